This is an optimization exercise on Yosys and OpenROAD, whose aim is small area, a short achievable clock period and few clock cycles per item, not a production implementation.
RTL that was checked went through simulation tests only; none was proved equivalent to the original.
Runs are listed by start time; runs that overlapped did not see each other's results, and the first one shown may already differ from the original design.
Some runs may be left out. An edit can pass the tests and still lose a function that they never use.
Function not checked in runs 9 to 11 and 14: the RTL went through the layout flow alone.
Power figures rest on the tool's default switching activity, not on a simulated workload.

===== design/flow/run.sh =====
#!/bin/bash
# synth_recipe.tcl (not shown) runs the flow's synth.tcl, then flattens the netlist and writes it again
# the make line also repeats each setting of config.mk as NAME=value (left out here)
make -C /OpenROAD-flow-scripts/flow DESIGN_CONFIG=/design/flow/config.mk WORK_HOME=/design/flow/orfs CLKGATE_MAP_FILE= SYNTH_SCRIPT=/design/flow/synth_recipe.tcl finish

===== design/flow/config.mk =====
export PLATFORM = sky130hd
export DESIGN_NAME = occupancy_box_and_mask_pack
export DESIGN_NICKNAME = occupancy_box_and_mask_pack
export VERILOG_FILES = /design/flow/design.v
export SDC_FILE = /design/flow/constraint.sdc
export NUM_CORES = 4
export LEC_CHECK = 0
export CAP_MARGIN = 20
export CORE_MARGIN = 2
export CORE_UTILIZATION = 40
export SLEW_MARGIN = 20

===== design/flow/constraint.sdc =====
create_clock -name core_clock -period 4.5 [get_ports {i_clk}]
set_input_delay 0.9000 -clock core_clock [delete_from_list [all_inputs] [get_ports {i_clk}]]
set_output_delay 0.9000 -clock core_clock [all_outputs]
set_load 0.01 [all_outputs]

===== design/flow/design.v =====
`default_nettype none
package obpk_pkg;
    localparam int MAP_W         = 64;
    localparam int ROW_STRIDE    = 8;
    localparam int GRID_SIDE_DEF = 8;
    localparam int TYPE_W  = 16;
    localparam int POS_W   = 3;
    localparam int SPAN_W  = 4;
    localparam int OFF_W   = 6;
    localparam int AREA_W  = 7;
    localparam int BYTES_W = 9;
    localparam logic [TYPE_W-1:0] NO_FLOAT_TYPE = 16'd2;
    function automatic logic [MAP_W-1:0] grid_mask(input int side);
        grid_mask = '0;
        for (int z = 0; z < side; z++) begin
            for (int x = 0; x < side; x++) begin
                grid_mask[z*ROW_STRIDE+x] = 1'b1;
            end
        end
    endfunction
endpackage
`default_nettype wire
`default_nettype none
module obpk_pack #(
    parameter int GRID_SIDE = obpk_pkg::GRID_SIDE_DEF
) (
    input  wire logic                             i_clk,
    input  wire logic [obpk_pkg::MAP_W-1:0]       i_map,
    input  wire logic [obpk_pkg::POS_W-1:0]       i_lo_x,
    input  wire logic [obpk_pkg::POS_W-1:0]       i_lo_z,
    input  wire logic [obpk_pkg::SPAN_W-1:0]      i_width,
    input  wire logic                             i_keep,
    output logic      [obpk_pkg::MAP_W-1:0]       o_packed
);
    logic [obpk_pkg::MAP_W-1:0]  shifted;
    logic [GRID_SIDE-1:0][GRID_SIDE-1:0]       n_row;
    logic [GRID_SIDE-1:0][obpk_pkg::OFF_W-1:0] n_off;
    logic [GRID_SIDE-1:0][GRID_SIDE-1:0]       r_row;
    logic [GRID_SIDE-1:0][obpk_pkg::OFF_W-1:0] r_off;
    logic                        r_keep;
    logic [obpk_pkg::MAP_W-1:0]  n_packed;
    always_comb begin
        shifted = i_map >> {i_lo_z, 3'b000};
        for (int r = 0; r < GRID_SIDE; r++) begin
            n_row[r] = shifted[r*obpk_pkg::ROW_STRIDE +: GRID_SIDE] >> i_lo_x;
            n_off[r] = obpk_pkg::OFF_W'(r * int'(i_width));
        end
    end
    always_ff @(posedge i_clk) begin
        r_row  <= n_row;
        r_off  <= n_off;
        r_keep <= i_keep;
    end
    always_comb begin
        n_packed = '0;
        for (int r = 0; r < GRID_SIDE; r++) begin
            n_packed = n_packed |
                ({{(obpk_pkg::MAP_W-GRID_SIDE){1'b0}}, r_row[r]} << r_off[r]);
        end
        if (!r_keep) begin
            n_packed = '0;
        end
    end
    always_ff @(posedge i_clk) begin
        o_packed <= n_packed;
    end
endmodule
`default_nettype wire
`default_nettype none
module occupancy_box_and_mask_pack #(
    parameter int GRID_SIDE = obpk_pkg::GRID_SIDE_DEF
) (
    input  wire logic                                i_clk,
    input  wire logic                                i_rst_n,
    input  wire logic                                start,
    output logic                                     busy,
    input  wire logic [obpk_pkg::MAP_W-1:0]          i_occupancy,
    input  wire logic [obpk_pkg::TYPE_W-1:0]         i_liquid_type,
    output logic                                     o_strobe,
    output logic      [obpk_pkg::POS_W-1:0]          o_box_x,
    output logic      [obpk_pkg::POS_W-1:0]          o_box_z,
    output logic      [obpk_pkg::SPAN_W-1:0]         o_box_width,
    output logic      [obpk_pkg::SPAN_W-1:0]         o_box_height,
    output logic                                     o_all_filled,
    output logic                                     o_grid_empty,
    output logic                                     o_mask_present,
    output logic      [obpk_pkg::MAP_W-1:0]          o_packed_mask,
    output logic      [obpk_pkg::BYTES_W-1:0]        o_heightmap_bytes
);
    localparam logic [obpk_pkg::MAP_W-1:0] GRID_MASK = obpk_pkg::grid_mask(GRID_SIDE);
    logic                           r1_vld;
    logic [obpk_pkg::MAP_W-1:0]     r1_map;
    logic [GRID_SIDE-1:0]           r1_rows;
    logic [GRID_SIDE-1:0]           r1_cols;
    logic                           r1_full;
    logic                           r1_depth_only;
    logic [obpk_pkg::MAP_W-1:0]     n1_map;
    logic [GRID_SIDE-1:0]           n1_rows;
    logic [GRID_SIDE-1:0]           n1_cols;
    logic                           r2_vld;
    logic [obpk_pkg::MAP_W-1:0]     r2_map;
    logic [obpk_pkg::POS_W-1:0]     r2_lo_x;
    logic [obpk_pkg::POS_W-1:0]     r2_lo_z;
    logic [obpk_pkg::SPAN_W-1:0]    r2_w;
    logic [obpk_pkg::SPAN_W-1:0]    r2_h;
    logic                           r2_full;
    logic                           r2_any;
    logic                           r2_depth_only;
    logic [obpk_pkg::POS_W-1:0]     n2_lo_x;
    logic [obpk_pkg::POS_W-1:0]     n2_lo_z;
    logic [obpk_pkg::SPAN_W-1:0]    n2_hi_x;
    logic [obpk_pkg::SPAN_W-1:0]    n2_hi_z;
    logic                           n2_any;
    logic                           r3_vld;
    logic [obpk_pkg::POS_W-1:0]     r3_lo_x;
    logic [obpk_pkg::POS_W-1:0]     r3_lo_z;
    logic [obpk_pkg::SPAN_W-1:0]    r3_w;
    logic [obpk_pkg::SPAN_W-1:0]    r3_h;
    logic                           r3_full;
    logic                           r3_any;
    logic                           r3_depth_only;
    logic [obpk_pkg::AREA_W-1:0]    r3_area;
    logic [obpk_pkg::BYTES_W-1:0]   n4_bytes;
    assign busy = 1'b0;
    always_comb begin
        n1_map  = i_occupancy & GRID_MASK;
        n1_rows = '0;
        n1_cols = '0;
        for (int z = 0; z < GRID_SIDE; z++) begin
            for (int x = 0; x < GRID_SIDE; x++) begin
                n1_rows[z] = n1_rows[z] | n1_map[z*obpk_pkg::ROW_STRIDE+x];
                n1_cols[x] = n1_cols[x] | n1_map[z*obpk_pkg::ROW_STRIDE+x];
            end
        end
    end
    always_ff @(posedge i_clk) begin
        if (!i_rst_n) begin
            r1_vld <= 1'b0;
        end else begin
            r1_vld <= start;
        end
        r1_map        <= n1_map;
        r1_rows       <= n1_rows;
        r1_cols       <= n1_cols;
        r1_full       <= (n1_map == GRID_MASK);
        r1_depth_only <= (i_liquid_type == obpk_pkg::NO_FLOAT_TYPE);
    end
    always_comb begin
        n2_lo_x = '0;
        n2_lo_z = '0;
        n2_hi_x = '0;
        n2_hi_z = '0;
        for (int i = GRID_SIDE - 1; i >= 0; i--) begin
            if (r1_cols[i]) begin
                n2_lo_x = obpk_pkg::POS_W'(i);
            end
            if (r1_rows[i]) begin
                n2_lo_z = obpk_pkg::POS_W'(i);
            end
        end
        for (int i = 0; i < GRID_SIDE; i++) begin
            if (r1_cols[i]) begin
                n2_hi_x = obpk_pkg::SPAN_W'(i + 1);
            end
            if (r1_rows[i]) begin
                n2_hi_z = obpk_pkg::SPAN_W'(i + 1);
            end
        end
        n2_any = |r1_rows;
    end
    always_ff @(posedge i_clk) begin
        if (!i_rst_n) begin
            r2_vld <= 1'b0;
        end else begin
            r2_vld <= r1_vld;
        end
        r2_map        <= r1_map;
        r2_lo_x       <= n2_lo_x;
        r2_lo_z       <= n2_lo_z;
        r2_w          <= n2_hi_x - {1'b0, n2_lo_x};
        r2_h          <= n2_hi_z - {1'b0, n2_lo_z};
        r2_full       <= r1_full;
        r2_any        <= n2_any;
        r2_depth_only <= r1_depth_only;
    end
    obpk_pack #(
        .GRID_SIDE (GRID_SIDE)
    ) u_pack (
        .i_clk    (i_clk),
        .i_map    (r2_map),
        .i_lo_x   (r2_lo_x),
        .i_lo_z   (r2_lo_z),
        .i_width  (r2_w),
        .i_keep   (r2_any & ~r2_full),
        .o_packed (o_packed_mask)
    );
    always_ff @(posedge i_clk) begin
        if (!i_rst_n) begin
            r3_vld <= 1'b0;
        end else begin
            r3_vld <= r2_vld;
        end
        r3_lo_x       <= r2_lo_x;
        r3_lo_z       <= r2_lo_z;
        r3_w          <= r2_w;
        r3_h          <= r2_h;
        r3_full       <= r2_full;
        r3_any        <= r2_any;
        r3_depth_only <= r2_depth_only;
        r3_area       <= ({{(obpk_pkg::AREA_W-obpk_pkg::SPAN_W){1'b0}}, r2_w}
                          + obpk_pkg::AREA_W'(1))
                       * ({{(obpk_pkg::AREA_W-obpk_pkg::SPAN_W){1'b0}}, r2_h}
                          + obpk_pkg::AREA_W'(1));
    end
    always_comb begin
        if (!r3_any) begin
            n4_bytes = '0;
        end else if (r3_depth_only) begin
            n4_bytes = {2'b00, r3_area};
        end else begin
            n4_bytes = {r3_area, 2'b00} + {2'b00, r3_area};
        end
    end
    always_ff @(posedge i_clk) begin
        if (!i_rst_n) begin
            o_strobe <= 1'b0;
        end else begin
            o_strobe <= r3_vld;
        end
        o_box_x           <= r3_lo_x;
        o_box_z           <= r3_lo_z;
        o_box_width       <= r3_w;
        o_box_height      <= r3_h;
        o_all_filled      <= r3_full;
        o_grid_empty      <= ~r3_any;
        o_mask_present    <= r3_any & ~r3_full;
        o_heightmap_bytes <= n4_bytes;
    end
endmodule
`default_nettype wire

==> results of run 1 <==
==> per-stage QoR <==
stage	util [%]	cell area, sq um	setup WS (ps)
after global placement	45.1	21500	692
final	48.0	22900	651
after detailed placement	45.1	21500	629
after global routing	48.0	22900	385
after CTS	48.0	22900	638
after floorplan	-	19300	725
==> path summary, 6_finish.rpt <==
check	startpoint	endpoint	slack, ps
setup reg to reg	r2_h[0]	r3_area[6]	650
hold reg to reg	r3_h[0]	o_box_height[0]	320
hold / removal	r3_h[0]	o_box_height[0]	320
setup / recovery	r2_h[0]	r3_area[6]	650
==> where the power goes <==
group	switching [mW]	leakage, nW	internal, mW
registers	0.123	3.00	3.34
logic	0.518	4.88	0.391
clock network	1.33	0.661	2.03
total	1.97	8.54	5.76
==> worst reg2reg max path: stages, from the launching register on <==
cell and delay (ps):
dfxtp_1 490, ha_1 360, xor2_1 210, nand2_1 100
fa_1 560, fa_1 440, fa_1 490, inv_1 40
ha_1 310, a21o_1 170, a21oi_1 170, xnor2_1 150
xnor2_1 150, xnor2_1 130
==> flip-flops by register name, indices dropped and copies added, names as in the netlist, 4 cells and up <==
register and flops:
u_pack.r_off 14, r1_cols 8, r1_map 64, r3_h 4, r3_area 7, u_pack.r_row 64, r1_rows 8, o_box_width 4
r2_w 4, o_heightmap_bytes 9, r2_map 64, o_box_height 4, u_pack.o_packed 64, r2_h 4
==> final cells by class <==
type                       count  share of cell area, %
timing repair buffer         226                   9.42
tap                          615                   3.36
clock inverter                15                   1.07
multi-input combinational   1587                   48.7
inverter                      66                   1.08
clock buffer                  51                   4.86
sequential                   359                   31.5
==> layer usage <==
layer  track usage, %  up-vias  share of wire, %
li1                 -     8238                 -
met1             41.0     8780                39
met2             55.3     1068                46
met3             5.76      306               7.5
met4             23.6        2               8.0
met5                0        -             0.054
==> cell usage after synthesis, drive strengths merged, types with 5 or more instances <==
library cell	instances	area share (%)
a2bb2oi	9	0.41
dfxtp	359	37
mux4	40	4.8
o21a	15	0.58
o32ai	17	0.77
xnor2	13	0.59
nand3	45	1.2
o21bai	5	0.19
a32oi	10	0.45
o22ai	62	2.0
buf	57	1.7
o31ai	8	0.31
clkbuf	96	1.9
o31a	19	0.86
o221ai	15	0.68
or2	10	0.32
nor3	79	2.1
a211o	5	0.23
nand2	172	3.4
a21o	12	0.47
o2bb2ai	9	0.41
a22oi	29	1.1
a22o	11	0.50
a211oi	22	0.86
fa	16	1.7
ha	34	2.2
nor2	198	3.9
mux2	53	3.1
a21oi	116	3.0
inv	62	1.2
nor2b	33	1.1
and2	19	0.62
o22a	7	0.32
nand3b	10	0.39
nand2b	37	1.2
or3	8	0.26
a31oi	28	0.91
a221oi	10	0.45
mux2i	142	7.5
xor2	12	0.55
o211ai	14	0.55
and3	11	0.36
nand4	24	0.78
o21ai	108	2.8
nor4	49	1.6
==> cells by family after synthesis <==
logic type	Yosys count
XOR/XNOR	25
AND/OR/NAND/NOR	711
flip-flops	359
AO/OA/AOI/OAI	565
adder cells (fa/ha/maj)	50
multiplexers	235
buffers and inverters	219
other	1
==> impl_metrics.yaml, run 1 <==
critical_path:
  path_cells: "ha_1 -> xor2_1 -> nand2_1 -> fa_1 -> fa_1 -> fa_1 -> inv_1 -> ha_1 -> a21o_1 -> a21oi_1 -> xnor2_1 -> xnor2_1 -> xnor2_1"
  critPathLaunchType: "flop"
  crit_path_top_delay_cell: "fa_1"
  crit_buf_inv: 1
  path_depth: 13
  crit_family: "adder cells"
  cpPeakStageDelay_ps: 560
  ff2ff_path_depth: 13
  cp.arrival_ps: 4350
  crit_required_ps: 5000
  cp_max_fo: 8
  end_kind: "flop"
  worst-setup-path-type: "flop to flop"
floorplan:
  core_area_sq_um: 47600
  num_io_pins: 175
  chipWidth_um: 223
  fp.dieArea_sq_um: 49900
  start_util_pct: 40.4
  fp-row-count: 80
  die_y_um: 223
timing:
  hold_ws_ps: 316
  tightest_slew_ps: 1260
  period_share_pct: 85.5
  finalSetupViolations: 0
  setup_tns_ps: 0
  fin_skew_ps: 20.2
  hold_violations: 0
  fmax_ghz: 0.260
  layout_min_cycle_time_ps: 3850
  slew_viol_final: 0
  rsz0062_at_grt: "no"
  slew_headroom_pct: 15.1
synth:
  synthCells: 2165
  synth_xor_area_share_pct: 1.14
  synth_comb_area_leader: "compound AO/OA/AOI/OAI gates"
  synthArstFlopShare_pct: 0
  ys_seq_area_share_pct: 37.3
  synthMuxAreaShare_pct: 15.4
  synth-seq-cells: 359
  synthAdderAreaFrac_pct: 3.87
  yosys_warnings: 2
  syn_nets: 2298
  syn_avg_cell_area_sq_um: 8.90
  synth-edff-count: 0
  synth_flop_cell: "dfxtp_1"
  synth-compound-area-share_pct: 19.7
  yosys.area_share.simple_pct: 17.7
  netlist_area_sq_um: 19300
  synth_cell_types: 80
detailed_routing:
  drt_iter0_drc: 2038
  ant_nets: 0
  dr.pass1.iters: 5
  via_per_inst: 6.30
  wire_per_inst_um: 29.6
  wl_um: 86400
  num_vias: 18400
  drcViolationCount: 0
layout:
  final_cells: 2919
  ff_latch_area_sq_um: 7210
  mostFrequentLayoutCell: "dfxtp_1"
  diodes: 0
  mostFrequentLayoutCells: "dfxtp_1 (349), nor2_1 (197), clkdlybuf4s50_1 (173)"
  multiInputGateArea_sq_um: 11100
  nets: 2411
  drive_gt1_share_pct: 10.1
  n_fill_cell: 4587
  area_growth_pct: 18.7
clock_network:
  cts_max_level: 2
  cts_tree: "done"
  clock_latency_ps: 580
  clockBufferDepth: 3
  holdBufCountCts: 0
  numCtsBuffers: 38
  cts.root.buffer_cell: "clkbuf_16"
  path_clk_slew_ps: 60
  post-cts-setup-buffer-count: 0
  cts_resized: 0
  cts.sink_count: 359
pwr:
  finalPower_mw: 7.73
  power_leakage_nw: 8.54
  irDropWorstVdd_uv: 349
  power.density_nw_per_um2: 338
job:
  cap_violations: 0
global_route:
  grt_pass1_vias: 17800
  grt.total_usage_pct: 34.0
  grt_pass1_wl_um: 124000
  grt_start_max_net_pins: 63
  grt_overflow: 0
  antenna_found_initial: 1
placement:
  place.detailed.hpwl_um: 67100
  port_buffers: 173
  gp_congestion: 1.04
  place_inst: 2853
min_path:
  hp-class: "flop to flop"
  min_path_cells: 0
run_status:
  status: "finished clean"
Testbench counts, summed over its fixed seeds: cycles 16,032, items 16,000.
==> run 2: changes to the inputs <==
==> design/flow/design.v (replaced) <==
`default_nettype none
package obpk_pkg;
    localparam int MAP_W         = 64;
    localparam int ROW_STRIDE    = 8;
    localparam int GRID_SIDE_DEF = 8;
    localparam int TYPE_W  = 16;
    localparam int POS_W   = 3;
    localparam int SPAN_W  = 4;
    localparam int OFF_W   = 6;
    localparam int AREA_W  = 7;
    localparam int BYTES_W = 9;
    localparam logic [TYPE_W-1:0] NO_FLOAT_TYPE = 16'd2;
    function automatic logic [2:0] first_set(input logic [7:0] v);
        logic [3:0] nib;
        logic [1:0] pair;
        first_set[2] = ~|v[3:0];
        nib          = first_set[2] ? v[7:4] : v[3:0];
        first_set[1] = ~|nib[1:0];
        pair         = first_set[1] ? nib[3:2] : nib[1:0];
        first_set[0] = ~pair[0];
        if (v == 8'd0) first_set = 3'd0;
    endfunction
    function automatic logic [2:0] last_set(input logic [7:0] v);
        logic [3:0] nib;
        logic [1:0] pair;
        last_set[2] = |v[7:4];
        nib         = last_set[2] ? v[7:4] : v[3:0];
        last_set[1] = |nib[3:2];
        pair        = last_set[1] ? nib[3:2] : nib[1:0];
        last_set[0] = pair[1];
    endfunction
endpackage
`default_nettype wire
`default_nettype none
module obpk_pack (
    input  wire logic [obpk_pkg::MAP_W-1:0]   i_aligned,
    input  wire logic [obpk_pkg::SPAN_W-1:0]  i_width,
    input  wire logic                         i_keep,
    output logic      [obpk_pkg::MAP_W-1:0]   o_packed
);
    logic [8:1][obpk_pkg::MAP_W-1:0] at_width;
    for (genvar k = 1; k <= 8; k++) begin : g_w
        for (genvar r = 0; r < 8; r++) begin : g_row
            assign at_width[k][r*k +: k] = i_aligned[r*8 +: k];
        end
        if (k < 8) begin : g_pad
            assign at_width[k][obpk_pkg::MAP_W-1:8*k] = '0;
        end
    end
    always_comb begin
        o_packed = '0;
        for (int k = 1; k <= 8; k++) begin
            if (i_keep && i_width == obpk_pkg::SPAN_W'(k)) begin
                o_packed = o_packed | at_width[k];
            end
        end
    end
endmodule
`default_nettype wire
`default_nettype none
module occupancy_box_and_mask_pack (
    input  wire logic                                i_clk,
    input  wire logic                                i_rst_n,
    input  wire logic                                start,
    output logic                                     busy,
    input  wire logic [obpk_pkg::MAP_W-1:0]          i_occupancy,
    input  wire logic [obpk_pkg::TYPE_W-1:0]         i_liquid_type,
    output logic                                     o_strobe,
    output logic      [obpk_pkg::POS_W-1:0]          o_box_x,
    output logic      [obpk_pkg::POS_W-1:0]          o_box_z,
    output logic      [obpk_pkg::SPAN_W-1:0]         o_box_width,
    output logic      [obpk_pkg::SPAN_W-1:0]         o_box_height,
    output logic                                     o_all_filled,
    output logic                                     o_grid_empty,
    output logic                                     o_mask_present,
    output logic      [obpk_pkg::MAP_W-1:0]          o_packed_mask,
    output logic      [obpk_pkg::BYTES_W-1:0]        o_heightmap_bytes
);
    logic [7:0]                     n_rows;
    logic [7:0]                     n_cols;
    logic [obpk_pkg::POS_W-1:0]     n_lo_x;
    logic [obpk_pkg::POS_W-1:0]     n_lo_z;
    logic [obpk_pkg::SPAN_W-1:0]    n_hi_x;
    logic [obpk_pkg::SPAN_W-1:0]    n_hi_z;
    logic [obpk_pkg::MAP_W-1:0]     n_zmap;
    logic                           r_vld;
    logic [obpk_pkg::MAP_W-1:0]     r_zmap;
    logic [obpk_pkg::POS_W-1:0]     r_lo_x;
    logic [obpk_pkg::POS_W-1:0]     r_lo_z;
    logic [obpk_pkg::SPAN_W-1:0]    r_w;
    logic [obpk_pkg::SPAN_W-1:0]    r_h;
    logic                           r_any;
    logic                           r_full;
    logic                           r_depth_only;
    logic [obpk_pkg::MAP_W-1:0]     aligned;
    logic [obpk_pkg::AREA_W-1:0]    area;
    assign busy = 1'b0;
    for (genvar z = 0; z < 8; z++) begin : g_row
        assign n_rows[z] = |i_occupancy[z*8 +: 8];
    end
    assign n_cols = i_occupancy[7:0]   | i_occupancy[15:8]  | i_occupancy[23:16]
                  | i_occupancy[31:24] | i_occupancy[39:32] | i_occupancy[47:40]
                  | i_occupancy[55:48] | i_occupancy[63:56];
    assign n_lo_x = obpk_pkg::first_set(n_cols);
    assign n_lo_z = obpk_pkg::first_set(n_rows);
    assign n_hi_x = (|n_cols) ? {1'b0, obpk_pkg::last_set(n_cols)} + 4'd1 : 4'd0;
    assign n_hi_z = (|n_rows) ? {1'b0, obpk_pkg::last_set(n_rows)} + 4'd1 : 4'd0;
    assign n_zmap = i_occupancy >> {n_lo_z, 3'b000};
    always_ff @(posedge i_clk) begin
        if (!i_rst_n) begin
            r_vld <= 1'b0;
        end else begin
            r_vld <= start;
        end
        r_zmap       <= n_zmap;
        r_lo_x       <= n_lo_x;
        r_lo_z       <= n_lo_z;
        r_w          <= n_hi_x - {1'b0, n_lo_x};
        r_h          <= n_hi_z - {1'b0, n_lo_z};
        r_any        <= |n_rows;
        r_full       <= &i_occupancy;
        r_depth_only <= (i_liquid_type == obpk_pkg::NO_FLOAT_TYPE);
    end
    assign aligned = r_zmap >> r_lo_x;
    obpk_pack u_pack (
        .i_aligned (aligned),
        .i_width   (r_w),
        .i_keep    (~r_full),
        .o_packed  (o_packed_mask)
    );
    assign area = ({3'b000, r_w} + 7'd1) * ({3'b000, r_h} + 7'd1);
    assign o_strobe       = r_vld;
    assign o_box_x        = r_lo_x;
    assign o_box_z        = r_lo_z;
    assign o_box_width    = r_w;
    assign o_box_height   = r_h;
    assign o_all_filled   = r_full;
    assign o_grid_empty   = ~r_any;
    assign o_mask_present = r_any & ~r_full;
    assign o_heightmap_bytes = !r_any        ? '0 :
                               r_depth_only  ? {2'b00, area} :
                                               {area, 2'b00} + {2'b00, area};
endmodule
`default_nettype wire
==> run 2 against run 1 <==
Against the previous run:
- now fails the layout checks on setup timing
- largest power group unchanged
- sequential power is 77% lower
- first-iteration DRC count down 58%
- sequential share of layout area down 17 points
- non-clock buffer count is 62 higher
- area after synthesis decreased by 55%
- utilization up 7.9 points
- synthesized cell count is 52% lower
- hold slack better by 810 ps
- die area is 54% lower
- cell count shrank 47%
- clock power is 79% lower
==> impl_metrics.yaml, run 2 <==
synth:
  synth_flop_cell: "dfxtp_1"
  synthTopCellsByArea: "dfxtp_1 (19%), mux2i_1 (17%), o22ai_1 (4.3%)"
  ys_seq_area_share_pct: 19.0
  synth_top_cell_area_share_pct: 19.0
  syn_nets: 1161
  yosysMostFrequentCell: "mux2i_1"
  synthAdderAreaFrac_pct: 6.38
  synth_xor_area_share_pct: 2.03
  synth_common_cells: "mux2i_1 (147), dfxtp_1 (82), nor2_1 (75)"
  synth-edff-count: 0
  synth-compound-area-share_pct: 23.8
  synth_top_area_cell: "dfxtp_1"
  synth-seq-cells: 82
  syn_avg_cell_area_sq_um: 8.29
  synthMuxAreaShare_pct: 24.5
  yosys_warnings: 2
  yosys.area_share.simple_pct: 18.4
  netlist_area_sq_um: 8620
  synthCells: 1040
  synth_cell_types: 68
  synthArstFlopShare_pct: 0
  synth_comb_area_leader: "multiplexers"
timing:
  hold_violations: 0
  setup_tns_ps: -4200
  finalSetupViolations: 6
  rsz0062_at_grt: "yes"
  period_share_pct: 121
  tightest_slew_ps: 792
  slew_headroom_pct: 45.7
  timing.final.ws_setup_ps: -941
  layout_min_cycle_time_ps: 5440
  fmax_ghz: 0.184
  hold_ws_ps: 1120
  slew_viol_final: 0
layout:
  mostFrequentLayoutCells: "clkdlybuf4s50_1 (167), mux2i_1 (146), buf_4 (110)"
  mostFrequentLayoutCell: "clkdlybuf4s50_1"
  area_growth_pct: 36.7
  nets: 1381
  largest-register: "r_zmap"
  diodes: 0
  n_fill_cell: 1987
  drive_gt1_share_pct: 18.7
  largest_reg_flops: 64
  reg_top3: "r_zmap: 64 flops, r_h: 4 flops, r_w: 4 flops"
placement:
  dp_slack_ps: -1030
  place.detailed.hpwl_um: 25900
  port_buffers: 173
  gp_congestion: 0.940
critical_path:
  worst-setup-path-type: "flop to output pin"
  critPathLaunchType: "flop"
  crit_required_ps: 3600
  cp.arrival_ps: 4540
  end_kind: "output pin"
  cp_max_fo: 5
global_route:
  grt_pass1_wl_um: 50500
  antenna_found_initial: 0
  grt_pass1_vias: 8920
  grt_start_max_net_pins: 66
  grt.total_usage_pct: 28.1
  grt_overflow: 0
job:
  cap_violations: 0
pwr:
  finalPower_mw: 2.09
  power_leakage_nw: 4.50
  power.density_nw_per_um2: 177
  irDropWorstVdd_uv: 178
clock_network:
  cts_max_level: 3
  holdBufCountCts: 0
  path_clk_slew_ps: 70
  cts.root.buffer_cell: "clkbuf_16"
  cts_tree: "done"
  cts.sink_count: 82
  numCtsBuffers: 9
  clockBufferDepth: 2
detailed_routing:
  drt_iter0_drc: 863
  ant_nets: 0
  wl_um: 32800
  via_per_inst: 6.08
  dr.pass1.iters: 6
  num_vias: 9366
  wire_per_inst_um: 21.3
  drcViolationCount: 0
floorplan:
  chipWidth_um: 151
  core_area_sq_um: 21100
  start_util_pct: 40.9
  fp-row-count: 53
  num_io_pins: 175
  fp.dieArea_sq_um: 22700
  die_y_um: 151
min_path:
  min_path_cells: 2
  hold_end: "r_vld"
  min_from: "start"
  hp-class: "input port to flop"
run_status:
  violations: "setup timing"
  status: "finished with violations"
-- run 2: cell types whose count changed in the layout (fill, tap and decap cells not counted), sizes merged, moves of 32 or more --
cell and delta:
dfxtp -277, nor2 -122, nand2 -101, nor3 -70, buf +68, o21ai -63, a21oi -58, clkbuf -41
nand3 -34, inv -32, nand2b -32
-- run 2: per-stage QoR --
stage          cells  util, %  cell area (sq um)
2_1_floorplan   1040        -               8730
3_3_place_gp    1516     53.4              11300
3_5_place_dp    1516     53.4              11300
4_1_cts         1536     55.4              11700
5_1_grt         1540     55.9              11800
6_report        1540     55.9              11800
-- run 2: logic make-up after synthesis --
kind of cell               Yosys count
AOI/OAI and AO/OA                  300
xor gates and xnor gates            20
adders and majority gates           38
buffers and inverters              108
DFF                                 82
muxes                              189
other                                1
and+or+nand+nor                    302
-- run 2: repair_timing --
action / 4_1_cts / 5_1_grt
cloned: 0 / 0
resized for setup: 43 / 12
endpoints found under the setup margin: 6 / 7
setup buffers: 4 / 4
pin swaps: 22 / 15
-- run 2: metal layers --
metal | vias up | GRT usage [%] | part of all wire (%)
met2 | 469 | 43.7 | 44
met4 | 0 | 10.0 | 3.5
met5 | - | 0 | 0
li1 | 4449 | - | -
met3 | 65 | 1.93 | 6.3
met1 | 4383 | 41.2 | 47
-- run 2: worst max-delay path by stage --
stage / from / depth (start not counted) / to
3_3_place_gp: r_h[0] / 19 / o_heightmap_bytes[8]
5_1_grt: r_h[2] / 19 / o_heightmap_bytes[8]
4_1_cts: r_h[1] / 19 / o_heightmap_bytes[8]
6_report: r_h[2] / 19 / o_heightmap_bytes[8]
2_1_floorplan: r_w[0] / 19 / o_heightmap_bytes[8]
3_5_place_dp: r_h[0] / 19 / o_heightmap_bytes[8]
-- run 2: report_power, final --
part	switching (mW)	leakage (nW)	internal, mW
Combinational	0.297	3.66	0.294
Sequential	0.0259	0.692	0.755
Clock	0.299	0.147	0.418
-- run 2: layout make-up --
class	instances	area, sq um	area share, %
multi-input cells	850	6750	57.3
repair buffers	288	2610	22.1
flip-flops and latches	82	1670	14.2
well taps	275	344	2.92
clock buffers	10	250	2.12
inverters	29	109	0.923
clock inverters	6	53.8	0.456
-- run 2: worst max-delay path, cell delays in order, from the launching register on --
cell	delay (ps)
dfxtp_4	380
nand3_1	120
xnor2_2	210
nand2_1	110
fa_1	550
fa_1	430
fa_1	500
inv_2	50
ha_4	210
a21o_1	200
a21oi_4	120
xnor2_1	140
xnor2_1	150
xnor2_1	170
ha_1	300
a21oi_1	140
nor2b_1	70
xnor2_1	120
nor2_1	100
buf_2	130
Testbench counts for the RTL of run 2, summed over its fixed seeds: cycles 16,008, items 16,000.
==> run 3: changes to the inputs <==
--- a/design/flow/design.v
+++ b/design/flow/design.v
@@ -30,2 +30,23 @@
         last_set[0] = pair[1];
+    endfunction
+    function automatic logic [3:0] span(input logic [2:0] lo, input logic [2:0] hi);
+        span = '0;
+        for (int i = 0; i < 8; i++) begin
+            for (int j = i; j < 8; j++) begin
+                if (lo == 3'(i) && hi == 3'(j)) span = span | 4'(j - i + 1);
+            end
+        end
+    endfunction
+    function automatic logic [8:0] heightmap_bytes(input logic [3:0] w,
+                                                    input logic [3:0] h,
+                                                    input logic       depth_only);
+        heightmap_bytes = '0;
+        for (int i = 1; i <= 8; i++) begin
+            for (int j = 1; j <= 8; j++) begin
+                if (w == 4'(i) && h == 4'(j)) begin
+                    heightmap_bytes = heightmap_bytes
+                        | (depth_only ? 9'((i + 1) * (j + 1)) : 9'((i + 1) * (j + 1) * 5));
+                end
+            end
+        end
     endfunction
@@ -82,4 +103,2 @@
     logic [obpk_pkg::POS_W-1:0]     n_lo_z;
-    logic [obpk_pkg::SPAN_W-1:0]    n_hi_x;
-    logic [obpk_pkg::SPAN_W-1:0]    n_hi_z;
     logic [obpk_pkg::MAP_W-1:0]     n_zmap;
@@ -89,4 +108,4 @@
     logic [obpk_pkg::POS_W-1:0]     r_lo_z;
-    logic [obpk_pkg::SPAN_W-1:0]    r_w;
-    logic [obpk_pkg::SPAN_W-1:0]    r_h;
+    logic [obpk_pkg::POS_W-1:0]     r_hi_x;
+    logic [obpk_pkg::POS_W-1:0]     r_hi_z;
     logic                           r_any;
@@ -94,4 +113,5 @@
     logic                           r_depth_only;
+    logic [obpk_pkg::SPAN_W-1:0]    w;
+    logic [obpk_pkg::SPAN_W-1:0]    h;
     logic [obpk_pkg::MAP_W-1:0]     aligned;
-    logic [obpk_pkg::AREA_W-1:0]    area;
     assign busy = 1'b0;
@@ -105,4 +125,2 @@
     assign n_lo_z = obpk_pkg::first_set(n_rows);
-    assign n_hi_x = (|n_cols) ? {1'b0, obpk_pkg::last_set(n_cols)} + 4'd1 : 4'd0;
-    assign n_hi_z = (|n_rows) ? {1'b0, obpk_pkg::last_set(n_rows)} + 4'd1 : 4'd0;
     assign n_zmap = i_occupancy >> {n_lo_z, 3'b000};
@@ -117,4 +135,4 @@
         r_lo_z       <= n_lo_z;
-        r_w          <= n_hi_x - {1'b0, n_lo_x};
-        r_h          <= n_hi_z - {1'b0, n_lo_z};
+        r_hi_x       <= obpk_pkg::last_set(n_cols);
+        r_hi_z       <= obpk_pkg::last_set(n_rows);
         r_any        <= |n_rows;
@@ -123,2 +141,4 @@
     end
+    assign w = r_any ? obpk_pkg::span(r_lo_x, r_hi_x) : 4'd0;
+    assign h = r_any ? obpk_pkg::span(r_lo_z, r_hi_z) : 4'd0;
     assign aligned = r_zmap >> r_lo_x;
@@ -126,3 +146,3 @@
         .i_aligned (aligned),
-        .i_width   (r_w),
+        .i_width   (w),
         .i_keep    (~r_full),
@@ -130,3 +150,2 @@
     );
-    assign area = ({3'b000, r_w} + 7'd1) * ({3'b000, r_h} + 7'd1);
     assign o_strobe       = r_vld;
@@ -134,4 +153,4 @@
     assign o_box_z        = r_lo_z;
-    assign o_box_width    = r_w;
-    assign o_box_height   = r_h;
+    assign o_box_width    = w;
+    assign o_box_height   = h;
     assign o_all_filled   = r_full;
@@ -139,5 +158,3 @@
     assign o_mask_present = r_any & ~r_full;
-    assign o_heightmap_bytes = !r_any        ? '0 :
-                               r_depth_only  ? {2'b00, area} :
-                                               {area, 2'b00} + {2'b00, area};
+    assign o_heightmap_bytes = obpk_pkg::heightmap_bytes(w, h, r_depth_only);
 endmodule
==> run 3 against run 2 <==
Against the previous run:
- now clean on timing, DRC and antenna
- clock power increased by 3.9%
- utilization decreased by 2.4 points
- routed wire length grew 7.1%
- area after synthesis rose by 0.62%
- via count rose by 8.7%
- count of clock-buffer cells in the layout shrank 1
- sequential share of layout area is 0.067 points higher
- largest power group unchanged
- synthesized cell count up 5.8%
==> impl_metrics.yaml, run 3 <==
pwr:
  finalPower_mw: 2.03
  power.density_nw_per_um2: 179
  p_clk_share_pct: 36.7
  comb_power_share_pct: 25.2
  irDropWorstVdd_uv: 193
  swShare_pct: 29.1
  seqPwrFrac_pct: 38.0
  cellInternalPower_mw: 1.44
  power_switching_mw: 0.591
  power_leakage_nw: 3.87
min_path:
  hp-class: "input port to flop"
  min_path_cells: 2
  hold_end: "r_vld"
  min_from: "start"
layout:
  largest_reg_flops: 64
  n_fill_cell: 2026
  drive_gt1_share_pct: 13.7
  mostFrequentLayoutCell: "clkdlybuf4s50_1"
  largest-register: "r_zmap"
  area_growth_pct: 30.5
  nets: 1351
  final_cells: 1548
  multiInputGateArea_sq_um: 6650
  ff_latch_area_sq_um: 1610
  diodes: 0
  mostFrequentLayoutCells: "clkdlybuf4s50_1 (173), mux2i_1 (116), nor2_1 (101)"
detailed_routing:
  ant_nets: 0
  drcViolationCount: 0
  num_vias: 10200
  wl_um: 35100
  drt_iter0_drc: 961
  wire_per_inst_um: 22.7
  dr.pass1.iters: 7
  via_per_inst: 6.58
timing:
  rsz0062_at_grt: "no"
  fmax_ghz: 0.236
  layout_min_cycle_time_ps: 4240
  slew_viol_final: 0
  period_share_pct: 94.3
  finalSetupViolations: 0
  slew_headroom_pct: 41.3
  hold_violations: 0
  setup_tns_ps: 0
  tightest_slew_ps: 873
job:
  cap_violations: 0
floorplan:
  core_area_sq_um: 21200
  fp.dieArea_sq_um: 22900
  die_y_um: 151
  num_io_pins: 175
  chipWidth_um: 151
  start_util_pct: 41.0
  fp-row-count: 53
synth:
  yosys_warnings: 2
  synth_top_cell_area_share_pct: 18.5
  syn_avg_cell_area_sq_um: 7.89
  synth_flop_cell: "dfxtp_1"
  synth_top_area_cell: "dfxtp_1"
  synth-seq-cells: 80
  synth_common_cells: "mux2i_1 (118), nor2_1 (101), nand2_1 (82)"
  synthCells: 1100
  synthTopCellsByArea: "dfxtp_1 (18%), mux2i_1 (14%), mux4_2 (9.9%)"
  ys_seq_area_share_pct: 18.5
  syn_nets: 1183
  synth_cell_types: 70
  yosysMostFrequentCell: "mux2i_1"
  netlist_area_sq_um: 8680
  synthArstFlopShare_pct: 0
  synth-edff-count: 0
placement:
  port_buffers: 173
  place_inst: 1532
  place.detailed.hpwl_um: 27200
  gp_congestion: 1.05
run_status:
  status: "finished clean"
clock_network:
  cts.sink_count: 80
  numCtsBuffers: 9
  cts_max_level: 3
  path_clk_slew_ps: 70
  clockBufferDepth: 2
  cts_tree: "done"
  holdBufCountCts: 0
  cts.root.buffer_cell: "clkbuf_16"
critical_path:
  cp.arrival_ps: 3340
  worst-setup-path-type: "flop to output pin"
  cp_max_fo: 8
  crit_required_ps: 3600
  critPathLaunchType: "flop"
  end_kind: "output pin"
global_route:
  grt.total_usage_pct: 30.1
  grt_pass1_vias: 9145
  grt_overflow: 0
  grt_pass1_wl_um: 53500
  antenna_found_initial: 0
  grt_start_max_net_pins: 71
[run 3: cell count changes in the layout (fill, tap and decap cells not counted), sizes merged, moves of 19 or more]
cell | previous run | this run
buf | 121 | 74
ha | 28 | 0
inv | 33 | 14
mux2i | 147 | 118
mux4 | 15 | 38
nor2 | 76 | 101
nor3 | 9 | 35
o21ai | 45 | 65
[run 3: logic make-up after synthesis]
kind of cell / count (synthesis) / share of synthesized area, %
flip-flops: 80 / 18.5
XOR/XNOR: 4 / 0.404
buffers and inverters: 104 / 5.41
other: 1 / 0.0432
AO/OA/AOI/OAI: 345 / 26.9
AND/OR/NAND/NOR: 390 / 22.7
multiplexers: 176 / 26.1
[run 3: repair_timing]
action / 4_1_cts / 5_1_grt
gates resized for setup: 0 / 7
setup buffers: 0 / 0
endpoints found under the setup margin: 0 / 7
[run 3: routing by layer]
layer	routed length, um	GRT usage (%)
met3	3020	2.95
met1	15600	43.7
met2	15300	46.4
met4	1210	10.5
met5	0	0
[run 3: worst max-delay path: stages, from the launching register on]
cell and delay [ps]:
dfxtp_1 500, nand2b_1 200, o21ai_1 120, or2_2 340, clkinv_1 160, mux2_2 360, a32o_1 290, nor3_1 390
o211ai_1 140, clkdlybuf4s50_1 510
[run 3: power groups by stage]
stage	Clock [mW]	Combinational [mW]	Sequential, mW
after floorplan	0	0.221	0.772
after global routing	0.788	0.542	0.775
after global placement	0	0.500	0.787
after detailed placement	0	0.501	0.787
final	0.745	0.512	0.772
after CTS	0.758	0.502	0.771
[run 3: cell type report]
| class | count | share of cell area [%] |
|---|---|---|
| multi-input cells | 916 | 58.7 |
| repair buffers | 247 | 20.8 |
| flip-flops and latches | 80 | 14.2 |
| well taps | 275 | 3.04 |
| clock buffers | 9 | 1.99 |
| clock inverters | 7 | 0.774 |
| inverters | 14 | 0.464 |
[run 3: through the flow]
stage          hold slack [ps]  worst slack (ps)  util (%)  cell area (sq um)
2_1_floorplan              993               934         -               8680
3_3_place_gp              1470               331      51.9              11000
3_5_place_dp              1470               306      51.9              11000
5_1_grt                   1120              34.4      53.5              11300
6_report                  1120               256      53.5              11300
4_1_cts                   1110               161      53.4              11300
[run 3: worst max-delay path by stage]
stage | startpoint | end | slack (ps) | cells after the start
floorplan | r_lo_x[0] | o_packed_mask[31] | 930 | 7
global placement | i_occupancy[41] | r_zmap[3] | 330 | 9
detailed placement | i_occupancy[52] | r_zmap[34] | 310 | 10
CTS | r_hi_z[0] | o_heightmap_bytes[5] | 160 | 9
global route | r_lo_x[0] | o_packed_mask[6] | 30 | 10
finish | r_hi_z[1] | o_heightmap_bytes[6] | 260 | 9
Testbench counts for the RTL of run 3, summed over its fixed seeds: cycles 16,008, items 16,000.
==> run 4: changes to the inputs <==
--- a/design/flow/design.v
+++ b/design/flow/design.v
@@ -39,3 +39,3 @@
     endfunction
-    function automatic logic [8:0] heightmap_bytes(input logic [3:0] w,
+    function automatic logic [8:0] heightmap_bytes(input logic [8:1] w_hot,
                                                     input logic [3:0] h,
@@ -45,3 +45,3 @@
             for (int j = 1; j <= 8; j++) begin
-                if (w == 4'(i) && h == 4'(j)) begin
+                if (w_hot[i] && h == 4'(j)) begin
                     heightmap_bytes = heightmap_bytes
@@ -49,2 +49,17 @@
                 end
+            end
+        end
+    endfunction
+    function automatic logic [3:0] width_of(input logic [8:1] w_hot);
+        width_of = '0;
+        for (int i = 1; i <= 8; i++) begin
+            if (w_hot[i]) width_of = width_of | 4'(i);
+        end
+    endfunction
+    function automatic logic [8:1] width_hot(input logic [2:0] lo, input logic [2:0] hi,
+                                             input logic any);
+        width_hot = '0;
+        for (int i = 0; i < 8; i++) begin
+            for (int j = i; j < 8; j++) begin
+                if (any && lo == 3'(i) && hi == 3'(j)) width_hot[j - i + 1] = 1'b1;
             end
@@ -57,4 +72,3 @@
     input  wire logic [obpk_pkg::MAP_W-1:0]   i_aligned,
-    input  wire logic [obpk_pkg::SPAN_W-1:0]  i_width,
-    input  wire logic                         i_keep,
+    input  wire logic [8:1]                   i_sel,
     output logic      [obpk_pkg::MAP_W-1:0]   o_packed
@@ -73,3 +87,3 @@
         for (int k = 1; k <= 8; k++) begin
-            if (i_keep && i_width == obpk_pkg::SPAN_W'(k)) begin
+            if (i_sel[k]) begin
                 o_packed = o_packed | at_width[k];
@@ -101,17 +115,22 @@
     logic [7:0]                     n_cols;
-    logic [obpk_pkg::POS_W-1:0]     n_lo_x;
     logic [obpk_pkg::POS_W-1:0]     n_lo_z;
-    logic [obpk_pkg::MAP_W-1:0]     n_zmap;
-    logic                           r_vld;
-    logic [obpk_pkg::MAP_W-1:0]     r_zmap;
-    logic [obpk_pkg::POS_W-1:0]     r_lo_x;
-    logic [obpk_pkg::POS_W-1:0]     r_lo_z;
-    logic [obpk_pkg::POS_W-1:0]     r_hi_x;
-    logic [obpk_pkg::POS_W-1:0]     r_hi_z;
-    logic                           r_any;
-    logic                           r_full;
-    logic                           r_depth_only;
+    logic                           r1_vld;
+    logic [obpk_pkg::MAP_W-1:0]     r1_map;
+    logic [obpk_pkg::POS_W-1:0]     r1_lo_x;
+    logic [obpk_pkg::POS_W-1:0]     r1_lo_z;
+    logic [obpk_pkg::POS_W-1:0]     r1_hi_x;
+    logic [obpk_pkg::POS_W-1:0]     r1_hi_z;
+    logic                           r1_any;
+    logic                           r1_full;
+    logic                           r1_depth_only;
+    logic [obpk_pkg::MAP_W-1:0]     zmap;
+    logic                           r2_vld;
+    logic [obpk_pkg::MAP_W-1:0]     r2_aligned;
+    logic [obpk_pkg::POS_W-1:0]     r2_lo_x;
+    logic [obpk_pkg::POS_W-1:0]     r2_lo_z;
+    logic [8:1]                     r2_w_hot;
     logic [obpk_pkg::SPAN_W-1:0]    w;
-    logic [obpk_pkg::SPAN_W-1:0]    h;
-    logic [obpk_pkg::MAP_W-1:0]     aligned;
+    logic [obpk_pkg::SPAN_W-1:0]    r2_h;
+    logic                           r2_full;
+    logic                           r2_depth_only;
     assign busy = 1'b0;
@@ -123,38 +142,48 @@
                   | i_occupancy[55:48] | i_occupancy[63:56];
-    assign n_lo_x = obpk_pkg::first_set(n_cols);
     assign n_lo_z = obpk_pkg::first_set(n_rows);
-    assign n_zmap = i_occupancy >> {n_lo_z, 3'b000};
     always_ff @(posedge i_clk) begin
         if (!i_rst_n) begin
-            r_vld <= 1'b0;
+            r1_vld <= 1'b0;
         end else begin
-            r_vld <= start;
+            r1_vld <= start;
         end
-        r_zmap       <= n_zmap;
-        r_lo_x       <= n_lo_x;
-        r_lo_z       <= n_lo_z;
-        r_hi_x       <= obpk_pkg::last_set(n_cols);
-        r_hi_z       <= obpk_pkg::last_set(n_rows);
-        r_any        <= |n_rows;
-        r_full       <= &i_occupancy;
-        r_depth_only <= (i_liquid_type == obpk_pkg::NO_FLOAT_TYPE);
+        r1_map        <= n_lo_z[2] ? {32'd0, i_occupancy[63:32]} : i_occupancy;
+        r1_lo_x       <= obpk_pkg::first_set(n_cols);
+        r1_lo_z       <= n_lo_z;
+        r1_hi_x       <= obpk_pkg::last_set(n_cols);
+        r1_hi_z       <= obpk_pkg::last_set(n_rows);
+        r1_any        <= |n_rows;
+        r1_full       <= &i_occupancy;
+        r1_depth_only <= (i_liquid_type == obpk_pkg::NO_FLOAT_TYPE);
     end
-    assign w = r_any ? obpk_pkg::span(r_lo_x, r_hi_x) : 4'd0;
-    assign h = r_any ? obpk_pkg::span(r_lo_z, r_hi_z) : 4'd0;
-    assign aligned = r_zmap >> r_lo_x;
+    assign zmap = r1_map >> {r1_lo_z[1:0], 3'b000};
+    always_ff @(posedge i_clk) begin
+        if (!i_rst_n) begin
+            r2_vld <= 1'b0;
+        end else begin
+            r2_vld <= r1_vld;
+        end
+        r2_aligned    <= zmap >> r1_lo_x;
+        r2_lo_x       <= r1_lo_x;
+        r2_lo_z       <= r1_lo_z;
+        r2_w_hot      <= obpk_pkg::width_hot(r1_lo_x, r1_hi_x, r1_any);
+        r2_h          <= r1_any ? obpk_pkg::span(r1_lo_z, r1_hi_z) : 4'd0;
+        r2_full       <= r1_full;
+        r2_depth_only <= r1_depth_only;
+    end
     obpk_pack u_pack (
-        .i_aligned (aligned),
-        .i_width   (w),
-        .i_keep    (~r_full),
+        .i_aligned (r2_aligned),
+        .i_sel     (r2_w_hot & {8{~r2_full}}),
         .o_packed  (o_packed_mask)
     );
-    assign o_strobe       = r_vld;
-    assign o_box_x        = r_lo_x;
-    assign o_box_z        = r_lo_z;
-    assign o_box_width    = w;
-    assign o_box_height   = h;
-    assign o_all_filled   = r_full;
-    assign o_grid_empty   = ~r_any;
-    assign o_mask_present = r_any & ~r_full;
-    assign o_heightmap_bytes = obpk_pkg::heightmap_bytes(w, h, r_depth_only);
+    assign w = obpk_pkg::width_of(r2_w_hot);
+    assign o_strobe          = r2_vld;
+    assign o_box_x           = r2_lo_x;
+    assign o_box_z           = r2_lo_z;
+    assign o_box_width       = w;
+    assign o_box_height      = r2_h;
+    assign o_all_filled      = r2_full;
+    assign o_grid_empty      = ~|r2_w_hot;
+    assign o_mask_present    = |r2_w_hot & ~r2_full;
+    assign o_heightmap_bytes = obpk_pkg::heightmap_bytes(r2_w_hot, r2_h, r2_depth_only);
 endmodule
==> run 4 against run 3 <==
Against the previous run:
- routed wire length is 15% higher
- largest power group unchanged
- flip-flop and latch count up 85
- cell area is 22% higher
- critical path type unchanged
- sequential power increased by 110%
- global-route usage fell by 3.1 points
- highest routed layer unchanged
- combinational power fell by 9.8%
- hold slack got worse by 790 ps
- die area rose by 29%
- worst setup slack improved by 28 ps
- non-clock buffer count is 35 lower
- cell count increased by 18%
- sequential share of layout area rose by 9.8 points
==> impl_metrics.yaml, run 4 <==
pwr:
  power.density_nw_per_um2: 257
  power_leakage_nw: 5.08
  irDropWorstVdd_uv: 226
critical_path:
  r2r-start: "r1_lo_z[1]"
  critPathLaunchType: "flop"
  end_kind: "output pin"
  worst-setup-path-type: "flop to output pin"
  cp_max_fo: 24
  ff2ff_path_depth: 6
  reg2reg_to: "r2_aligned[45]"
  cpPeakStageDelay_ps: 860
  cp.arrival_ps: 3320
  crit_path_top_delay_cell: "dfxtp_1"
  path_cells: "buf_4 -> nand4bb_1 -> a21oi_1 -> or4_1 -> nor4_1 -> o211ai_1 -> clkdlybuf4s50_1"
  crit_required_ps: 3600
  r2r_slack_ps: 1860
timing:
  layout_min_cycle_time_ps: 4220
  finalSetupViolations: 0
  rsz0062_at_grt: "no"
  fmax_ghz: 0.237
  slew_headroom_pct: 29.2
  slew_viol_final: 0
  fin_skew_ps: 12.3
  setup_tns_ps: 0
  period_share_pct: 93.7
  hold_violations: 0
  tightest_slew_ps: 1060
  hold_ws_ps: 327
synth:
  netlist_area_sq_um: 11300
  yosys_warnings: 2
  synth_common_cells: "nand2_1 (182), dfxtp_1 (165), a22oi_1 (82)"
  synth_top_cell_area_share_pct: 29.3
  yosysMostFrequentCell: "nand2_1"
  synthCells: 1343
  synth_cell_types: 82
  synthTopCellsByArea: "dfxtp_1 (29%), mux4_2 (9.4%), nand2_1 (6.1%)"
  synthArstFlopShare_pct: 0
  syn_nets: 1426
  synth-edff-count: 0
  syn_avg_cell_area_sq_um: 8.41
  ys_seq_area_share_pct: 29.3
  synth_top_area_cell: "dfxtp_1"
  synth-seq-cells: 165
  synth_flop_cell: "dfxtp_1"
min_path:
  min_from: "r1_depth_only"
  min_path_cells: 0
  hp-class: "flop to flop"
  hold_end: "r2_depth_only"
layout:
  fin_area_sq_um: 13800
  mostFrequentLayoutCell: "nand2_1"
  postLayoutCoreUtil_pct: 49.7
  diodes: 0
  area_growth_pct: 22.2
  reg_top3: "r1_map: 64 flops, r2_aligned: 64 flops, r2_w_hot: 8 flops"
  mostFrequentLayoutCells: "nand2_1 (182), clkdlybuf4s50_1 (173), dfxtp_1 (161)"
  nets: 1523
  drive_gt1_share_pct: 10.6
detailed_routing:
  ant_nets: 0
  wl_um: 40200
  dr.pass1.iters: 9
  drt_iter0_drc: 1405
  num_vias: 11400
  drcViolationCount: 0
  wire_per_inst_um: 22.0
  via_per_inst: 6.20
global_route:
  antenna_found_initial: 0
  grt_pass1_wl_um: 61800
  grt_pass1_vias: 10400
  grt_start_max_net_pins: 66
  grt_overflow: 0
  grt.total_usage_pct: 27.0
floorplan:
  fp.dieArea_sq_um: 29600
  num_io_pins: 175
  fp-row-count: 61
  chipWidth_um: 172
  core_area_sq_um: 27800
  die_y_um: 172
  start_util_pct: 40.6
placement:
  port_buffers: 173
  gp_congestion: 0.990
  dpl_cell_area_sq_um: 13200
  place.detailed.hpwl_um: 30200
job:
  cap_violations: 0
clock_network:
  clockBufferDepth: 2
  cts.sink_count: 165
  cts_resized: 0
  post-cts-setup-buffer-count: 0
  cts_tree: "done"
  holdBufCountCts: 0
  clock_latency_ps: 430
  cts.root.buffer_cell: "clkbuf_16"
  path_clk_slew_ps: 60
  numCtsBuffers: 17
  cts_max_level: 4
run_status:
  status: "finished clean"
==> run 4: changes by cell type after synthesis, moves of 20 or more <==
cell | before | now
nor2b_1 | 14 | 55
o221ai_1 | 26 | 3
nand2_1 | 82 | 182
dfxtp_1 | 80 | 165
nor3_1 | 35 | 8
a21oi_1 | 59 | 39
o21ai_0 | 63 | 35
mux2i_1 | 118 | 39
nor2_1 | 101 | 75
a22oi_1 | 11 | 82
a21o_1 | 5 | 38
==> run 4: worst max-delay path by stage <==
stage,start,endpoint,cells past startpoint
after floorplan,r2_h[3],o_heightmap_bytes[3],7
after global placement,r2_h[1],o_heightmap_bytes[3],7
after detailed placement,r2_h[1],o_heightmap_bytes[5],7
after CTS,r2_h[1],o_heightmap_bytes[5],7
after global routing,r2_h[1],o_heightmap_bytes[5],7
final,r2_h[1],o_heightmap_bytes[2],7
==> run 4: cell families after synthesis <==
group | share of synthesized area [%]
simple gates | 24.7
compound gates | 25.1
flops | 29.3
buf+inv | 6.23
mux | 13.9
xor+xnor | 0.698
fa+ha+maj | 0.0887
other cells | 0.0332
==> run 4: area by class of cell <==
type	instances	area [sq um]
Clock inverter	15	189
Sequential cell	165	3310
Tap cell	378	473
Timing Repair Buffer	212	2040
Clock buffer	17	425
Fill cell	2660	14000
Multi-Input combinational cell	1033	7310
Inverter	11	41.3
==> run 4: critical path: cells and delay by family, from the launching register on <==
| kind | cells | cell delay, ps |
|---|---|---|
| AO/OA/AOI/OAI | 2 | 270 |
| buffers and inverters | 2 | 860 |
| flip-flops | 1 | 860 |
| AND/OR/NAND/NOR | 3 | 920 |
==> run 4: metal layers <==
metal / track usage [%] / part of all wire (%) / up-vias
li1: - / - / 5325
met1: 40.1 / 47 / 5429
met2: 40.5 / 43 / 542
met3: 3.02 / 6.6 / 62
met4: 9.35 / 2.5 / 0
met5: 0 / 0 / -
==> run 4: report_power, final <==
| part | total (mW) | leakage (nW) | switching (mW) | internal (mW) |
|---|---|---|---|---|
| clock network | 1.47 | 0.300 | 0.709 | 0.764 |
| logic | 0.462 | 3.40 | 0.214 | 0.248 |
| registers | 1.61 | 1.38 | 0.0870 | 1.52 |
| total | 3.55 | 5.08 | 1.01 | 2.54 |
==> run 4: per-stage QoR <==
| stage | setup slack (ps) | total power, mW | instances |
|---|---|---|---|
| detailed placement | 835 | 2.10 | 1798 |
| global route | 107 | 3.67 | 1831 |
| finish | 284 | 3.55 | 1831 |
| global placement | 827 | 2.10 | 1798 |
| CTS | 373 | 3.56 | 1830 |
| floorplan | 1760 | 1.82 | 1343 |
Testbench counts for the RTL of run 4, summed over its fixed seeds: cycles 16,016, items 16,000.
==> run 5: changes to the inputs <==
==> design/flow/design.v: back to that of run 3 <==
==> design/flow/flow/run.sh (new file) <==
#!/bin/bash
# Standard layout, with plain buffers on the ports instead of the
# delay-cell buffers that buffer_ports picks on its own.
set -euo pipefail
export BUFFER_PORTS_ARGS="-buffer_cell sky130_fd_sc_hd__buf_2"
bash standard.sh > standard_flow.log 2>&1
==> design/flow/standard.sh (new file) <==
#!/bin/bash
# synth_recipe.tcl (not shown) runs the flow's synth.tcl, then flattens the netlist and writes it again
# the make line also repeats each setting of config.mk as NAME=value (left out here)
make -C /OpenROAD-flow-scripts/flow DESIGN_CONFIG=/design/flow/config.mk WORK_HOME=/design/flow/orfs CLKGATE_MAP_FILE= SYNTH_SCRIPT=/design/flow/synth_recipe.tcl "${@:-finish}"
removed: design/flow/run.sh
==> run 5 against run 4 <==
Against the previous run:
- still clean
- largest cell class unchanged
- count of clock-buffer cells in the layout fell by 8
- utilization fell by 1.4 points
- first-iteration DRC count fell by 3.0%
- cell count fell by 17%
- highest routed layer unchanged
- sequential power fell by 52%
- sequential share of layout area fell by 8.2 points
==> impl_metrics.yaml, run 5 <==
run_status:
  status: "finished clean"
layout:
  nets: 1322
  largest-register: "r_zmap"
  mostFrequentLayoutCell: "buf_2"
  largest_reg_flops: 64
  n_fill_cell: 2091
  diodes: 0
  area_growth_pct: 17.8
  mostFrequentLayoutCells: "buf_2 (173), mux2i_1 (118), nor2_1 (101)"
  drive_gt1_share_pct: 25.2
detailed_routing:
  wl_um: 34900
  num_vias: 10200
  ant_nets: 0
  wire_per_inst_um: 23.0
  drcViolationCount: 0
  drt_iter0_drc: 1363
  dr.pass1.iters: 6
  via_per_inst: 6.74
global_route:
  grt_pass1_vias: 8912
  grt_pass1_wl_um: 52000
  antenna_found_initial: 0
  grt_overflow: 0
  grt.total_usage_pct: 29.1
  grt_start_max_net_pins: 68
placement:
  place.detailed.hpwl_um: 26400
  port_buffers: 173
  gp_congestion: 1.03
timing:
  fmax_ghz: 0.235
  setup_tns_ps: 0
  hold_violations: 0
  tightest_slew_ps: 886
  slew_headroom_pct: 39.3
  period_share_pct: 94.5
  layout_min_cycle_time_ps: 4250
  hold_ws_ps: 765
  slew_viol_final: 0
  rsz0062_at_grt: "no"
  finalSetupViolations: 0
floorplan:
  fp.dieArea_sq_um: 22900
  num_io_pins: 175
  core_area_sq_um: 21200
  die_y_um: 151
  fp-row-count: 53
  start_util_pct: 41.0
  chipWidth_um: 151
critical_path:
  path_cells: "buf_4 -> mux4_2 -> mux2i_1 -> o21ai_0 -> nor3_1 -> o221ai_1 -> buf_2"
  cp.arrival_ps: 3350
  crit_required_ps: 3600
  cpPeakStageDelay_ps: 680
  cp_max_fo: 40
  end_kind: "output pin"
  worst-setup-path-type: "flop to output pin"
  crit_path_top_delay_cell: "mux2i_1"
  crit_family: "multiplexers"
  critPathLaunchType: "flop"
  crit_buf_inv: 2
synth:
  synth_common_cells: "mux2i_1 (118), nor2_1 (101), nand2_1 (82)"
  synthArstFlopShare_pct: 0
  synthCells: 1100
  synth_top_area_cell: "dfxtp_1"
  yosysMostFrequentCell: "mux2i_1"
  ys_seq_area_share_pct: 18.5
  netlist_area_sq_um: 8680
  synth_flop_cell: "dfxtp_1"
  synth_top_cell_area_share_pct: 18.5
  synthTopCellsByArea: "dfxtp_1 (18%), mux2i_1 (14%), mux4_2 (9.9%)"
  yosys_warnings: 2
  synth-edff-count: 0
  synth-seq-cells: 80
  syn_avg_cell_area_sq_um: 7.89
  synth_cell_types: 70
  syn_nets: 1183
clock_network:
  cts_max_level: 3
  path_clk_slew_ps: 60
  cts_tree: "done"
  clockBufferDepth: 2
  cts.root.buffer_cell: "clkbuf_16"
  numCtsBuffers: 9
  cts.sink_count: 80
min_path:
  hp-class: "input port to flop"
pwr:
  power.density_nw_per_um2: 200
  irDropWorstVdd_uv: 204
  power_leakage_nw: 3.75
job:
  cap_violations: 0
[run 5: cell count changes in the layout (fill, tap and decap cells not counted), moves of 71 or more]
cell | previous run | this run
nand2_1 | 182 | 82
dfxtp_1 | 161 | 77
a22oi_1 | 82 | 11
mux2i_1 | 39 | 118
buf_2 | 0 | 173
clkdlybuf4s50_1 | 173 | 0
[run 5: area by class of cell]
cell class	instances	area, sq um	area share, %
multi-input cells	916	6630	64.9
repair buffers	218	1230	12.0
clock buffers	9	225	2.20
flip-flops and latches	80	1610	15.8
clock inverters	7	124	1.21
inverters	14	52.6	0.514
well taps	275	344	3.37
[run 5: cell families (layout without fill, tap and decap cells)]
group / count (synthesis) / count (layout) / share of synthesized area [%]
AOI/OAI and AO/OA: 345 / 345 / 26.9
buffers and inverters: 104 / 248 / 5.41
and+or+nand+nor: 390 / 390 / 22.7
muxes: 176 / 176 / 26.1
xor gates and xnor gates: 4 / 4 / 0.404
other: 1 / 1 / 0.0432
DFF: 80 / 80 / 18.5
[run 5: power by group]
| group | internal (mW) | total [mW] | switching, mW |
|---|---|---|---|
| Clock | 0.547 | 0.840 | 0.293 |
| Combinational | 0.171 | 0.429 | 0.258 |
| Sequential | 0.740 | 0.770 | 0.0303 |
| Total | 1.46 | 2.04 | 0.581 |
[run 5: path summary, 6_finish.rpt]
check | to | from | slack [ps] | depth (start not counted)
max | o_packed_mask[15] | r_lo_x[1] | 250 | 7
min | r_vld | start | 770 | 2
[run 5: timing repair]
action | CTS | global route
hold buffers | 0 | 0
setup endpoints to repair | 0 | 15
setup buffers | 0 | 0
resized for setup | 0 | 1
[run 5: through the flow]
step / power, mW / worst slack, ps / cell area, sq um / std cells / util (%)
4_1_cts: 2.04 / 172 / 10200 / 1519 / 48.2
5_1_grt: 2.10 / 45.6 / 10200 / 1519 / 48.3
3_5_place_dp: 1.20 / 540 / 9860 / 1503 / 46.6
6_report: 2.04 / 249 / 10200 / 1519 / 48.3
3_3_place_gp: 1.20 / 512 / 9860 / 1503 / 46.6
2_1_floorplan: 0.994 / 934 / 8680 / 1100 / -
[run 5: per-layer routing]
| layer | vias to the layer above | routed length, um | track usage [%] | part of all wire (%) |
|---|---|---|---|---|
| met5 | - | 0 | 0 | 0 |
| li1 | 4615 | - | - | - |
| met3 | 107 | 3480 | 3.22 | 10 |
| met4 | 0 | 1130 | 10.1 | 3.2 |
| met2 | 714 | 14900 | 43.9 | 43 |
| met1 | 4806 | 15300 | 43.0 | 44 |
Testbench counts for the RTL of run 5, summed over its fixed seeds: cycles 16,008, items 16,000.
==> run 6: changes to the inputs <==
==> design/flow/design.v: back to that of run 4 <==
--- a/design/flow/config.mk
+++ b/design/flow/config.mk
@@ -10,2 +10,3 @@
 export CORE_UTILIZATION = 40
+export SETUP_SLACK_MARGIN = 1.5
 export SLEW_MARGIN = 20
==> run 6 against run 5 <==
Against the previous run:
- cell area is 32% higher
- critical path depth is 2 higher
- combinational power is 7.2% lower
- worst setup slack better by 940 ps
- synthesized cell count is 22% higher
- count of clock-buffer cells in the layout is 8 higher
- utilization is 0.41 points higher
- total power is 71% higher
- routed wire length is 19% higher
- cell count is 22% higher
- highest routed layer unchanged
- largest power group is now registers
- non-clock buffer count is 16 higher
==> impl_metrics.yaml, run 6 <==
critical_path:
  reg2reg_to: "r2_aligned[30]"
  path_cells: "buf_8 -> buf_4 -> buf_4 -> nor4b_2 -> and3_1 -> a311o_1 -> nor4_2 -> o211ai_1 -> buf_2"
  r2r-start: "r1_lo_z[1]"
  worst-setup-path-type: "flop to output pin"
  critPathLaunchType: "flop"
  cp_max_fo: 4
  ff2ff_path_depth: 7
  end_kind: "output pin"
  cpMostUsedCell: "buf_4"
  r2r_slack_ps: 1820
  cp.arrival_ps: 2410
  cpPeakStageDelay_ps: 490
  crit_path_top_delay_cell: "nor4b_2"
  crit_required_ps: 3600
layout:
  mostFrequentLayoutCells: "nand2_1 (181), buf_2 (173), dfxtp_1 (149)"
  drive_gt1_share_pct: 26.7
  nets: 1547
  final_cells: 1855
  postLayoutCoreUtil_pct: 48.7
  mostFrequentLayoutCell: "nand2_1"
  area_growth_pct: 19.9
  diodes: 0
  reg_top3: "r1_map: 64 flops, r2_aligned: 64 flops, r2_w_hot: 8 flops"
synth:
  yosysMostFrequentCell: "nand2_1"
  synth_top_cell_area_share_pct: 29.3
  netlist_area_sq_um: 11300
  ys_seq_area_share_pct: 29.3
  synth_common_cells: "nand2_1 (182), dfxtp_1 (165), a22oi_1 (82)"
  synth_top_area_cell: "dfxtp_1"
  synth-edff-count: 0
  syn_nets: 1426
  synthTopCellsByArea: "dfxtp_1 (29%), mux4_2 (9.4%), nand2_1 (6.1%)"
  syn_avg_cell_area_sq_um: 8.41
  synthArstFlopShare_pct: 0
  synth_cell_types: 82
  synth-seq-cells: 165
  synth_flop_cell: "dfxtp_1"
  synthCells: 1343
  yosys_warnings: 2
detailed_routing:
  via_per_inst: 6.31
  wire_per_inst_um: 22.4
  drcViolationCount: 0
  dr.pass1.iters: 9
  drt_iter0_drc: 1583
  wl_um: 41500
  num_vias: 11700
  ant_nets: 0
global_route:
  grt.total_usage_pct: 27.7
  grt_overflow: 0
  grt_start_max_net_pins: 66
  grt_pass1_vias: 10600
  grt_pass1_wl_um: 63400
  antenna_found_initial: 0
min_path:
  hp-class: "flop to flop"
  min_from: "r1_depth_only"
  hold_end: "r2_depth_only"
  min_path_cells: 0
floorplan:
  core_area_sq_um: 27800
  die_y_um: 172
  start_util_pct: 40.6
  num_io_pins: 175
  fp-row-count: 61
  fp.dieArea_sq_um: 29600
  chipWidth_um: 172
clock_network:
  cts.sink_count: 165
  numCtsBuffers: 17
  cts_max_level: 4
  holdBufCountCts: 0
  cts_tree: "done"
  clock_latency_ps: 430
  path_clk_slew_ps: 70
  cts.root.buffer_cell: "clkbuf_16"
  clockBufferDepth: 2
pwr:
  power_leakage_nw: 5.36
  power.density_nw_per_um2: 257
  finalPower_mw: 3.48
  irDropWorstVdd_uv: 195
timing:
  layout_min_cycle_time_ps: 3310
  period_share_pct: 73.7
  hold_violations: 0
  rsz0062_at_grt: "yes"
  fin_skew_ps: 14.0
  fmax_ghz: 0.302
  finalSetupViolations: 0
  tightest_slew_ps: 1100
  hold_ws_ps: 330
  slew_headroom_pct: 26.7
  setup_tns_ps: 0
  slew_viol_final: 0
placement:
  port_buffers: 173
  gp_congestion: 0.972
  place.detailed.hpwl_um: 29600
  place_inst: 1787
job:
  cap_violations: 0
run_status:
  status: "finished clean"
## run 6: cell count changes after synthesis, moves of 27 or more
| cell | before | now |
|---|---|---|
| nor3_1 | 35 | 8 |
| dfxtp_1 | 80 | 165 |
| a21o_1 | 5 | 38 |
| nor2b_1 | 14 | 55 |
| nand2_1 | 82 | 182 |
| o21ai_0 | 63 | 35 |
| a22oi_1 | 11 | 82 |
| mux2i_1 | 118 | 39 |
## run 6: cell type report
class                           count  area, sq um
Tap cell                          378          473
Timing Repair Buffer              234         1530
Fill cell                        2790        14200
Inverter                           11         41.3
Clock buffer                       17          425
Clock inverter                     15          188
Sequential cell                   165         3350
Multi-Input combinational cell   1035         7530
## run 6: worst max-delay path, delay by kind of cell, from the launching register on
kind	cells	cell delay (ps)
AOI/OAI and AO/OA	2	270
and+or+nand+nor	3	770
buffers and inverters	4	560
DFF	1	370
## run 6: repair_timing
action / in CTS / in global routing
gates resized for setup: 60 / 21
pin swaps: 14 / 7
hold endpoints to repair: 0 / 0
setup endpoints to repair: 72 / 56
cloned: 6 / 1
setup buffers: 20 / 9
## run 6: power by group
part | switching (mW) | internal, mW
registers | 0.0868 | 1.52
clock network | 0.681 | 0.799
logic | 0.217 | 0.181
## run 6: cells by family (layout without fill, tap and decap cells)
family	after synthesis	count (layout)	share of synthesized area [%]
AOI/OAI and AO/OA	394	394	25.1
adders and majority gates	1	1	0.0887
DFF	165	165	29.3
xor gates and xnor gates	9	9	0.698
muxes	97	97	13.9
buffers and inverters	145	277	6.23
and+or+nand+nor	531	533	24.7
other	1	1	0.0332
## run 6: worst max path at each step
stage,cells past startpoint,endpoint,startpoint
4_1_cts,7,o_heightmap_bytes[2],r2_h[1]
6_report,9,o_heightmap_bytes[2],r2_h[3]
2_1_floorplan,7,o_heightmap_bytes[3],r2_h[3]
3_5_place_dp,7,o_heightmap_bytes[4],r2_h[0]
3_3_place_gp,6,o_heightmap_bytes[6],r2_w_hot[5]
5_1_grt,7,o_heightmap_bytes[2],r2_h[1]
## run 6: stage by stage
step	setup slack, ps	cell area (sq um)
3_5_place_dp	1100	12200
4_1_cts	1220	13400
2_1_floorplan	1760	11300
3_3_place_gp	1090	12200
6_report	1190	13500
5_1_grt	1120	13500
## run 6: routing by layer
layer / vias to the layer above / wire length, um / global-route usage [%]
met5: - / 0 / 0
met1: 5593 / 19300 / 41.4
li1: 5377 / - / -
met2: 666 / 17500 / 39.9
met4: 0 / 1270 / 10.4
met3: 73 / 3500 / 4.19
Testbench counts for the RTL of run 6, summed over its fixed seeds: cycles 16,016, items 16,000.
==> run 7: changes to the inputs <==
==> design/flow/design.v: back to that of run 3 <==
--- a/design/flow/config.mk
+++ b/design/flow/config.mk
@@ -12 +12,2 @@
 export SLEW_MARGIN = 20
+export TNS_END_PERCENT = 5
==> run 7 against run 6 <==
Against the previous run:
- maximum frequency fell by 5.3%
- highest routed layer unchanged
- cell count fell by 15%
- still clean on timing, DRC and antenna
- first-iteration DRC count down 36%
- cell area down 14%
- non-clock buffer count rose by 41
==> impl_metrics.yaml, run 7 <==
critical_path:
  worst-setup-path-type: "flop to output pin"
  cp-endpoint: "o_heightmap_bytes[0]"
  critPathLaunchType: "flop"
  crit_required_ps: 3600
  end_kind: "output pin"
  crit_start: "r_lo_x[2]"
  cp_max_fo: 9
  cp.arrival_ps: 2600
synth:
  synth_common_cells: "mux2i_1 (118), nor2_1 (101), nand2_1 (82)"
  synth_cell_types: 70
  syn_avg_cell_area_sq_um: 7.89
  yosys_warnings: 2
  synth_top_cell_area_share_pct: 18.5
  synth-edff-count: 0
  synthCells: 1100
  syn_nets: 1183
  synthTopCellsByArea: "dfxtp_1 (18%), mux2i_1 (14%), mux4_2 (9.9%)"
  synth-seq-cells: 80
  yosysMostFrequentCell: "mux2i_1"
  synth_flop_cell: "dfxtp_1"
  ys_seq_area_share_pct: 18.5
  synth_top_area_cell: "dfxtp_1"
  synthArstFlopShare_pct: 0
  netlist_area_sq_um: 8680
timing:
  period_share_pct: 77.8
  slew_viol_final: 0
  layout_min_cycle_time_ps: 3500
  slew_headroom_pct: 48.9
  fmax_ghz: 0.286
  finalSetupViolations: 0
  rsz0062_at_grt: "yes"
  hold_ws_ps: 757
  setup_tns_ps: 0
  hold_violations: 0
  tightest_slew_ps: 759
global_route:
  grt_pass1_vias: 9730
  grt_start_max_net_pins: 68
  antenna_found_initial: 0
  grt.total_usage_pct: 32.3
  grt_overflow: 0
  grt_pass1_wl_um: 57400
detailed_routing:
  ant_nets: 0
  num_vias: 10600
  drcViolationCount: 0
  wl_um: 37700
  dr.pass1.iters: 6
  wire_per_inst_um: 23.9
  via_per_inst: 6.73
  drt_iter0_drc: 1019
placement:
  place_inst: 1496
  gp_congestion: 0.948
  place.detailed.hpwl_um: 26800
  port_buffers: 173
clock_network:
  cts.sink_count: 80
  path_clk_slew_ps: 70
  cts.root.buffer_cell: "clkbuf_16"
  cts_tree: "done"
  cts_max_level: 3
  clockBufferDepth: 2
  numCtsBuffers: 9
min_path:
  hp-class: "input port to flop"
layout:
  postLayoutCoreUtil_pct: 54.7
  diodes: 0
  mostFrequentLayoutCell: "buf_2"
  largest-register: "r_zmap"
  final_cells: 1576
  nets: 1379
  mostFrequentLayoutCells: "buf_2 (173), nor2_1 (92), mux2i_1 (90)"
  largest_reg_flops: 64
  drive_gt1_share_pct: 36.1
  area_growth_pct: 33.4
floorplan:
  start_util_pct: 41.0
  die_y_um: 151
  num_io_pins: 175
  core_area_sq_um: 21200
  fp-row-count: 53
  chipWidth_um: 151
  fp.dieArea_sq_um: 22900
job:
  cap_violations: 0
pwr:
  irDropWorstVdd_uv: 209
  power.density_nw_per_um2: 176
  power_leakage_nw: 4.36
run_status:
  status: "finished clean"
-- run 7: cell types whose count changed after synthesis, moves of 17 or more --
| cell | previous run | this run |
|---|---|---|
| a22oi_1 | 82 | 11 |
| nor3_1 | 8 | 35 |
| nand3_1 | 38 | 19 |
| nand2_1 | 182 | 82 |
| a21oi_1 | 39 | 59 |
| nor2_1 | 75 | 101 |
| dfxtp_1 | 165 | 80 |
| mux2i_1 | 39 | 118 |
| o21ai_0 | 35 | 63 |
| a21o_1 | 38 | 5 |
| o221ai_1 | 3 | 26 |
| buf_2 | 32 | 15 |
| nor2b_1 | 55 | 14 |
-- run 7: cell type report --
cell class                      count  area [sq um]
Timing Repair Buffer              275          1930
Sequential cell                    80          1630
Tap cell                          275           344
Clock inverter                      6          90.1
Fill cell                        2003          9580
Inverter                           14          67.6
Multi-Input combinational cell    916          7270
Clock buffer                       10           239
-- run 7: report_power, final --
group          internal [mW]  switching [mW]
Clock                  0.503           0.289
Sequential             0.737          0.0340
Combinational          0.197           0.272
-- run 7: routing by layer --
layer	routed length [um]	vias up	GRT usage, %	share of wire, %
met5	0	-	0	0
met3	3500	102	5.03	9.3
met4	1200	0	11.1	3.2
met1	16100	5032	46.3	43
met2	16900	711	49.2	45
li1	-	4757	-	-
-- run 7: cell families after synthesis --
group / after synthesis / share of synthesized area, %
AO/OA/AOI/OAI: 345 / 26.9
XOR/XNOR: 4 / 0.404
buffers and inverters: 104 / 5.41
flip-flops: 80 / 18.5
multiplexers: 176 / 26.1
other: 1 / 0.0432
AND/OR/NAND/NOR: 390 / 22.7
-- run 7: stage by stage --
| stage | worst slack [ps] | area [sq um] | total power, mW |
|---|---|---|---|
| floorplan | 1290 | 8860 | 1.00 |
| CTS | 1050 | 11400 | 2.01 |
| global route | 874 | 11600 | 2.10 |
| detailed placement | 499 | 9960 | 1.21 |
| global placement | 604 | 9960 | 1.21 |
| finish | 1000 | 11600 | 2.03 |
-- run 7: worst max-delay path, cell delays in order (launching register included) --
cell,delay (ps)
dfxtp_4,410
nand2b_4,220
mux2i_4,320
o32ai_4,190
buf_4,220
nor2_1,170
o22ai_2,110
or4_1,460
buf_2,150
-- run 7: what timing repair did --
action | CTS | global route
gates cloned | 5 | 0
pin swaps | 20 | 12
hold buffers | 0 | 0
gates resized for setup | 125 | 32
setup buffers | 54 | 5
endpoints found under the setup margin | 139 | 137
-- run 7: worst min path at each step --
stage                               from        end  cells after the start
after global placement             start      r_vld                      2
after CTS                          start      r_vld                      2
after detailed placement           start      r_vld                      2
final                              start      r_vld                      2
after floorplan           i_occupancy[4]  r_zmap[4]                      2
after global routing               start      r_vld                      2
Testbench counts for the RTL of run 7, summed over its fixed seeds: cycles 16,008, items 16,000.
==> run 8: changes to the inputs <==
--- a/design/flow/design.v
+++ b/design/flow/design.v
@@ -39,3 +39,3 @@
     endfunction
-    function automatic logic [8:0] heightmap_bytes(input logic [3:0] w,
+    function automatic logic [8:0] heightmap_bytes(input logic [8:1] w_hot,
                                                     input logic [3:0] h,
@@ -45,3 +45,3 @@
             for (int j = 1; j <= 8; j++) begin
-                if (w == 4'(i) && h == 4'(j)) begin
+                if (w_hot[i] && h == 4'(j)) begin
                     heightmap_bytes = heightmap_bytes
@@ -49,2 +49,17 @@
                 end
+            end
+        end
+    endfunction
+    function automatic logic [3:0] width_of(input logic [8:1] w_hot);
+        width_of = '0;
+        for (int i = 1; i <= 8; i++) begin
+            if (w_hot[i]) width_of = width_of | 4'(i);
+        end
+    endfunction
+    function automatic logic [8:1] width_hot(input logic [2:0] lo, input logic [2:0] hi,
+                                             input logic any);
+        width_hot = '0;
+        for (int i = 0; i < 8; i++) begin
+            for (int j = i; j < 8; j++) begin
+                if (any && lo == 3'(i) && hi == 3'(j)) width_hot[j - i + 1] = 1'b1;
             end
@@ -57,4 +72,3 @@
     input  wire logic [obpk_pkg::MAP_W-1:0]   i_aligned,
-    input  wire logic [obpk_pkg::SPAN_W-1:0]  i_width,
-    input  wire logic                         i_keep,
+    input  wire logic [8:1]                   i_sel,
     output logic      [obpk_pkg::MAP_W-1:0]   o_packed
@@ -73,3 +87,3 @@
         for (int k = 1; k <= 8; k++) begin
-            if (i_keep && i_width == obpk_pkg::SPAN_W'(k)) begin
+            if (i_sel[k]) begin
                 o_packed = o_packed | at_width[k];
@@ -101,17 +115,22 @@
     logic [7:0]                     n_cols;
-    logic [obpk_pkg::POS_W-1:0]     n_lo_x;
-    logic [obpk_pkg::POS_W-1:0]     n_lo_z;
-    logic [obpk_pkg::MAP_W-1:0]     n_zmap;
-    logic                           r_vld;
-    logic [obpk_pkg::MAP_W-1:0]     r_zmap;
-    logic [obpk_pkg::POS_W-1:0]     r_lo_x;
-    logic [obpk_pkg::POS_W-1:0]     r_lo_z;
-    logic [obpk_pkg::POS_W-1:0]     r_hi_x;
-    logic [obpk_pkg::POS_W-1:0]     r_hi_z;
-    logic                           r_any;
-    logic                           r_full;
-    logic                           r_depth_only;
-    logic [obpk_pkg::SPAN_W-1:0]    w;
-    logic [obpk_pkg::SPAN_W-1:0]    h;
+    logic                           r1_vld;
+    logic [obpk_pkg::MAP_W-1:0]     r1_map;
+    logic [obpk_pkg::POS_W-1:0]     r1_lo_x;
+    logic [obpk_pkg::POS_W-1:0]     r1_lo_z;
+    logic [obpk_pkg::POS_W-1:0]     r1_hi_x;
+    logic [obpk_pkg::POS_W-1:0]     r1_hi_z;
+    logic                           r1_any;
+    logic                           r1_full;
+    logic                           r1_depth_only;
+    logic [obpk_pkg::MAP_W-1:0]     zmap;
+    logic                           r2_vld;
+    logic [obpk_pkg::MAP_W-1:0]     r2_map;
+    logic [obpk_pkg::POS_W-1:0]     r2_lo_x;
+    logic [obpk_pkg::POS_W-1:0]     r2_lo_z;
+    logic [8:1]                     r2_w_hot;
+    logic [obpk_pkg::SPAN_W-1:0]    r2_h;
+    logic                           r2_full;
+    logic                           r2_depth_only;
     logic [obpk_pkg::MAP_W-1:0]     aligned;
+    logic [obpk_pkg::MAP_W-1:0]     packed_mask;
     assign busy = 1'b0;
@@ -123,38 +142,54 @@
                   | i_occupancy[55:48] | i_occupancy[63:56];
-    assign n_lo_x = obpk_pkg::first_set(n_cols);
-    assign n_lo_z = obpk_pkg::first_set(n_rows);
-    assign n_zmap = i_occupancy >> {n_lo_z, 3'b000};
     always_ff @(posedge i_clk) begin
         if (!i_rst_n) begin
-            r_vld <= 1'b0;
+            r1_vld <= 1'b0;
         end else begin
-            r_vld <= start;
+            r1_vld <= start;
         end
-        r_zmap       <= n_zmap;
-        r_lo_x       <= n_lo_x;
-        r_lo_z       <= n_lo_z;
-        r_hi_x       <= obpk_pkg::last_set(n_cols);
-        r_hi_z       <= obpk_pkg::last_set(n_rows);
-        r_any        <= |n_rows;
-        r_full       <= &i_occupancy;
-        r_depth_only <= (i_liquid_type == obpk_pkg::NO_FLOAT_TYPE);
+        r1_map        <= i_occupancy;
+        r1_lo_x       <= obpk_pkg::first_set(n_cols);
+        r1_lo_z       <= obpk_pkg::first_set(n_rows);
+        r1_hi_x       <= obpk_pkg::last_set(n_cols);
+        r1_hi_z       <= obpk_pkg::last_set(n_rows);
+        r1_any        <= |n_rows;
+        r1_full       <= &i_occupancy;
+        r1_depth_only <= (i_liquid_type == obpk_pkg::NO_FLOAT_TYPE);
     end
-    assign w = r_any ? obpk_pkg::span(r_lo_x, r_hi_x) : 4'd0;
-    assign h = r_any ? obpk_pkg::span(r_lo_z, r_hi_z) : 4'd0;
-    assign aligned = r_zmap >> r_lo_x;
+    assign zmap = r1_map >> {r1_lo_z, 3'b000};
+    always_ff @(posedge i_clk) begin
+        if (!i_rst_n) begin
+            r2_vld <= 1'b0;
+        end else begin
+            r2_vld <= r1_vld;
+        end
+        r2_map        <= zmap >> {r1_lo_x[2], 2'b00};
+        r2_lo_x       <= r1_lo_x;
+        r2_lo_z       <= r1_lo_z;
+        r2_w_hot      <= obpk_pkg::width_hot(r1_lo_x, r1_hi_x, r1_any);
+        r2_h          <= r1_any ? obpk_pkg::span(r1_lo_z, r1_hi_z) : 4'd0;
+        r2_full       <= r1_full;
+        r2_depth_only <= r1_depth_only;
+    end
+    assign aligned = r2_map >> r2_lo_x[1:0];
     obpk_pack u_pack (
         .i_aligned (aligned),
-        .i_width   (w),
-        .i_keep    (~r_full),
-        .o_packed  (o_packed_mask)
+        .i_sel     (r2_w_hot & {8{~r2_full}}),
+        .o_packed  (packed_mask)
     );
-    assign o_strobe       = r_vld;
-    assign o_box_x        = r_lo_x;
-    assign o_box_z        = r_lo_z;
-    assign o_box_width    = w;
-    assign o_box_height   = h;
-    assign o_all_filled   = r_full;
-    assign o_grid_empty   = ~r_any;
-    assign o_mask_present = r_any & ~r_full;
-    assign o_heightmap_bytes = obpk_pkg::heightmap_bytes(w, h, r_depth_only);
+    always_ff @(posedge i_clk) begin
+        if (!i_rst_n) begin
+            o_strobe <= 1'b0;
+        end else begin
+            o_strobe <= r2_vld;
+        end
+        o_box_x           <= r2_lo_x;
+        o_box_z           <= r2_lo_z;
+        o_box_width       <= obpk_pkg::width_of(r2_w_hot);
+        o_box_height      <= r2_h;
+        o_all_filled      <= r2_full;
+        o_grid_empty      <= ~|r2_w_hot;
+        o_mask_present    <= (|r2_w_hot) & ~r2_full;
+        o_packed_mask     <= packed_mask;
+        o_heightmap_bytes <= obpk_pkg::heightmap_bytes(r2_w_hot, r2_h, r2_depth_only);
+    end
 endmodule
--- a/design/flow/config.mk
+++ b/design/flow/config.mk
@@ -10,3 +10,3 @@
 export CORE_UTILIZATION = 40
-export SETUP_SLACK_MARGIN = 1.5
+export SETUP_SLACK_MARGIN = 2.0
 export SLEW_MARGIN = 20
==> run 8 against run 7 <==
Against the previous run:
- maximum frequency up 40%
- count of clock-buffer cells in the layout up 29
- die area up 48%
- total power rose to 2.6 times the previous value
==> impl_metrics.yaml, run 8 <==
layout:
  ff_latch_area_sq_um: 5150
  n_fill_cell: 3097
  multiInputGateArea_sq_um: 7230
  mostFrequentLayoutCell: "dfxtp_1"
  reg_top3: "o_packed_mask: 64 flops, r1_map: 64 flops, r2_map: 64 flops"
  nets: 1662
  postLayoutCoreUtil_pct: 47.0
  area_growth_pct: 15.1
  diodes: 0
  drive_gt1_share_pct: 20.3
  mostFrequentLayoutCells: "dfxtp_1 (247), buf_2 (173), nand2_1 (136)"
detailed_routing:
  dr.pass1.iters: 6
  num_vias: 11800
  wire_per_inst_um: 21.4
  drt_iter0_drc: 1218
  wl_um: 42900
  via_per_inst: 5.90
  ant_nets: 0
  drcViolationCount: 0
synth:
  synth_cell_types: 69
  synth_common_cells: "dfxtp_1 (256), nand2_1 (136), nor2_1 (124)"
  yosys_warnings: 2
  synthCells: 1480
  synth_top_area_cell: "dfxtp_1"
  synth-compound-area-share_pct: 19.8
  synthAdderAreaFrac_pct: 0.0772
  synth_top_cell_area_share_pct: 39.5
  yosys.area_share.simple_pct: 19.5
  synth-edff-count: 0
  ys_seq_area_share_pct: 39.5
  syn_nets: 1563
  synth_comb_area_leader: "compound AO/OA/AOI/OAI gates"
  synthArstFlopShare_pct: 0
  yosysMostFrequentCell: "dfxtp_1"
  synthMuxAreaShare_pct: 15.9
  synthTopCellsByArea: "dfxtp_1 (40%), mux2i_1 (9.0%), a22oi_1 (4.2%)"
  synth_xor_area_share_pct: 0.270
  syn_avg_cell_area_sq_um: 8.76
  synth_flop_cell: "dfxtp_1"
  netlist_area_sq_um: 13000
  synth-seq-cells: 256
pwr:
  irDropWorstVdd_uv: 268
  seqPwrFrac_pct: 46.9
  comb_power_share_pct: 7.9
  power_switching_mw: 1.21
  power_leakage_nw: 5.47
  power.density_nw_per_um2: 347
  p_clk_share_pct: 45.2
  cellInternalPower_mw: 3.97
  swShare_pct: 23.4
global_route:
  grt_pass1_vias: 10900
  grt_start_max_net_pins: 91
  grt.total_usage_pct: 24.7
  grt_overflow: 0
  antenna_found_initial: 0
  grt_pass1_wl_um: 65300
placement:
  place.detailed.hpwl_um: 31100
  port_buffers: 173
  gp_congestion: 0.961
clock_network:
  clockBufferDepth: 3
  holdBufCountCts: 0
  cts.sink_count: 256
  cts.root.buffer_cell: "clkbuf_16"
  clock_latency_ps: 550
  cts_tree: "done"
  numCtsBuffers: 27
  cts_max_level: 1
  path_clk_slew_ps: 70
floorplan:
  num_io_pins: 175
  core_area_sq_um: 31700
  fp.dieArea_sq_um: 33900
  start_util_pct: 40.9
  chipWidth_um: 184
  fp-row-count: 65
  die_y_um: 184
timing:
  slew_headroom_pct: 22.7
  tightest_slew_ps: 1160
  rsz0062_at_grt: "yes"
  finalSetupViolations: 0
  fmax_ghz: 0.400
  setup_tns_ps: 0
  slew_viol_final: 0
  hold_violations: 0
  period_share_pct: 55.5
  fin_skew_ps: 31.9
  layout_min_cycle_time_ps: 2500
critical_path:
  cp_max_fo: 26
  crit_required_ps: 4900
  crit_path_top_delay_cell: "dfxtp_2"
  end_kind: "flop"
  cp.arrival_ps: 2900
  critPathLaunchType: "flop"
  path_cells: "buf_4 -> nor3b_1 -> a32oi_1 -> nor2_1 -> nor3_1 -> nand4_1 -> or4_1"
  worst-setup-path-type: "flop to flop"
  cpPeakStageDelay_ps: 620
job:
  cap_violations: 0
min_path:
  hp-class: "flop to flop"
run_status:
  status: "finished clean"
==> run 8: layout make-up <==
type / count / area share, %
clock inverter: 9 / 1.03
tap: 402 / 3.37
sequential: 256 / 34.5
timing repair buffer: 197 / 7.18
multi-input combinational: 1090 / 48.4
inverter: 7 / 0.176
clock buffer: 39 / 5.30
==> run 8: repair_timing <==
action,in CTS,in global routing
gates cloned,0,0
endpoints found under the setup margin,21,45
resized for setup,2,3
setup buffers,0,1
==> run 8: worst max-delay path: cells and delay by family, from the launching register on <==
| family | cells | cell delay [ps] |
|---|---|---|
| AOI/OAI and AO/OA | 1 | 200 |
| buffers and inverters | 1 | 360 |
| and+or+nand+nor | 5 | 1180 |
| DFF | 1 | 620 |
==> run 8: kinds of logic after synthesis <==
kind of cell,count (synthesis)
AO/OA/AOI/OAI,395
adder cells (fa/ha/maj),1
XOR/XNOR,4
other,1
AND/OR/NAND/NOR,514
multiplexers,175
buffers and inverters,134
flip-flops,256
==> run 8: per-stage QoR <==
stage | cells | worst slack [ps] | cell area, sq um | hold slack, ps | total power, mW
floorplan | 1480 | 2390 | 13000 | 310 | 2.67
global placement | 1951 | 1720 | 13900 | 312 | 2.88
detailed placement | 1951 | 1710 | 13900 | 312 | 2.88
CTS | 1999 | 1850 | 14900 | 323 | 5.22
global route | 2000 | 1870 | 14900 | 335 | 5.37
finish | 2000 | 2000 | 14900 | 323 | 5.18
==> run 8: final timing paths <==
| kind | startpoint | endpoint | slack (ps) | cells after the start |
|---|---|---|---|---|
| min | r2_lo_z[2] | o_box_z[2] | 320 | 0 |
| max | r2_h[1] | o_heightmap_bytes[3] | 2000 | 7 |
| max reg2reg | r2_h[1] | o_heightmap_bytes[3] | 2000 | 7 |
| min reg2reg | r2_lo_z[2] | o_box_z[2] | 320 | 0 |
==> run 8: per-layer routing <==
| metal | vias up | GRT usage (%) | wire (um) |
|---|---|---|---|
| met2 | 539 | 36.8 | 18300 |
| met1 | 5510 | 36.8 | 20400 |
| met5 | - | 0 | 0 |
| met3 | 87 | 3.29 | 3040 |
| met4 | 0 | 7.68 | 1210 |
| li1 | 5661 | - | - |
==> run 8: power groups by stage <==
| stage | clock network [mW] | registers, mW | logic (mW) |
|---|---|---|---|
| floorplan | 0 | 2.48 | 0.197 |
| global placement | 0 | 2.48 | 0.399 |
| detailed placement | 0 | 2.48 | 0.398 |
| CTS | 2.39 | 2.43 | 0.400 |
| global route | 2.49 | 2.44 | 0.441 |
| finish | 2.34 | 2.43 | 0.408 |
Testbench counts for the RTL of run 8, summed over its fixed seeds: cycles 16,024, items 16,000.
==> run 9: changes to the inputs <==
--- a/design/flow/design.v
+++ b/design/flow/design.v
@@ -40,3 +40,3 @@
     function automatic logic [8:0] heightmap_bytes(input logic [8:1] w_hot,
-                                                    input logic [3:0] h,
+                                                    input logic [8:1] h_hot,
                                                     input logic       depth_only);
@@ -45,3 +45,3 @@
             for (int j = 1; j <= 8; j++) begin
-                if (w_hot[i] && h == 4'(j)) begin
+                if (w_hot[i] && h_hot[j]) begin
                     heightmap_bytes = heightmap_bytes
@@ -115,2 +115,3 @@
     logic [7:0]                     n_cols;
+    logic [obpk_pkg::POS_W-1:0]     n_lo_z;
     logic                           r1_vld;
@@ -129,6 +130,7 @@
     logic [obpk_pkg::POS_W-1:0]     r2_lo_z;
-    logic [8:1]                     r2_w_hot;
-    logic [obpk_pkg::SPAN_W-1:0]    r2_h;
+    logic [8:1]                     r2_sel;      
+    logic [8:1]                     r2_h_hot;
     logic                           r2_full;
     logic                           r2_depth_only;
+    logic [8:1]                     w_hot;
     logic [obpk_pkg::MAP_W-1:0]     aligned;
@@ -142,2 +144,3 @@
                   | i_occupancy[55:48] | i_occupancy[63:56];
+    assign n_lo_z = obpk_pkg::first_set(n_rows);
     always_ff @(posedge i_clk) begin
@@ -148,5 +151,5 @@
         end
-        r1_map        <= i_occupancy;
+        r1_map        <= n_lo_z[2] ? {32'd0, i_occupancy[63:32]} : i_occupancy;
         r1_lo_x       <= obpk_pkg::first_set(n_cols);
-        r1_lo_z       <= obpk_pkg::first_set(n_rows);
+        r1_lo_z       <= n_lo_z;
         r1_hi_x       <= obpk_pkg::last_set(n_cols);
@@ -157,3 +160,3 @@
     end
-    assign zmap = r1_map >> {r1_lo_z, 3'b000};
+    assign zmap = r1_map >> {r1_lo_z[1:0], 3'b000};
     always_ff @(posedge i_clk) begin
@@ -167,4 +170,4 @@
         r2_lo_z       <= r1_lo_z;
-        r2_w_hot      <= obpk_pkg::width_hot(r1_lo_x, r1_hi_x, r1_any);
-        r2_h          <= r1_any ? obpk_pkg::span(r1_lo_z, r1_hi_z) : 4'd0;
+        r2_sel        <= obpk_pkg::width_hot(r1_lo_x, r1_hi_x, r1_any & ~r1_full);
+        r2_h_hot      <= obpk_pkg::width_hot(r1_lo_z, r1_hi_z, r1_any);
         r2_full       <= r1_full;
@@ -175,5 +178,6 @@
         .i_aligned (aligned),
-        .i_sel     (r2_w_hot & {8{~r2_full}}),
+        .i_sel     (r2_sel),
         .o_packed  (packed_mask)
     );
+    assign w_hot = {r2_sel[8] | r2_full, r2_sel[7:1]};
     always_ff @(posedge i_clk) begin
@@ -186,9 +190,9 @@
         o_box_z           <= r2_lo_z;
-        o_box_width       <= obpk_pkg::width_of(r2_w_hot);
-        o_box_height      <= r2_h;
+        o_box_width       <= obpk_pkg::width_of(w_hot);
+        o_box_height      <= obpk_pkg::width_of(r2_h_hot);
         o_all_filled      <= r2_full;
-        o_grid_empty      <= ~|r2_w_hot;
-        o_mask_present    <= (|r2_w_hot) & ~r2_full;
+        o_grid_empty      <= ~|r2_h_hot;
+        o_mask_present    <= |r2_sel;
         o_packed_mask     <= packed_mask;
-        o_heightmap_bytes <= obpk_pkg::heightmap_bytes(r2_w_hot, r2_h, r2_depth_only);
+        o_heightmap_bytes <= obpk_pkg::heightmap_bytes(w_hot, r2_h_hot, r2_depth_only);
     end
==> run 9 against run 8 <==
Against the previous run:
- die area down 4.0%
- routed wire length decreased by 9.8%
- first-iteration DRC count up 20%
- area after synthesis shrank 4.1%
- global-route usage is 2.1 points lower
- utilization rose by 0.47 points
- flip-flop and latch count increased by 4
- still clean
- largest cell class unchanged
- non-clock buffer count is 4 lower
- critical path depth fell by 2
- sequential power up 2%
==> impl_metrics.yaml, run 9 <==
detailed_routing:
  drt_iter0_drc: 1462
  drcViolationCount: 0
  num_vias: 10800
  wl_um: 38700
  via_per_inst: 5.96
  wire_per_inst_um: 21.4
  dr.pass1.iters: 7
  ant_nets: 0
timing:
  setup_tns_ps: 0
  timing.final.ws_setup_ps: 2110
  hold_violations: 0
  layout_min_cycle_time_ps: 2390
  rsz0062_at_grt: "yes"
  period_share_pct: 53.1
  slew_viol_final: 0
  tightest_slew_ps: 1020
  fin_skew_ps: 12.5
  fmax_ghz: 0.418
  slew_headroom_pct: 29.9
  finalSetupViolations: 0
clock_network:
  cts_tree: "done"
  cts.root.buffer_cell: "clkbuf_16"
  cts.sink_count: 260
  path_clk_slew_ps: 60
  numCtsBuffers: 28
  clock_latency_ps: 550
  cts_max_level: 1
  clockBufferDepth: 3
  holdBufCountCts: 0
pwr:
  p_clk_share_pct: 44.9
  power.density_nw_per_um2: 358
  irDropWorstVdd_uv: 260
  power_leakage_nw: 5.83
  seqPwrFrac_pct: 47.4
  swShare_pct: 23.2
  cellInternalPower_mw: 3.99
  comb_power_share_pct: 7.7
  finalPower_mw: 5.20
  power_switching_mw: 1.21
global_route:
  use_met3_pct: 3.50
  grt_use_met2_pct: 32.7
  grt_overflow: 0
  grt.total_usage_pct: 22.6
  grt_start_max_net_pins: 70
  grt.busiest_layer: "met1"
  grt_pass1_vias: 9998
  grt_pass1_wl_um: 59400
  antenna_found_initial: 0
  met1_usage_pct: 34.0
synth:
  synth-seq-cells: 260
  yosys_warnings: 2
  netlist_area_sq_um: 12400
  yosysMostFrequentCell: "dfxtp_1"
  synthTopCellsByArea: "dfxtp_1 (42%), mux4_2 (9.1%), mux2i_1 (8.9%)"
  synthArstFlopShare_pct: 0
  synth-edff-count: 0
  synth_flop_cell: "dfxtp_1"
  synth_top_cell_area_share_pct: 41.9
  synthCells: 1271
  syn_avg_cell_area_sq_um: 9.78
  synth_common_cells: "dfxtp_1 (260), nand2_1 (128), mux2i_1 (110)"
  synth_top_area_cell: "dfxtp_1"
  synth_cell_types: 71
  syn_nets: 1354
  ys_seq_area_share_pct: 41.9
layout:
  drive_gt1_share_pct: 23.1
  n_fill_cell: 2907
  nets: 1471
  diodes: 0
  reg_top3: "o_packed_mask: 64 flops, r1_map: 64 flops, r2_map: 64 flops"
  mostFrequentLayoutCells: "dfxtp_1 (252), buf_2 (173), nand2_1 (128)"
  fin_area_sq_um: 14500
  area_growth_pct: 16.9
  mostFrequentLayoutCell: "dfxtp_1"
  final_cells: 1806
critical_path:
  cp_max_fo: 5
  cp.arrival_ps: 2790
  end_kind: "flop"
  critPathLaunchType: "input port"
  ff2ff_path_depth: 4
  cpPeakStageDelay_ps: 780
  reg2reg_to: "r2_map[9]"
  crit_path_top_delay_cell: "nor4_1"
  path_cells: "buf_2 -> nor4_1 -> nand4_1 -> o311ai_0 -> a221oi_1"
  worst-setup-path-type: "input port to flop"
  crit_required_ps: 4900
  r2r_slack_ps: 2120
  r2r-start: "r1_lo_z[1]"
floorplan:
  die_y_um: 180
  core_area_sq_um: 30600
  start_util_pct: 40.6
  fp-row-count: 64
  num_io_pins: 175
  chipWidth_um: 180
  fp.dieArea_sq_um: 32500
placement:
  place_inst: 1750
  gp_congestion: 0.925
  dp_slack_ps: 1410
  dpl_cell_area_sq_um: 13500
  port_buffers: 173
  place.detailed.hpwl_um: 28000
min_path:
  min_path_cells: 0
  min_from: "r1_depth_only"
  hp-class: "flop to flop"
  hold_end: "r2_depth_only"
job:
  cap_violations: 0
run_status:
  status: "finished clean"
-- run 9: cell types whose count changed in the layout (fill, tap and decap cells not counted), sizes merged, moves of 13 or more --
cell / change
mux4: +29
a21oi: -49
o21ai: -47
a211oi: -39
a21o: +31
nor2: -66
a222oi: +22
nor2b: -13
mux2: -25
-- run 9: cells by family after synthesis --
family | after synthesis | synth area share, %
muxes | 173 | 19.1
DFF | 260 | 41.9
xor gates and xnor gates | 4 | 0.282
buffers and inverters | 121 | 4.21
AOI/OAI and AO/OA | 307 | 17.7
other | 1 | 0.0302
and+or+nand+nor | 405 | 16.9
-- run 9: repair_timing --
action / in CTS / in global routing
pin swaps: 1 / 0
setup buffers: 2 / 1
endpoints found under the setup margin: 1 / 75
gates resized for setup: 0 / 5
-- run 9: critical path: cells and delay by family --
kind            cells  cell delay, ps
simple gates        2            1110
buf+inv             1             160
compound gates      2             620
-- run 9: worst max path at each step --
| stage | start | to | slack (ps) | depth (start not counted) |
|---|---|---|---|---|
| global route | r1_lo_x[2] | r2_sel[5] | 1990 | 5 |
| floorplan | i_occupancy[42] | r1_map[10] | 1960 | 6 |
| CTS | i_occupancy[24] | r1_map[1] | 2000 | 6 |
| finish | i_occupancy[37] | r1_lo_x[0] | 2110 | 5 |
| detailed placement | i_occupancy[57] | r1_map[1] | 1410 | 6 |
| global placement | i_occupancy[57] | r1_map[31] | 1470 | 6 |
-- run 9: layout make-up --
class	instances	area, sq um	share of cell area, %
multi-input combinational	890	6750	46.5
sequential	260	5220	35.9
timing repair buffer	193	1040	7.18
clock buffer	40	807	5.55
tap	396	495	3.41
clock inverter	12	158	1.08
inverter	15	56.3	0.387
-- run 9: layer usage --
metal | vias to the layer above | routed length, um
li1 | 5035 | -
met2 | 537 | 16300
met5 | - | 0
met3 | 72 | 2900
met4 | 0 | 1270
met1 | 5124 | 18300
-- run 9: power by group through the flow --
| stage | combinational, mW | sequential [mW] | clock, mW |
|---|---|---|---|
| CTS | 0.394 | 2.47 | 2.39 |
| global route | 0.432 | 2.48 | 2.48 |
| detailed placement | 0.392 | 2.52 | 0 |
| floorplan | 0.193 | 2.51 | 0 |
| global placement | 0.393 | 2.52 | 0 |
| finish | 0.401 | 2.47 | 2.33 |
-- run 9: metrics by stage --
stage                     hold WS [ps]  utilization (%)
after floorplan                    310                -
after global placement             312             44.1
after detailed placement           312             44.1
after CTS                          326             47.3
after global routing               335             47.5
final                              326             47.5
==> run 10: changes to the inputs <==
--- a/design/flow/config.mk
+++ b/design/flow/config.mk
@@ -9,4 +9,4 @@
 export CORE_MARGIN = 2
-export CORE_UTILIZATION = 40
-export SETUP_SLACK_MARGIN = 2.0
+export CORE_UTILIZATION = 55
+export SETUP_SLACK_MARGIN = 2.6
 export SLEW_MARGIN = 20
==> run 10 against run 9 <==
Against the previous run:
- count of clock-buffer cells in the layout decreased by 7
- total power decreased by 1.5%
- critical path type unchanged
- combinational power increased by 1%
- largest power group unchanged
- critical path depth increased by 4
- maximum frequency increased by 10%
- area after synthesis unchanged
- via count increased by 0.93%
- hold slack got worse by 3.7 ps
- clock skew increased by 2.2 ps
- first-iteration DRC count decreased by 19%
- routed wire length decreased by 4.7%
- flip-flop and latch count unchanged
==> impl_metrics.yaml, run 10 <==
run_status:
  status: "finished clean"
global_route:
  grt_start_max_net_pins: 67
  antenna_found_initial: 0
  grt.total_usage_pct: 29.9
  grt_overflow: 0
  grt_pass1_wl_um: 57300
  grt_pass1_vias: 10000
timing:
  slew_headroom_pct: 29.5
  slew_viol_final: 0
  period_share_pct: 48.3
  fmax_ghz: 0.460
  finalSetupViolations: 0
  rsz0062_at_grt: "yes"
  tightest_slew_ps: 1030
  hold_violations: 0
  layout_min_cycle_time_ps: 2170
  setup_tns_ps: 0
  fin_skew_ps: 14.8
floorplan:
  fp-row-count: 55
  fp.dieArea_sq_um: 23800
  core_area_sq_um: 22400
  start_util_pct: 55.4
  chipWidth_um: 154
  die_y_um: 154
  num_io_pins: 175
critical_path:
  worst-setup-path-type: "input port to flop"
  crit_required_ps: 4980
  path_cells: "buf_2 -> or4_4 -> nor4_4 -> buf_4 -> a2111oi_4 -> buf_6 -> buf_12 -> clkbuf_16 -> nor2b_1"
  cpPeakStageDelay_ps: 510
  critPathLaunchType: "input port"
  crit_buf_inv: 5
  cp_max_fo: 8
  cp.arrival_ps: 2650
  crit_family: "simple AND/OR/NAND/NOR gates"
  crit_path_top_delay_cell: "or4_4"
  end_kind: "flop"
placement:
  port_buffers: 173
  place_inst: 1640
  dpl_cell_area_sq_um: 13400
  gp_congestion: 0.983
  place.detailed.hpwl_um: 25500
synth:
  yosysMostFrequentCell: "dfxtp_1"
  synth_cell_types: 71
  synthTopCellsByArea: "dfxtp_1 (42%), mux4_2 (9.1%), mux2i_1 (8.9%)"
  ys_seq_area_share_pct: 41.9
  synthArstFlopShare_pct: 0
  yosys.area_share.simple_pct: 16.9
  synth_flop_cell: "dfxtp_1"
  synth_top_area_cell: "dfxtp_1"
  yosys_warnings: 2
  synthMuxAreaShare_pct: 19.1
  synth_xor_area_share_pct: 0.282
  synth-edff-count: 0
  synth-compound-area-share_pct: 17.7
  synth_comb_area_leader: "multiplexers"
  syn_nets: 1354
  synth_common_cells: "dfxtp_1 (260), nand2_1 (128), mux2i_1 (110)"
  synthAdderAreaFrac_pct: 0
  synth_top_cell_area_share_pct: 41.9
  synthCells: 1271
  synth-seq-cells: 260
  syn_avg_cell_area_sq_um: 9.78
  netlist_area_sq_um: 12400
layout:
  mostFrequentLayoutCells: "dfxtp_1 (252), buf_2 (165), nand2_1 (128)"
  area_growth_pct: 19.1
  nets: 1490
  drive_gt1_share_pct: 24.9
  final_cells: 1713
  reg_top3: "o_packed_mask: 64 flops, r1_map: 64 flops, r2_map: 64 flops"
  diodes: 0
  mostFrequentLayoutCell: "dfxtp_1"
  fin_area_sq_um: 14800
clock_network:
  cts.sink_count: 260
  cts_max_level: 1
  cts_tree: "done"
  numCtsBuffers: 27
  clockBufferDepth: 3
  cts.root.buffer_cell: "clkbuf_16"
  path_clk_slew_ps: 60
  holdBufCountCts: 0
  clock_latency_ps: 540
detailed_routing:
  dr.pass1.iters: 9
  wl_um: 36900
  drt_iter0_drc: 1183
  wire_per_inst_um: 21.5
  drcViolationCount: 0
  ant_nets: 0
  via_per_inst: 6.34
  num_vias: 10900
pwr:
  power.density_nw_per_um2: 346
  irDropWorstVdd_uv: 279
  power_leakage_nw: 6.00
job:
  cap_violations: 0
min_path:
  hp-class: "flop to flop"
## run 10: cell type report
cell class | instances | area [sq um]
fill | 1831 | 7630
multi-input combinational | 890 | 6810
sequential | 260 | 5220
timing repair buffer | 213 | 1430
clock buffer | 33 | 728
tap | 285 | 357
clock inverter | 17 | 200
inverter | 15 | 60.1
## run 10: layer usage
| layer | vias up | share of wire (%) | global-route usage, % |
|---|---|---|---|
| met3 | 83 | 8.7 | 4.40 |
| li1 | 5096 | - | - |
| met5 | - | 0 | 0 |
| met4 | 0 | 3.4 | 11.1 |
| met2 | 610 | 44 | 45.0 |
| met1 | 5079 | 44 | 44.0 |
## run 10: final timing paths
kind,startpoint,endpoint,slack [ps],cells after the start
max,i_occupancy[59],r1_map[61],2330,9
max reg2reg,r2_sel[8],o_heightmap_bytes[2],2390,5
min,r2_lo_z[2],o_box_z[2],320,0
min reg2reg,r2_lo_z[2],o_box_z[2],320,0
## run 10: timing repair
action | in CTS | in global routing
setup buffers | 14 | 3
hold endpoints to repair | 0 | 0
resized for setup | 45 | 7
setup endpoints to repair | 198 | 199
pin swaps | 7 | 4
cloned | 4 | 1
## run 10: power breakdown
group	total [mW]	switching [mW]	internal, mW
sequential	2.46	0.0625	2.40
clock	2.25	0.912	1.34
combinational	0.406	0.229	0.177
total	5.12	1.20	3.92
## run 10: metrics by stage
stage,power (mW),utilization [%],hold WS [ps],setup slack (ps)
detailed placement,2.89,59.5,312,1420
CTS,5.15,65.5,320,2380
floorplan,2.70,-,310,1960
finish,5.12,66.0,322,2330
global placement,2.89,59.5,311,1440
global route,5.28,66.0,330,2280
## run 10: kinds of logic (layout without fill, tap and decap cells)
family	after synthesis	count (layout)
xor+xnor	4	4
buf+inv	121	278
compound gates	307	307
other cells	1	1
simple gates	405	405
flops	260	260
mux	173	173
==> run 11: changes to the inputs <==
==> design/flow/flow/run.sh (replaced) <==
#!/bin/bash
# Standard layout, with plain buffers on the ports instead of the
# delay-cell buffers that buffer_ports picks on its own.
set -euo pipefail
export BUFFER_PORTS_ARGS="-buffer_cell sky130_fd_sc_hd__buf_1"
bash standard.sh > standard_flow.log 2>&1
--- a/design/flow/config.mk
+++ b/design/flow/config.mk
@@ -9,4 +9,5 @@
 export CORE_MARGIN = 2
-export CORE_UTILIZATION = 55
-export SETUP_SLACK_MARGIN = 2.6
+export CORE_UTILIZATION = 40
+export CTS_BUF_LIST = sky130_fd_sc_hd__clkbuf_8
+export SETUP_SLACK_MARGIN = 2.0
 export SLEW_MARGIN = 20
==> run 11 against run 10 <==
Against the previous run:
- worst setup slack got worse by 340 ps
- clock skew increased by 9.1 ps
- via count about the same
- largest cell class unchanged
- total power decreased by 3.1%
- routed wire length increased by 5.3%
- sequential power about the same
- global-route usage decreased by 6.8 points
- highest routed layer unchanged
- critical path depth decreased by 4
- sequential share of layout area increased by 1.4 points
- combinational power decreased by 6.4%
==> impl_metrics.yaml, run 11 <==
clock_network:
  clockBufferDepth: 3
  holdBufCountCts: 0
  numCtsBuffers: 43
  cts_tree: "done"
  cts.root.buffer_cell: "clkbuf_8"
  clock_latency_ps: 570
  cts_max_level: 2
  path_clk_slew_ps: 50
  cts.sink_count: 260
floorplan:
  core_area_sq_um: 30600
  num_io_pins: 175
  start_util_pct: 40.6
  die_y_um: 180
  fp.dieArea_sq_um: 32500
  fp-row-count: 64
  chipWidth_um: 180
global_route:
  grt_pass1_vias: 10400
  antenna_found_initial: 0
  grt_start_max_net_pins: 66
  grt_pass1_wl_um: 60700
  grt_overflow: 0
  grt.total_usage_pct: 23.2
critical_path:
  crit_buf_inv: 1
  path_cells: "buf_1 -> nor4_1 -> nand4_1 -> or3_1 -> and2_1"
  crit_family: "simple AND/OR/NAND/NOR gates"
  end_kind: "flop"
  critPathLaunchType: "input port"
  worst-setup-path-type: "input port to flop"
  crit_path_top_delay_cell: "nor4_1"
  crit_required_ps: 4930
  cp.arrival_ps: 2940
  cpPeakStageDelay_ps: 830
  cp_max_fo: 5
timing:
  hold_violations: 0
  period_share_pct: 55.7
  layout_min_cycle_time_ps: 2510
  fmax_ghz: 0.399
  slew_viol_final: 0
  setup_tns_ps: 0
  tightest_slew_ps: 1040
  slew_headroom_pct: 29.0
  finalSetupViolations: 0
  rsz0062_at_grt: "yes"
  timing.final.ws_setup_ps: 1990
  fin_skew_ps: 23.9
detailed_routing:
  drcViolationCount: 0
  drt_iter0_drc: 1544
  num_vias: 10900
  via_per_inst: 5.94
  ant_nets: 0
  wl_um: 38800
  dr.pass1.iters: 8
  wire_per_inst_um: 21.2
synth:
  yosys_warnings: 2
  ys_seq_area_share_pct: 41.9
  synth_cell_types: 71
  synthArstFlopShare_pct: 0
  synthTopCellsByArea: "dfxtp_1 (42%), mux4_2 (9.1%), mux2i_1 (8.9%)"
  netlist_area_sq_um: 12400
  synth_common_cells: "dfxtp_1 (260), nand2_1 (128), mux2i_1 (110)"
  synth_top_area_cell: "dfxtp_1"
  synthCells: 1271
  syn_avg_cell_area_sq_um: 9.78
  yosysMostFrequentCell: "dfxtp_1"
  synth_flop_cell: "dfxtp_1"
  synth-seq-cells: 260
  synth-edff-count: 0
  syn_nets: 1354
  synth_top_cell_area_share_pct: 41.9
layout:
  area_growth_pct: 14.4
  mostFrequentLayoutCells: "dfxtp_1 (252), buf_1 (173), nand2_1 (128)"
  fin_area_sq_um: 14200
  diodes: 0
  ff_latch_area_sq_um: 5220
  mostFrequentLayoutCell: "dfxtp_1"
  reg_top3: "o_packed_mask: 64 flops, r1_map: 64 flops, r2_map: 64 flops"
  final_cells: 1830
  multiInputGateArea_sq_um: 6740
  nets: 1485
  n_fill_cell: 2967
  drive_gt1_share_pct: 11.9
pwr:
  irDropWorstVdd_uv: 170
  power.density_nw_per_um2: 349
  power_leakage_nw: 5.37
job:
  cap_violations: 0
placement:
  port_buffers: 173
  dpl_cell_area_sq_um: 13300
  dp_slack_ps: 1450
  place_inst: 1751
  gp_congestion: 0.932
  place.detailed.hpwl_um: 27900
run_status:
  status: "finished clean"
min_path:
  hp-class: "flop to flop"
## run 11: cell counts after synthesis
Identical to the previous run, type by type.
## run 11: logic make-up (layout without fill, tap and decap cells)
family          Yosys count  in the layout  share of synthesized area, %
simple gates            405            405                          16.9
compound gates          307            307                          17.7
flops                   260            260                          41.9
mux                     173            173                          19.1
buf+inv                 121            284                          4.21
xor+xnor                  4              4                         0.282
other cells               1              1                        0.0302
## run 11: where the power goes
group / switching, mW / internal [mW]
logic: 0.233 / 0.147
clock network: 0.936 / 1.18
registers: 0.0662 / 2.40
total: 1.24 / 3.73
## run 11: through the flow
step	hold WS [ps]	utilization [%]	power [mW]
2_1_floorplan	310	-	2.70
3_3_place_gp	312	43.5	2.89
3_5_place_dp	314	43.5	2.89
4_1_cts	326	46.4	5.02
5_1_grt	333	46.5	5.18
6_report	326	46.5	4.97
## run 11: area by class of cell
cell class	instances	share of cell area, %
tap	396	3.48
inverter	15	0.396
sequential	260	36.7
clock inverter	28	1.50
clock buffer	49	4.74
multi-input combinational	890	47.4
timing repair buffer	192	5.75
## run 11: final timing paths
kind	startpoint	end	slack, ps	cells after the start
worst max-delay path	i_occupancy[37]	r1_lo_x[2]	1990	5
worst min-delay path	r1_depth_only	r2_depth_only	330	0
worst max register to register	r2_lo_x[1]	o_packed_mask[6]	2180	5
worst min register to register	r1_depth_only	r2_depth_only	330	0
## run 11: repair_timing
item / in CTS / in global routing
setup buffers: 0 / 2
endpoints found under the setup margin: 4 / 77
cloned: 0 / 0
pin swaps: 0 / 1
resized for setup: 1 / 2
## run 11: metal layers
metal  GRT usage [%]  vias up  share of wire (%)
li1                -     5087                  -
met1            34.3     5113                 47
met2            33.8      587                 43
met3            4.14       77                7.8
met4            8.06        0                2.8
met5               0        -                  0
==> run 12: changes to the inputs <==
--- a/design/flow/design.v
+++ b/design/flow/design.v
@@ -126,2 +126,3 @@
     logic [obpk_pkg::MAP_W-1:0]     zmap;
+    logic [obpk_pkg::MAP_W-1:0]     xmap;
     logic                           r2_vld;
@@ -161,2 +162,6 @@
     assign zmap = r1_map >> {r1_lo_z[1:0], 3'b000};
+    for (genvar r = 0; r < 8; r++) begin : g_xrow
+        assign xmap[r*8 +: 8] = zmap[r*8 +: 8] >> {r1_lo_x[2], 2'b00};
+        assign aligned[r*8 +: 8] = r2_map[r*8 +: 8] >> r2_lo_x[1:0];
+    end
     always_ff @(posedge i_clk) begin
@@ -167,3 +172,3 @@
         end
-        r2_map        <= zmap >> {r1_lo_x[2], 2'b00};
+        r2_map        <= xmap;
         r2_lo_x       <= r1_lo_x;
@@ -175,3 +180,2 @@
     end
-    assign aligned = r2_map >> r2_lo_x[1:0];
     obpk_pack u_pack (
--- a/design/flow/config.mk
+++ b/design/flow/config.mk
@@ -9,5 +9,5 @@
 export CORE_MARGIN = 2
-export CORE_UTILIZATION = 40
+export CORE_UTILIZATION = 55
 export CTS_BUF_LIST = sky130_fd_sc_hd__clkbuf_8
-export SETUP_SLACK_MARGIN = 2.0
+export SETUP_SLACK_MARGIN = 3.2
 export SLEW_MARGIN = 20
==> run 12 against run 11 <==
Against the previous run:
- area after synthesis shrank 4.3%
- clock skew is essentially flat
- flip-flop and latch count is the same
- critical path type unchanged
- largest cell class unchanged
==> impl_metrics.yaml, run 12 <==
global_route:
  antenna_found_initial: 0
  grt_overflow: 0
  grt_pass1_wl_um: 56500
  grt_start_max_net_pins: 82
  grt_pass1_vias: 9842
  grt.total_usage_pct: 31.9
synth:
  netlist_area_sq_um: 11900
  synth_top_area_cell: "dfxtp_1"
  yosysMostFrequentCell: "dfxtp_1"
  yosys_warnings: 2
  synthCells: 1221
  synth-edff-count: 0
  synth_flop_cell: "dfxtp_1"
  syn_nets: 1304
  synth_cell_types: 65
  synthArstFlopShare_pct: 0
  ys_seq_area_share_pct: 43.7
  synth-seq-cells: 260
  syn_avg_cell_area_sq_um: 9.75
  synthTopCellsByArea: "dfxtp_1 (44%), mux2i_1 (7.1%), mux4_2 (6.2%)"
  synth_top_cell_area_share_pct: 43.7
  synth_common_cells: "dfxtp_1 (260), mux2i_1 (85), nor2_1 (85)"
timing:
  rsz0062_at_grt: "yes"
  setup_tns_ps: 0
  period_share_pct: 49.0
  slew_headroom_pct: 27.8
  fin_skew_ps: 24.3
  finalSetupViolations: 0
  fmax_ghz: 0.453
  layout_min_cycle_time_ps: 2210
  tightest_slew_ps: 1080
  hold_violations: 0
  slew_viol_final: 0
placement:
  port_buffers: 173
  place_inst: 1580
  gp_congestion: 0.988
  place.detailed.hpwl_um: 24700
critical_path:
  crit_required_ps: 4940
  crit_path_top_delay_cell: "or4_4"
  cp_max_fo: 5
  cpPeakStageDelay_ps: 510
  cp.arrival_ps: 2650
  worst-setup-path-type: "input port to flop"
  critPathLaunchType: "input port"
  path_cells: "buf_1 -> or4_4 -> nor4_4 -> buf_4 -> or2b_1 -> a211oi_2"
  end_kind: "flop"
clock_network:
  cts.sink_count: 260
  numCtsBuffers: 42
  cts_tree: "done"
  holdBufCountCts: 0
  path_clk_slew_ps: 60
  cts_max_level: 2
  cts.root.buffer_cell: "clkbuf_8"
  clock_latency_ps: 560
  clockBufferDepth: 3
layout:
  diodes: 0
  reg_top3: "o_packed_mask: 64 flops, r1_map: 64 flops, r2_map: 64 flops"
  mostFrequentLayoutCell: "dfxtp_1"
  mostFrequentLayoutCells: "dfxtp_1 (253), buf_1 (155), nor2_1 (85)"
  nets: 1485
  final_cells: 1711
  drive_gt1_share_pct: 17.4
  area_growth_pct: 21.5
pwr:
  irDropWorstVdd_uv: 287
  power_leakage_nw: 5.53
  power.density_nw_per_um2: 329
floorplan:
  die_y_um: 151
  core_area_sq_um: 21200
  fp-row-count: 53
  num_io_pins: 175
  fp.dieArea_sq_um: 22800
  start_util_pct: 56.3
  chipWidth_um: 151
detailed_routing:
  ant_nets: 0
  drt_iter0_drc: 1197
  wl_um: 38900
  drcViolationCount: 0
  wire_per_inst_um: 22.7
  num_vias: 11000
  dr.pass1.iters: 8
  via_per_inst: 6.41
min_path:
  hp-class: "flop to flop"
run_status:
  status: "finished clean"
job:
  cap_violations: 0
run 12: cell count changes after synthesis, sizes merged, moves of 16 or more:
cell / previous run / this run
nand2: 128 / 76
nor2: 58 / 85
mux2i: 110 / 85
a22oi: 81 / 61
mux4: 50 / 33
o21ai: 54 / 37
a21oi: 40 / 56
run 12: critical path: cells and delay by family:
family,cells,cell delay (ps)
buf+inv,2,380
compound gates,1,240
simple gates,3,1110
run 12: cells by family after synthesis:
| group | count (synthesis) | synth area share, % |
|---|---|---|
| compound gates | 314 | 19.3 |
| xor+xnor | 5 | 0.368 |
| buf+inv | 117 | 4.26 |
| flops | 260 | 43.7 |
| mux | 138 | 15.3 |
| other cells | 1 | 0.0315 |
| simple gates | 386 | 17.0 |
run 12: where the power goes:
part | internal (mW) | switching, mW | leakage [nW] | total [mW]
clock | 0.985 | 0.925 | 0.470 | 1.91
combinational | 0.154 | 0.232 | 2.89 | 0.386
sequential | 2.40 | 0.0647 | 2.17 | 2.47
total | 3.54 | 1.22 | 5.53 | 4.76
run 12: worst paths after layout:
path	from	endpoint	slack, ps	cells after the start
setup reg to reg	r2_sel[5]	o_packed_mask[0]	2360	5
hold / removal	r2_lo_x[2]	o_box_x[2]	320	0
setup / recovery	i_occupancy[42]	r1_lo_z[1]	2290	6
hold reg to reg	r2_lo_x[2]	o_box_x[2]	320	0
run 12: per-stage QoR:
stage | instance area [sq um] | total power, mW | setup WS (ps) | util [%] | hold WS [ps]
6_report | 14500 | 4.76 | 2290 | 68.4 | 321
2_1_floorplan | 11900 | 2.69 | 1960 | - | 310
3_5_place_dp | 12600 | 2.86 | 1390 | 59.5 | 312
4_1_cts | 13900 | 4.76 | 2340 | 65.5 | 322
3_3_place_gp | 12600 | 2.86 | 1380 | 59.5 | 310
5_1_grt | 14500 | 4.94 | 2280 | 68.4 | 327
run 12: area by class of cell:
type                    count  area (sq um)
clock buffers              48           661
clock inverters            30           144
fillers                  1712          6690
inverters                  16          60.1
multi-input cells         844          6430
flip-flops and latches    260          5220
well taps                 275           344
repair buffers            238          1600
run 12: layer usage:
| layer | GRT usage (%) | vias up | wire [um] |
|---|---|---|---|
| li1 | - | 5004 | - |
| met1 | 44.8 | 5149 | 16200 |
| met2 | 48.3 | 714 | 17500 |
| met3 | 6.30 | 108 | 3640 |
| met4 | 13.2 | 0 | 1540 |
| met5 | 0 | - | 0 |
run 12: repair_timing:
action / CTS / global route
endpoints found under the hold margin: 0 / 0
resized for setup: 26 / 92
setup buffers: 22 / 21
pin swaps: 5 / 17
cloned: 4 / 6
setup endpoints to repair: 318 / 321
Testbench counts for the RTL of run 12, summed over its fixed seeds: cycles 16,024, items 16,000.
==> run 13: changes to the inputs <==
--- a/design/flow/config.mk
+++ b/design/flow/config.mk
@@ -11,3 +11,3 @@
 export CTS_BUF_LIST = sky130_fd_sc_hd__clkbuf_8
-export SETUP_SLACK_MARGIN = 3.2
+export SETUP_SLACK_MARGIN = 2.6
 export SLEW_MARGIN = 20
==> run 13 against run 12 <==
Against the previous run:
- die area stayed put
- count of clock-buffer cells in the layout unchanged
- clock skew fell by 2.6 ps
- worst setup slack improved by 29 ps
- still clean
- critical endpoint is now r1_map[19]
- global-route usage shrank 0.90 points
- utilization fell by 2.5 points
- cell area down 3.7%
- first-iteration DRC count fell by 4.5%
==> impl_metrics.yaml, run 13 <==
timing:
  slew_viol_final: 0
  hold_violations: 0
  rsz0062_at_grt: "yes"
  setup_tns_ps: 0
  fin_skew_ps: 21.6
  layout_min_cycle_time_ps: 2180
  tightest_slew_ps: 1080
  slew_headroom_pct: 27.8
  hold_ws_ps: 320
  period_share_pct: 48.4
  finalSetupViolations: 0
  fmax_ghz: 0.459
floorplan:
  num_io_pins: 175
  chipWidth_um: 151
  fp.dieArea_sq_um: 22800
  die_y_um: 151
  start_util_pct: 56.3
  core_area_sq_um: 21200
  fp-row-count: 53
layout:
  multiInputGateArea_sq_um: 6330
  mostFrequentLayoutCell: "dfxtp_1"
  mostFrequentLayoutCells: "dfxtp_1 (253), buf_1 (155), nor2_1 (85)"
  postLayoutCoreUtil_pct: 65.8
  drive_gt1_share_pct: 14.8
  diodes: 0
  final_cells: 1685
  reg_top3: "o_packed_mask: 64 flops, r1_map: 64 flops, r2_map: 64 flops"
  area_growth_pct: 17.0
  n_fill_cell: 1803
  ff_latch_area_sq_um: 5220
  nets: 1459
clock_network:
  clockBufferDepth: 3
  holdBufCountCts: 0
  cts.root.buffer_cell: "clkbuf_8"
  numCtsBuffers: 42
  clock_latency_ps: 560
  cts.sink_count: 260
  cts_tree: "done"
  path_clk_slew_ps: 60
  cts_max_level: 2
pwr:
  power.density_nw_per_um2: 341
  irDropWorstVdd_uv: 278
  finalPower_mw: 4.74
  power_leakage_nw: 5.29
synth:
  synth_top_cell_area_share_pct: 43.7
  ys_seq_area_share_pct: 43.7
  synthCells: 1221
  synth-edff-count: 0
  yosys_warnings: 2
  synthTopCellsByArea: "dfxtp_1 (44%), mux2i_1 (7.1%), mux4_2 (6.2%)"
  syn_avg_cell_area_sq_um: 9.75
  synthArstFlopShare_pct: 0
  synth_common_cells: "dfxtp_1 (260), mux2i_1 (85), nor2_1 (85)"
  syn_nets: 1304
  synth-seq-cells: 260
  yosysMostFrequentCell: "dfxtp_1"
  synth_flop_cell: "dfxtp_1"
  synth_top_area_cell: "dfxtp_1"
  netlist_area_sq_um: 11900
  synth_cell_types: 65
global_route:
  grt_pass1_wl_um: 55100
  grt.total_usage_pct: 31.0
  antenna_found_initial: 0
  grt_overflow: 0
  grt_pass1_vias: 9630
  grt_start_max_net_pins: 82
critical_path:
  end_kind: "flop"
  crit_path_top_delay_cell: "or4_4"
  crit_required_ps: 4930
  cpPeakStageDelay_ps: 590
  worst-setup-path-type: "input port to flop"
  critPathLaunchType: "input port"
  cp_max_fo: 5
  cp.arrival_ps: 2610
  path_cells: "clkbuf_2 -> or4_4 -> nor4_4 -> a2111oi_4 -> buf_6 -> clkbuf_16 -> a21o_1"
placement:
  place_inst: 1580
  place.detailed.hpwl_um: 24700
  port_buffers: 173
  gp_congestion: 0.988
detailed_routing:
  wire_per_inst_um: 21.8
  drcViolationCount: 0
  dr.pass1.iters: 8
  ant_nets: 0
  via_per_inst: 6.31
  wl_um: 36700
  drt_iter0_drc: 1143
  num_vias: 10600
job:
  cap_violations: 0
run_status:
  status: "finished clean"
min_path:
  hp-class: "flop to flop"
-- run 13: worst paths after layout --
kind                                 startpoint               end  slack [ps]  cells after the start
worst min-delay path                 r2_lo_x[2]        o_box_x[2]         320                      0
worst min register to register       r2_lo_x[2]        o_box_x[2]         320                      0
worst max register to register        r2_sel[5]  o_packed_mask[0]        2360                      5
worst max-delay path            i_occupancy[37]        r1_map[19]        2320                      7
-- run 13: area by class of cell --
class	count	share of cell area (%)
clock inverters	30	1.03
well taps	275	2.47
inverters	16	0.431
multi-input cells	844	45.5
clock buffers	48	4.74
flip-flops and latches	260	37.5
repair buffers	212	8.36
-- run 13: metal layers --
layer	track usage, %	up-vias	share of wire, %
li1	-	4953	-
met1	44.0	4954	43
met2	46.3	649	44
met3	6.72	76	9.2
met4	11.8	0	3.1
met5	0	-	0
-- run 13: cell families (layout without fill, tap and decap cells) --
group                     count (synthesis)  count (layout)  share of synthesized area, %
buffers and inverters                   117             306                          4.26
xor gates and xnor gates                  5               5                         0.368
and+or+nand+nor                         386             386                          17.0
muxes                                   138             138                          15.3
DFF                                     260             260                          43.7
other                                     1               1                        0.0315
AOI/OAI and AO/OA                       314             314                          19.3
-- run 13: through the flow --
step	setup WS, ps	instance area [sq um]
floorplan	1960	11900
global placement	1380	12600
detailed placement	1390	12600
CTS	2340	13600
global route	2310	13900
finish	2320	13900
-- run 13: worst max-delay path, delay by kind of cell --
family	cells	cell delay [ps]
buffers and inverters	3	460
AND/OR/NAND/NOR	2	940
AO/OA/AOI/OAI	2	310
-- run 13: timing repair --
item                                    4_1_cts  5_1_grt
gates cloned                                  0        4
resized for setup                            23       60
endpoints found under the setup margin      270      262
setup buffers                                16        7
pin swaps                                     4       14
-- run 13: power by group --
group / switching [mW] / internal [mW]
Sequential: 0.0617 / 2.40
Clock: 0.918 / 0.985
Combinational: 0.228 / 0.150
==> run 14: changes to the inputs <==
--- a/design/flow/design.v
+++ b/design/flow/design.v
@@ -163,4 +163,4 @@
     for (genvar r = 0; r < 8; r++) begin : g_xrow
-        assign xmap[r*8 +: 8] = zmap[r*8 +: 8] >> {r1_lo_x[2], 2'b00};
-        assign aligned[r*8 +: 8] = r2_map[r*8 +: 8] >> r2_lo_x[1:0];
+        assign xmap[r*8 +: 8] = zmap[r*8 +: 8] >> {r1_lo_x[2:1], 1'b0};
+        assign aligned[r*8 +: 8] = r2_map[r*8 +: 8] >> r2_lo_x[0];
     end
==> run 14 against run 13 <==
Against the previous run:
- flip-flop and latch count is the same
- sequential power about the same
- maximum frequency is 1.1% lower
- first-iteration DRC count decreased by 3.5%
- die area grew 0.83%
- register-to-register slack worse by 60 ps
- clock power is 5% higher
- cell count decreased by 0.18%
==> impl_metrics.yaml, run 14 <==
pwr:
  cellInternalPower_mw: 3.64
  finalPower_mw: 4.84
  irDropWorstVdd_uv: 248
  power.density_nw_per_um2: 343
  p_clk_share_pct: 41.2
  comb_power_share_pct: 8.0
  swShare_pct: 24.7
  power_switching_mw: 1.20
  power_leakage_nw: 5.39
  seqPwrFrac_pct: 50.8
floorplan:
  core_area_sq_um: 21600
  fp-row-count: 54
  die_y_um: 152
  fp.dieArea_sq_um: 23000
  num_io_pins: 175
  chipWidth_um: 152
  start_util_pct: 55.5
clock_network:
  numCtsBuffers: 41
  cts.root.buffer_cell: "clkbuf_8"
  path_clk_slew_ps: 60
  cts.sink_count: 260
  clock_latency_ps: 560
  cts_tree: "done"
  cts_max_level: 2
  holdBufCountCts: 0
  clockBufferDepth: 3
timing:
  slew_headroom_pct: 24.1
  hold_ws_ps: 318
  fmax_ghz: 0.454
  tightest_slew_ps: 1140
  finalSetupViolations: 0
  timing.final.ws_setup_ps: 2300
  hold_violations: 0
  slew_viol_final: 0
  fin_skew_ps: 26.4
  layout_min_cycle_time_ps: 2200
  setup_tns_ps: 0
  rsz0062_at_grt: "yes"
  period_share_pct: 48.9
synth:
  synthCells: 1223
  synthAdderAreaFrac_pct: 0
  yosys_warnings: 2
  synthArstFlopShare_pct: 0
  synth_cell_types: 65
  yosys.area_share.simple_pct: 17.8
  syn_avg_cell_area_sq_um: 9.82
  synth_common_cells: "dfxtp_1 (260), nand2_1 (101), a22oi_1 (88)"
  synth_xor_area_share_pct: 0.219
  synthMuxAreaShare_pct: 15.9
  syn_nets: 1306
  synth_comb_area_leader: "compound AO/OA/AOI/OAI gates"
  synth-edff-count: 0
  netlist_area_sq_um: 12000
  yosysMostFrequentCell: "dfxtp_1"
  synthTopCellsByArea: "dfxtp_1 (43%), mux4_2 (6.8%), a22oi_1 (5.5%)"
  synth_flop_cell: "dfxtp_1"
  synth_top_area_cell: "dfxtp_1"
  ys_seq_area_share_pct: 43.4
  synth-compound-area-share_pct: 18.6
  synth-seq-cells: 260
  synth_top_cell_area_share_pct: 43.4
critical_path:
  worst-setup-path-type: "flop to flop"
  r2r_slack_ps: 2300
  end_kind: "flop"
  cpPeakStageDelay_ps: 680
  critPathLaunchType: "flop"
  cp.arrival_ps: 2600
  cp_max_fo: 32
  crit_path_top_delay_cell: "dfxtp_1"
  path_cells: "a222oi_1 -> nand2_1 -> nor4_1 -> nand3_1"
  crit_required_ps: 4900
detailed_routing:
  wl_um: 37200
  wire_per_inst_um: 22.1
  drcViolationCount: 0
  dr.pass1.iters: 7
  drt_iter0_drc: 1103
  via_per_inst: 6.36
  num_vias: 10700
  ant_nets: 0
placement:
  dp_slack_ps: 1400
  gp_congestion: 0.999
  place_inst: 1587
  place.detailed.hpwl_um: 25100
  port_buffers: 173
layout:
  drive_gt1_share_pct: 17.8
  nets: 1455
  diodes: 0
  final_cells: 1682
  reg_top3: "o_packed_mask: 64 flops, r1_map: 64 flops, r2_map: 64 flops"
  mostFrequentLayoutCell: "dfxtp_1"
  area_growth_pct: 17.5
  mostFrequentLayoutCells: "dfxtp_1 (252), buf_1 (150), nand2_1 (101)"
  n_fill_cell: 1821
global_route:
  grt_start_max_net_pins: 64
  antenna_found_initial: 0
  grt_overflow: 0
  grt_pass1_vias: 9573
  grt_pass1_wl_um: 55500
  grt.total_usage_pct: 31.3
job:
  cap_violations: 0
min_path:
  hp-class: "flop to flop"
run_status:
  status: "finished clean"
==> run 14: worst max-delay path: cells and delay by family (launching register included) <==
family / cells / cell delay (ps)
AND/OR/NAND/NOR: 3 / 800
flip-flops: 1 / 680
AO/OA/AOI/OAI: 1 / 570
==> run 14: layout make-up <==
cell class / count / area [sq um] / share of cell area, %
tap: 280 / 350 / 2.48
clock buffer: 54 / 743 / 5.27
inverter: 15 / 56.3 / 0.399
timing repair buffer: 208 / 1180 / 8.37
sequential: 260 / 5230 / 37.0
clock inverter: 19 / 96.3 / 0.683
multi-input combinational: 846 / 6460 / 45.8
==> run 14: routing by layer <==
| metal | vias to the layer above | track usage, % | share of wire, % |
|---|---|---|---|
| met5 | - | 0 | 0 |
| met1 | 5024 | 45.2 | 43 |
| met3 | 89 | 4.94 | 8.7 |
| met4 | 0 | 14.9 | 3.9 |
| li1 | 4953 | - | - |
| met2 | 635 | 45.6 | 44 |
==> run 14: final timing paths <==
kind	from	to	depth (start not counted)
hold / removal	r2_lo_z[1]	o_box_z[1]	0
hold reg to reg	r2_lo_z[1]	o_box_z[1]	0
setup / recovery	r2_sel[2]	o_heightmap_bytes[3]	4
setup reg to reg	r2_sel[2]	o_heightmap_bytes[3]	4
==> run 14: repair_timing <==
action / 4_1_cts / 5_1_grt
endpoints found under the setup margin: 271 / 243
pin swaps: 6 / 8
setup buffers: 9 / 6
cloned: 3 / 4
resized for setup: 49 / 41
==> run 14: stage by stage <==
step | utilization, % | instance area (sq um)
finish | 65.3 | 14100
global route | 65.3 | 14100
CTS | 64.1 | 13800
detailed placement | 58.8 | 12700
global placement | 58.8 | 12700
floorplan | - | 12000
==> run 14: power groups by stage <==
| stage | Clock (mW) | Sequential (mW) | Combinational (mW) |
|---|---|---|---|
| 3_3_place_gp | 0 | 2.51 | 0.353 |
| 3_5_place_dp | 0 | 2.51 | 0.351 |
| 5_1_grt | 2.14 | 2.47 | 0.417 |
| 6_report | 1.99 | 2.46 | 0.387 |
| 2_1_floorplan | 0 | 2.51 | 0.185 |
| 4_1_cts | 2.03 | 2.46 | 0.366 |
==> run 14: logic make-up after synthesis <==
logic type             count (synthesis)
XOR/XNOR                               3
other                                  1
flip-flops                           260
AO/OA/AOI/OAI                        304
AND/OR/NAND/NOR                      399
multiplexers                         139
buffers and inverters                117
==> run 15: changes to the inputs <==
--- a/design/flow/design.v
+++ b/design/flow/design.v
@@ -115,3 +115,2 @@
     logic [7:0]                     n_cols;
-    logic [obpk_pkg::POS_W-1:0]     n_lo_z;
     logic                           r1_vld;
@@ -145,3 +144,2 @@
                   | i_occupancy[55:48] | i_occupancy[63:56];
-    assign n_lo_z = obpk_pkg::first_set(n_rows);
     always_ff @(posedge i_clk) begin
@@ -152,5 +150,5 @@
         end
-        r1_map        <= n_lo_z[2] ? {32'd0, i_occupancy[63:32]} : i_occupancy;
+        r1_map        <= i_occupancy;
         r1_lo_x       <= obpk_pkg::first_set(n_cols);
-        r1_lo_z       <= n_lo_z;
+        r1_lo_z       <= obpk_pkg::first_set(n_rows);
         r1_hi_x       <= obpk_pkg::last_set(n_cols);
@@ -161,6 +159,6 @@
     end
-    assign zmap = r1_map >> {r1_lo_z[1:0], 3'b000};
+    assign zmap = r1_map >> {r1_lo_z, 3'b000};
     for (genvar r = 0; r < 8; r++) begin : g_xrow
-        assign xmap[r*8 +: 8] = zmap[r*8 +: 8] >> {r1_lo_x[2:1], 1'b0};
-        assign aligned[r*8 +: 8] = r2_map[r*8 +: 8] >> r2_lo_x[0];
+        assign xmap[r*8 +: 8] = zmap[r*8 +: 8] >> {r1_lo_x[2], 2'b00};
+        assign aligned[r*8 +: 8] = r2_map[r*8 +: 8] >> r2_lo_x[1:0];
     end
==> run 15 against run 14 <==
Against the previous run:
- routed wire length hardly changed
- worst setup slack better by 150 ps
- maximum frequency is 7.5% higher
- sequential power hardly changed
- still clean
- area after synthesis is 0.10% higher
- die area hardly changed
- critical path depth stayed put
- clock power is 2% lower
- cell area is 1.8% lower
- global-route usage hardly changed
- hold slack better by 7.9 ps
- flip-flop and latch count stayed put
==> impl_metrics.yaml, run 15 <==
pwr:
  power.density_nw_per_um2: 344
  finalPower_mw: 4.77
  irDropWorstVdd_uv: 259
  power_leakage_nw: 5.03
layout:
  n_fill_cell: 1837
  nets: 1436
  mostFrequentLayoutCells: "dfxtp_1 (249), buf_1 (173), mux2i_1 (117)"
  postLayoutCoreUtil_pct: 64.1
  drive_gt1_share_pct: 12.2
  mostFrequentLayoutCell: "dfxtp_1"
  final_cells: 1662
  ff_latch_area_sq_um: 5230
  diodes: 0
  fin_area_sq_um: 13900
  reg_top3: "o_packed_mask: 64 flops, r1_map: 64 flops, r2_map: 64 flops"
  multiInputGateArea_sq_um: 6400
  area_growth_pct: 15.4
timing:
  hold_violations: 0
  fmax_ghz: 0.488
  slew_headroom_pct: 35.1
  setup_tns_ps: 0
  timing.final.ws_setup_ps: 2450
  period_share_pct: 45.5
  finalSetupViolations: 0
  fin_skew_ps: 23.6
  tightest_slew_ps: 947
  hold_ws_ps: 326
  layout_min_cycle_time_ps: 2050
  rsz0062_at_grt: "yes"
  slew_viol_final: 0
detailed_routing:
  drt_iter0_drc: 1064
  via_per_inst: 6.43
  dr.pass1.iters: 8
  num_vias: 10700
  drcViolationCount: 0
  wl_um: 37100
  ant_nets: 0
  wire_per_inst_um: 22.3
placement:
  place.detailed.hpwl_um: 25700
  gp_congestion: 0.932
  dpl_cell_area_sq_um: 12700
  port_buffers: 173
  place_inst: 1578
  dp_slack_ps: 1820
critical_path:
  cp_max_fo: 14
  end_kind: "flop"
  crit_required_ps: 4880
  worst-setup-path-type: "flop to flop"
  cp.arrival_ps: 2430
  critPathLaunchType: "flop"
synth:
  synth-edff-count: 0
  synthCells: 1220
  synthArstFlopShare_pct: 0
  syn_avg_cell_area_sq_um: 9.85
  yosysMostFrequentCell: "dfxtp_1"
  synth_cell_types: 65
  ys_seq_area_share_pct: 43.3
  yosys_warnings: 2
  syn_nets: 1303
  synth_common_cells: "dfxtp_1 (260), mux2i_1 (120), nand2_1 (93)"
  netlist_area_sq_um: 12000
  synthTopCellsByArea: "dfxtp_1 (43%), mux2i_1 (10%), mux4_2 (8.1%)"
  synth_flop_cell: "dfxtp_1"
  synth-seq-cells: 260
  synth_top_area_cell: "dfxtp_1"
  synth_top_cell_area_share_pct: 43.3
floorplan:
  chipWidth_um: 152
  core_area_sq_um: 21600
  start_util_pct: 55.6
  num_io_pins: 175
  fp-row-count: 54
  fp.dieArea_sq_um: 23100
  die_y_um: 152
global_route:
  antenna_found_initial: 0
  grt_pass1_wl_um: 58200
  grt_overflow: 0
  grt_start_max_net_pins: 54
  grt_pass1_vias: 10100
  grt.total_usage_pct: 31.2
run_status:
  status: "finished clean"
clock_network:
  cts.sink_count: 260
  cts_max_level: 2
  clock_latency_ps: 550
  holdBufCountCts: 0
  cts_tree: "done"
  path_clk_slew_ps: 60
  clockBufferDepth: 3
  cts.root.buffer_cell: "clkbuf_8"
  numCtsBuffers: 40
min_path:
  hp-class: "flop to flop"
job:
  cap_violations: 0
run 15: cell types whose count changed after synthesis, moves of 10 or more:
cell,change
a21o_1,-31
a21oi_1,+18
a22oi_1,-25
a31oi_1,-10
and2_1,-14
buf_1,-14
buf_2,+12
mux2_2,-46
mux2i_1,+68
nor2_1,+23
nor2b_1,-33
o21ai_0,+10
o2bb2ai_1,+10
run 15: repair_timing:
item | 4_1_cts | 5_1_grt
resized for setup | 27 | 12
setup buffers | 10 | 1
cloned | 2 | 0
setup endpoints to repair | 227 | 194
pin swaps | 0 | 3
run 15: cell type report:
type                       count  share of cell area, %
inverter                      18                  0.487
multi-input combinational    837                   46.2
sequential                   260                   37.7
clock inverter                21                  0.902
clock buffer                  50                   4.96
timing repair buffer         196                   7.22
tap                          280                   2.53
run 15: final timing paths:
path                 start                    to  slack [ps]  cells after the start
max                r2_full  o_heightmap_bytes[3]        2450                      4
min          r1_depth_only         r2_depth_only         330                      0
max reg2reg        r2_full  o_heightmap_bytes[3]        2450                      4
min reg2reg  r1_depth_only         r2_depth_only         330                      0
run 15: power breakdown:
part           internal, mW  total, mW  switching [mW]
registers              2.40       2.47          0.0663
logic                 0.132      0.347           0.214
clock network          1.06       1.95           0.890
run 15: logic make-up (layout without fill, tap and decap cells):
kind of cell           count (synthesis)  count (layout)  share of synthesized area (%)
multiplexers                         168             168                           18.5
other                                  1               1                         0.0312
flip-flops                           260             260                           43.3
XOR/XNOR                               6               6                          0.437
buffers and inverters                123             285                           4.55
AO/OA/AOI/OAI                        286             286                           17.1
AND/OR/NAND/NOR                      376             376                           16.1
run 15: worst max-delay path: stages, from the launching register on:
cell,delay [ps]
dfxtp_1,520
nor3_2,400
o21ai_0,210
a2111oi_1,520
o2111ai_1,230
run 15: per-layer routing:
layer,wire length [um],track usage [%]
met3,3200,5.50
met5,0,0
met4,1760,15.2
met1,16000,44.1
met2,16200,46.6
Testbench counts for the RTL of run 15, summed over its fixed seeds: cycles 16,024, items 16,000.
==> run 16: changes to the inputs <==
--- a/design/flow/config.mk
+++ b/design/flow/config.mk
@@ -11,3 +11,3 @@
 export CTS_BUF_LIST = sky130_fd_sc_hd__clkbuf_8
-export SETUP_SLACK_MARGIN = 2.6
+export SETUP_SLACK_MARGIN = 2.9
 export SLEW_MARGIN = 20
==> run 16 against run 15 <==
Against the previous run:
- count of clock-buffer cells in the layout grew 1
- routed wire length grew 9.0%
- largest power group unchanged
- via count grew 5.7%
- largest cell class unchanged
- utilization grew 6.6 points
==> impl_metrics.yaml, run 16 <==
layout:
  nets: 1495
  diodes: 0
  mostFrequentLayoutCell: "dfxtp_1"
  area_growth_pct: 27.3
  drive_gt1_share_pct: 24.5
  n_fill_cell: 1685
  reg_top3: "o_packed_mask: 64 flops, r1_map: 64 flops, r2_map: 64 flops"
  multiInputGateArea_sq_um: 6860
  ff_latch_area_sq_um: 5260
  mostFrequentLayoutCells: "dfxtp_1 (241), buf_1 (120), nand2_1 (90)"
  final_cells: 1720
pwr:
  comb_power_share_pct: 8.0
  power_leakage_nw: 5.74
  irDropWorstVdd_uv: 254
  power_switching_mw: 1.19
  cellInternalPower_mw: 3.69
  swShare_pct: 24.4
  p_clk_share_pct: 41.4
  seqPwrFrac_pct: 50.5
  power.density_nw_per_um2: 319
clock_network:
  cts.sink_count: 260
  clockBufferDepth: 3
  clock_latency_ps: 560
  path_clk_slew_ps: 60
  cts.root.buffer_cell: "clkbuf_8"
  cts_max_level: 2
  numCtsBuffers: 40
  holdBufCountCts: 0
  cts_tree: "done"
synth:
  synth_top_cell_area_share_pct: 43.3
  synth_flop_cell: "dfxtp_1"
  synthTopCellsByArea: "dfxtp_1 (43%), mux2i_1 (10%), mux4_2 (8.1%)"
  synth_common_cells: "dfxtp_1 (260), mux2i_1 (120), nand2_1 (93)"
  synth_comb_area_leader: "multiplexers"
  synth-seq-cells: 260
  yosys_warnings: 2
  synthMuxAreaShare_pct: 18.5
  synth-edff-count: 0
  netlist_area_sq_um: 12000
  yosys.area_share.simple_pct: 16.1
  syn_avg_cell_area_sq_um: 9.85
  synth_xor_area_share_pct: 0.437
  synth_cell_types: 65
  ys_seq_area_share_pct: 43.3
  synth-compound-area-share_pct: 17.1
  yosysMostFrequentCell: "dfxtp_1"
  synthCells: 1220
  syn_nets: 1303
  synthArstFlopShare_pct: 0
  synth_top_area_cell: "dfxtp_1"
  synthAdderAreaFrac_pct: 0
global_route:
  grt_overflow: 0
  grt_pass1_wl_um: 61100
  grt_start_max_net_pins: 52
  grt.total_usage_pct: 33.2
  antenna_found_initial: 0
  grt_pass1_vias: 10300
floorplan:
  fp-row-count: 54
  num_io_pins: 175
  start_util_pct: 55.6
  fp.dieArea_sq_um: 23100
  chipWidth_um: 152
  die_y_um: 152
  core_area_sq_um: 21600
timing:
  setup_tns_ps: 0
  hold_violations: 0
  period_share_pct: 42.7
  tightest_slew_ps: 971
  fmax_ghz: 0.520
  layout_min_cycle_time_ps: 1920
  slew_headroom_pct: 35.0
  slew_viol_final: 0
  rsz0062_at_grt: "yes"
  fin_skew_ps: 30.9
  finalSetupViolations: 0
run_status:
  status: "finished clean"
critical_path:
  ff2ff_path_depth: 5
  worst-setup-path-type: "input port to flop"
  critPathLaunchType: "input port"
  r2r-start: "r2_sel[7]"
  r2r_slack_ps: 2590
  cp-endpoint: "r1_lo_x[2]"
  end_kind: "flop"
  reg2reg_to: "o_packed_mask[0]"
  cp_max_fo: 4
  crit_required_ps: 4920
  crit_start: "i_occupancy[53]"
  cp.arrival_ps: 2350
placement:
  gp_congestion: 0.923
  place_inst: 1579
  place.detailed.hpwl_um: 25700
  port_buffers: 173
detailed_routing:
  ant_nets: 0
  dr.pass1.iters: 7
  drt_iter0_drc: 1268
  wl_um: 40500
  num_vias: 11300
  via_per_inst: 6.56
  drcViolationCount: 0
  wire_per_inst_um: 23.5
job:
  cap_violations: 0
min_path:
  min_from: "r2_lo_x[2]"
  hp-class: "flop to flop"
==> run 16: power by group through the flow <==
stage	registers (mW)	clock network [mW]	logic [mW]
after floorplan	2.51	0	0.170
after global placement	2.52	0	0.330
after detailed placement	2.52	0	0.330
after CTS	2.46	2.05	0.353
after global routing	2.47	2.17	0.414
final	2.47	2.02	0.392
==> run 16: what timing repair did <==
item,in CTS,in global routing
resized for setup,70,176
cloned,11,2
setup endpoints to repair,249,233
pin swaps,12,38
setup buffers,42,16
==> run 16: critical path: stages <==
cell	delay, ps
buf_1	160
nor4_2	520
nand2_1	190
or3_4	430
and2_1	140
==> run 16: area by class of cell <==
| class | instances | area share (%) |
|---|---|---|
| multi-input cells | 837 | 44.8 |
| flip-flops and latches | 260 | 34.4 |
| repair buffers | 255 | 12.5 |
| clock buffers | 51 | 4.59 |
| well taps | 280 | 2.29 |
| clock inverters | 19 | 0.924 |
| inverters | 18 | 0.491 |
==> run 16: how the worst min path moves through the flow <==
stage | to | slack (ps) | cells after the start
6_report | o_box_x[2] | 320 | 0
5_1_grt | o_box_x[2] | 330 | 0
4_1_cts | o_box_x[2] | 320 | 0
3_5_place_dp | o_box_z[1] | 310 | 0
3_3_place_gp | o_box_x[2] | 310 | 0
2_1_floorplan | o_box_x[2] | 310 | 0
==> run 16: kinds of logic (layout without fill, tap and decap cells) <==
logic type / Yosys count / count (layout)
buffers and inverters: 123 / 343
AOI/OAI and AO/OA: 286 / 286
other: 1 / 1
and+or+nand+nor: 376 / 376
muxes: 168 / 168
xor gates and xnor gates: 6 / 6
DFF: 260 / 260
==> run 16: metrics by stage <==
step | worst slack, ps | power, mW | area (sq um) | util, % | hold WS, ps
3_5_place_dp | 1860 | 2.85 | 12700 | 58.6 | 315
3_3_place_gp | 1860 | 2.85 | 12700 | 58.6 | 310
6_report | 2580 | 4.88 | 15300 | 70.8 | 319
4_1_cts | 2550 | 4.87 | 14600 | 67.5 | 324
2_1_floorplan | 2320 | 2.68 | 12100 | - | 310
5_1_grt | 2500 | 5.06 | 15300 | 70.8 | 329
==> run 16: routing by layer <==
layer | wire (um) | up-vias | part of all wire, % | global-route usage (%)
met5 | 0 | - | 0 | 0
met4 | 2210 | 0 | 5.5 | 16.3
met3 | 3750 | 142 | 9.3 | 5.99
met2 | 18100 | 793 | 45 | 51.7
met1 | 16400 | 5283 | 41 | 44.9
li1 | - | 5071 | - | -
==> run 17: changes to the inputs <==
--- a/design/flow/config.mk
+++ b/design/flow/config.mk
@@ -11,3 +11,3 @@
 export CTS_BUF_LIST = sky130_fd_sc_hd__clkbuf_8
-export SETUP_SLACK_MARGIN = 2.9
+export SETUP_SLACK_MARGIN = 2.4
 export SLEW_MARGIN = 20
==> run 17 against run 16 <==
Against the previous run:
- non-clock buffer count shrank 56
- count of clock-buffer cells in the layout shrank 1
- hold slack gained 6.5 ps
- critical path type is now flop to flop
- first-iteration DRC count shrank 12%
- die area is the same
- highest routed layer unchanged
- largest cell class unchanged
- still clean on timing, DRC and antenna
- routed wire length shrank 9.0%
- critical path depth is the same
==> impl_metrics.yaml, run 17 <==
run_status:
  status: "finished clean"
pwr:
  p_clk_share_pct: 41.1
  seqPwrFrac_pct: 51.8
  power.density_nw_per_um2: 347
  cellInternalPower_mw: 3.60
  swShare_pct: 24.6
  power_switching_mw: 1.17
  comb_power_share_pct: 7.2
  irDropWorstVdd_uv: 259
  power_leakage_nw: 4.99
  finalPower_mw: 4.77
clock_network:
  clockBufferDepth: 3
  clock_latency_ps: 550
  cts.root.buffer_cell: "clkbuf_8"
  cts_max_level: 2
  cts_tree: "done"
  cts.sink_count: 260
  numCtsBuffers: 40
  path_clk_slew_ps: 60
  holdBufCountCts: 0
timing:
  fin_skew_ps: 20.1
  slew_viol_final: 0
  finalSetupViolations: 0
  period_share_pct: 47.9
  tightest_slew_ps: 1040
  fmax_ghz: 0.464
  slew_headroom_pct: 30.9
  layout_min_cycle_time_ps: 2160
  setup_tns_ps: 0
  hold_violations: 0
  rsz0062_at_grt: "yes"
synth:
  synthArstFlopShare_pct: 0
  synth_common_cells: "dfxtp_1 (260), mux2i_1 (120), nand2_1 (93)"
  synth_top_area_cell: "dfxtp_1"
  synth-edff-count: 0
  syn_avg_cell_area_sq_um: 9.85
  synth_flop_cell: "dfxtp_1"
  ys_seq_area_share_pct: 43.3
  synthCells: 1220
  yosys_warnings: 2
  netlist_area_sq_um: 12000
  synth-seq-cells: 260
  synthTopCellsByArea: "dfxtp_1 (43%), mux2i_1 (10%), mux4_2 (8.1%)"
  synth_cell_types: 65
  syn_nets: 1303
  synth_top_cell_area_share_pct: 43.3
  yosysMostFrequentCell: "dfxtp_1"
global_route:
  grt_pass1_vias: 9949
  grt.total_usage_pct: 30.5
  grt_start_max_net_pins: 54
  grt_pass1_wl_um: 57000
  antenna_found_initial: 0
  grt_overflow: 0
layout:
  diodes: 0
  area_growth_pct: 14.4
  mostFrequentLayoutCells: "dfxtp_1 (250), buf_1 (173), mux2i_1 (117)"
  final_cells: 1665
  drive_gt1_share_pct: 11.8
  nets: 1439
  postLayoutCoreUtil_pct: 63.6
  reg_top3: "o_packed_mask: 64 flops, r1_map: 64 flops, r2_map: 64 flops"
  mostFrequentLayoutCell: "dfxtp_1"
  fin_area_sq_um: 13700
floorplan:
  die_y_um: 152
  fp.dieArea_sq_um: 23100
  num_io_pins: 175
  start_util_pct: 55.6
  fp-row-count: 54
  chipWidth_um: 152
  core_area_sq_um: 21600
critical_path:
  worst-setup-path-type: "flop to flop"
  reg2reg_to: "o_packed_mask[0]"
  cp-endpoint: "o_packed_mask[0]"
  cp_max_fo: 52
  cp.arrival_ps: 2590
  end_kind: "flop"
  ff2ff_path_depth: 5
  crit_start: "r2_sel[6]"
  r2r_slack_ps: 2340
  r2r-start: "r2_sel[6]"
  critPathLaunchType: "flop"
  crit_required_ps: 4930
job:
  cap_violations: 0
placement:
  gp_congestion: 0.932
  place.detailed.hpwl_um: 25700
  place_inst: 1578
  dpl_cell_area_sq_um: 12700
  port_buffers: 173
min_path:
  hp-class: "flop to flop"
detailed_routing:
  wl_um: 36800
  wire_per_inst_um: 22.1
  via_per_inst: 6.41
  dr.pass1.iters: 6
  ant_nets: 0
  drt_iter0_drc: 1111
  num_vias: 10700
  drcViolationCount: 0
## run 17: cell types whose count changed in the layout (fill, tap and decap cells not counted), sizes merged
cell / change
inv: +1
clkbuf: -48
buf: -1
bufbuf: -8
bufinv: -1
clkinv: +2
## run 17: kinds of logic after synthesis
group                     Yosys count  synth area share (%)
AOI/OAI and AO/OA                 286                  17.1
xor gates and xnor gates            6                 0.437
buffers and inverters             123                  4.55
DFF                               260                  43.3
muxes                             168                  18.5
other                               1                0.0312
and+or+nand+nor                   376                  16.1
## run 17: timing repair
item,in CTS,in global routing
resized for setup,11,4
setup buffers,4,12
setup endpoints to repair,95,67
hold endpoints to repair,0,0
## run 17: layout make-up
type	count	area, sq um
tap	280	350
fill	1839	7870
clock inverter	21	125
clock buffer	50	688
inverter	18	67.6
multi-input combinational	837	6330
timing repair buffer	199	966
sequential	260	5230
## run 17: power by group through the flow
stage / clock network, mW / registers [mW] / logic (mW)
3_3_place_gp: 0 / 2.51 / 0.331
2_1_floorplan: 0 / 2.51 / 0.170
4_1_cts: 1.99 / 2.47 / 0.335
6_report: 1.96 / 2.47 / 0.343
5_1_grt: 2.10 / 2.47 / 0.369
3_5_place_dp: 0 / 2.52 / 0.332
## run 17: worst min path at each step
stage / slack [ps] / end / cells after the start / start
final: 330 / r2_depth_only / 0 / r1_depth_only
after global routing: 340 / r2_depth_only / 0 / r1_depth_only
after CTS: 330 / o_box_x[2] / 0 / r2_lo_x[2]
after detailed placement: 310 / o_box_x[2] / 0 / r2_lo_x[2]
after global placement: 310 / o_box_x[2] / 0 / r2_lo_x[2]
after floorplan: 310 / o_box_x[2] / 0 / r2_lo_x[2]
## run 17: metrics by stage
step	hold slack, ps	setup WS [ps]
after floorplan	310	2320
after global placement	311	1890
after detailed placement	313	1820
after CTS	328	2350
after global routing	340	2280
final	326	2340
## run 17: per-layer routing
metal	routed length (um)	GRT usage [%]	vias up
met1	16200	43.9	5009
met3	3020	4.99	101
met2	16000	44.7	634
met5	0	0	-
li1	-	-	4936
met4	1650	15.3	0
## run 17: critical path: stages, from the launching register on
cell and delay (ps):
dfxtp_2 400, buf_6 250, or3_4 440, or3_4 360, or4_4 430, and2_1 150

[re-timing with driven ports]
How much do the figures lean on ideal ports? The routed layouts below were timed once more, with nothing changed but the port constraints.
Step 1 sets driving cells, clkbuf_16 on the clock port and buf_2 on the other inputs (assumed; they add their load-dependent delay and slew).
Step 2 also shifts input and output timing later by t, the mid clock arrival at the registers, as if the neighbouring blocks saw the same clock.
Three values: ideal ports, drivers, drivers and shift; two values: the first two.
| run | shift t [ns] | setup WS [ns] | hold slack, ns | cell pins on the clock port's net |
|---|---|---|---|---|
| run 1 | 0.624 | 0.651 / 0.651 / 0.651 | 0.316 / 0.316 / 0.316 | 1 |
| run 2 | 0.370 | -0.941 / -0.985 / -0.614 | 1.124 / 1.101 / 1.471 | 1 |
| run 3 | 0.374 | 0.256 / 0.216 / 0.146 | 1.116 / 1.098 / 1.472 | 1 |
| run 4 | 0.480 | 0.284 / 0.231 / 0.711 | 0.327 / 0.327 / 0.327 | 1 |
| run 5 | 0.372 | 0.249 / 0.208 / 0.505 | 0.765 / 0.753 / 1.125 | 1 |
| run 6 | 0.468 | 1.186 / 1.140 / 1.305 | 0.330 / 0.330 / 0.330 | 1 |
| run 7 | 0.372 | 1.000 / 0.960 / 0.664 | 0.757 / 0.739 / 1.111 | 1 |
| run 8 | 0.583 | 2.001 / 2.001 / 1.840 | 0.323 / 0.323 / 0.323 | 1 |
| run 9 | 0.587 | 2.109 / 2.121 / 1.534 | 0.326 / 0.326 / 0.326 | 1 |
| run 10 | 0.584 | 2.328 / 2.346 / 1.762 | 0.322 / 0.322 / 0.322 | 1 |
| run 11 | 0.599 | 1.993 / 2.015 / 1.416 | 0.326 / 0.326 / 0.326 | 1 |
| run 12 | 0.592 | 2.295 / 2.318 / 1.726 | 0.321 / 0.321 / 0.321 | 1 |
| run 13 | 0.593 | 2.323 / 2.345 / 1.752 | 0.320 / 0.320 / 0.320 | 1 |
| run 14 | 0.585 | 2.298 / 2.298 / 1.751 | 0.318 / 0.318 / 0.318 | 1 |
| run 15 | 0.581 | 2.451 / 2.451 / 1.941 | 0.326 / 0.326 / 0.326 | 1 |
| run 16 | 0.585 | 2.577 / 2.541 / 2.012 | 0.319 / 0.319 / 0.319 | 1 |
| run 17 | 0.581 | 2.345 / 2.345 / 1.798 | 0.326 / 0.326 / 0.326 | 1 |
The setup slack of run 11, which loses most, moves by +0.022 ns with the drivers and by -0.577 ns with both steps.
